Context: an optimization exercise on an open-source flow, tuned for small area, a short achievable clock period and few clock cycles. The choices shown serve that exercise and are no tape-out recipe.
The RTL was checked by simulation tests, not by an equivalence proof against the original design.
Runs are listed by start time; runs that overlapped did not see each other's results, and the first one shown may already differ from the original design.
The series may have gaps, and a smaller design here may also do less where the tests do not look.
No activity file was given, so power comes from the tool's default toggle rates.

<file path="flow/run.sh">
#!/bin/bash
# synth_recipe.tcl (not shown) runs the flow's synth.tcl, then flattens the netlist and writes it again
# the make line also repeats each setting of config.mk as NAME=value (left out here)
make -C /OpenROAD-flow-scripts/flow DESIGN_CONFIG=/design/flow/config.mk WORK_HOME=/design/flow/orfs CLKGATE_MAP_FILE= SYNTH_SCRIPT=/design/flow/synth_recipe.tcl finish
</file>
<file path="flow/config.mk">
export PLATFORM = sky130hd
export DESIGN_NAME = hashed_key_cache_with_hot_entry
export DESIGN_NICKNAME = hashed_key_cache_with_hot_entry
export VERILOG_FILES = /design/flow/design.v
export SDC_FILE = /design/flow/constraint.sdc
export NUM_CORES = 4
export LEC_CHECK = 0
export CAP_MARGIN = 20
export CORE_MARGIN = 2
export CORE_UTILIZATION = 40
export SLEW_MARGIN = 20
</file>
<file path="flow/constraint.sdc">
create_clock -name core_clock -period 8.0 [get_ports {clk}]
set_input_delay 1.6000 -clock core_clock [delete_from_list [all_inputs] [get_ports {clk}]]
set_output_delay 1.6000 -clock core_clock [all_outputs]
set_load 0.01 [all_outputs]
</file>
<file path="flow/design.v">
`default_nettype none
package hkc_pkg;
  localparam int KEY_W            = 32;
  localparam int VAL_W            = 16;
  localparam int DEF_POOL_ENTRIES = 64;
  typedef enum logic {
    OP_LOOKUP = 1'b0,
    OP_INSERT = 1'b1
  } op_t;
  typedef enum logic [1:0] {
    ST_FOUND     = 2'd0,
    ST_NOT_FOUND = 2'd1,
    ST_INSERTED  = 2'd2,
    ST_FULL      = 2'd3
  } status_t;
  typedef struct packed {
    logic             op;
    logic [KEY_W-1:0] key;
    logic [VAL_W-1:0] value;
  } in_item_t;
  typedef struct packed {
    logic [1:0]       status;
    logic [VAL_W-1:0] found_value;
    logic             from_hot;
  } out_item_t;
endpackage
`default_nettype wire
`default_nettype none
module hkc_ctrl
#(
  parameter int POOL_ENTRIES = hkc_pkg::DEF_POOL_ENTRIES
) (
  input  logic                      clk,
  input  logic                      rst_n,
  input  logic                      start,
  input  logic                      op,
  input  logic                      found,
  input  logic                      hot_hit,
  input  logic [hkc_pkg::VAL_W-1:0] found_val,
  output logic                      req_v,
  output logic                      is_insert,
  output logic                      full,
  output logic                      busy,
  output logic                      out_valid,
  output hkc_pkg::out_item_t        out_item
);
  localparam int CNT_W = $clog2(POOL_ENTRIES + 1);
  logic               req_v_r;
  logic               op_r;
  logic [CNT_W-1:0]   used_r;
  logic               out_valid_r;
  hkc_pkg::out_item_t out_r;
  always_ff @(posedge clk) begin
    req_v_r <= rst_n & start;
    op_r    <= op;
  end
  assign req_v     = req_v_r;
  assign is_insert = (op_r == hkc_pkg::OP_INSERT);
  assign full      = (used_r == CNT_W'(POOL_ENTRIES));
  always_ff @(posedge clk) begin
    if (!rst_n) begin
      used_r <= '0;
    end else if (req_v_r && is_insert && !full) begin
      used_r <= used_r + 1'b1;
    end
  end
  always_ff @(posedge clk) begin
    out_valid_r <= rst_n & req_v_r;
    if (is_insert) begin
      out_r.status      <= full ? hkc_pkg::ST_FULL : hkc_pkg::ST_INSERTED;
      out_r.found_value <= '0;
      out_r.from_hot    <= 1'b0;
    end else begin
      out_r.status      <= found ? hkc_pkg::ST_FOUND : hkc_pkg::ST_NOT_FOUND;
      out_r.found_value <= found_val;
      out_r.from_hot    <= hot_hit;
    end
  end
  assign busy      = 1'b0;
  assign out_valid = out_valid_r;
  assign out_item  = out_r;
endmodule
`default_nettype wire
`default_nettype none
module hkc_dpath
#(
  parameter int POOL_ENTRIES = hkc_pkg::DEF_POOL_ENTRIES
) (
  input  logic                      clk,
  input  logic                      rst_n,
  input  logic [hkc_pkg::KEY_W-1:0] key_in,
  input  logic [hkc_pkg::VAL_W-1:0] value_in,
  input  logic                      req_v,
  input  logic                      is_insert,
  input  logic                      full,
  output logic                      found,
  output logic                      hot_hit,
  output logic [hkc_pkg::VAL_W-1:0] found_val
);
  logic [hkc_pkg::KEY_W-1:0] key_r;
  logic [hkc_pkg::VAL_W-1:0] value_r;
  logic [hkc_pkg::KEY_W-1:0] key_mem [POOL_ENTRIES];
  logic [hkc_pkg::VAL_W-1:0] val_mem [POOL_ENTRIES];
  logic [POOL_ENTRIES-1:0]   valid_r;
  logic [POOL_ENTRIES-1:0]   match;
  logic                      hot_valid_r;
  logic [hkc_pkg::KEY_W-1:0] hot_key_r;
  always_ff @(posedge clk) begin
    key_r   <= key_in;
    value_r <= value_in;
  end
  always_comb begin
    found_val = '0;
    for (int i = 0; i < POOL_ENTRIES; i++) begin
      match[i]  = valid_r[i] && (key_mem[i] == key_r);
      found_val = found_val | ({hkc_pkg::VAL_W{match[i]}} & val_mem[i]);
    end
    found = |match;
  end
  assign hot_hit = hot_valid_r && (hot_key_r == key_r);
  always_ff @(posedge clk) begin
    for (int i = 0; i < POOL_ENTRIES; i++) begin
      if (!valid_r[i]) begin
        key_mem[i] <= key_r;
        val_mem[i] <= value_r;
      end
    end
  end
  always_ff @(posedge clk) begin
    if (!rst_n) begin
      valid_r <= '0;
    end else if (req_v && is_insert && !full && !found) begin
      valid_r <= {valid_r[POOL_ENTRIES-2:0], 1'b1};
    end
  end
  always_ff @(posedge clk) begin
    if (!rst_n) begin
      hot_valid_r <= 1'b0;
    end else if (req_v && !is_insert && found) begin
      hot_valid_r <= 1'b1;
    end
  end
  always_ff @(posedge clk) begin
    if (req_v && !is_insert && found) begin
      hot_key_r <= key_r;
    end
  end
endmodule
`default_nettype wire
`default_nettype none
module hashed_key_cache_with_hot_entry
#(
  parameter int POOL_ENTRIES = hkc_pkg::DEF_POOL_ENTRIES
) (
  input  logic      clk,
  input  logic      rst_n,
  input  logic      start,
  input  hkc_pkg::in_item_t  in_item,
  output logic      busy,
  output logic      out_valid,
  output hkc_pkg::out_item_t out_item
);
  logic                      req_v;
  logic                      is_insert;
  logic                      found;
  logic                      hot_hit;
  logic                      full;
  logic [hkc_pkg::VAL_W-1:0] found_val;
  hkc_ctrl #(
    .POOL_ENTRIES (POOL_ENTRIES)
  ) u_ctrl (
    .clk       (clk),
    .rst_n     (rst_n),
    .start     (start),
    .op        (in_item.op),
    .found     (found),
    .hot_hit   (hot_hit),
    .found_val (found_val),
    .req_v     (req_v),
    .is_insert (is_insert),
    .full      (full),
    .busy      (busy),
    .out_valid (out_valid),
    .out_item  (out_item)
  );
  hkc_dpath #(
    .POOL_ENTRIES (POOL_ENTRIES)
  ) u_dpath (
    .clk       (clk),
    .rst_n     (rst_n),
    .key_in    (in_item.key),
    .value_in  (in_item.value),
    .req_v     (req_v),
    .is_insert (is_insert),
    .full      (full),
    .found     (found),
    .hot_hit   (hot_hit),
    .found_val (found_val)
  );
endmodule
`default_nettype wire
</file>
==> flow_metrics.py, run 1 <==
metrics = {
    "worst_setup_path": {
        "rr_startpoint": "u_dpath.key_r[29]",
        "crit_arrival_ps": 5690,
        "cp_common_cell": "buf_4",
        "worst_r2r_path_depth": 12,
        "cpPeakStageDelay_ps": 970,
        "cp_max_fo": 32,
        "crit_type": "register to register",
        "r2r-end": "u_ctrl.out_r[11]",
        "worstPathRequired_ps": 8800,
        "worstSetupEndpointType": "register",
        "cp_cell_sequence": "buf_4, buf_4, xor2_1, nor4_1, nand4_1, nor3_4, buf_4, a22o_1, a221oi_1, nand4_1, nor4_1, nor2_1",
        "worst_path_max_delay_cell": "dfxtp_4",
        "path_delay_family": "simple AND/OR/NAND/NOR gates",
        "r2r_slack_ps": 3110,
        "startpoint_type": "register",
        "cp_num_buf_inv": 3,
    },
    "timing": {
        "tns_ps": 0,
        "worst_slew_pin_slew_ps": 1160,
        "finalCriticalPeriod_ps": 4890,
        "setup_viol": 0,
        "fmax_ghz": 0.204,
        "slew_headroom_pct": 22.5,
        "skew_ps": 93.6,
        "hold_viol_final": 0,
        "slew_viol_final": 0,
        "grt_setup_unrepaired": "no",
        "finalCritPeriodShare_pct": 61.2,
    },
    "logic_synthesis": {
        "ys_types": 46,
        "syn-num-nets": 7418,
        "synthCells": 7364,
        "seq_area_frac_synth_pct": 75.1,
        "synthFlopType": "edfxtp_1",
        "synth_edf_count": 3104,
        "netlist_top_cells_area": "edfxtp_1 (73%), xor2_1 (13%), nor4_1 (2.3%)",
        "synth_top_area_share_pct": 72.9,
        "ys_ff_latch": 3246,
        "avgSynthCellArea_um2": 17.4,
        "synth-warning-count": 4,
        "async_flop_share_pct": 0,
        "yosys.area.top_type": "edfxtp_1",
        "synth_area_mm2": 0.128,
    },
    "finish": {
        "final_cell_mix": "edfxtp_1 (3,104), xor2_1 (1,916), nor4_1 (466), clkbuf_16 (350), buf_4 (280)",
        "fin_area_mm2": 0.146,
        "nets": 7830,
        "final_common_cell": "edfxtp_1",
        "final_cell_count_no_fill": 12200,
        "drive_above_1_share_pct": 12.2,
        "syn_to_final_growth_pct": 14.4,
    },
    "global_route": {
        "grt_pass1_vias": 68100,
        "met1_usage_pct": 33.0,
        "busiest_layer": "met2",
        "grt_use_total_pct": 24.0,
        "grt_pass1_wl_um": 549000,
        "grtUsageMet3_pct": 5.01,
        "gr-usage-met2_pct": 37.8,
        "grt_max_degree": 71,
        "grt.overflow.total": 0,
        "antenna_found_initial": 20,
    },
    "clocking": {
        "cts.sinks": 3246,
        "insertion_delay_ps": 950,
        "cts.reportedPaths.clkPinSlew_ps": 60,
        "tritoncts": "done",
        "cts_buffers": 348,
        "cts_setup_buffers": 0,
        "htreeDepth": 5,
        "clockBufferDepth": 4,
        "cts.hold.buffers_added": 0,
        "clock-root-buffer": "clkbuf_16",
        "ctsResizeCount": 0,
    },
    "detailed_routing": {
        "via_per_inst": 5.79,
        "drt_wl_total_um": 397000,
        "ant_nets": 0,
        "detailroute.via_count": 70900,
        "drt-initial-drc-count": 10800,
        "drcViolationCount": 0,
        "wl_per_cell_um": 32.4,
        "dr.pass1.iters": 8,
    },
    "die": {
        "chipHeight_um": 569,
        "fp.dieW_um": 569,
        "num_rows": 207,
        "num_io_pins": 73,
        "dieArea_mm2": 0.324,
        "core-area_mm2": 0.318,
        "initial_core_util_pct": 40.2,
    },
    "min_path": {
        "holdPathStages": 0,
        "hold_class": "register to register",
        "min_to": "u_ctrl.out_r[18]",
        "worstHoldStart": "u_ctrl.op_r",
    },
    "pwr": {
        "p_leak_uw": 0.0530,
        "peakVddDrop_mv": 0.172,
        "powerDensity_mw_per_mm2": 255,
    },
    "placed_design": {
        "hpwl_um": 226000,
        "placed_area_mm2": 0.135,
        "routabilityCongestion": 0.887,
        "dp_cells": 11600,
        "io_buffers": 71,
    },
    "job": {
        "drv_cap": 0,
    },
    "status": {
        "status": "timing/DRC/antenna clean",
    },
}
-- cell families after synthesis --
| group | Yosys count | share of synthesized area (%) |
|---|---|---|
| other | 1 | 0.00293 |
| and+or+nand+nor | 969 | 4.69 |
| adders and majority gates | 2 | 0.0196 |
| buffers and inverters | 410 | 1.80 |
| xor gates and xnor gates | 2074 | 14.2 |
| DFF | 3246 | 75.1 |
| AOI/OAI and AO/OA | 662 | 4.16 |
-- synthesized netlist by cell type, types with 2 or more instances --
cell       number
clkbuf_1       86
a221oi_1      257
and2_1          3
edfxtp_1     3104
nor3_2         57
dfxtp_1       142
and3_1          2
a22o_1        256
nand2_1         5
and4_1          4
ha_1            2
o21ai_0        60
nand4_1       154
clkbuf_2        6
nor3_4          4
a2111oi_0       5
a21oi_1        67
a211o_1         2
o21ai_1         3
nand3_1       182
xor2_1       1916
nor4_1        466
nor2_1         25
buf_4         104
xnor2_1       158
and4_4          2
buf_6          32
nor3_1         59
buf_2          99
buf_1           6
o211a_1         6
inv_1          76
-- worst max-delay path by stage --
stage	endpoint	cells past startpoint	start
6_report	u_ctrl.out_r[11]	12	u_dpath.key_r[29]
5_1_grt	u_dpath.hot_key_r[26]	10	u_dpath.key_r[20]
4_1_cts	u_dpath.hot_key_r[26]	10	u_dpath.key_r[18]
3_5_place_dp	u_dpath.hot_key_r[23]	10	u_dpath.key_r[18]
3_3_place_gp	u_dpath.hot_key_r[2]	10	u_dpath.key_r[18]
2_1_floorplan	u_dpath.hot_key_r[0]	11	u_dpath.key_r[15]
-- area by class of cell --
cell class,count,area (um^2)
Multi-Input combinational cell,3708,29800
Tap cell,4180,5230
Inverter,77,323
Clock inverter,176,1830
Antenna cell,5,12.5
Fill cell,27000,172000
Timing Repair Buffer,395,3640
Clock buffer,454,9250
Sequential cell,3246,96200
-- stage by stage --
step	setup slack [ps]	power (uW)	utilization, %	hold WS, ps
6_report	3110	37300	46.0	423
5_1_grt	3020	38300	46.0	428
4_1_cts	3160	37500	46.0	430
3_5_place_dp	3170	21900	42.5	423
3_3_place_gp	3040	21800	42.5	420
2_1_floorplan	3160	21200	-	350
-- routing by layer --
layer | routed length, um | part of all wire, % | vias up
li1 | - | - | 29100
met1 | 160000 | 40 | 37000
met2 | 183000 | 46 | 3971
met3 | 38900 | 9.8 | 812
met4 | 15300 | 3.9 | 12
met5 | 77 | 0.019 | -
-- flip-flops by register name (all words and copies together), names as in the netlist --
signal               count
u_dpath.val_mem       1024
u_dpath.hot_key_r       32
u_ctrl.out_valid_r       1
u_ctrl.used_r            7
u_ctrl.out_r            19
u_ctrl.op_r              1
u_dpath.valid_r         64
u_dpath.value_r         16
u_dpath.key_r           32
u_dpath.hot_valid_r      1
u_ctrl.req_v_r           1
u_dpath.key_mem       2048
-- power breakdown --
part / internal [uW] / total (uW) / leakage (uW) / switching [uW]
Sequential: 19500 / 19900 / 0.0340 / 464
Clock: 8910 / 15700 / 0.00539 / 6820
Combinational: 597 / 1630 / 0.0136 / 1030
Total: 29000 / 37300 / 0.0530 / 8310
Testbench counts, summed over its fixed seeds: cycles 18,142.
==> run 2: changes to the inputs <==
--- a/flow/design.v
+++ b/flow/design.v
@@ -45,27 +45,31 @@
   output hkc_pkg::out_item_t        out_item
 );
   localparam int CNT_W = $clog2(POOL_ENTRIES + 1);
-  logic               req_v_r;
-  logic               op_r;
+  logic               s2_v_r;
+  logic               s2_op_r;
+  logic               s3_v_r;
+  logic               s3_op_r;
   logic [CNT_W-1:0]   used_r;
   logic               out_valid_r;
   hkc_pkg::out_item_t out_r;
   always_ff @(posedge clk) begin
-    req_v_r <= rst_n & start;
-    op_r    <= op;
-  end
-  assign req_v     = req_v_r;
-  assign is_insert = (op_r == hkc_pkg::OP_INSERT);
+    s2_v_r  <= rst_n & start;
+    s2_op_r <= op;
+    s3_v_r  <= rst_n & s2_v_r;
+    s3_op_r <= s2_op_r;
+  end
+  assign req_v     = s3_v_r;
+  assign is_insert = (s3_op_r == hkc_pkg::OP_INSERT);
   assign full      = (used_r == CNT_W'(POOL_ENTRIES));
   always_ff @(posedge clk) begin
     if (!rst_n) begin
       used_r <= '0;
-    end else if (req_v_r && is_insert && !full) begin
+    end else if (s3_v_r && is_insert && !full) begin
       used_r <= used_r + 1'b1;
     end
   end
   always_ff @(posedge clk) begin
-    out_valid_r <= rst_n & req_v_r;
+    out_valid_r <= rst_n & s3_v_r;
     if (is_insert) begin
       out_r.status      <= full ? hkc_pkg::ST_FULL : hkc_pkg::ST_INSERTED;
       out_r.found_value <= '0;
@@ -97,52 +101,81 @@
   output logic                      hot_hit,
   output logic [hkc_pkg::VAL_W-1:0] found_val
 );
-  logic [hkc_pkg::KEY_W-1:0] key_r;
-  logic [hkc_pkg::VAL_W-1:0] value_r;
+  logic [hkc_pkg::KEY_W-1:0] s2_key_r;
+  logic [hkc_pkg::VAL_W-1:0] s2_val_r;
+  logic [hkc_pkg::KEY_W-1:0] s3_key_r;
+  logic [hkc_pkg::VAL_W-1:0] s3_val_r;
+  logic [POOL_ENTRIES-1:0]   s3_match_r;
+  logic                      s3_hot_eq_r;
+  logic                      s3_prev_eq_r;
+  logic                      prev_new_r;
+  logic                      prev_hot_r;
+  logic [hkc_pkg::VAL_W-1:0] prev_val_r;
   logic [hkc_pkg::KEY_W-1:0] key_mem [POOL_ENTRIES];
   logic [hkc_pkg::VAL_W-1:0] val_mem [POOL_ENTRIES];
   logic [POOL_ENTRIES-1:0]   valid_r;
   logic [POOL_ENTRIES-1:0]   match;
   logic                      hot_valid_r;
   logic [hkc_pkg::KEY_W-1:0] hot_key_r;
-  always_ff @(posedge clk) begin
-    key_r   <= key_in;
-    value_r <= value_in;
-  end
+  logic                      new_ins;
+  logic                      hot_upd;
+  logic                      pool_found;
+  logic [hkc_pkg::VAL_W-1:0] pool_val;
   always_comb begin
-    found_val = '0;
     for (int i = 0; i < POOL_ENTRIES; i++) begin
-      match[i]  = valid_r[i] && (key_mem[i] == key_r);
-      found_val = found_val | ({hkc_pkg::VAL_W{match[i]}} & val_mem[i]);
-    end
-    found = |match;
-  end
-  assign hot_hit = hot_valid_r && (hot_key_r == key_r);
+      match[i] = valid_r[i] && (key_mem[i] == s2_key_r);
+    end
+  end
+  always_ff @(posedge clk) begin
+    s2_key_r     <= key_in;
+    s2_val_r     <= value_in;
+    s3_key_r     <= s2_key_r;
+    s3_val_r     <= s2_val_r;
+    s3_match_r   <= match;
+    s3_hot_eq_r  <= hot_valid_r && (hot_key_r == s2_key_r);
+    s3_prev_eq_r <= (s3_key_r == s2_key_r);
+  end
+  always_comb begin
+    pool_val = '0;
+    for (int i = 0; i < POOL_ENTRIES; i++) begin
+      pool_val = pool_val | ({hkc_pkg::VAL_W{s3_match_r[i]}} & val_mem[i]);
+    end
+    pool_found = |s3_match_r;
+  end
+  assign found     = pool_found || (prev_new_r && s3_prev_eq_r);
+  assign found_val = (prev_new_r && s3_prev_eq_r) ? prev_val_r : pool_val;
+  assign hot_hit   = prev_hot_r ? s3_prev_eq_r : s3_hot_eq_r;
+  assign new_ins = req_v && is_insert && !full && !found;
+  assign hot_upd = req_v && !is_insert && found;
   always_ff @(posedge clk) begin
     for (int i = 0; i < POOL_ENTRIES; i++) begin
       if (!valid_r[i]) begin
-        key_mem[i] <= key_r;
-        val_mem[i] <= value_r;
+        key_mem[i] <= s3_key_r;
+        val_mem[i] <= s3_val_r;
       end
     end
   end
   always_ff @(posedge clk) begin
     if (!rst_n) begin
-      valid_r <= '0;
-    end else if (req_v && is_insert && !full && !found) begin
-      valid_r <= {valid_r[POOL_ENTRIES-2:0], 1'b1};
-    end
-  end
-  always_ff @(posedge clk) begin
-    if (!rst_n) begin
+      valid_r     <= '0;
       hot_valid_r <= 1'b0;
-    end else if (req_v && !is_insert && found) begin
-      hot_valid_r <= 1'b1;
-    end
-  end
-  always_ff @(posedge clk) begin
-    if (req_v && !is_insert && found) begin
-      hot_key_r <= key_r;
+      prev_new_r  <= 1'b0;
+      prev_hot_r  <= 1'b0;
+    end else begin
+      if (new_ins) begin
+        valid_r <= {valid_r[POOL_ENTRIES-2:0], 1'b1};
+      end
+      if (hot_upd) begin
+        hot_valid_r <= 1'b1;
+      end
+      prev_new_r <= new_ins;
+      prev_hot_r <= hot_upd;
+    end
+  end
+  always_ff @(posedge clk) begin
+    prev_val_r <= s3_val_r;
+    if (hot_upd) begin
+      hot_key_r <= s3_key_r;
     end
   end
 endmodule
--- a/flow/config.mk
+++ b/flow/config.mk
@@ -8,4 +8,5 @@
 export CAP_MARGIN = 20
 export CORE_MARGIN = 2
 export CORE_UTILIZATION = 40
+export SETUP_SLACK_MARGIN = 5
 export SLEW_MARGIN = 20
==> run 2 against run 1 <==
  * Via count is 11% higher
  * Hold slack got worse by 100 ps
  * First-iteration DRC count increased by 44%
  * Still clean
  * Critical endpoint is now u_dpath.s3_match_r[43]
  * Total power up 5.1%
  * Setup slack gained 1800 ps
  * Sequential share of layout area up 0.59 points
  * Synthesized cell count up 3.6%
  * Critical path type unchanged
  * Fmax grew 60%
==> flow_metrics.py, run 2 <==
metrics = {
    "status": {
        "status": "timing/DRC/antenna clean",
    },
    "finish": {
        "drive_above_1_share_pct": 12.3,
        "syn_to_final_growth_pct": 14.6,
        "largest_register_ffs": 2048,
        "nets": 7990,
        "final_common_cell": "edfxtp_1",
        "final_cell_mix": "edfxtp_1 (3,104), xnor2_1 (1,722), nand4_1 (518), xor2_1 (387), clkbuf_16 (354)",
        "top_regs": "u_dpath.key_mem: 2048 flops, u_dpath.val_mem: 1024 flops",
        "top_register": "u_dpath.key_mem",
    },
    "job": {
        "drv_cap": 0,
    },
    "global_route": {
        "antenna_found_initial": 48,
        "grt_use_total_pct": 29.6,
        "grt_max_degree": 66,
        "grt_pass1_wl_um": 661000,
        "grt.overflow.total": 0,
        "grt_pass1_vias": 73600,
    },
    "logic_synthesis": {
        "synthFlopType": "edfxtp_1",
        "ys_ff_latch": 3380,
        "synth_commonest_cells": "edfxtp_1 (3,104), xnor2_1 (1,722), nand4_1 (518)",
        "synthCells": 7629,
        "synth_top_area_share_pct": 71.5,
        "synth_comb_area_leader": "XOR/XNOR gates",
        "syn-num-nets": 7683,
        "netlist_top_cells_area": "edfxtp_1 (72%), xnor2_1 (12%), dfxtp_1 (4.2%)",
        "synth-adder-area-share_pct": 0.0192,
        "synth-xor-area-share_pct": 14.2,
        "ys_types": 44,
        "synth_area_mm2": 0.130,
        "avgSynthCellArea_um2": 17.1,
        "seq_area_frac_synth_pct": 75.8,
        "async_flop_share_pct": 0,
        "synth-warning-count": 4,
        "synth_compound_area_share_pct": 3.21,
        "synthMuxAreaShare_pct": 0.500,
        "synth-simple-area-share_pct": 4.72,
        "synth_edf_count": 3104,
        "yosys.area.top_type": "edfxtp_1",
        "yosysMostFrequentCell": "edfxtp_1",
    },
    "worst_setup_path": {
        "r2r-end": "u_dpath.s3_match_r[43]",
        "cp_num_buf_inv": 2,
        "path_delay_family": "simple AND/OR/NAND/NOR gates",
        "worst_path_max_delay_cell": "dfxtp_4",
        "startpoint_type": "register",
        "cp_cell_sequence": "buf_6, xnor2_1, nand4_1, nor4_1, nand4_1, nor4_4, buf_6",
        "crit_type": "register to register",
        "worstPathRequired_ps": 8840,
        "rr_startpoint": "u_dpath.s2_key_r[27]",
        "cp_max_fo": 21,
        "r2r_slack_ps": 4950,
        "crit_arrival_ps": 3900,
        "worst_r2r_path_depth": 7,
        "cpPeakStageDelay_ps": 860,
        "worstSetupEndpointType": "register",
    },
    "timing": {
        "setup_viol": 0,
        "grt_setup_unrepaired": "yes",
        "setup_ws_ps": 4950,
        "skew_ps": 103,
        "finalCriticalPeriod_ps": 3050,
        "slew_viol_final": 0,
        "fmax_ghz": 0.328,
        "slew_headroom_pct": 14.3,
        "tns_ps": 0,
        "hold_viol_final": 0,
        "worst_slew_pin_slew_ps": 1280,
        "finalCritPeriodShare_pct": 38.1,
    },
    "pwr": {
        "pwr-share-comb_pct": 5.2,
        "powerDensity_mw_per_mm2": 262,
        "power_frac_clock_pct": 41.8,
        "p_leak_uw": 0.0505,
        "p_int_uw": 30300,
        "peakVddDrop_mv": 0.177,
        "switchingPower_uw": 8900,
        "pwr-share-seq_pct": 53.0,
        "p_sw_share_pct": 22.7,
    },
    "die": {
        "dieArea_mm2": 0.330,
        "fp.dieW_um": 575,
        "initial_core_util_pct": 40.2,
        "chipHeight_um": 575,
        "core-area_mm2": 0.324,
        "num_io_pins": 73,
        "num_rows": 209,
    },
    "placed_design": {
        "io_buffers": 71,
        "hpwl_um": 255000,
        "routabilityCongestion": 0.850,
        "pre_cts_ws_ps": 4380,
    },
    "detailed_routing": {
        "dr.pass1.iters": 9,
        "drt_wl_total_um": 500000,
        "detailroute.via_count": 78400,
        "ant_nets": 0,
        "via_per_inst": 6.24,
        "wl_per_cell_um": 39.8,
        "drt-initial-drc-count": 15500,
        "drcViolationCount": 0,
    },
    "min_path": {
        "hold_class": "register to register",
        "min_to": "u_dpath.s3_val_r[9]",
        "holdPathStages": 0,
        "worstHoldStart": "u_dpath.s2_val_r[9]",
    },
    "clocking": {
        "insertion_delay_ps": 990,
        "tritoncts": "done",
        "clock-root-buffer": "clkbuf_16",
        "clockBufferDepth": 4,
        "cts.reportedPaths.clkPinSlew_ps": 60,
        "cts_buffers": 347,
        "htreeDepth": 5,
        "cts.hold.buffers_added": 0,
        "cts.sinks": 3380,
    },
}
## run 2: cell type report
cell class / count / area, um^2
diodes: 20 / 50.0
clock inverters: 172 / 1780
clock buffers: 470 / 9620
fillers: 27500 / 175000
multi-input cells: 3767 / 29700
repair buffers: 363 / 3420
flip-flops and latches: 3380 / 99000
well taps: 4325 / 5410
inverters: 77 / 328
## run 2: cells by family (layout without fill, tap and decap cells)
logic type	count (synthesis)	in the layout
fa+ha+maj	2	2
simple gates	1059	1060
compound gates	530	530
other cells	1	21
buf+inv	483	1082
flops	3380	3380
mux	65	65
xor+xnor	2109	2109
## run 2: power by group through the flow
| stage | clock network [uW] | registers, uW | logic, uW |
|---|---|---|---|
| final | 16400 | 20700 | 2030 |
| after global routing | 17100 | 20800 | 2090 |
| after floorplan | 0 | 20900 | 1180 |
| after CTS | 16400 | 20700 | 1960 |
| after global placement | 0 | 21100 | 1870 |
| after detailed placement | 0 | 21100 | 1880 |
## run 2: worst max path at each step
stage | slack (ps) | cells after the start | endpoint | start
4_1_cts | 4870 | 7 | u_dpath.s3_match_r[43] | u_dpath.s2_key_r[27]
5_1_grt | 4940 | 7 | u_dpath.s3_match_r[27] | u_dpath.s2_key_r[3]
3_5_place_dp | 4380 | 7 | u_dpath.s3_match_r[43] | u_dpath.s2_key_r[16]
2_1_floorplan | 5280 | 6 | u_dpath.hot_key_r[0] | u_dpath.s3_match_r[42]
3_3_place_gp | 2940 | 6 | u_dpath.s3_match_r[43] | u_dpath.s2_key_r[16]
6_report | 4950 | 7 | u_dpath.s3_match_r[43] | u_dpath.s2_key_r[27]
## run 2: repair_timing
| action | in CTS | in global routing |
|---|---|---|
| cloned | 2 | 0 |
| pin swaps | 1 | 1 |
| endpoints found under the setup margin | 94 | 87 |
| setup buffers | 13 | 11 |
| gates resized for setup | 132 | 43 |
## run 2: through the flow
| step | instance area (um^2) | util, % | total power [uW] | hold WS [ps] | std cells |
|---|---|---|---|---|---|
| finish | 149000 | 46.0 | 39200 | 323 | 12600 |
| global route | 149000 | 46.0 | 40000 | 327 | 12600 |
| CTS | 149000 | 45.9 | 39100 | 327 | 12500 |
| detailed placement | 137000 | 42.3 | 23000 | 313 | 11900 |
| global placement | 137000 | 42.2 | 23000 | 316 | 11900 |
| floorplan | 130000 | - | 22100 | 310 | 7629 |
## run 2: metal layers
metal | up-vias | global-route usage, % | wire length [um]
li1 | 29600 | - | -
met1 | 41000 | 40.0 | 182000
met2 | 6690 | 45.5 | 224000
met3 | 1212 | 7.18 | 69200
met4 | 12 | 13.0 | 25600
met5 | - | 0 | 80
Testbench counts for the RTL of run 2, summed over its fixed seeds: cycles 18,174.
==> run 3: changes to the inputs <==
--- a/flow/design.v
+++ b/flow/design.v
@@ -37,6 +37,7 @@
   input  logic                      found,
   input  logic                      hot_hit,
   input  logic [hkc_pkg::VAL_W-1:0] found_val,
+  input  logic                      no_slot_ahead,
   output logic                      req_v,
   output logic                      is_insert,
   output logic                      full,
@@ -45,6 +46,7 @@
   output hkc_pkg::out_item_t        out_item
 );
   localparam int CNT_W = $clog2(POOL_ENTRIES + 1);
+  logic               busy_r;
   logic               s2_v_r;
   logic               s2_op_r;
   logic               s3_v_r;
@@ -53,7 +55,8 @@
   logic               out_valid_r;
   hkc_pkg::out_item_t out_r;
   always_ff @(posedge clk) begin
-    s2_v_r  <= rst_n & start;
+    busy_r  <= rst_n & !full & no_slot_ahead;
+    s2_v_r  <= rst_n & start & !busy_r;
     s2_op_r <= op;
     s3_v_r  <= rst_n & s2_v_r;
     s3_op_r <= s2_op_r;
@@ -80,7 +83,7 @@
       out_r.from_hot    <= hot_hit;
     end
   end
-  assign busy      = 1'b0;
+  assign busy      = busy_r;
   assign out_valid = out_valid_r;
   assign out_item  = out_r;
 endmodule
@@ -88,7 +91,8 @@
 `default_nettype none
 module hkc_dpath
 #(
-  parameter int POOL_ENTRIES = hkc_pkg::DEF_POOL_ENTRIES
+  parameter int POOL_ENTRIES = hkc_pkg::DEF_POOL_ENTRIES,
+  parameter int NUM_WR       = 8
 ) (
   input  logic                      clk,
   input  logic                      rst_n,
@@ -99,8 +103,10 @@
   input  logic                      full,
   output logic                      found,
   output logic                      hot_hit,
-  output logic [hkc_pkg::VAL_W-1:0] found_val
+  output logic [hkc_pkg::VAL_W-1:0] found_val,
+  output logic                      no_slot_ahead
 );
+  localparam int SPACING = POOL_ENTRIES / NUM_WR;
   logic [hkc_pkg::KEY_W-1:0] s2_key_r;
   logic [hkc_pkg::VAL_W-1:0] s2_val_r;
   logic [hkc_pkg::KEY_W-1:0] s3_key_r;
@@ -115,6 +121,7 @@
   logic [hkc_pkg::VAL_W-1:0] val_mem [POOL_ENTRIES];
   logic [POOL_ENTRIES-1:0]   valid_r;
   logic [POOL_ENTRIES-1:0]   match;
+  logic [NUM_WR-1:0]         wr_first;
   logic                      hot_valid_r;
   logic [hkc_pkg::KEY_W-1:0] hot_key_r;
   logic                      new_ins;
@@ -138,7 +145,8 @@
   always_comb begin
     pool_val = '0;
     for (int i = 0; i < POOL_ENTRIES; i++) begin
-      pool_val = pool_val | ({hkc_pkg::VAL_W{s3_match_r[i]}} & val_mem[i]);
+      pool_val = pool_val |
+                 ({hkc_pkg::VAL_W{s3_match_r[(i + POOL_ENTRIES - 1) % POOL_ENTRIES]}} & val_mem[i]);
     end
     pool_found = |s3_match_r;
   end
@@ -147,24 +155,44 @@
   assign hot_hit   = prev_hot_r ? s3_prev_eq_r : s3_hot_eq_r;
   assign new_ins = req_v && is_insert && !full && !found;
   assign hot_upd = req_v && !is_insert && found;
-  always_ff @(posedge clk) begin
-    for (int i = 0; i < POOL_ENTRIES; i++) begin
-      if (!valid_r[i]) begin
+  always_comb begin
+    logic taken;
+    taken         = 1'b0;
+    no_slot_ahead = 1'b1;
+    for (int j = 0; j < NUM_WR; j++) begin
+      wr_first[j] = !valid_r[(j * SPACING + POOL_ENTRIES - 1) % POOL_ENTRIES] && !taken;
+      taken       = taken || wr_first[j];
+      if (!valid_r[(j * SPACING + POOL_ENTRIES - 4) % POOL_ENTRIES]) no_slot_ahead = 1'b0;
+    end
+  end
+  always_ff @(posedge clk) begin
+    for (int i = 0; i < POOL_ENTRIES; i++) begin
+      if (i % SPACING == 0 && wr_first[i / SPACING]) begin
         key_mem[i] <= s3_key_r;
         val_mem[i] <= s3_val_r;
+      end else begin
+        key_mem[i] <= key_mem[(i + POOL_ENTRIES - 1) % POOL_ENTRIES];
+        val_mem[i] <= val_mem[(i + POOL_ENTRIES - 1) % POOL_ENTRIES];
       end
     end
   end
   always_ff @(posedge clk) begin
+    for (int i = 0; i < POOL_ENTRIES; i++) begin
+      if (!rst_n) begin
+        valid_r[i] <= 1'b0;
+      end else if (i % SPACING == 0 && wr_first[i / SPACING]) begin
+        valid_r[i] <= new_ins;
+      end else begin
+        valid_r[i] <= valid_r[(i + POOL_ENTRIES - 1) % POOL_ENTRIES];
+      end
+    end
+  end
+  always_ff @(posedge clk) begin
     if (!rst_n) begin
-      valid_r     <= '0;
       hot_valid_r <= 1'b0;
       prev_new_r  <= 1'b0;
       prev_hot_r  <= 1'b0;
     end else begin
-      if (new_ins) begin
-        valid_r <= {valid_r[POOL_ENTRIES-2:0], 1'b1};
-      end
       if (hot_upd) begin
         hot_valid_r <= 1'b1;
       end
@@ -198,6 +226,7 @@
   logic                      found;
   logic                      hot_hit;
   logic                      full;
+  logic                      no_slot_ahead;
   logic [hkc_pkg::VAL_W-1:0] found_val;
   hkc_ctrl #(
     .POOL_ENTRIES (POOL_ENTRIES)
@@ -212,6 +241,7 @@
     .req_v     (req_v),
     .is_insert (is_insert),
     .full      (full),
+    .no_slot_ahead (no_slot_ahead),
     .busy      (busy),
     .out_valid (out_valid),
     .out_item  (out_item)
@@ -228,7 +258,8 @@
     .full      (full),
     .found     (found),
     .hot_hit   (hot_hit),
-    .found_val (found_val)
+    .found_val (found_val),
+    .no_slot_ahead (no_slot_ahead)
   );
 endmodule
 `default_nettype wire
--- a/flow/config.mk
+++ b/flow/config.mk
@@ -8,5 +8,7 @@
 export CAP_MARGIN = 20
 export CORE_MARGIN = 2
 export CORE_UTILIZATION = 40
+export CTS_CLUSTER_DIAMETER = 100
+export CTS_CLUSTER_SIZE = 25
 export SETUP_SLACK_MARGIN = 5
 export SLEW_MARGIN = 20
==> run 3 against run 2 <==
  * Still clean
  * Combinational power down 23%
  * Sequential share of layout area down 5.8 points
  * Synthesized cell count up 4.3%
  * Critical path depth down 6
==> flow_metrics.py, run 3 <==
metrics = {
    "worst_setup_path": {
        "startpoint_type": "register",
        "cp_cell_sequence": "buf_6",
        "worstSetupEndpointType": "output port",
        "cpPeakStageDelay_ps": 410,
        "path_delay_family": "flip-flops",
        "cp_max_fo": 1,
        "crit_arrival_ps": 1400,
        "crit_type": "register to output port",
        "worstPathRequired_ps": 6400,
        "cp_num_buf_inv": 1,
        "worst_path_max_delay_cell": "dfxtp_4",
    },
    "detailed_routing": {
        "ant_nets": 0,
        "detailroute.via_count": 63500,
        "drt_wl_total_um": 372000,
        "drt-initial-drc-count": 8335,
        "dr.pass1.iters": 8,
        "via_per_inst": 5.58,
        "wl_per_cell_um": 32.7,
        "drcViolationCount": 0,
    },
    "logic_synthesis": {
        "ys_types": 46,
        "synth-simple-area-share_pct": 6.04,
        "seq_area_frac_synth_pct": 65.4,
        "async_flop_share_pct": 0,
        "netlist_top_cells_area": "dfxtp_1 (64%), xnor2_1 (15%), mux2_2 (4.2%)",
        "yosysMostFrequentCell": "dfxtp_1",
        "synth-xor-area-share_pct": 17.8,
        "syn-num-nets": 8014,
        "yosys.area.top_type": "dfxtp_1",
        "synth_compound_area_share_pct": 4.13,
        "synth-warning-count": 4,
        "avgSynthCellArea_um2": 13.1,
        "ys_ff_latch": 3381,
        "synth_edf_count": 32,
        "synth_commonest_cells": "dfxtp_1 (3,349), xnor2_1 (1,745), nand4_1 (532)",
        "synth_area_mm2": 0.104,
        "synth_comb_area_leader": "XOR/XNOR gates",
        "synth-adder-area-share_pct": 0.0241,
        "synth_top_area_share_pct": 64.5,
        "synthFlopType": "dfxtp_1",
        "synthMuxAreaShare_pct": 4.17,
        "synthCells": 7960,
    },
    "pwr": {
        "peakVddDrop_mv": 0.230,
        "pwr-share-comb_pct": 5.4,
        "power_uw": 28800,
        "power_frac_clock_pct": 31.4,
        "p_int_uw": 21900,
        "pwr-share-seq_pct": 63.1,
        "powerDensity_mw_per_mm2": 256,
        "p_sw_share_pct": 24.0,
        "switchingPower_uw": 6930,
        "p_leak_uw": 0.0403,
    },
    "timing": {
        "slew_headroom_pct": 24.3,
        "setup_viol": 0,
        "skew_ps": 43.6,
        "worst_slew_pin_slew_ps": 1140,
        "finalCritPeriodShare_pct": 37.5,
        "grt_setup_unrepaired": "yes",
        "slew_viol_final": 0,
        "tns_ps": 0,
        "finalCriticalPeriod_ps": 3000,
        "hold_viol_final": 0,
        "setup_ws_ps": 5000,
        "fmax_ghz": 0.333,
    },
    "placed_design": {
        "pre_cts_ws_ps": 4200,
        "routabilityCongestion": 0.904,
        "hpwl_um": 235000,
        "io_buffers": 72,
    },
    "finish": {
        "fillers": 23300,
        "drive_above_1_share_pct": 10.8,
        "top_register": "u_dpath.key_mem",
        "nets": 7938,
        "syn_to_final_growth_pct": 8.43,
        "top_regs": "u_dpath.key_mem: 2048 flops, u_dpath.val_mem: 1024 flops",
        "largest_register_ffs": 2048,
        "final_cell_mix": "dfxtp_1 (3,277), xnor2_1 (1,745), nand4_1 (532), mux2_2 (384), xor2_1 (357)",
        "final_common_cell": "dfxtp_1",
    },
    "clocking": {
        "insertion_delay_ps": 880,
        "clockBufferDepth": 3,
        "cts.reportedPaths.clkPinSlew_ps": 100,
        "clock-root-buffer": "clkbuf_16",
        "cts.hold.buffers_added": 0,
        "cts.sinks": 3381,
        "tritoncts": "done",
        "cts_buffers": 155,
        "htreeDepth": 4,
    },
    "die": {
        "initial_core_util_pct": 40.1,
        "core-area_mm2": 0.259,
        "num_rows": 187,
        "num_io_pins": 73,
        "chipHeight_um": 514,
        "fp.dieW_um": 514,
        "dieArea_mm2": 0.264,
    },
    "global_route": {
        "grt_use_total_pct": 27.3,
        "grt_max_degree": 57,
        "grt_pass1_vias": 63900,
        "grt_pass1_wl_um": 508000,
        "antenna_found_initial": 42,
        "grt.overflow.total": 0,
    },
    "min_path": {
        "hold_class": "register to register",
    },
    "status": {
        "status": "timing/DRC/antenna clean",
    },
    "job": {
        "drv_cap": 0,
    },
}
## run 3: path summary, 6_finish.rpt
path / from / to / slack, ps / cells past startpoint
max: u_ctrl.out_valid_r / out_valid / 5000 / 1
min: u_dpath.s2_val_r[6] / u_dpath.s3_val_r[6] / 310 / 0
max reg2reg: u_dpath.valid_r[63] / u_dpath.val_mem[40][5] / 5020 / 6
min reg2reg: u_dpath.s2_val_r[6] / u_dpath.s3_val_r[6] / 310 / 0
## run 3: power by group through the flow
stage	registers, uW	logic [uW]	clock network (uW)
2_1_floorplan	18200	1170	0
3_3_place_gp	18600	1510	0
3_5_place_dp	18600	1510	0
4_1_cts	18200	1540	9100
5_1_grt	18200	1650	9690
6_report	18200	1570	9060
## run 3: what timing repair did
item	CTS	global route
resized for setup	148	27
cloned	2	0
setup buffers	8	6
endpoints found under the setup margin	239	74
pin swaps	2	0
## run 3: worst register-to-register path: stages (launching register included)
cell	delay, ps
dfxtp_4	620
nand3_1	360
nor2_2	370
nand2_1	380
nor2_4	350
buf_6	380
mux2_2	420
## run 3: metal layers
layer	track usage (%)	part of all wire [%]
met2	42.3	44
met4	11.6	4.6
met1	37.3	42
met3	5.19	9.3
met5	0	0.012
## run 3: layout make-up
type | instances | area (um^2) | share of cell area (%)
Sequential cell | 3381 | 68200 | 60.5
Tap cell | 3402 | 4260 | 3.78
Antenna cell | 42 | 105 | 0.0932
Multi-Input combinational cell | 4093 | 33500 | 29.7
Clock buffer | 182 | 4070 | 3.61
Inverter | 21 | 78.8 | 0.0699
Timing Repair Buffer | 232 | 2250 | 2.00
Clock inverter | 15 | 256 | 0.228
## run 3: stage by stage
step | hold WS [ps] | util [%] | instance area (um^2) | instances
6_report | 309 | 43.5 | 113000 | 11400
5_1_grt | 318 | 43.5 | 113000 | 11300
4_1_cts | 312 | 43.4 | 112000 | 11300
3_5_place_dp | 312 | 41.7 | 108000 | 11100
3_3_place_gp | 317 | 41.7 | 108000 | 11100
2_1_floorplan | 310 | - | 104000 | 7960
## run 3: logic make-up (layout without fill, tap and decap cells)
| logic type | Yosys count | after routing |
|---|---|---|
| AOI/OAI and AO/OA | 539 | 539 |
| xor gates and xnor gates | 2105 | 2105 |
| adders and majority gates | 2 | 2 |
| buffers and inverters | 488 | 450 |
| DFF | 3381 | 3381 |
| muxes | 385 | 385 |
| other | 0 | 42 |
| and+or+nand+nor | 1060 | 1062 |
Testbench counts for the RTL of run 3, summed over its fixed seeds: cycles 18,971.
==> run 4: changes to the inputs <==
--- a/flow/config.mk
+++ b/flow/config.mk
@@ -7,7 +7,7 @@
 export LEC_CHECK = 0
 export CAP_MARGIN = 20
 export CORE_MARGIN = 2
-export CORE_UTILIZATION = 40
+export CORE_UTILIZATION = 60
 export CTS_CLUSTER_DIAMETER = 100
 export CTS_CLUSTER_SIZE = 25
 export SETUP_SLACK_MARGIN = 5
==> run 4 against run 3 <==
  * Largest cell class unchanged
  * Final area fell by 1.4%
  * Clock power fell by 2.6%
  * Setup slack got worse by 81 ps
  * Clock skew fell by 14 ps
  * Sequential cell count did not move
  * Combinational power barely moved
==> flow_metrics.py, run 4 <==
metrics = {
    "timing": {
        "finalCritPeriodShare_pct": 38.5,
        "grt_setup_unrepaired": "yes",
        "finalCriticalPeriod_ps": 3080,
        "tns_ps": 0,
        "slew_viol_final": 0,
        "setup_viol": 0,
        "slew_headroom_pct": 23.7,
        "hold_viol_final": 0,
        "fmax_ghz": 0.324,
        "worst_slew_pin_slew_ps": 1140,
        "skew_ps": 29.3,
    },
    "detailed_routing": {
        "detailroute.via_count": 63800,
        "ant_nets": 0,
        "drt-initial-drc-count": 8566,
        "dr.pass1.iters": 8,
        "drcViolationCount": 0,
        "wl_per_cell_um": 35.1,
        "via_per_inst": 6.21,
        "drt_wl_total_um": 360000,
    },
    "logic_synthesis": {
        "synth_edf_count": 32,
        "synthFlopType": "dfxtp_1",
        "yosysMostFrequentCell": "dfxtp_1",
        "netlist_top_cells_area": "dfxtp_1 (64%), xnor2_1 (15%), mux2_2 (4.2%)",
        "synth_area_mm2": 0.104,
        "synthCells": 7960,
        "synth_top_area_share_pct": 64.5,
        "ys_ff_latch": 3381,
        "ys_types": 46,
        "async_flop_share_pct": 0,
        "avgSynthCellArea_um2": 13.1,
        "seq_area_frac_synth_pct": 65.4,
        "yosys.area.top_type": "dfxtp_1",
        "syn-num-nets": 8014,
        "synth_commonest_cells": "dfxtp_1 (3,349), xnor2_1 (1,745), nand4_1 (532)",
        "synth-warning-count": 4,
    },
    "global_route": {
        "grt.overflow.total": 0,
        "grt_pass1_wl_um": 491000,
        "grt_max_degree": 69,
        "grt_pass1_vias": 62700,
        "grt_use_total_pct": 40.0,
        "antenna_found_initial": 36,
    },
    "die": {
        "chipHeight_um": 420,
        "initial_core_util_pct": 60.5,
        "fp.dieW_um": 420,
        "dieArea_mm2": 0.177,
        "num_io_pins": 73,
        "num_rows": 152,
        "core-area_mm2": 0.172,
    },
    "worst_setup_path": {
        "startpoint_type": "register",
        "worstPathRequired_ps": 8680,
        "worstSetupEndpointType": "register",
        "r2r_slack_ps": 4920,
        "crit_arrival_ps": 3770,
        "crit_type": "register to register",
        "cp_max_fo": 25,
    },
    "clocking": {
        "cts.hold.buffers_added": 0,
        "htreeDepth": 4,
        "tritoncts": "done",
        "clock-root-buffer": "clkbuf_16",
        "insertion_delay_ps": 870,
        "clockBufferDepth": 3,
        "cts_buffers": 153,
        "cts.reportedPaths.clkPinSlew_ps": 90,
        "cts.sinks": 3381,
    },
    "pwr": {
        "powerDensity_mw_per_mm2": 257,
        "p_int_uw": 21800,
        "switchingPower_uw": 6760,
        "pwr-share-seq_pct": 63.6,
        "peakVddDrop_mv": 0.204,
        "pwr-share-comb_pct": 5.5,
        "p_sw_share_pct": 23.6,
        "power_frac_clock_pct": 30.8,
        "p_leak_uw": 0.0403,
    },
    "finish": {
        "drive_above_1_share_pct": 10.7,
        "largest_register_ffs": 2048,
        "top_regs": "u_dpath.key_mem: 2048 flops, u_dpath.val_mem: 1024 flops",
        "top_register": "u_dpath.key_mem",
        "final_cell_mix": "dfxtp_1 (3,291), xnor2_1 (1,745), nand4_1 (532), mux2_2 (384), xor2_1 (357)",
        "final_common_cell": "dfxtp_1",
        "syn_to_final_growth_pct": 6.91,
        "fillers": 13300,
        "fin_area_mm2": 0.111,
        "nets": 7946,
    },
    "placed_design": {
        "routabilityCongestion": 0.938,
        "hpwl_um": 236000,
        "io_buffers": 72,
        "placed_area_mm2": 0.107,
    },
    "status": {
        "status": "timing/DRC/antenna clean",
    },
    "job": {
        "drv_cap": 0,
    },
    "min_path": {
        "hold_class": "register to register",
    },
}
## run 4: final timing paths
| check | from | endpoint | cells after the start |
|---|---|---|---|
| max | u_dpath.s2_key_r[9] | u_dpath.s3_match_r[37] | 6 |
| max reg2reg | u_dpath.s2_key_r[9] | u_dpath.s3_match_r[37] | 6 |
| min | u_dpath.s2_val_r[4] | u_dpath.s3_val_r[4] | 0 |
| min reg2reg | u_dpath.s2_val_r[4] | u_dpath.s3_val_r[4] | 0 |
## run 4: metrics by stage
step | cells | power (uW) | utilization (%) | setup WS, ps | hold slack (ps)
2_1_floorplan | 7960 | 19300 | - | 5670 | 310
3_3_place_gp | 10000 | 20100 | 61.9 | 4030 | 310
3_5_place_dp | 10000 | 20100 | 62.0 | 4320 | 312
4_1_cts | 10200 | 28600 | 64.5 | 4860 | 324
5_1_grt | 10200 | 29300 | 64.6 | 4960 | 331
6_report | 10300 | 28600 | 64.7 | 4920 | 308
## run 4: worst max-delay path: stages, from the launching register on
cell	delay, ps
dfxtp_4	770
buf_6	460
xnor2_1	180
nand4_1	110
nor4_1	500
nand4_1	200
nor4_1	530
## run 4: final cells by class
class | count | area [um^2] | share of cell area, %
tap | 2310 | 2890 | 2.60
sequential | 3381 | 68200 | 61.3
multi-input combinational | 4092 | 33600 | 30.2
clock inverter | 10 | 106 | 0.0957
timing repair buffer | 243 | 2200 | 1.98
antenna | 31 | 77.6 | 0.0698
clock buffer | 178 | 4040 | 3.63
inverter | 21 | 78.8 | 0.0709
## run 4: kinds of logic after synthesis
logic type,Yosys count,synth area share (%)
flip-flops,3381,65.4
XOR/XNOR,2105,17.8
AND/OR/NAND/NOR,1060,6.04
AO/OA/AOI/OAI,539,4.13
buffers and inverters,488,2.47
multiplexers,385,4.17
adder cells (fa/ha/maj),2,0.0241
## run 4: timing repair
item | 4_1_cts | 5_1_grt
gates resized for setup | 128 | 27
pin swaps | 1 | 0
endpoints found under the setup margin | 73 | 110
cloned | 1 | 0
setup buffers | 6 | 7
## run 4: power by group through the flow
stage                     clock [uW]  sequential (uW)  combinational [uW]
after detailed placement           0            18600                1500
after CTS                       8840            18200                1540
final                           8820            18200                1580
after global routing            9440            18200                1650
after global placement             0            18600                1510
after floorplan                    0            18200                1170
## run 4: metal layers
layer  wire, um  GRT usage, %  vias up
met5        106             0        -
met4      20800          20.1       14
met3      36200          8.54     1031
met2     157000          60.8     3976
met1     146000          54.1    31900
li1           -             -    26900
==> run 5: changes to the inputs <==
--- a/flow/design.v
+++ b/flow/design.v
@@ -37,7 +37,10 @@
   input  logic                      found,
   input  logic                      hot_hit,
   input  logic [hkc_pkg::VAL_W-1:0] found_val,
-  input  logic                      no_slot_ahead,
+  input  logic                      pend_block,
+  output logic                      s2_ins,
+  output logic                      s3_ins,
+  output logic                      in_ins,
   output logic                      req_v,
   output logic                      is_insert,
   output logic                      full,
@@ -54,8 +57,11 @@
   logic [CNT_W-1:0]   used_r;
   logic               out_valid_r;
   hkc_pkg::out_item_t out_r;
-  always_ff @(posedge clk) begin
-    busy_r  <= rst_n & !full & no_slot_ahead;
+  assign s3_ins = s3_v_r && (s3_op_r == hkc_pkg::OP_INSERT);
+  assign s2_ins = s2_v_r && (s2_op_r == hkc_pkg::OP_INSERT);
+  assign in_ins = start && !busy_r && (op == hkc_pkg::OP_INSERT);
+  always_ff @(posedge clk) begin
+    busy_r  <= rst_n & !full & pend_block;
     s2_v_r  <= rst_n & start & !busy_r;
     s2_op_r <= op;
     s3_v_r  <= rst_n & s2_v_r;
@@ -92,7 +98,7 @@
 module hkc_dpath
 #(
   parameter int POOL_ENTRIES = hkc_pkg::DEF_POOL_ENTRIES,
-  parameter int NUM_WR       = 8
+  parameter int NUM_WR       = 4
 ) (
   input  logic                      clk,
   input  logic                      rst_n,
@@ -104,7 +110,10 @@
   output logic                      found,
   output logic                      hot_hit,
   output logic [hkc_pkg::VAL_W-1:0] found_val,
-  output logic                      no_slot_ahead
+  input  logic                      s2_ins,
+  input  logic                      s3_ins,
+  input  logic                      in_ins,
+  output logic                      pend_block
 );
   localparam int SPACING = POOL_ENTRIES / NUM_WR;
   logic [hkc_pkg::KEY_W-1:0] s2_key_r;
@@ -122,6 +131,15 @@
   logic [POOL_ENTRIES-1:0]   valid_r;
   logic [POOL_ENTRIES-1:0]   match;
   logic [NUM_WR-1:0]         wr_first;
+  logic [3:0]                free_at;
+  logic [hkc_pkg::KEY_W-1:0] wr_key;
+  logic [hkc_pkg::VAL_W-1:0] wr_val;
+  logic                      wr_valid;
+  logic                      pend_v_r;
+  logic [hkc_pkg::KEY_W-1:0] pend_key_r;
+  logic [hkc_pkg::VAL_W-1:0] pend_val_r;
+  logic                      s3_pend_eq_r;
+  logic [hkc_pkg::VAL_W-1:0] s3_pend_val_r;
   logic                      hot_valid_r;
   logic [hkc_pkg::KEY_W-1:0] hot_key_r;
   logic                      new_ins;
@@ -141,6 +159,8 @@
     s3_match_r   <= match;
     s3_hot_eq_r  <= hot_valid_r && (hot_key_r == s2_key_r);
     s3_prev_eq_r <= (s3_key_r == s2_key_r);
+    s3_pend_eq_r <= pend_v_r && (pend_key_r == s2_key_r);
+    s3_pend_val_r <= pend_val_r;
   end
   always_comb begin
     pool_val = '0;
@@ -150,26 +170,54 @@
     end
     pool_found = |s3_match_r;
   end
-  assign found     = pool_found || (prev_new_r && s3_prev_eq_r);
-  assign found_val = (prev_new_r && s3_prev_eq_r) ? prev_val_r : pool_val;
+  assign found     = pool_found || s3_pend_eq_r || (prev_new_r && s3_prev_eq_r);
+  assign found_val = pool_val |
+                     ({hkc_pkg::VAL_W{s3_pend_eq_r}} & s3_pend_val_r) |
+                     ({hkc_pkg::VAL_W{prev_new_r && s3_prev_eq_r}} & prev_val_r);
   assign hot_hit   = prev_hot_r ? s3_prev_eq_r : s3_hot_eq_r;
   assign new_ins = req_v && is_insert && !full && !found;
   assign hot_upd = req_v && !is_insert && found;
   always_comb begin
     logic taken;
-    taken         = 1'b0;
-    no_slot_ahead = 1'b1;
+    taken   = 1'b0;
+    free_at = '0;
     for (int j = 0; j < NUM_WR; j++) begin
       wr_first[j] = !valid_r[(j * SPACING + POOL_ENTRIES - 1) % POOL_ENTRIES] && !taken;
       taken       = taken || wr_first[j];
-      if (!valid_r[(j * SPACING + POOL_ENTRIES - 4) % POOL_ENTRIES]) no_slot_ahead = 1'b0;
+      for (int k = 0; k < 4; k++) begin
+        if (!valid_r[(j * SPACING + POOL_ENTRIES - 1 - k) % POOL_ENTRIES]) free_at[k] = 1'b1;
+      end
+    end
+  end
+  assign wr_key   = pend_v_r ? pend_key_r : s3_key_r;
+  assign wr_val   = pend_v_r ? pend_val_r : s3_val_r;
+  assign wr_valid = pend_v_r || new_ins;
+  function automatic logic pend_next(logic pv, logic free, logic ins);
+    pend_next = (pv && !free) || (ins && (pv || !free));
+  endfunction
+  always_comb begin
+    logic pv1, pv2, pv3;
+    pv1        = pend_next(pend_v_r, free_at[0], s3_ins);
+    pv2        = pend_next(pv1, free_at[1], s2_ins);
+    pv3        = pend_next(pv2, free_at[2], in_ins);
+    pend_block = pv3 && !free_at[3];
+  end
+  always_ff @(posedge clk) begin
+    if (!rst_n) begin
+      pend_v_r <= 1'b0;
+    end else begin
+      pend_v_r <= pend_next(pend_v_r, free_at[0], new_ins);
+    end
+    if (!(pend_v_r && !free_at[0])) begin
+      pend_key_r <= s3_key_r;
+      pend_val_r <= s3_val_r;
     end
   end
   always_ff @(posedge clk) begin
     for (int i = 0; i < POOL_ENTRIES; i++) begin
       if (i % SPACING == 0 && wr_first[i / SPACING]) begin
-        key_mem[i] <= s3_key_r;
-        val_mem[i] <= s3_val_r;
+        key_mem[i] <= wr_key;
+        val_mem[i] <= wr_val;
       end else begin
         key_mem[i] <= key_mem[(i + POOL_ENTRIES - 1) % POOL_ENTRIES];
         val_mem[i] <= val_mem[(i + POOL_ENTRIES - 1) % POOL_ENTRIES];
@@ -181,7 +229,7 @@
       if (!rst_n) begin
         valid_r[i] <= 1'b0;
       end else if (i % SPACING == 0 && wr_first[i / SPACING]) begin
-        valid_r[i] <= new_ins;
+        valid_r[i] <= wr_valid;
       end else begin
         valid_r[i] <= valid_r[(i + POOL_ENTRIES - 1) % POOL_ENTRIES];
       end
@@ -226,7 +274,10 @@
   logic                      found;
   logic                      hot_hit;
   logic                      full;
-  logic                      no_slot_ahead;
+  logic                      pend_block;
+  logic                      s2_ins;
+  logic                      s3_ins;
+  logic                      in_ins;
   logic [hkc_pkg::VAL_W-1:0] found_val;
   hkc_ctrl #(
     .POOL_ENTRIES (POOL_ENTRIES)
@@ -241,7 +292,10 @@
     .req_v     (req_v),
     .is_insert (is_insert),
     .full      (full),
-    .no_slot_ahead (no_slot_ahead),
+    .pend_block (pend_block),
+    .s2_ins    (s2_ins),
+    .s3_ins    (s3_ins),
+    .in_ins    (in_ins),
     .busy      (busy),
     .out_valid (out_valid),
     .out_item  (out_item)
@@ -259,7 +313,10 @@
     .found     (found),
     .hot_hit   (hot_hit),
     .found_val (found_val),
-    .no_slot_ahead (no_slot_ahead)
+    .s2_ins    (s2_ins),
+    .s3_ins    (s3_ins),
+    .in_ins    (in_ins),
+    .pend_block (pend_block)
   );
 endmodule
 `default_nettype wire
--- a/flow/config.mk
+++ b/flow/config.mk
@@ -7,7 +7,7 @@
 export LEC_CHECK = 0
 export CAP_MARGIN = 20
 export CORE_MARGIN = 2
-export CORE_UTILIZATION = 60
+export CORE_UTILIZATION = 40
 export CTS_CLUSTER_DIAMETER = 100
 export CTS_CLUSTER_SIZE = 25
 export SETUP_SLACK_MARGIN = 5
==> run 5 against run 4 <==
  * Highest routed layer unchanged
  * Final cell count up 11%
  * Via count fell by 0.36%
  * Clock-buffer cell count up 19
  * Non-clock buffer count is 5 lower
  * Sequential power grew 2%
  * Critical path type is now register to output port
  * Synthesized area fell by 0.50%
  * Sequential share of layout area increased by 0.74 points
==> flow_metrics.py, run 5 <==
metrics = {
    "status": {
        "status": "timing/DRC/antenna clean",
    },
    "timing": {
        "tns_ps": 0,
        "skew_ps": 43.0,
        "grt_setup_unrepaired": "yes",
        "slew_headroom_pct": 16.8,
        "hold_viol_final": 0,
        "finalCritPeriodShare_pct": 37.5,
        "setup_viol": 0,
        "finalCriticalPeriod_ps": 3000,
        "fmax_ghz": 0.333,
        "worst_slew_pin_slew_ps": 1210,
        "slew_viol_final": 0,
    },
    "die": {
        "initial_core_util_pct": 40.3,
        "fp.dieW_um": 513,
        "chipHeight_um": 513,
        "num_io_pins": 73,
        "core-area_mm2": 0.257,
        "dieArea_mm2": 0.263,
        "num_rows": 186,
    },
    "placed_design": {
        "hpwl_um": 233000,
        "routabilityCongestion": 0.932,
        "io_buffers": 72,
    },
    "worst_setup_path": {
        "path_delay_family": "flip-flops",
        "worst_path_max_delay_cell": "dfxtp_4",
        "cp_max_fo": 1,
        "cp_num_buf_inv": 1,
        "cpPeakStageDelay_ps": 420,
        "crit_arrival_ps": 1400,
        "startpoint_type": "register",
        "worstPathRequired_ps": 6400,
        "worstSetupEndpointType": "output port",
        "crit_type": "register to output port",
        "cp_cell_sequence": "buf_6",
    },
    "logic_synthesis": {
        "synth-warning-count": 4,
        "synthCells": 8039,
        "yosys.area.top_type": "dfxtp_1",
        "netlist_top_cells_area": "dfxtp_1 (65%), xnor2_1 (14%), xor2_1 (4.1%)",
        "ys_ff_latch": 3447,
        "synth_commonest_cells": "dfxtp_1 (3,367), xnor2_1 (1,656), xor2_1 (484)",
        "seq_area_frac_synth_pct": 67.5,
        "async_flop_share_pct": 0,
        "synth_top_area_share_pct": 65.2,
        "syn-num-nets": 8093,
        "avgSynthCellArea_um2": 12.9,
        "synthFlopType": "dfxtp_1",
        "yosysMostFrequentCell": "dfxtp_1",
        "synth_edf_count": 80,
        "synth_area_mm2": 0.103,
        "ys_types": 37,
    },
    "clocking": {
        "htreeDepth": 4,
        "cts.sinks": 3447,
        "cts.reportedPaths.clkPinSlew_ps": 100,
        "insertion_delay_ps": 870,
        "cts_buffers": 156,
        "clock-root-buffer": "clkbuf_16",
        "cts.hold.buffers_added": 0,
        "clockBufferDepth": 3,
        "tritoncts": "done",
    },
    "detailed_routing": {
        "ant_nets": 0,
        "drcViolationCount": 0,
        "drt-initial-drc-count": 8476,
        "drt_wl_total_um": 365000,
        "via_per_inst": 5.56,
        "detailroute.via_count": 63600,
        "wl_per_cell_um": 31.9,
        "dr.pass1.iters": 9,
    },
    "global_route": {
        "grt.overflow.total": 0,
        "antenna_found_initial": 17,
        "grt_pass1_wl_um": 499000,
        "grt_use_total_pct": 26.8,
        "grt_max_degree": 70,
        "grt_pass1_vias": 62500,
    },
    "pwr": {
        "powerDensity_mw_per_mm2": 259,
        "pwr-share-seq_pct": 63.6,
        "peakVddDrop_mv": 0.245,
        "p_sw_share_pct": 23.7,
        "power_frac_clock_pct": 31.2,
        "power_uw": 29200,
        "switchingPower_uw": 6920,
        "pwr-share-comb_pct": 5.2,
        "p_int_uw": 22300,
        "p_leak_uw": 0.0407,
    },
    "min_path": {
        "hold_class": "register to register",
    },
    "finish": {
        "final_cell_mix": "dfxtp_1 (3,323), xnor2_1 (1,656), xor2_1 (484), nand4_1 (479), nor4_1 (253)",
        "nets": 8048,
        "drive_above_1_share_pct": 5.22,
        "top_regs": "u_dpath.key_mem: 2048 flops, u_dpath.val_mem: 1024 flops",
        "top_register": "u_dpath.key_mem",
        "final_common_cell": "dfxtp_1",
        "largest_register_ffs": 2048,
        "syn_to_final_growth_pct": 8.96,
    },
    "job": {
        "drv_cap": 0,
    },
}
## run 5: changes by cell type after synthesis, sizes merged, moves of 95 or more
| cell | previous run | this run |
|---|---|---|
| nand2 | 32 | 150 |
| a22oi | 352 | 163 |
| xor2 | 357 | 484 |
| o21ai | 8 | 153 |
| mux2i | 1 | 97 |
| mux2 | 384 | 0 |
| a22o | 65 | 160 |
## run 5: cell families after synthesis
| kind of cell | count (synthesis) | share of synthesized area (%) |
|---|---|---|
| buffers and inverters | 502 | 1.94 |
| xor gates and xnor gates | 2140 | 18.1 |
| DFF | 3447 | 67.5 |
| adders and majority gates | 2 | 0.0242 |
| muxes | 97 | 0.939 |
| AOI/OAI and AO/OA | 707 | 5.16 |
| and+or+nand+nor | 1144 | 6.34 |
## run 5: metal layers
layer	up-vias	track usage (%)	share of wire [%]
met5	-	0	0.016
met2	3594	40.2	43
li1	27100	-	-
met3	794	5.13	9.1
met1	32100	37.7	44
met4	8	10.6	4.4
## run 5: final timing paths
kind / from / slack [ps] / to / cells past startpoint
max: u_ctrl.out_valid_r / 5000 / out_valid / 1
min: u_dpath.s2_val_r[1] / 330 / u_dpath.s3_val_r[1] / 0
max reg2reg: u_dpath.s2_key_r[7] / 5050 / u_dpath.s3_match_r[33] / 6
min reg2reg: u_dpath.s2_val_r[1] / 330 / u_dpath.s3_val_r[1] / 0
## run 5: what timing repair did
item | in CTS | in global routing
cloned | 0 | 0
gates resized for setup | 116 | 10
setup endpoints to repair | 43 | 17
setup buffers | 11 | 4
## run 5: area by class of cell
| class | count | area (um^2) |
|---|---|---|
| Clock inverter | 14 | 206 |
| Timing Repair Buffer | 238 | 2210 |
| Antenna cell | 6 | 15.0 |
| Inverter | 61 | 229 |
| Clock buffer | 197 | 4160 |
| Multi-Input combinational cell | 4090 | 31700 |
| Sequential cell | 3447 | 70000 |
| Fill cell | 23400 | 144000 |
| Tap cell | 3384 | 4230 |
## run 5: through the flow
| stage | util [%] | worst slack (ps) | hold WS, ps | cell area (um^2) | instances |
|---|---|---|---|---|---|
| floorplan | - | 5320 | 310 | 103000 | 8039 |
| CTS | 43.8 | 4930 | 340 | 113000 | 11400 |
| global placement | 42.0 | 3310 | 313 | 108000 | 11200 |
| detailed placement | 42.0 | 4610 | 315 | 108000 | 11200 |
| finish | 43.9 | 5000 | 333 | 113000 | 11400 |
| global route | 43.9 | 4920 | 337 | 113000 | 11400 |
## run 5: power groups by stage
stage                     registers, uW  clock network [uW]  logic, uW
after floorplan                   18600                   0       1090
after global placement            19000                   0       1430
after detailed placement          18900                   0       1430
after CTS                         18600                9150       1480
after global routing              18600                9770       1600
final                             18600                9110       1520
Testbench counts for the RTL of run 5, summed over its fixed seeds: cycles 18,615.
==> run 6: changes to the inputs <==
--- a/flow/design.v
+++ b/flow/design.v
@@ -38,7 +38,6 @@
   input  logic                      hot_hit,
   input  logic [hkc_pkg::VAL_W-1:0] found_val,
   input  logic                      pend_block,
-  output logic                      s2_ins,
   output logic                      s3_ins,
   output logic                      in_ins,
   output logic                      req_v,
@@ -50,22 +49,17 @@
 );
   localparam int CNT_W = $clog2(POOL_ENTRIES + 1);
   logic               busy_r;
-  logic               s2_v_r;
-  logic               s2_op_r;
   logic               s3_v_r;
   logic               s3_op_r;
   logic [CNT_W-1:0]   used_r;
   logic               out_valid_r;
   hkc_pkg::out_item_t out_r;
   assign s3_ins = s3_v_r && (s3_op_r == hkc_pkg::OP_INSERT);
-  assign s2_ins = s2_v_r && (s2_op_r == hkc_pkg::OP_INSERT);
   assign in_ins = start && !busy_r && (op == hkc_pkg::OP_INSERT);
   always_ff @(posedge clk) begin
     busy_r  <= rst_n & !full & pend_block;
-    s2_v_r  <= rst_n & start & !busy_r;
-    s2_op_r <= op;
-    s3_v_r  <= rst_n & s2_v_r;
-    s3_op_r <= s2_op_r;
+    s3_v_r  <= rst_n & start & !busy_r;
+    s3_op_r <= op;
   end
   assign req_v     = s3_v_r;
   assign is_insert = (s3_op_r == hkc_pkg::OP_INSERT);
@@ -110,14 +104,11 @@
   output logic                      found,
   output logic                      hot_hit,
   output logic [hkc_pkg::VAL_W-1:0] found_val,
-  input  logic                      s2_ins,
   input  logic                      s3_ins,
   input  logic                      in_ins,
   output logic                      pend_block
 );
   localparam int SPACING = POOL_ENTRIES / NUM_WR;
-  logic [hkc_pkg::KEY_W-1:0] s2_key_r;
-  logic [hkc_pkg::VAL_W-1:0] s2_val_r;
   logic [hkc_pkg::KEY_W-1:0] s3_key_r;
   logic [hkc_pkg::VAL_W-1:0] s3_val_r;
   logic [POOL_ENTRIES-1:0]   s3_match_r;
@@ -131,7 +122,7 @@
   logic [POOL_ENTRIES-1:0]   valid_r;
   logic [POOL_ENTRIES-1:0]   match;
   logic [NUM_WR-1:0]         wr_first;
-  logic [3:0]                free_at;
+  logic [2:0]                free_at;
   logic [hkc_pkg::KEY_W-1:0] wr_key;
   logic [hkc_pkg::VAL_W-1:0] wr_val;
   logic                      wr_valid;
@@ -148,18 +139,16 @@
   logic [hkc_pkg::VAL_W-1:0] pool_val;
   always_comb begin
     for (int i = 0; i < POOL_ENTRIES; i++) begin
-      match[i] = valid_r[i] && (key_mem[i] == s2_key_r);
+      match[i] = valid_r[i] && (key_mem[i] == key_in);
     end
   end
   always_ff @(posedge clk) begin
-    s2_key_r     <= key_in;
-    s2_val_r     <= value_in;
-    s3_key_r     <= s2_key_r;
-    s3_val_r     <= s2_val_r;
+    s3_key_r     <= key_in;
+    s3_val_r     <= value_in;
     s3_match_r   <= match;
-    s3_hot_eq_r  <= hot_valid_r && (hot_key_r == s2_key_r);
-    s3_prev_eq_r <= (s3_key_r == s2_key_r);
-    s3_pend_eq_r <= pend_v_r && (pend_key_r == s2_key_r);
+    s3_hot_eq_r  <= hot_valid_r && (hot_key_r == key_in);
+    s3_prev_eq_r <= (s3_key_r == key_in);
+    s3_pend_eq_r <= pend_v_r && (pend_key_r == key_in);
     s3_pend_val_r <= pend_val_r;
   end
   always_comb begin
@@ -184,7 +173,7 @@
     for (int j = 0; j < NUM_WR; j++) begin
       wr_first[j] = !valid_r[(j * SPACING + POOL_ENTRIES - 1) % POOL_ENTRIES] && !taken;
       taken       = taken || wr_first[j];
-      for (int k = 0; k < 4; k++) begin
+      for (int k = 0; k < 3; k++) begin
         if (!valid_r[(j * SPACING + POOL_ENTRIES - 1 - k) % POOL_ENTRIES]) free_at[k] = 1'b1;
       end
     end
@@ -196,11 +185,10 @@
     pend_next = (pv && !free) || (ins && (pv || !free));
   endfunction
   always_comb begin
-    logic pv1, pv2, pv3;
+    logic pv1, pv2;
     pv1        = pend_next(pend_v_r, free_at[0], s3_ins);
-    pv2        = pend_next(pv1, free_at[1], s2_ins);
-    pv3        = pend_next(pv2, free_at[2], in_ins);
-    pend_block = pv3 && !free_at[3];
+    pv2        = pend_next(pv1, free_at[1], in_ins);
+    pend_block = pv2 && !free_at[2];
   end
   always_ff @(posedge clk) begin
     if (!rst_n) begin
@@ -275,7 +263,6 @@
   logic                      hot_hit;
   logic                      full;
   logic                      pend_block;
-  logic                      s2_ins;
   logic                      s3_ins;
   logic                      in_ins;
   logic [hkc_pkg::VAL_W-1:0] found_val;
@@ -293,7 +280,6 @@
     .is_insert (is_insert),
     .full      (full),
     .pend_block (pend_block),
-    .s2_ins    (s2_ins),
     .s3_ins    (s3_ins),
     .in_ins    (in_ins),
     .busy      (busy),
@@ -313,7 +299,6 @@
     .found     (found),
     .hot_hit   (hot_hit),
     .found_val (found_val),
-    .s2_ins    (s2_ins),
     .s3_ins    (s3_ins),
     .in_ins    (in_ins),
     .pend_block (pend_block)
==> run 6 against run 5 <==
  * Register-to-register slack gained 70 ps
  * Highest routed layer unchanged
  * Sequential share of layout area shrank 0.45 points
  * Clock power shrank 1%
  * Synthesized area shrank 0.94%
  * Fmax shrank 1.4%
  * Still clean on timing, DRC and antenna
  * Sequential power shrank 2%
  * Setup slack lost 42 ps
  * Clock skew grew 17 ps
  * Critical endpoint is now u_dpath.s3_match_r[20]
==> flow_metrics.py, run 6 <==
metrics = {
    "logic_synthesis": {
        "yosysMostFrequentCell": "dfxtp_1",
        "seq_area_frac_synth_pct": 67.1,
        "synth_area_mm2": 0.102,
        "netlist_top_cells_area": "dfxtp_1 (65%), xnor2_1 (15%), xor2_1 (3.4%)",
        "synth_edf_count": 80,
        "synth-warning-count": 4,
        "async_flop_share_pct": 0,
        "ys_ff_latch": 3397,
        "yosys.area.top_type": "dfxtp_1",
        "synth_top_area_share_pct": 64.8,
        "synthCells": 7983,
        "synthFlopType": "dfxtp_1",
        "synth_commonest_cells": "dfxtp_1 (3,317), xnor2_1 (1,731), nand4_1 (496)",
        "syn-num-nets": 8037,
        "ys_types": 44,
        "avgSynthCellArea_um2": 12.8,
    },
    "finish": {
        "fillers": 23000,
        "drive_above_1_share_pct": 5.11,
        "syn_to_final_growth_pct": 9.03,
        "area.sequential_mm2": 0.0688,
        "final_common_cell": "dfxtp_1",
        "multiInputGateArea_mm2": 0.0317,
        "largest_register_ffs": 2048,
        "nets": 7978,
        "final_cell_mix": "dfxtp_1 (3,303), xnor2_1 (1,731), nand4_1 (496), xor2_1 (402), nor4_1 (235)",
        "top_regs": "u_dpath.key_mem: 2048 flops, u_dpath.val_mem: 1024 flops",
        "top_register": "u_dpath.key_mem",
    },
    "global_route": {
        "grt_use_total_pct": 27.6,
        "grt.overflow.total": 0,
        "antenna_found_initial": 20,
        "grt_pass1_vias": 62900,
        "grt_pass1_wl_um": 503000,
        "grt_max_degree": 65,
    },
    "timing": {
        "hold_viol_final": 0,
        "worst_slew_pin_slew_ps": 1250,
        "fmax_ghz": 0.328,
        "tns_ps": 0,
        "setup_ws_ps": 4960,
        "finalCritPeriodShare_pct": 38.1,
        "setup_viol": 0,
        "grt_setup_unrepaired": "yes",
        "slew_viol_final": 0,
        "slew_headroom_pct": 14.1,
        "finalCriticalPeriod_ps": 3040,
        "skew_ps": 59.7,
    },
    "pwr": {
        "peakVddDrop_mv": 0.238,
        "power_frac_clock_pct": 31.2,
        "p_sw_share_pct": 24.1,
        "powerDensity_mw_per_mm2": 259,
        "p_leak_uw": 0.0403,
        "p_int_uw": 22000,
        "switchingPower_uw": 6960,
        "pwr-share-seq_pct": 63.0,
        "pwr-share-comb_pct": 5.8,
    },
    "clocking": {
        "cts_buffers": 154,
        "tritoncts": "done",
        "cts.sinks": 3397,
        "cts.hold.buffers_added": 0,
        "cts.reportedPaths.clkPinSlew_ps": 100,
        "clockBufferDepth": 3,
        "insertion_delay_ps": 880,
        "clock-root-buffer": "clkbuf_16",
        "htreeDepth": 4,
    },
    "detailed_routing": {
        "dr.pass1.iters": 6,
        "drcViolationCount": 0,
        "detailroute.via_count": 62300,
        "ant_nets": 0,
        "via_per_inst": 5.49,
        "drt-initial-drc-count": 7741,
        "wl_per_cell_um": 32.5,
        "drt_wl_total_um": 369000,
    },
    "worst_setup_path": {
        "crit_arrival_ps": 3780,
        "crit_type": "primary input to register",
        "worstSetupEndpointType": "register",
        "startpoint_type": "primary input",
        "worstPathRequired_ps": 8740,
        "cp_max_fo": 24,
    },
    "die": {
        "num_io_pins": 73,
        "chipHeight_um": 510,
        "num_rows": 185,
        "fp.dieW_um": 510,
        "dieArea_mm2": 0.260,
        "core-area_mm2": 0.254,
        "initial_core_util_pct": 40.3,
    },
    "placed_design": {
        "routabilityCongestion": 0.997,
        "hpwl_um": 240000,
        "pre_cts_ws_ps": 3500,
        "io_buffers": 72,
    },
    "job": {
        "drv_cap": 0,
    },
    "status": {
        "status": "timing/DRC/antenna clean",
    },
    "min_path": {
        "hold_class": "register to register",
    },
}
==> run 6: cell count changes after synthesis, sizes merged, moves of 11 or more <==
cell,previous run,this run
xor2,484,402
xnor2,1656,1731
dfxtp,3367,3317
a22oi,163,144
nor4,257,239
nand4,479,496
a221oi,159,170
==> run 6: cell type report <==
cell class	instances	share of cell area, %
Multi-Input combinational cell	4080	28.4
Timing Repair Buffer	225	2.17
Clock inverter	17	0.276
Sequential cell	3397	61.6
Antenna cell	4	0.00896
Clock buffer	180	3.57
Tap cell	3366	3.77
Inverter	66	0.222
==> run 6: critical path, cell delays in order <==
cell     delay, ps
buf_6          350
buf_6          390
xnor2_1        230
nand4_1        140
nor4_1         360
nand4_1        160
nor4_2         470
==> run 6: path summary, 6_finish.rpt <==
kind	from	to	slack, ps	depth (start not counted)
setup / recovery	in_item[28]	u_dpath.s3_match_r[20]	4960	7
hold / removal	u_dpath.val_mem[5][1]	u_dpath.val_mem[6][1]	300	0
setup reg to reg	u_dpath.s3_match_r[12]	u_dpath.hot_key_r[29]	5120	7
hold reg to reg	u_dpath.val_mem[5][1]	u_dpath.val_mem[6][1]	300	0
==> run 6: logic make-up after synthesis <==
group | Yosys count | synth area share, %
DFF | 3397 | 67.1
buffers and inverters | 506 | 1.98
muxes | 97 | 0.948
xor gates and xnor gates | 2133 | 18.2
and+or+nand+nor | 1138 | 6.40
AOI/OAI and AO/OA | 710 | 5.27
adders and majority gates | 2 | 0.0244
==> run 6: timing repair <==
item,4_1_cts,5_1_grt
resized for setup,166,65
endpoints found under the setup margin,188,79
setup buffers,1,0
cloned,1,2
==> run 6: power groups by stage <==
| stage | sequential [uW] | combinational, uW | clock [uW] |
|---|---|---|---|
| final | 18200 | 1680 | 9020 |
| after global routing | 18300 | 1760 | 9650 |
| after CTS | 18200 | 1640 | 9060 |
| after detailed placement | 18600 | 1610 | 0 |
| after global placement | 18600 | 1620 | 0 |
| after floorplan | 18300 | 1120 | 0 |
==> run 6: routing by layer <==
metal	routed length, um	track usage [%]	vias to the layer above
met5	126	0	-
met4	19600	12.8	14
met3	29400	5.01	900
met1	152000	35.7	31200
met2	168000	44.6	3251
li1	-	-	26900
==> run 6: metrics by stage <==
stage,power [uW],hold slack [ps],util [%],cell area (um^2),instances
floorplan,19400,330,-,103000,7983
global placement,20200,332,42.0,107000,11100
detailed placement,20200,335,42.0,107000,11100
CTS,28900,306,43.8,111000,11300
global route,29700,320,43.9,112000,11300
finish,28900,305,43.9,112000,11300
Testbench counts for the RTL of run 6, summed over its fixed seeds: cycles 18,563.
==> run 7: changes to the inputs <==
--- a/flow/config.mk
+++ b/flow/config.mk
@@ -5,10 +5,11 @@
 export SDC_FILE = /design/flow/constraint.sdc
 export NUM_CORES = 4
 export LEC_CHECK = 0
-export CAP_MARGIN = 20
+export CAP_MARGIN = 10
 export CORE_MARGIN = 2
 export CORE_UTILIZATION = 40
 export CTS_CLUSTER_DIAMETER = 100
 export CTS_CLUSTER_SIZE = 25
+export PLACE_DENSITY = 0.7
 export SETUP_SLACK_MARGIN = 5
-export SLEW_MARGIN = 20
+export SLEW_MARGIN = 10
==> run 7 against run 6 <==
  * Clock-buffer cell count fell by 3
  * Total power fell by 0.42%
  * Clock skew rose by 3.5 ps
  * Fmax fell by 1.2%
  * First-iteration DRC count rose by 11%
  * Non-clock buffer count fell by 18
  * Largest power group unchanged
  * Hold slack improved by 15 ps
==> flow_metrics.py, run 7 <==
metrics = {
    "timing": {
        "hold_viol_final": 0,
        "finalCriticalPeriod_ps": 3080,
        "slew_headroom_pct": 20.2,
        "grt_setup_unrepaired": "yes",
        "worst_slew_pin_slew_ps": 1160,
        "tns_ps": 0,
        "fmax_ghz": 0.324,
        "setup_viol": 0,
        "finalCritPeriodShare_pct": 38.5,
        "skew_ps": 63.2,
        "slew_viol_final": 0,
        "timing.hold.ws_ps": 320,
    },
    "finish": {
        "syn_to_final_growth_pct": 8.67,
        "drive_above_1_share_pct": 4.92,
        "largest_register_ffs": 2048,
        "fin_area_mm2": 0.111,
        "top_regs": "u_dpath.key_mem: 2048 flops, u_dpath.val_mem: 1024 flops",
        "utilization_pct": 43.8,
        "final_common_cell": "dfxtp_1",
        "final_cell_mix": "dfxtp_1 (3,299), xnor2_1 (1,731), nand4_1 (496), xor2_1 (402), nor4_1 (239)",
        "top_register": "u_dpath.key_mem",
        "nets": 7960,
    },
    "placed_design": {
        "hpwl_um": 226000,
        "io_buffers": 72,
        "routabilityCongestion": 0.986,
        "placed_area_mm2": 0.107,
    },
    "clocking": {
        "tritoncts": "done",
        "cts_buffers": 154,
        "clock-root-buffer": "clkbuf_16",
        "htreeDepth": 4,
        "cts.sinks": 3397,
        "clockBufferDepth": 3,
        "cts.hold.buffers_added": 0,
        "insertion_delay_ps": 890,
        "cts.reportedPaths.clkPinSlew_ps": 100,
    },
    "logic_synthesis": {
        "synth_edf_count": 80,
        "seq_area_frac_synth_pct": 67.1,
        "synth-warning-count": 4,
        "syn-num-nets": 8037,
        "ys_ff_latch": 3397,
        "yosys.area.top_type": "dfxtp_1",
        "synth_commonest_cells": "dfxtp_1 (3,317), xnor2_1 (1,731), nand4_1 (496)",
        "synth_area_mm2": 0.102,
        "synth_top_area_share_pct": 64.8,
        "synthCells": 7983,
        "netlist_top_cells_area": "dfxtp_1 (65%), xnor2_1 (15%), xor2_1 (3.4%)",
        "yosysMostFrequentCell": "dfxtp_1",
        "async_flop_share_pct": 0,
        "avgSynthCellArea_um2": 12.8,
        "synthFlopType": "dfxtp_1",
        "ys_types": 44,
    },
    "min_path": {
        "hold_class": "register to register",
        "worstHoldStart": "u_dpath.val_mem[2][2]",
        "min_to": "u_dpath.val_mem[3][2]",
        "holdPathStages": 0,
    },
    "die": {
        "num_io_pins": 73,
        "num_rows": 185,
        "core-area_mm2": 0.254,
        "chipHeight_um": 510,
        "initial_core_util_pct": 40.3,
        "dieArea_mm2": 0.260,
        "fp.dieW_um": 510,
    },
    "detailed_routing": {
        "drt_wl_total_um": 351000,
        "ant_nets": 0,
        "dr.pass1.iters": 7,
        "drt-initial-drc-count": 8611,
        "drcViolationCount": 0,
        "wl_per_cell_um": 31.0,
        "detailroute.via_count": 63600,
        "via_per_inst": 5.62,
    },
    "pwr": {
        "p_int_uw": 21900,
        "powerDensity_mw_per_mm2": 259,
        "power_frac_clock_pct": 31.1,
        "p_leak_uw": 0.0401,
        "p_sw_share_pct": 23.8,
        "peakVddDrop_mv": 0.239,
        "pwr-share-comb_pct": 5.6,
        "pwr-share-seq_pct": 63.3,
        "power_uw": 28800,
        "switchingPower_uw": 6860,
    },
    "global_route": {
        "grt.overflow.total": 0,
        "antenna_found_initial": 12,
        "grt_use_total_pct": 26.2,
        "grt_pass1_vias": 63700,
        "grt_pass1_wl_um": 486000,
        "grt_max_degree": 97,
    },
    "worst_setup_path": {
        "worstPathRequired_ps": 8760,
        "worstSetupEndpointType": "register",
        "crit_type": "primary input to register",
        "r2r-end": "u_dpath.pend_key_r[13]",
        "crit_start": "in_item[43]",
        "startpoint_type": "primary input",
        "worst_r2r_path_depth": 4,
        "r2r_slack_ps": 4980,
        "rr_startpoint": "u_dpath.valid_r[63]",
        "cp_max_fo": 32,
        "crit_arrival_ps": 3840,
    },
    "status": {
        "status": "timing/DRC/antenna clean",
    },
    "job": {
        "drv_cap": 0,
    },
}
-- run 7: cell count changes in the layout (fill, tap and decap cells not counted), sizes merged --
cell      change
buf          -19
inv           -1
diode         +1
clkbuf        -1
bufbuf        -1
clkinvlp      +1
bufinv        +1
clkinv        +1
-- run 7: metal layers --
layer | share of wire, % | vias to the layer above | wire length [um] | GRT usage [%]
met5 | 0.020 | - | 70 | 0
met4 | 5.0 | 12 | 17600 | 12.0
met3 | 11 | 969 | 37300 | 6.49
met2 | 44 | 3985 | 153000 | 40.5
met1 | 41 | 31800 | 142000 | 34.6
li1 | - | 26900 | - | -
-- run 7: worst max path at each step --
stage                             endpoint  slack [ps]  cells after the start
global route        u_dpath.s3_match_r[39]        4880                      7
floorplan           u_dpath.s3_match_r[63]        4990                      7
global placement    u_dpath.s3_match_r[10]        3770                      7
detailed placement  u_dpath.s3_match_r[10]        3760                      7
finish              u_dpath.s3_match_r[30]        4920                      6
CTS                                   busy        4830                      1
-- run 7: power groups by stage --
stage | Sequential (uW) | Clock [uW] | Combinational [uW]
after floorplan | 18300 | 0 | 1120
after global placement | 18600 | 0 | 1570
after detailed placement | 18600 | 0 | 1560
after CTS | 18200 | 8970 | 1590
after global routing | 18300 | 9550 | 1700
final | 18200 | 8960 | 1620
-- run 7: stage by stage --
step           cells  setup slack, ps
2_1_floorplan   7983             4990
3_3_place_gp   11100             3770
3_5_place_dp   11100             3760
4_1_cts        11300             4830
5_1_grt        11300             4880
6_report       11300             4920
-- run 7: timing repair --
| item | in CTS | in global routing |
|---|---|---|
| setup buffers | 2 | 0 |
| endpoints found under the setup margin | 170 | 63 |
| gates resized for setup | 161 | 56 |
-- run 7: area by class of cell --
type | instances | area [um^2]
Timing Repair Buffer | 207 | 2090
Antenna cell | 5 | 12.5
Inverter | 66 | 248
Fill cell | 22800 | 143000
Multi-Input combinational cell | 4080 | 31700
Sequential cell | 3397 | 68800
Clock inverter | 19 | 339
Clock buffer | 177 | 3940
Tap cell | 3366 | 4210
-- run 7: kinds of logic (layout without fill, tap and decap cells) --
logic type	Yosys count	in the layout	synth area share (%)
other cells	0	5	0
simple gates	1138	1138	6.40
mux	97	97	0.948
compound gates	710	710	5.27
buf+inv	506	469	1.98
xor+xnor	2133	2133	18.2
flops	3397	3397	67.1
fa+ha+maj	2	2	0.0244
-- run 7: critical path, cell delays in order --
cell	delay, ps
buf_6	440
buf_4	530
xor2_1	140
nor4_1	500
nand4_1	200
nor4_1	310
==> run 8: changes to the inputs <==
--- a/flow/design.v
+++ b/flow/design.v
@@ -111,7 +111,9 @@
   localparam int SPACING = POOL_ENTRIES / NUM_WR;
   logic [hkc_pkg::KEY_W-1:0] s3_key_r;
   logic [hkc_pkg::VAL_W-1:0] s3_val_r;
-  logic [POOL_ENTRIES-1:0]   s3_match_r;
+  logic [POOL_ENTRIES-1:0]   s3_eq_r;
+  logic [POOL_ENTRIES-1:0]   s3_match;
+  logic [NUM_WR-1:0]         wrote_r;
   logic                      s3_hot_eq_r;
   logic                      s3_prev_eq_r;
   logic                      prev_new_r;
@@ -139,13 +141,13 @@
   logic [hkc_pkg::VAL_W-1:0] pool_val;
   always_comb begin
     for (int i = 0; i < POOL_ENTRIES; i++) begin
-      match[i] = valid_r[i] && (key_mem[i] == key_in);
+      match[i] = (key_mem[i] == key_in);
     end
   end
   always_ff @(posedge clk) begin
     s3_key_r     <= key_in;
     s3_val_r     <= value_in;
-    s3_match_r   <= match;
+    s3_eq_r      <= match;
     s3_hot_eq_r  <= hot_valid_r && (hot_key_r == key_in);
     s3_prev_eq_r <= (s3_key_r == key_in);
     s3_pend_eq_r <= pend_v_r && (pend_key_r == key_in);
@@ -154,10 +156,12 @@
   always_comb begin
     pool_val = '0;
     for (int i = 0; i < POOL_ENTRIES; i++) begin
+      s3_match[i] = s3_eq_r[i] && valid_r[(i + 1) % POOL_ENTRIES] &&
+                    !((i + 1) % SPACING == 0 && wrote_r[((i + 1) % POOL_ENTRIES) / SPACING]);
       pool_val = pool_val |
-                 ({hkc_pkg::VAL_W{s3_match_r[(i + POOL_ENTRIES - 1) % POOL_ENTRIES]}} & val_mem[i]);
+                 ({hkc_pkg::VAL_W{s3_match[(i + POOL_ENTRIES - 1) % POOL_ENTRIES]}} & val_mem[i]);
     end
-    pool_found = |s3_match_r;
+    pool_found = |s3_match;
   end
   assign found     = pool_found || s3_pend_eq_r || (prev_new_r && s3_prev_eq_r);
   assign found_val = pool_val |
@@ -191,6 +195,9 @@
     pend_block = pv2 && !free_at[2];
   end
   always_ff @(posedge clk) begin
+    wrote_r <= wr_first;
+  end
+  always_ff @(posedge clk) begin
     if (!rst_n) begin
       pend_v_r <= 1'b0;
     end else begin
--- a/flow/config.mk
+++ b/flow/config.mk
@@ -5,11 +5,10 @@
 export SDC_FILE = /design/flow/constraint.sdc
 export NUM_CORES = 4
 export LEC_CHECK = 0
-export CAP_MARGIN = 10
+export CAP_MARGIN = 20
 export CORE_MARGIN = 2
 export CORE_UTILIZATION = 40
 export CTS_CLUSTER_DIAMETER = 100
 export CTS_CLUSTER_SIZE = 25
-export PLACE_DENSITY = 0.7
 export SETUP_SLACK_MARGIN = 5
-export SLEW_MARGIN = 10
+export SLEW_MARGIN = 20
==> run 8 against run 7 <==
  * Sequential share of layout area grew 0.15 points
  * Synthesized area increased by 0.11%
  * Non-clock buffer count fell by 1
  * Total power is 1.1% lower
  * Sequential power about the same
  * Global-route usage is 0.91 points lower
  * Final area down 0.14%
  * Combinational power is 14% lower
  * Synthesized cell count is 0.81% higher
==> flow_metrics.py, run 8 <==
metrics = {
    "status": {
        "status": "timing/DRC/antenna clean",
    },
    "detailed_routing": {
        "wl_per_cell_um": 29.7,
        "drt-initial-drc-count": 6549,
        "drcViolationCount": 0,
        "via_per_inst": 5.38,
        "dr.pass1.iters": 8,
        "ant_nets": 0,
        "detailroute.via_count": 61200,
        "drt_wl_total_um": 338000,
    },
    "worst_setup_path": {
        "crit_arrival_ps": 3770,
        "crit_type": "register to register",
        "worstSetupEndpointType": "register",
        "worst_r2r_path_depth": 3,
        "r2r_slack_ps": 4850,
        "worstPathRequired_ps": 8630,
        "cp_max_fo": 37,
        "startpoint_type": "register",
    },
    "die": {
        "core-area_mm2": 0.255,
        "num_rows": 185,
        "chipHeight_um": 510,
        "initial_core_util_pct": 40.3,
        "dieArea_mm2": 0.261,
        "num_io_pins": 73,
        "fp.dieW_um": 510,
    },
    "global_route": {
        "grt.overflow.total": 0,
        "grt_pass1_wl_um": 470000,
        "grt_use_total_pct": 25.3,
        "grt_pass1_vias": 62100,
        "grt_max_degree": 80,
        "antenna_found_initial": 18,
    },
    "timing": {
        "worst_slew_pin_slew_ps": 1170,
        "grt_setup_unrepaired": "yes",
        "hold_viol_final": 0,
        "fmax_ghz": 0.318,
        "slew_headroom_pct": 19.7,
        "skew_ps": 35.6,
        "finalCritPeriodShare_pct": 39.3,
        "finalCriticalPeriod_ps": 3150,
        "tns_ps": 0,
        "setup_viol": 0,
        "slew_viol_final": 0,
    },
    "job": {
        "drv_cap": 0,
    },
    "logic_synthesis": {
        "synth-xor-area-share_pct": 18.3,
        "yosysMostFrequentCell": "dfxtp_1",
        "synth-simple-area-share_pct": 6.93,
        "synth_top_area_share_pct": 64.8,
        "synth_area_mm2": 0.103,
        "synthFlopType": "dfxtp_1",
        "synthMuxAreaShare_pct": 0.478,
        "ys_ff_latch": 3401,
        "synth-adder-area-share_pct": 0.0439,
        "syn-num-nets": 8102,
        "synth-warning-count": 4,
        "netlist_top_cells_area": "dfxtp_1 (65%), xor2_1 (18%), nor4_1 (3.4%)",
        "seq_area_frac_synth_pct": 67.2,
        "ys_types": 46,
        "synth_comb_area_leader": "XOR/XNOR gates",
        "async_flop_share_pct": 0,
        "synth_edf_count": 80,
        "avgSynthCellArea_um2": 12.7,
        "yosys.area.top_type": "dfxtp_1",
        "synthCells": 8048,
        "synth_compound_area_share_pct": 5.34,
        "synth_commonest_cells": "dfxtp_1 (3,321), xor2_1 (2,136), nor4_1 (563)",
    },
    "pwr": {
        "p_sw_share_pct": 23.6,
        "switchingPower_uw": 6720,
        "peakVddDrop_mv": 0.209,
        "p_int_uw": 21800,
        "pwr-share-seq_pct": 63.9,
        "pwr-share-comb_pct": 4.9,
        "powerDensity_mw_per_mm2": 256,
        "p_leak_uw": 0.0449,
        "power_frac_clock_pct": 31.2,
    },
    "clocking": {
        "cts.sinks": 3401,
        "cts.hold.buffers_added": 0,
        "clock-root-buffer": "clkbuf_16",
        "cts_setup_buffers": 0,
        "cts.reportedPaths.clkPinSlew_ps": 100,
        "tritoncts": "done",
        "htreeDepth": 4,
        "insertion_delay_ps": 840,
        "clockBufferDepth": 3,
        "cts_buffers": 155,
    },
    "placed_design": {
        "hpwl_um": 217000,
        "io_buffers": 72,
        "routabilityCongestion": 0.891,
        "placed_area_mm2": 0.107,
    },
    "finish": {
        "fillers": 23300,
        "largest_register_ffs": 2048,
        "nets": 8021,
        "fin_area_mm2": 0.111,
        "final_common_cell": "dfxtp_1",
        "top_regs": "u_dpath.key_mem: 2048 flops, u_dpath.val_mem: 1024 flops",
        "top_register": "u_dpath.key_mem",
        "final_cell_mix": "dfxtp_1 (3,307), xor2_1 (2,136), nor4_1 (560), nand4_1 (211), a22oi_1 (183)",
        "syn_to_final_growth_pct": 8.40,
        "drive_above_1_share_pct": 5.03,
    },
    "min_path": {
        "holdPathStages": 0,
        "hold_class": "register to register",
    },
}
run 8: cell types whose count changed in the layout (fill, tap and decap cells not counted), sizes merged, moves of 37 or more:
cell,delta
and2,+54
inv,-57
a21oi,+37
nor4,+327
xnor2,-1721
nand3,-82
nand4,-285
mux2i,-48
nor2,+123
xor2,+1734
a22oi,+39
run 8: final timing paths:
path	startpoint	end
worst max-delay path	u_dpath.pend_v_r	u_dpath.key_mem[16][15]
worst min-delay path	u_dpath.val_mem[44][1]	u_dpath.val_mem[45][1]
worst max register to register	u_dpath.pend_v_r	u_dpath.key_mem[16][15]
worst min register to register	u_dpath.val_mem[44][1]	u_dpath.val_mem[45][1]
run 8: repair_timing:
item / in CTS / in global routing
gates cloned: 0 / 0
endpoints found under the hold margin: 0 / 0
resized for setup: 111 / 33
endpoints found under the setup margin: 60 / 60
run 8: cell families after synthesis:
| logic type | after synthesis |
|---|---|
| AO/OA/AOI/OAI | 739 |
| XOR/XNOR | 2146 |
| adder cells (fa/ha/maj) | 4 |
| buffers and inverters | 453 |
| flip-flops | 3401 |
| multiplexers | 49 |
| AND/OR/NAND/NOR | 1256 |
run 8: metal layers:
metal	track usage, %	wire, um
met4	9.92	14200
met1	33.7	144000
met3	5.29	27500
met5	0	68
met2	40.3	152000
run 8: critical path, stage by stage, from the launching register on:
cell	delay, ps
dfxtp_4	680
buf_4	750
mux2i_1	990
o21ai_0	400
run 8: final cells by class:
type / instances / area [um^2] / area share (%)
flip-flops and latches: 3401 / 68900 / 62.0
multi-input cells: 4194 / 32100 / 28.8
well taps: 3366 / 4210 / 3.79
clock buffers: 181 / 4020 / 3.61
repair buffers: 206 / 1800 / 1.62
clock inverters: 14 / 153 / 0.137
inverters: 9 / 35.0 / 0.0315
diodes: 4 / 10.0 / 0.00900
run 8: power by group through the flow:
stage,Combinational (uW),Sequential [uW],Clock [uW]
2_1_floorplan,932,18300,0
4_1_cts,1380,18200,8970
3_5_place_dp,1370,18600,0
6_report,1390,18200,8890
3_3_place_gp,1370,18600,0
5_1_grt,1480,18300,9570
run 8: per-stage QoR:
step	utilization (%)	setup slack, ps	power [uW]	hold slack (ps)	cells
6_report	43.7	4850	28500	344	11400
5_1_grt	43.7	4960	29300	346	11400
4_1_cts	43.6	4930	28500	332	11400
3_5_place_dp	42.0	4020	19900	336	11200
3_3_place_gp	42.0	4010	19900	333	11200
2_1_floorplan	-	5000	19300	330	8048
Testbench counts for the RTL of run 8, summed over its fixed seeds: cycles 18,563.
==> run 9: changes to the inputs <==
==> flow/flow/run.sh (new file) <==
#!/bin/bash
set -euo pipefail
bash standard.sh finish SETUP_SLACK_MARGIN=5.3 > make_finish.log 2>&1
==> flow/standard.sh (new file) <==
#!/bin/bash
# synth_recipe.tcl (not shown) runs the flow's synth.tcl, then flattens the netlist and writes it again
# the make line also repeats each setting of config.mk as NAME=value (left out here)
make -C /OpenROAD-flow-scripts/flow DESIGN_CONFIG=/design/flow/config.mk WORK_HOME=/design/flow/orfs CLKGATE_MAP_FILE= SYNTH_SCRIPT=/design/flow/synth_recipe.tcl "${@:-finish}"
--- a/flow/config.mk
+++ b/flow/config.mk
@@ -10,5 +10,4 @@
 export CORE_UTILIZATION = 40
 export CTS_CLUSTER_DIAMETER = 100
 export CTS_CLUSTER_SIZE = 25
-export SETUP_SLACK_MARGIN = 5
 export SLEW_MARGIN = 20
removed: flow/run.sh
==> run 9 against run 8 <==
  * Utilization increased by 0.30 points
  * Global-route usage rose by 0.13 points
  * Critical path depth shrank 2
  * Sequential share of layout area shrank 0.40 points
  * Largest cell class unchanged
  * Via count hardly changed
  * Total power rose by 0.79%
  * Wire length increased by 0.71%
  * Largest power group unchanged
  * Sequential power is essentially flat
  * Sequential cell count stayed put
==> flow_metrics.py, run 9 <==
metrics = {
    "status": {
        "status": "timing/DRC/antenna clean",
    },
    "logic_synthesis": {
        "synth-xor-area-share_pct": 18.3,
        "yosysMostFrequentCell": "dfxtp_1",
        "syn-num-nets": 8102,
        "synth-adder-area-share_pct": 0.0439,
        "synth_edf_count": 80,
        "async_flop_share_pct": 0,
        "avgSynthCellArea_um2": 12.7,
        "ys_ff_latch": 3401,
        "seq_area_frac_synth_pct": 67.2,
        "synth_area_mm2": 0.103,
        "netlist_top_cells_area": "dfxtp_1 (65%), xor2_1 (18%), nor4_1 (3.4%)",
        "yosys.area.top_type": "dfxtp_1",
        "synth_commonest_cells": "dfxtp_1 (3,321), xor2_1 (2,136), nor4_1 (563)",
        "synth-warning-count": 4,
        "synth_top_area_share_pct": 64.8,
        "synth_compound_area_share_pct": 5.34,
        "ys_types": 46,
        "synthFlopType": "dfxtp_1",
        "synthCells": 8048,
        "synth-simple-area-share_pct": 6.93,
        "synthMuxAreaShare_pct": 0.478,
        "synth_comb_area_leader": "XOR/XNOR gates",
    },
    "detailed_routing": {
        "drcViolationCount": 0,
        "dr_wl_met3_um": 27100,
        "drt-initial-drc-count": 7541,
        "dr.pass1.iters": 8,
        "detailroute.via_count": 61300,
        "met2_length_um": 154000,
        "drt_wl_total_um": 340000,
        "via_per_inst": 5.39,
        "wl_met1_um": 145000,
        "ant_nets": 0,
        "top_layer_used": "met5",
        "wl_per_cell_um": 29.9,
    },
    "finish": {
        "fin_area_mm2": 0.112,
        "final_cell_mix": "dfxtp_1 (3,287), xor2_1 (2,136), nor4_1 (552), nand4_1 (211), a22oi_1 (183)",
        "utilization_pct": 44.0,
        "fillers": 23200,
        "final_common_cell": "dfxtp_1",
        "top_regs": "u_dpath.key_mem: 2048 flops, u_dpath.val_mem: 1024 flops",
        "syn_to_final_growth_pct": 9.15,
        "drive_above_1_share_pct": 5.44,
        "top_register": "u_dpath.key_mem",
        "nets": 8007,
        "largest_register_ffs": 2048,
    },
    "clocking": {
        "htreeDepth": 4,
        "clock-root-buffer": "clkbuf_16",
        "cts.sinks": 3401,
        "cts_buffers": 156,
        "tritoncts": "done",
        "cts.reportedPaths.clkPinSlew_ps": 90,
        "cts.hold.buffers_added": 0,
        "clockBufferDepth": 3,
        "insertion_delay_ps": 870,
    },
    "pwr": {
        "power_uw": 28700,
        "pwr-share-seq_pct": 63.4,
        "p_sw_share_pct": 23.7,
        "powerDensity_mw_per_mm2": 256,
        "p_int_uw": 21900,
        "peakVddDrop_mv": 0.233,
        "pwr-share-comb_pct": 5.0,
        "switchingPower_uw": 6810,
        "power_frac_clock_pct": 31.6,
        "p_leak_uw": 0.0451,
    },
    "die": {
        "num_rows": 185,
        "core-area_mm2": 0.255,
        "initial_core_util_pct": 40.3,
        "chipHeight_um": 510,
        "dieArea_mm2": 0.261,
        "fp.dieW_um": 510,
        "num_io_pins": 73,
    },
    "worst_setup_path": {
        "crit_arrival_ps": 1380,
        "cp_num_buf_inv": 1,
        "worstPathRequired_ps": 6400,
        "worst_path_max_delay_cell": "dfxtp_4",
        "cpPeakStageDelay_ps": 420,
        "path_delay_family": "flip-flops",
        "worstSetupEndpointType": "output port",
        "crit_type": "register to output port",
        "startpoint_type": "register",
        "cp_cell_sequence": "buf_6",
        "cp_max_fo": 1,
    },
    "placed_design": {
        "placed_area_mm2": 0.107,
        "pre_cts_ws_ps": 3830,
        "hpwl_um": 216000,
        "routabilityCongestion": 0.936,
        "io_buffers": 72,
    },
    "global_route": {
        "grt_use_total_pct": 25.5,
        "grt_pass1_wl_um": 471000,
        "grt_max_degree": 84,
        "grt_pass1_vias": 62400,
        "grt.overflow.total": 0,
        "antenna_found_initial": 31,
    },
    "timing": {
        "finalCriticalPeriod_ps": 2980,
        "slew_headroom_pct": 29.6,
        "tns_ps": 0,
        "finalCritPeriodShare_pct": 37.3,
        "slew_viol_final": 0,
        "hold_viol_final": 0,
        "grt_setup_unrepaired": "yes",
        "fmax_ghz": 0.335,
        "setup_viol": 0,
        "worst_slew_pin_slew_ps": 1030,
        "setup_ws_ps": 5020,
        "skew_ps": 51.8,
    },
    "job": {
        "drv_cap": 0,
    },
    "min_path": {
        "hold_class": "register to register",
    },
}
[run 9: metrics by stage]
stage,hold slack [ps],instances
3_5_place_dp,335,11200
2_1_floorplan,330,8048
3_3_place_gp,332,11200
4_1_cts,333,11400
5_1_grt,342,11400
6_report,334,11400
[run 9: cell families (layout without fill, tap and decap cells)]
kind of cell	after synthesis	in the layout
and+or+nand+nor	1256	1256
adders and majority gates	4	4
DFF	3401	3401
xor gates and xnor gates	2146	2146
buffers and inverters	453	399
muxes	49	49
other	0	4
AOI/OAI and AO/OA	739	739
[run 9: repair_timing]
item | 4_1_cts | 5_1_grt
gates cloned | 0 | 1
setup endpoints to repair | 185 | 94
setup buffers | 0 | 2
pin swaps | 1 | 3
resized for setup | 250 | 70
[run 9: routing by layer]
metal / up-vias / track usage [%]
met3: 700 / 5.11
met5: - / 0
met4: 16 / 9.22
met2: 2908 / 40.7
li1: 27000 / -
met1: 30600 / 34.1
[run 9: worst paths after layout]
| check | start | slack (ps) | endpoint | depth (start not counted) |
|---|---|---|---|---|
| max | u_ctrl.out_r[0] | 5020 | out_item[0] | 1 |
| min | u_dpath.val_mem[0][5] | 330 | u_dpath.val_mem[1][5] | 0 |
| max reg2reg | u_dpath.pend_v_r | 5150 | u_dpath.key_mem[0][2] | 3 |
| min reg2reg | u_dpath.val_mem[0][5] | 330 | u_dpath.val_mem[1][5] | 0 |
[run 9: layout make-up]
cell class / count / area [um^2] / area share [%]
Antenna cell: 4 / 10.0 / 0.00894
Clock buffer: 184 / 4120 / 3.68
Clock inverter: 15 / 254 / 0.227
Inverter: 9 / 36.3 / 0.0324
Multi-Input combinational cell: 4194 / 32200 / 28.7
Sequential cell: 3401 / 68900 / 61.6
Tap cell: 3366 / 4210 / 3.76
Timing Repair Buffer: 191 / 2220 / 1.98
[run 9: power groups by stage]
stage	clock network, uW	registers (uW)	logic [uW]
after floorplan	0	18300	972
after global placement	0	18600	1380
after detailed placement	0	18600	1380
after CTS	9140	18200	1420
after global routing	9750	18200	1530
final	9080	18200	1440
==> run 10: changes to the inputs <==
==> flow/design.v: back to that of run 5 <==
==> run 10 against run 9 <==
  * Still clean on timing, DRC and antenna
  * Clock skew is 12 ps lower
  * Setup slack worse by 15 ps
  * Critical path depth stayed put
  * Die area is 0.84% higher
==> flow_metrics.py, run 10 <==
metrics = {
    "status": {
        "status": "timing/DRC/antenna clean",
    },
    "global_route": {
        "grt.overflow.total": 0,
        "grt_pass1_wl_um": 503000,
        "busiest_layer": "met2",
        "met1_usage_pct": 38.2,
        "grt_use_total_pct": 27.1,
        "gr-usage-met2_pct": 40.9,
        "antenna_found_initial": 13,
        "grt_pass1_vias": 62800,
        "grtUsageMet3_pct": 5.05,
        "grt_max_degree": 70,
    },
    "finish": {
        "fin_area_mm2": 0.114,
        "largest_register_ffs": 2048,
        "fillers": 23300,
        "final_cell_mix": "dfxtp_1 (3,318), xnor2_1 (1,656), xor2_1 (484), nand4_1 (479), nor4_1 (249)",
        "drive_above_1_share_pct": 6.31,
        "top_register": "u_dpath.key_mem",
        "syn_to_final_growth_pct": 10.0,
        "nets": 8133,
        "top_regs": "u_dpath.key_mem: 2048 flops, u_dpath.val_mem: 1024 flops",
        "final_common_cell": "dfxtp_1",
    },
    "detailed_routing": {
        "detailroute.via_count": 64200,
        "wl_per_cell_um": 32.2,
        "drcViolationCount": 0,
        "ant_nets": 0,
        "drt-initial-drc-count": 8823,
        "via_per_inst": 5.58,
        "drt_wl_total_um": 371000,
        "dr.pass1.iters": 6,
    },
    "timing": {
        "finalCriticalPeriod_ps": 3000,
        "tns_ps": 0,
        "skew_ps": 40.2,
        "setup_ws_ps": 5000,
        "worst_slew_pin_slew_ps": 1220,
        "slew_headroom_pct": 16.4,
        "finalCritPeriodShare_pct": 37.5,
        "hold_viol_final": 0,
        "fmax_ghz": 0.334,
        "grt_setup_unrepaired": "yes",
        "slew_viol_final": 0,
        "setup_viol": 0,
    },
    "die": {
        "num_rows": 186,
        "fp.dieW_um": 513,
        "core-area_mm2": 0.257,
        "num_io_pins": 73,
        "chipHeight_um": 513,
        "initial_core_util_pct": 40.3,
        "dieArea_mm2": 0.263,
    },
    "clocking": {
        "cts.hold.buffers_added": 0,
        "cts.sinks": 3447,
        "insertion_delay_ps": 870,
        "clockBufferDepth": 3,
        "cts.reportedPaths.clkPinSlew_ps": 100,
        "cts_buffers": 156,
        "clock-root-buffer": "clkbuf_16",
        "htreeDepth": 4,
        "tritoncts": "done",
    },
    "logic_synthesis": {
        "synth_commonest_cells": "dfxtp_1 (3,367), xnor2_1 (1,656), xor2_1 (484)",
        "ys_types": 37,
        "yosysMostFrequentCell": "dfxtp_1",
        "synth_area_mm2": 0.103,
        "synth-warning-count": 4,
        "avgSynthCellArea_um2": 12.9,
        "netlist_top_cells_area": "dfxtp_1 (65%), xnor2_1 (14%), xor2_1 (4.1%)",
        "synth_edf_count": 80,
        "syn-num-nets": 8093,
        "seq_area_frac_synth_pct": 67.5,
        "synthCells": 8039,
        "synthFlopType": "dfxtp_1",
        "yosys.area.top_type": "dfxtp_1",
        "async_flop_share_pct": 0,
        "ys_ff_latch": 3447,
        "synth_top_area_share_pct": 65.2,
    },
    "worst_setup_path": {
        "cp_num_buf_inv": 1,
        "crit_arrival_ps": 1400,
        "cp_cell_sequence": "buf_6",
        "startpoint_type": "register",
        "worstPathRequired_ps": 6400,
        "worst_path_max_delay_cell": "dfxtp_4",
        "cp_max_fo": 1,
        "cpPeakStageDelay_ps": 410,
        "worstSetupEndpointType": "output port",
        "crit_type": "register to output port",
        "path_delay_family": "flip-flops",
    },
    "placed_design": {
        "hpwl_um": 233000,
        "placed_area_mm2": 0.108,
        "pre_cts_ws_ps": 4610,
        "routabilityCongestion": 0.932,
        "io_buffers": 72,
    },
    "pwr": {
        "powerDensity_mw_per_mm2": 257,
        "p_leak_uw": 0.0413,
        "switchingPower_uw": 6950,
        "p_sw_share_pct": 23.7,
        "peakVddDrop_mv": 0.243,
        "p_int_uw": 22300,
        "power_frac_clock_pct": 31.1,
        "pwr-share-comb_pct": 5.6,
        "pwr-share-seq_pct": 63.2,
    },
    "job": {
        "drv_cap": 0,
    },
    "min_path": {
        "hold_class": "register to register",
    },
}
[run 10: changes by cell type after synthesis, moves of 46 or more]
| cell | change |
|---|---|
| nand4_1 | +268 |
| nor2_1 | -115 |
| xor2_1 | -1652 |
| and2_1 | -57 |
| inv_1 | +53 |
| clkbuf_1 | -78 |
| xnor2_1 | +1646 |
| nand3_1 | +90 |
| mux2i_1 | +48 |
| dfxtp_1 | +46 |
| buf_2 | +65 |
| nor4_1 | -306 |
[run 10: kinds of logic after synthesis]
family                   count (synthesis)  share of synthesized area (%)
AO/OA/AOI/OAI                          707                           5.16
XOR/XNOR                              2140                           18.1
adder cells (fa/ha/maj)                  2                         0.0242
buffers and inverters                  502                           1.94
flip-flops                            3447                           67.5
multiplexers                            97                          0.939
AND/OR/NAND/NOR                       1144                           6.34
[run 10: worst paths after layout]
kind,startpoint,to,slack [ps],cells after the start
min reg2reg,u_dpath.s2_val_r[1],u_dpath.s3_val_r[1],330,0
max,u_ctrl.out_valid_r,out_valid,5000,1
min,u_dpath.s2_val_r[1],u_dpath.s3_val_r[1],330,0
max reg2reg,u_dpath.pend_v_r,u_dpath.key_mem[16][13],5270,2
[run 10: per-stage QoR]
step / power [uW] / instances / utilization [%] / hold WS (ps)
after floorplan: 19700 / 8039 / - / 310
after global placement: 20400 / 11200 / 42.0 / 313
after detailed placement: 20400 / 11200 / 42.0 / 315
after CTS: 29200 / 11400 / 44.0 / 340
after global routing: 30100 / 11500 / 44.3 / 337
final: 29300 / 11500 / 44.3 / 330
[run 10: power by group through the flow]
stage | Clock, uW | Combinational (uW) | Sequential, uW
2_1_floorplan | 0 | 1090 | 18600
3_3_place_gp | 0 | 1430 | 19000
3_5_place_dp | 0 | 1430 | 18900
4_1_cts | 9150 | 1540 | 18500
5_1_grt | 9780 | 1720 | 18600
6_report | 9120 | 1650 | 18500
[run 10: layer usage]
| layer | vias up | routed length [um] |
|---|---|---|
| met4 | 8 | 16800 |
| met2 | 3797 | 158000 |
| met3 | 843 | 34800 |
| met1 | 32300 | 161000 |
| li1 | 27300 | - |
| met5 | - | 168 |
[run 10: layout make-up]
type                            count  area [um^2]  share of cell area [%]
Sequential cell                  3447        70000                    61.5
Multi-Input combinational cell   4090        31700                    27.9
Tap cell                         3384         4230                    3.72
Clock buffer                      197         4160                    3.66
Timing Repair Buffer              323         3260                    2.86
Inverter                           61          229                   0.201
Clock inverter                     14          206                   0.181
Antenna cell                        5         12.5                  0.0110
[run 10: timing repair]
item	in CTS	in global routing
pin swaps	0	1
cloned	0	2
endpoints found under the setup margin	157	83
gates resized for setup	167	30
endpoints found under the hold margin	0	0
setup buffers	29	69
Testbench counts for the RTL of run 10, summed over its fixed seeds: cycles 18,615.
==> run 11: changes to the inputs <==
==> flow/design.v: back to that of run 8 <==
==> flow/flow/run.sh (replaced) <==
#!/bin/bash
set -euo pipefail
bash standard.sh finish SETUP_SLACK_MARGIN=5.6 > make_finish.log 2>&1
==> run 11 against run 10 <==
  * Fmax rose by 1.0%
  * Wire length rose by 0.65%
  * Clock-buffer cell count fell by 10
  * Synthesized area fell by 0.84%
  * Critical path depth did not move
  * Total power fell by 0.82%
  * Synthesized cell count rose by 0.11%
  * Via count fell by 1.4%
  * Hold slack improved by 7.6 ps
==> flow_metrics.py, run 11 <==
metrics = {
    "logic_synthesis": {
        "synth_edf_count": 80,
        "synth_top_area_share_pct": 64.8,
        "synth-adder-area-share_pct": 0.0439,
        "synthMuxAreaShare_pct": 0.478,
        "netlist_top_cells_area": "dfxtp_1 (65%), xor2_1 (18%), nor4_1 (3.4%)",
        "yosysMostFrequentCell": "dfxtp_1",
        "syn-num-nets": 8102,
        "synthFlopType": "dfxtp_1",
        "synth_area_mm2": 0.103,
        "synthCells": 8048,
        "yosys.area.top_type": "dfxtp_1",
        "synth-warning-count": 4,
        "synth_commonest_cells": "dfxtp_1 (3,321), xor2_1 (2,136), nor4_1 (563)",
        "ys_ff_latch": 3401,
        "seq_area_frac_synth_pct": 67.2,
        "synth-simple-area-share_pct": 6.93,
        "synth-xor-area-share_pct": 18.3,
        "avgSynthCellArea_um2": 12.7,
        "async_flop_share_pct": 0,
        "synth_compound_area_share_pct": 5.34,
        "ys_types": 46,
        "synth_comb_area_leader": "XOR/XNOR gates",
    },
    "worst_setup_path": {
        "crit_start": "u_ctrl.out_r[6]",
        "cp_cell_sequence": "buf_6",
        "worstSetupEndpointType": "output port",
        "cp_num_cells": 1,
        "path_delay_family": "flip-flops",
        "worst_r2r_path_depth": 3,
        "startpoint_type": "register",
        "crit_arrival_ps": 1370,
        "rr_startpoint": "u_dpath.pend_v_r",
        "cpPeakStageDelay_ps": 400,
        "r2r-end": "u_dpath.key_mem[32][23]",
        "cp_num_buf_inv": 1,
        "cp-endpoint": "out_item[6]",
        "r2r_slack_ps": 5410,
        "cp_max_fo": 1,
        "worstPathRequired_ps": 6400,
        "crit_type": "register to output port",
        "worst_path_max_delay_cell": "dfxtp_4",
    },
    "finish": {
        "final_cell_mix": "dfxtp_1 (3,265), xor2_1 (2,136), nor4_1 (517), nand4_1 (211), a22oi_1 (183)",
        "top_register": "u_dpath.key_mem",
        "top_regs": "u_dpath.key_mem: 2048 flops, u_dpath.val_mem: 1024 flops",
        "largest_register_ffs": 2048,
        "fin_area_mm2": 0.115,
        "drive_above_1_share_pct": 7.24,
        "syn_to_final_growth_pct": 11.8,
        "nets": 8085,
        "final_common_cell": "dfxtp_1",
        "final_cell_count_no_fill": 11500,
    },
    "placed_design": {
        "routabilityCongestion": 0.982,
        "placed_area_mm2": 0.107,
        "io_buffers": 72,
        "dp_cells": 11200,
        "hpwl_um": 227000,
    },
    "clocking": {
        "htreeDepth": 4,
        "cts.sinks": 3401,
        "insertion_delay_ps": 870,
        "clockBufferDepth": 3,
        "cts.reportedPaths.clkPinSlew_ps": 100,
        "cts_buffers": 157,
        "tritoncts": "done",
        "clock-root-buffer": "clkbuf_16",
    },
    "die": {
        "dieArea_mm2": 0.261,
        "chipHeight_um": 510,
        "num_io_pins": 73,
        "initial_core_util_pct": 40.3,
        "num_rows": 185,
        "core-area_mm2": 0.255,
        "fp.dieW_um": 510,
    },
    "detailed_routing": {
        "ant_nets": 0,
        "detailroute.via_count": 63400,
        "drcViolationCount": 0,
        "drt-initial-drc-count": 8020,
        "via_per_inst": 5.53,
        "wl_per_cell_um": 32.6,
        "drt_wl_total_um": 374000,
        "dr.pass1.iters": 8,
    },
    "timing": {
        "fmax_ghz": 0.337,
        "tns_ps": 0,
        "setup_viol": 0,
        "skew_ps": 44.2,
        "hold_viol_final": 0,
        "slew_headroom_pct": 34.4,
        "slew_viol_final": 0,
        "worst_slew_pin_slew_ps": 974,
        "finalCritPeriodShare_pct": 37.1,
        "grt_setup_unrepaired": "yes",
        "finalCriticalPeriod_ps": 2970,
    },
    "global_route": {
        "grt_pass1_vias": 63000,
        "grt_use_total_pct": 27.1,
        "antenna_found_initial": 33,
        "grt_pass1_wl_um": 495000,
        "grt_max_degree": 80,
        "grt.overflow.total": 0,
    },
    "job": {
        "drv_cap": 0,
    },
    "status": {
        "status": "timing/DRC/antenna clean",
    },
    "pwr": {
        "peakVddDrop_mv": 0.231,
        "p_leak_uw": 0.0462,
        "power_uw": 29000,
        "powerDensity_mw_per_mm2": 253,
    },
    "min_path": {
        "hold_class": "register to register",
    },
}
## run 11: power breakdown
| group | internal (uW) | switching [uW] |
|---|---|---|
| Combinational | 605 | 1020 |
| Clock | 3760 | 5440 |
| Sequential | 17700 | 571 |
| Total | 22000 | 7020 |
## run 11: logic make-up (layout without fill, tap and decap cells)
group,Yosys count,after routing
DFF,3401,3401
xor gates and xnor gates,2146,2146
and+or+nand+nor,1256,1257
AOI/OAI and AO/OA,739,739
buffers and inverters,453,479
muxes,49,49
adders and majority gates,4,4
other,0,12
## run 11: per-stage QoR
step           worst slack [ps]  util, %  hold slack (ps)
2_1_floorplan              5330        -              330
3_3_place_gp               3940     41.9              332
3_5_place_dp               3910     41.9              335
4_1_cts                    4970     44.4              338
5_1_grt                    4990     45.0              344
6_report                   5030     45.0              338
## run 11: layout make-up
class | instances | area (um^2)
Clock inverter | 16 | 270
Sequential cell | 3401 | 69000
Antenna cell | 12 | 30.0
Fill cell | 23000 | 140000
Multi-Input combinational cell | 4195 | 32600
Inverter | 9 | 38.8
Timing Repair Buffer | 267 | 4340
Clock buffer | 187 | 4160
Tap cell | 3366 | 4210
## run 11: timing repair
item / 4_1_cts / 5_1_grt
hold buffers: 0 / 0
setup endpoints to repair: 304 / 112
setup buffers: 8 / 41
resized for setup: 470 / 145
pin swaps: 8 / 11
gates cloned: 14 / 19
## run 11: worst min path at each step
stage	start	slack, ps	cells past startpoint	to
final	u_dpath.val_mem[54][10]	340	0	u_dpath.val_mem[55][10]
after global routing	u_dpath.val_mem[52][9]	340	0	u_dpath.val_mem[53][9]
after CTS	u_dpath.val_mem[46][10]	340	0	u_dpath.val_mem[47][10]
after detailed placement	u_dpath.val_mem[48][5]	340	0	u_dpath.val_mem[49][5]
after global placement	u_dpath.val_mem[7][14]	330	0	u_dpath.val_mem[8][14]
after floorplan	u_dpath.val_mem[11][12]	330	0	u_dpath.val_mem[12][12]
## run 11: routing by layer
| metal | GRT usage, % | vias up | routed length, um |
|---|---|---|---|
| li1 | - | 27200 | - |
| met2 | 42.8 | 3492 | 168000 |
| met5 | 0 | - | 80 |
| met1 | 35.8 | 31800 | 154000 |
| met3 | 5.36 | 900 | 33700 |
| met4 | 12.2 | 12 | 18100 |
Testbench counts for the RTL of run 11, summed over its fixed seeds: cycles 18,563.
==> run 12: changes to the inputs <==
--- a/flow/design.v
+++ b/flow/design.v
@@ -54,6 +54,8 @@
   logic [CNT_W-1:0]   used_r;
   logic               out_valid_r;
   hkc_pkg::out_item_t out_r;
+  logic               out_valid_q;
+  hkc_pkg::out_item_t out_q;
   assign s3_ins = s3_v_r && (s3_op_r == hkc_pkg::OP_INSERT);
   assign in_ins = start && !busy_r && (op == hkc_pkg::OP_INSERT);
   always_ff @(posedge clk) begin
@@ -83,9 +85,13 @@
       out_r.from_hot    <= hot_hit;
     end
   end
+  always_ff @(posedge clk) begin
+    out_valid_q <= rst_n & out_valid_r;
+    out_q       <= out_r;
+  end
   assign busy      = busy_r;
-  assign out_valid = out_valid_r;
-  assign out_item  = out_r;
+  assign out_valid = out_valid_q;
+  assign out_item  = out_q;
 endmodule
 `default_nettype wire
 `default_nettype none
==> run 12 against run 11 <==
  * Still clean
  * Combinational power hardly changed
  * Critical path depth stayed put
  * Final cell count is 0.78% higher
  * Sequential share of layout area is 0.061 points lower
  * Critical path type unchanged
==> flow_metrics.py, run 12 <==
metrics = {
    "worst_setup_path": {
        "cpPeakStageDelay_ps": 420,
        "crit_type": "register to output port",
        "worstPathRequired_ps": 6400,
        "startpoint_type": "register",
        "cp_cell_sequence": "buf_6",
        "crit_arrival_ps": 1390,
        "rr_startpoint": "u_dpath.s3_eq_r[43]",
        "worstSetupEndpointType": "output port",
        "worst_path_max_delay_cell": "dfxtp_4",
        "cp_num_buf_inv": 1,
        "path_delay_family": "flip-flops",
        "cp_max_fo": 3,
        "crit_start": "u_ctrl.busy_r",
    },
    "finish": {
        "largest_register_ffs": 2048,
        "drive_above_1_share_pct": 7.85,
        "final_common_cell": "dfxtp_1",
        "syn_to_final_growth_pct": 12.1,
        "final_cell_mix": "dfxtp_1 (3,284), xor2_1 (2,090), nor4_1 (501), nand4_1 (221), a22oi_1 (177)",
        "top_register": "u_dpath.key_mem",
        "final_cell_count_no_fill": 11500,
        "nets": 8168,
        "fillers": 23200,
        "top_regs": "u_dpath.key_mem: 2048 flops, u_dpath.val_mem: 1024 flops",
    },
    "logic_synthesis": {
        "synth-warning-count": 4,
        "seq_area_frac_synth_pct": 67.3,
        "ys_types": 46,
        "synth_edf_count": 80,
        "synth_area_mm2": 0.103,
        "netlist_top_cells_area": "dfxtp_1 (65%), xor2_1 (18%), nor4_1 (3.4%)",
        "avgSynthCellArea_um2": 12.8,
        "yosysMostFrequentCell": "dfxtp_1",
        "synth_top_area_share_pct": 65.0,
        "synthFlopType": "dfxtp_1",
        "async_flop_share_pct": 0,
        "ys_ff_latch": 3421,
        "syn-num-nets": 8121,
        "yosys.area.top_type": "dfxtp_1",
        "synthCells": 8067,
        "synth_commonest_cells": "dfxtp_1 (3,341), xor2_1 (2,090), nor4_1 (555)",
    },
    "detailed_routing": {
        "drt-initial-drc-count": 8070,
        "drt_wl_total_um": 375000,
        "dr.pass1.iters": 8,
        "wl_per_cell_um": 32.5,
        "ant_nets": 0,
        "detailroute.via_count": 63400,
        "drcViolationCount": 0,
        "via_per_inst": 5.49,
    },
    "clocking": {
        "cts.hold.buffers_added": 0,
        "clockBufferDepth": 3,
        "insertion_delay_ps": 860,
        "cts.reportedPaths.clkPinSlew_ps": 100,
        "clock-root-buffer": "clkbuf_16",
        "cts_buffers": 156,
        "cts.sinks": 3421,
        "htreeDepth": 4,
        "tritoncts": "done",
    },
    "timing": {
        "skew_ps": 38.7,
        "finalCritPeriodShare_pct": 37.3,
        "grt_setup_unrepaired": "yes",
        "setup_ws_ps": 5010,
        "worst_slew_pin_slew_ps": 1030,
        "tns_ps": 0,
        "fmax_ghz": 0.335,
        "slew_viol_final": 0,
        "finalCriticalPeriod_ps": 2990,
        "setup_viol": 0,
        "slew_headroom_pct": 29.0,
        "hold_viol_final": 0,
    },
    "global_route": {
        "grt.overflow.total": 0,
        "grt_max_degree": 80,
        "antenna_found_initial": 27,
        "grt_pass1_vias": 64600,
        "grt_pass1_wl_um": 501000,
        "grt_use_total_pct": 27.1,
    },
    "placed_design": {
        "routabilityCongestion": 0.959,
        "io_buffers": 72,
        "dp_cells": 11200,
        "pre_cts_ws_ps": 3870,
        "hpwl_um": 227000,
    },
    "die": {
        "initial_core_util_pct": 40.1,
        "chipHeight_um": 511,
        "num_io_pins": 73,
        "num_rows": 186,
        "fp.dieW_um": 511,
        "dieArea_mm2": 0.261,
        "core-area_mm2": 0.256,
    },
    "pwr": {
        "powerDensity_mw_per_mm2": 251,
        "p_leak_uw": 0.0466,
        "peakVddDrop_mv": 0.260,
    },
    "status": {
        "status": "timing/DRC/antenna clean",
    },
    "min_path": {
        "hold_class": "register to register",
        "worstHoldStart": "u_ctrl.out_r[13]",
    },
    "job": {
        "drv_cap": 0,
    },
}
run 12: changes by cell type in the layout (fill, tap and decap cells not counted), moves of 10 or more:
cell,previous run,this run
buf_12,46,77
o21ai_1,5,21
mux2i_1,22,49
o21ai_0,146,122
buf_4,58,109
dfxtp_4,24,34
xnor2_1,10,57
xor2_1,2136,2090
nand4_1,211,221
nor4_1,517,501
mux2i_2,19,0
dfxtp_1,3265,3284
run 12: where the power goes:
part / internal, uW / switching [uW] / total [uW] / leakage, uW
sequential: 17800 / 562 / 18300 / 0.0287
combinational: 612 / 1010 / 1630 / 0.0158
clock: 3650 / 5350 / 9000 / 0.00206
run 12: final timing paths:
kind              slack (ps)               endpoint  depth (start not counted)
setup / recovery        5010                   busy                          1
hold / removal           330       u_ctrl.out_q[13]                          0
setup reg to reg        5500  u_dpath.hot_key_r[26]                         10
hold reg to reg          330       u_ctrl.out_q[13]                          0
run 12: kinds of logic after synthesis:
group / Yosys count / share of synthesized area [%]
AND/OR/NAND/NOR: 1262 / 6.93
XOR/XNOR: 2150 / 18.3
adder cells (fa/ha/maj): 3 / 0.0340
buffers and inverters: 452 / 1.70
AO/OA/AOI/OAI: 730 / 5.27
multiplexers: 49 / 0.476
flip-flops: 3421 / 67.3
run 12: timing repair:
action	4_1_cts	5_1_grt
pin swaps	8	6
cloned	13	17
gates resized for setup	579	95
endpoints found under the setup margin	289	147
setup buffers	67	36
run 12: cell type report:
type / instances / area (um^2) / share of cell area [%]
inverter: 7 / 31.3 / 0.0271
clock buffer: 182 / 4070 / 3.52
clock inverter: 12 / 153 / 0.132
antenna: 8 / 20.0 / 0.0173
sequential: 3421 / 69400 / 60.1
multi-input combinational: 4194 / 32500 / 28.1
tap: 3384 / 4230 / 3.67
timing repair buffer: 334 / 5030 / 4.36
run 12: through the flow:
stage / hold WS, ps / area, um^2 / total power, uW / utilization, %
3_5_place_dp: 312 / 107000 / 20100 / 41.8
2_1_floorplan: 310 / 105000 / 19500 / -
3_3_place_gp: 312 / 107000 / 20100 / 41.8
5_1_grt: 333 / 115000 / 29700 / 45.0
4_1_cts: 327 / 114000 / 28900 / 44.5
6_report: 326 / 115000 / 28900 / 45.0
run 12: per-layer routing:
| layer | part of all wire (%) | track usage, % | vias to the layer above | routed length (um) |
|---|---|---|---|---|
| li1 | - | - | 27300 | - |
| met1 | 41 | 35.4 | 31800 | 154000 |
| met2 | 45 | 43.1 | 3361 | 169000 |
| met3 | 8.4 | 5.22 | 857 | 31400 |
| met4 | 5.2 | 12.6 | 20 | 19600 |
| met5 | 0.034 | 0 | - | 129 |
Testbench counts for the RTL of run 12, summed over its fixed seeds: cycles 18,595.
==> run 13: changes to the inputs <==
==> flow/flow/run.sh (replaced) <==
#!/bin/bash
set -euo pipefail
bash standard.sh finish SETUP_SLACK_MARGIN=5.3 > make_finish.log 2>&1
==> run 13 against run 12 <==
  * Highest routed layer unchanged
  * Fmax up 0.30%
  * Die area stayed put
  * Still clean on timing, DRC and antenna
  * Synthesized cell count unchanged
  * Setup slack gained 9.0 ps
==> flow_metrics.py, run 13 <==
metrics = {
    "status": {
        "status": "timing/DRC/antenna clean",
    },
    "logic_synthesis": {
        "netlist_top_cells_area": "dfxtp_1 (65%), xor2_1 (18%), nor4_1 (3.4%)",
        "ys_ff_latch": 3421,
        "synth_area_mm2": 0.103,
        "synthCells": 8067,
        "synth_top_area_share_pct": 65.0,
        "synthFlopType": "dfxtp_1",
        "synth_commonest_cells": "dfxtp_1 (3,341), xor2_1 (2,090), nor4_1 (555)",
        "syn-num-nets": 8121,
        "ys_types": 46,
        "synth_edf_count": 80,
        "yosys.area.top_type": "dfxtp_1",
        "async_flop_share_pct": 0,
        "seq_area_frac_synth_pct": 67.3,
        "synth-warning-count": 4,
        "yosysMostFrequentCell": "dfxtp_1",
        "avgSynthCellArea_um2": 12.8,
    },
    "clocking": {
        "insertion_delay_ps": 860,
        "cts_buffers": 156,
        "htreeDepth": 4,
        "clock-root-buffer": "clkbuf_16",
        "cts_setup_buffers": 0,
        "clockBufferDepth": 3,
        "cts.reportedPaths.clkPinSlew_ps": 100,
        "cts.sinks": 3421,
        "tritoncts": "done",
    },
    "placed_design": {
        "placed_area_mm2": 0.107,
        "pre_cts_ws_ps": 3880,
        "hpwl_um": 224000,
        "routabilityCongestion": 0.978,
        "io_buffers": 72,
    },
    "timing": {
        "skew_ps": 38.2,
        "hold_viol_final": 0,
        "slew_headroom_pct": 25.3,
        "fmax_ghz": 0.336,
        "worst_slew_pin_slew_ps": 1090,
        "setup_viol": 0,
        "finalCriticalPeriod_ps": 2980,
        "slew_viol_final": 0,
        "tns_ps": 0,
        "grt_setup_unrepaired": "yes",
        "finalCritPeriodShare_pct": 37.2,
        "setup_ws_ps": 5020,
        "timing.hold.ws_ps": 329,
    },
    "worst_setup_path": {
        "worst_path_max_delay_cell": "dfxtp_4",
        "worstSetupEndpointType": "output port",
        "cp_cell_sequence": "buf_6",
        "cp_max_fo": 1,
        "worstPathRequired_ps": 6400,
        "cp_num_buf_inv": 1,
        "crit_arrival_ps": 1380,
        "startpoint_type": "register",
        "path_delay_family": "flip-flops",
        "cpPeakStageDelay_ps": 410,
        "crit_type": "register to output port",
    },
    "detailed_routing": {
        "wl_per_cell_um": 30.5,
        "dr.pass1.iters": 6,
        "drt-initial-drc-count": 7244,
        "drcViolationCount": 0,
        "drt_wl_total_um": 348000,
        "ant_nets": 0,
        "detailroute.via_count": 62200,
        "via_per_inst": 5.44,
    },
    "finish": {
        "nets": 8035,
        "final_cell_mix": "dfxtp_1 (3,322), xor2_1 (2,090), nor4_1 (545), nand4_1 (221), a22oi_1 (177)",
        "area.sequential_mm2": 0.0693,
        "top_register": "u_dpath.key_mem",
        "largest_register_ffs": 2048,
        "final_common_cell": "dfxtp_1",
        "drive_above_1_share_pct": 5.26,
        "fin_area_mm2": 0.112,
        "multiInputGateArea_mm2": 0.0321,
        "fillers": 23400,
        "top_regs": "u_dpath.key_mem: 2048 flops, u_dpath.val_mem: 1024 flops",
        "syn_to_final_growth_pct": 8.95,
    },
    "global_route": {
        "grt.overflow.total": 0,
        "grt_pass1_vias": 63200,
        "grt_pass1_wl_um": 481000,
        "grt_max_degree": 80,
        "grt_use_total_pct": 25.8,
        "antenna_found_initial": 23,
    },
    "pwr": {
        "peakVddDrop_mv": 0.242,
        "powerDensity_mw_per_mm2": 256,
        "p_leak_uw": 0.0451,
    },
    "die": {
        "initial_core_util_pct": 40.1,
        "fp.dieW_um": 511,
        "dieArea_mm2": 0.261,
        "num_rows": 186,
        "num_io_pins": 73,
        "core-area_mm2": 0.256,
        "chipHeight_um": 511,
    },
    "min_path": {
        "hold_class": "register to register",
    },
    "job": {
        "drv_cap": 0,
    },
}
## run 13: power breakdown
group          leakage (uW)  internal (uW)  switching, uW  total (uW)
combinational        0.0144            523            918        1440
sequential           0.0287          17800            562       18300
clock               0.00209           3660           5350        9010
total                0.0451          21900           6830       28800
## run 13: metrics by stage
step	power [uW]	instances	util, %
2_1_floorplan	19400	8067	-
3_3_place_gp	20100	11200	41.8
3_5_place_dp	20100	11200	41.8
4_1_cts	28800	11400	43.6
5_1_grt	29600	11400	43.7
6_report	28800	11400	43.7
## run 13: metal layers
layer	vias up	global-route usage [%]	wire [um]
met2	3283	40.5	155000
met1	31000	34.2	146000
li1	27100	-	-
met4	10	10.7	16100
met3	823	5.95	31700
met5	-	0	58
## run 13: timing repair
action                                 4_1_cts  5_1_grt
setup endpoints to repair                  184       97
resized for setup                          195       70
endpoints found under the hold margin        0        0
pin swaps                                    0        1
hold buffers                                 0        0
## run 13: worst paths after layout
check,end,slack (ps),depth (start not counted),start
worst max-delay path,out_item[0],5020,1,u_ctrl.out_q[0]
worst min-delay path,u_dpath.val_mem[1][6],330,0,u_dpath.val_mem[0][6]
worst max register to register,u_dpath.key_mem[48][11],5220,3,u_dpath.pend_v_r
worst min register to register,u_dpath.val_mem[1][6],330,0,u_dpath.val_mem[0][6]
## run 13: final cells by class
class	count	share of cell area, %
flip-flops and latches	3421	61.8
multi-input cells	4194	28.6
well taps	3384	3.77
clock buffers	183	3.61
repair buffers	201	1.91
clock inverters	17	0.209
diodes	13	0.0290
inverters	7	0.0245
## run 13: worst register-to-register path: stages (launching register included)
cell and delay (ps):
dfxtp_4 830, buf_6 500, mux2i_2 910, o21ai_0 350
## run 13: cells by family after synthesis
family | Yosys count | synth area share [%]
simple gates | 1262 | 6.93
fa+ha+maj | 3 | 0.0340
flops | 3421 | 67.3
buf+inv | 452 | 1.70
xor+xnor | 2150 | 18.3
mux | 49 | 0.476
compound gates | 730 | 5.27
==> run 14: changes to the inputs <==
--- a/flow/design.v
+++ b/flow/design.v
@@ -54,8 +54,6 @@
   logic [CNT_W-1:0]   used_r;
   logic               out_valid_r;
   hkc_pkg::out_item_t out_r;
-  logic               out_valid_q;
-  hkc_pkg::out_item_t out_q;
   assign s3_ins = s3_v_r && (s3_op_r == hkc_pkg::OP_INSERT);
   assign in_ins = start && !busy_r && (op == hkc_pkg::OP_INSERT);
   always_ff @(posedge clk) begin
@@ -85,13 +83,9 @@
       out_r.from_hot    <= hot_hit;
     end
   end
-  always_ff @(posedge clk) begin
-    out_valid_q <= rst_n & out_valid_r;
-    out_q       <= out_r;
-  end
   assign busy      = busy_r;
-  assign out_valid = out_valid_q;
-  assign out_item  = out_q;
+  assign out_valid = out_valid_r;
+  assign out_item  = out_r;
 endmodule
 `default_nettype wire
 `default_nettype none
--- a/flow/config.mk
+++ b/flow/config.mk
@@ -5,9 +5,10 @@
 export SDC_FILE = /design/flow/constraint.sdc
 export NUM_CORES = 4
 export LEC_CHECK = 0
-export CAP_MARGIN = 20
+export CAP_MARGIN = 10
 export CORE_MARGIN = 2
 export CORE_UTILIZATION = 40
 export CTS_CLUSTER_DIAMETER = 100
 export CTS_CLUSTER_SIZE = 25
-export SLEW_MARGIN = 20
+export PLACE_DENSITY = 0.7
+export SLEW_MARGIN = 10
==> run 14 against run 13 <==
  * Final area about the same
  * Global-route usage decreased by 0.99 points
  * Total power decreased by 0.48%
  * Sequential share of layout area decreased by 0.29 points
  * Sequential power about the same
  * Utilization increased by 0.29 points
  * Setup slack got worse by 8.9 ps
  * Die area decreased by 0.37%
  * Largest cell class unchanged
  * Synthesized area decreased by 0.37%
  * First-iteration DRC count increased by 21%
==> flow_metrics.py, run 14 <==
metrics = {
    "timing": {
        "finalCritPeriodShare_pct": 37.3,
        "tns_ps": 0,
        "setup_ws_ps": 5010,
        "slew_viol_final": 0,
        "timing.hold.ws_ps": 350,
        "finalCriticalPeriod_ps": 2990,
        "worst_slew_pin_slew_ps": 1120,
        "setup_viol": 0,
        "slew_headroom_pct": 25.1,
        "skew_ps": 43.4,
        "grt_setup_unrepaired": "yes",
        "fmax_ghz": 0.335,
        "hold_viol_final": 0,
    },
    "die": {
        "num_rows": 185,
        "dieArea_mm2": 0.261,
        "fp.dieW_um": 510,
        "num_io_pins": 73,
        "initial_core_util_pct": 40.3,
        "chipHeight_um": 510,
        "core-area_mm2": 0.255,
    },
    "logic_synthesis": {
        "syn-num-nets": 8102,
        "synth_area_mm2": 0.103,
        "ys_types": 46,
        "synthFlopType": "dfxtp_1",
        "avgSynthCellArea_um2": 12.7,
        "yosys.area.top_type": "dfxtp_1",
        "synth-simple-area-share_pct": 6.93,
        "synth_edf_count": 80,
        "synth_commonest_cells": "dfxtp_1 (3,321), xor2_1 (2,136), nor4_1 (563)",
        "synth-warning-count": 4,
        "synthCells": 8048,
        "synth_compound_area_share_pct": 5.34,
        "synthMuxAreaShare_pct": 0.478,
        "ys_ff_latch": 3401,
        "synth-xor-area-share_pct": 18.3,
        "synth_top_area_share_pct": 64.8,
        "synth-adder-area-share_pct": 0.0439,
        "async_flop_share_pct": 0,
        "netlist_top_cells_area": "dfxtp_1 (65%), xor2_1 (18%), nor4_1 (3.4%)",
        "synth_comb_area_leader": "XOR/XNOR gates",
        "yosysMostFrequentCell": "dfxtp_1",
        "seq_area_frac_synth_pct": 67.2,
    },
    "worst_setup_path": {
        "cp_max_fo": 1,
        "cp_cell_sequence": "buf_6",
        "crit_type": "register to output port",
        "path_delay_family": "flip-flops",
        "startpoint_type": "register",
        "worst_r2r_path_depth": 3,
        "cpPeakStageDelay_ps": 410,
        "cp-endpoint": "out_item[6]",
        "worstSetupEndpointType": "output port",
        "crit_arrival_ps": 1390,
        "cp_num_buf_inv": 1,
        "worstPathRequired_ps": 6400,
        "rr_startpoint": "u_dpath.pend_v_r",
        "cp_num_cells": 1,
        "r2r_slack_ps": 5240,
        "worst_path_max_delay_cell": "dfxtp_4",
        "r2r-end": "u_dpath.key_mem[0][22]",
        "crit_start": "u_ctrl.out_r[6]",
    },
    "clocking": {
        "cts_buffers": 156,
        "cts.hold.buffers_added": 0,
        "cts.reportedPaths.clkPinSlew_ps": 100,
        "cts.sinks": 3401,
        "tritoncts": "done",
        "clockBufferDepth": 3,
        "clock-root-buffer": "clkbuf_16",
        "insertion_delay_ps": 860,
        "htreeDepth": 4,
    },
    "global_route": {
        "antenna_found_initial": 40,
        "grt_pass1_wl_um": 464000,
        "grt_use_total_pct": 24.8,
        "grt_max_degree": 98,
        "grt_pass1_vias": 63400,
        "grt.overflow.total": 0,
    },
    "detailed_routing": {
        "via_per_inst": 5.53,
        "drt-initial-drc-count": 8760,
        "wl_per_cell_um": 29.2,
        "drcViolationCount": 0,
        "detailroute.via_count": 63000,
        "drt_wl_total_um": 333000,
        "ant_nets": 0,
        "dr.pass1.iters": 7,
    },
    "placed_design": {
        "routabilityCongestion": 0.965,
        "placed_area_mm2": 0.107,
        "io_buffers": 72,
        "pre_cts_ws_ps": 4020,
        "hpwl_um": 214000,
    },
    "min_path": {
        "hold_class": "register to register",
    },
    "status": {
        "status": "timing/DRC/antenna clean",
    },
    "pwr": {
        "peakVddDrop_mv": 0.256,
        "p_leak_uw": 0.0451,
        "powerDensity_mw_per_mm2": 255,
        "power_uw": 28600,
    },
    "finish": {
        "final_cell_mix": "dfxtp_1 (3,284), xor2_1 (2,136), nor4_1 (552), nand4_1 (211), a22oi_1 (183)",
        "fin_area_mm2": 0.112,
        "top_regs": "u_dpath.key_mem: 2048 flops, u_dpath.val_mem: 1024 flops",
        "largest_register_ffs": 2048,
        "syn_to_final_growth_pct": 9.29,
        "drive_above_1_share_pct": 5.81,
        "top_register": "u_dpath.key_mem",
        "final_common_cell": "dfxtp_1",
        "nets": 8030,
    },
    "job": {
        "drv_cap": 0,
    },
}
[run 14: logic make-up (layout without fill, tap and decap cells)]
group | count (synthesis) | after routing
simple gates | 1256 | 1256
fa+ha+maj | 4 | 4
flops | 3401 | 3401
other cells | 0 | 24
compound gates | 739 | 739
xor+xnor | 2146 | 2146
buf+inv | 453 | 420
mux | 49 | 49
[run 14: per-layer routing]
metal	global-route usage [%]	share of wire, %
met3	6.47	11
met1	33.0	41
met5	0	0.038
met4	11.3	5.0
met2	37.8	43
[run 14: power by group]
| group | total, uW | internal (uW) | switching (uW) |
|---|---|---|---|
| clock | 8990 | 3680 | 5310 |
| combinational | 1440 | 520 | 924 |
| sequential | 18200 | 17700 | 542 |
[run 14: how the worst min path moves through the flow]
| stage | startpoint | endpoint | slack, ps | cells past startpoint |
|---|---|---|---|---|
| 2_1_floorplan | u_dpath.val_mem[11][12] | u_dpath.val_mem[12][12] | 330 | 0 |
| 3_3_place_gp | u_dpath.val_mem[45][6] | u_dpath.val_mem[46][6] | 330 | 0 |
| 3_5_place_dp | u_dpath.val_mem[32][4] | u_dpath.val_mem[33][4] | 330 | 0 |
| 4_1_cts | u_dpath.key_mem[13][23] | u_dpath.key_mem[14][23] | 350 | 0 |
| 5_1_grt | u_dpath.s3_val_r[9] | u_dpath.prev_val_r[9] | 350 | 0 |
| 6_report | u_dpath.val_mem[32][4] | u_dpath.val_mem[33][4] | 350 | 0 |
[run 14: per-stage QoR]
step	util [%]	cells
after detailed placement	42.0	11200
after floorplan	-	8048
after CTS	43.9	11400
after global routing	44.0	11400
final	44.0	11400
after global placement	42.0	11200
[run 14: cell type report]
type                       instances  area [um^2]
fill                           23100       143000
sequential                      3401        68900
multi-input combinational       4194        32300
tap                             3366         4210
clock buffer                     182         4070
timing repair buffer             214         2210
clock inverter                    15          273
antenna                           24         60.1
inverter                           9         36.3
[run 14: worst reg2reg max path, stage by stage (launching register included)]
cell     delay (ps)
dfxtp_4         840
buf_8           540
mux2i_4         750
a21oi_1         410
[run 14: repair_timing]
action                                 CTS  global route
endpoints found under the hold margin    0             0
resized for setup                      188            86
cloned                                   0             0
setup buffers                            5             0
setup endpoints to repair              186           104
pin swaps                                1             1
Testbench counts for the RTL of run 14, summed over its fixed seeds: cycles 18,563.
==> run 15: changes to the inputs <==
--- a/flow/design.v
+++ b/flow/design.v
@@ -54,6 +54,8 @@
   logic [CNT_W-1:0]   used_r;
   logic               out_valid_r;
   hkc_pkg::out_item_t out_r;
+  logic               out_valid_q;
+  hkc_pkg::out_item_t out_q;
   assign s3_ins = s3_v_r && (s3_op_r == hkc_pkg::OP_INSERT);
   assign in_ins = start && !busy_r && (op == hkc_pkg::OP_INSERT);
   always_ff @(posedge clk) begin
@@ -83,9 +85,13 @@
       out_r.from_hot    <= hot_hit;
     end
   end
+  always_ff @(posedge clk) begin
+    out_valid_q <= rst_n & out_valid_r;
+    out_q       <= out_r;
+  end
   assign busy      = busy_r;
-  assign out_valid = out_valid_r;
-  assign out_item  = out_r;
+  assign out_valid = out_valid_q;
+  assign out_item  = out_q;
 endmodule
 `default_nettype wire
 `default_nettype none
==> run 15 against run 14 <==
  * Die area rose by 0.37%
  * Combinational power barely moved
  * Register-to-register slack got worse by 50 ps
  * Clock power fell by 1%
  * Global-route usage fell by 0.57 points
  * Still clean
  * Via count fell by 0.15%
  * Largest power group unchanged
==> flow_metrics.py, run 15 <==
metrics = {
    "min_path": {
        "hold_class": "register to register",
    },
    "detailed_routing": {
        "via_per_inst": 5.51,
        "drt_wl_total_um": 331000,
        "ant_nets": 0,
        "detailroute.via_count": 62900,
        "wl_per_cell_um": 29.0,
        "dr.pass1.iters": 8,
        "drcViolationCount": 0,
        "drt-initial-drc-count": 8071,
    },
    "finish": {
        "final_common_cell": "dfxtp_1",
        "top_register": "u_dpath.key_mem",
        "syn_to_final_growth_pct": 8.91,
        "drive_above_1_share_pct": 5.26,
        "final_cell_mix": "dfxtp_1 (3,316), xor2_1 (2,090), nor4_1 (547), nand4_1 (221), a22oi_1 (177)",
        "utilization_pct": 43.7,
        "nets": 8038,
        "largest_register_ffs": 2048,
        "top_regs": "u_dpath.key_mem: 2048 flops, u_dpath.val_mem: 1024 flops",
    },
    "timing": {
        "setup_viol": 0,
        "hold_viol_final": 0,
        "worst_slew_pin_slew_ps": 1090,
        "skew_ps": 44.3,
        "timing.hold.ws_ps": 331,
        "grt_setup_unrepaired": "yes",
        "slew_headroom_pct": 25.4,
        "slew_viol_final": 0,
        "finalCriticalPeriod_ps": 2960,
        "fmax_ghz": 0.338,
        "tns_ps": 0,
        "finalCritPeriodShare_pct": 37.0,
    },
    "worst_setup_path": {
        "worstPathRequired_ps": 6400,
        "cpPeakStageDelay_ps": 410,
        "crit_type": "register to output port",
        "startpoint_type": "register",
        "worstSetupEndpointType": "output port",
        "r2r_slack_ps": 5190,
        "cp_max_fo": 1,
        "crit_arrival_ps": 1360,
        "cp_cell_sequence": "buf_6",
        "worst_path_max_delay_cell": "dfxtp_4",
        "path_delay_family": "flip-flops",
        "cp_num_buf_inv": 1,
    },
    "clocking": {
        "htreeDepth": 4,
        "insertion_delay_ps": 860,
        "cts.sinks": 3421,
        "clock-root-buffer": "clkbuf_16",
        "clockBufferDepth": 3,
        "cts_buffers": 155,
        "cts.hold.buffers_added": 0,
        "cts.reportedPaths.clkPinSlew_ps": 100,
        "tritoncts": "done",
    },
    "logic_synthesis": {
        "synth_top_area_share_pct": 65.0,
        "synth_area_mm2": 0.103,
        "netlist_top_cells_area": "dfxtp_1 (65%), xor2_1 (18%), nor4_1 (3.4%)",
        "seq_area_frac_synth_pct": 67.3,
        "yosys.area.top_type": "dfxtp_1",
        "synthCells": 8067,
        "synth_commonest_cells": "dfxtp_1 (3,341), xor2_1 (2,090), nor4_1 (555)",
        "synth_edf_count": 80,
        "avgSynthCellArea_um2": 12.8,
        "synthFlopType": "dfxtp_1",
        "syn-num-nets": 8121,
        "async_flop_share_pct": 0,
        "ys_ff_latch": 3421,
        "ys_types": 46,
        "yosysMostFrequentCell": "dfxtp_1",
        "synth-warning-count": 4,
    },
    "die": {
        "num_rows": 186,
        "fp.dieW_um": 511,
        "num_io_pins": 73,
        "initial_core_util_pct": 40.1,
        "core-area_mm2": 0.256,
        "chipHeight_um": 511,
        "dieArea_mm2": 0.261,
    },
    "placed_design": {
        "io_buffers": 72,
        "hpwl_um": 212000,
        "routabilityCongestion": 0.917,
    },
    "global_route": {
        "grt_max_degree": 82,
        "grt_pass1_vias": 62900,
        "grt_use_total_pct": 24.3,
        "antenna_found_initial": 30,
        "grt.overflow.total": 0,
        "grt_pass1_wl_um": 459000,
    },
    "job": {
        "drv_cap": 0,
    },
    "pwr": {
        "power_uw": 28600,
        "peakVddDrop_mv": 0.240,
        "p_leak_uw": 0.0451,
        "powerDensity_mw_per_mm2": 255,
    },
    "status": {
        "status": "timing/DRC/antenna clean",
    },
}
run 15: cell count changes in the layout (fill, tap and decap cells not counted), sizes merged, moves of 4 or more:
cell,change
a22oi,-6
nand3,-4
nand4,+10
xnor2,+50
xor2,-46
inv,-5
a221oi,+4
diode,-17
nor4,-10
o21ai,-7
a22o,+4
dfxtp,+20
buf,-6
run 15: path summary, 6_finish.rpt:
check | startpoint | to | cells past startpoint
worst max-delay path | u_ctrl.out_valid_q | out_valid | 1
worst min-delay path | u_ctrl.out_r[4] | u_ctrl.out_q[4] | 0
worst max register to register | u_dpath.s3_eq_r[26] | u_dpath.hot_key_r[9] | 8
worst min register to register | u_ctrl.out_r[4] | u_ctrl.out_q[4] | 0
run 15: where the power goes:
group	internal, uW	switching (uW)
clock network	3640	5250
registers	17800	536
logic	527	926
total	21900	6710
run 15: final cells by class:
cell class / instances / area (um^2)
fill: 23400 / 144000
sequential: 3421 / 69300
multi-input combinational: 4194 / 32100
tap: 3384 / 4230
clock buffer: 186 / 4070
timing repair buffer: 205 / 2230
clock inverter: 10 / 125
inverter: 7 / 27.5
antenna: 7 / 17.5
run 15: logic make-up after synthesis:
kind of cell | share of synthesized area, %
compound gates | 5.27
xor+xnor | 18.3
fa+ha+maj | 0.0340
buf+inv | 1.70
flops | 67.3
mux | 0.476
simple gates | 6.93
run 15: what timing repair did:
item | CTS | global route
resized for setup | 213 | 66
setup buffers | 0 | 1
pin swaps | 0 | 1
gates cloned | 0 | 1
setup endpoints to repair | 245 | 82
run 15: per-layer routing:
metal / vias to the layer above / GRT usage (%) / wire length, um
li1: 27100 / - / -
met1: 31300 / 32.7 / 137000
met2: 3661 / 36.8 / 142000
met3: 911 / 5.63 / 35100
met4: 30 / 11.2 / 16800
met5: - / 0 / 181
run 15: metrics by stage:
| step | worst slack (ps) | cells | instance area [um^2] |
|---|---|---|---|
| 6_report | 5040 | 11400 | 112000 |
| 5_1_grt | 5020 | 11400 | 112000 |
| 4_1_cts | 5010 | 11400 | 112000 |
| 3_5_place_dp | 3980 | 11200 | 107000 |
| 3_3_place_gp | 3870 | 11200 | 107000 |
| 2_1_floorplan | 5260 | 8067 | 104000 |
Testbench counts for the RTL of run 15, summed over its fixed seeds: cycles 18,595.
==> run 16: changes to the inputs <==
--- a/flow/design.v
+++ b/flow/design.v
@@ -54,8 +54,6 @@
   logic [CNT_W-1:0]   used_r;
   logic               out_valid_r;
   hkc_pkg::out_item_t out_r;
-  logic               out_valid_q;
-  hkc_pkg::out_item_t out_q;
   assign s3_ins = s3_v_r && (s3_op_r == hkc_pkg::OP_INSERT);
   assign in_ins = start && !busy_r && (op == hkc_pkg::OP_INSERT);
   always_ff @(posedge clk) begin
@@ -85,13 +83,9 @@
       out_r.from_hot    <= hot_hit;
     end
   end
-  always_ff @(posedge clk) begin
-    out_valid_q <= rst_n & out_valid_r;
-    out_q       <= out_r;
-  end
   assign busy      = busy_r;
-  assign out_valid = out_valid_q;
-  assign out_item  = out_q;
+  assign out_valid = out_valid_r;
+  assign out_item  = out_r;
 endmodule
 `default_nettype wire
 `default_nettype none
==> flow/flow/run.sh (replaced) <==
#!/bin/bash
set -euo pipefail
bash standard.sh finish SETUP_SLACK_MARGIN=5.4 > make_finish.log 2>&1
==> run 16 against run 15 <==
  * Still clean
  * Via count shrank 0.33%
  * Largest cell class unchanged
  * Sequential cell count down 20
  * Sequential share of layout area fell by 0.33 points
  * Clock-buffer cell count fell by 3
==> flow_metrics.py, run 16 <==
metrics = {
    "finish": {
        "largest_register_ffs": 2048,
        "top_register": "u_dpath.key_mem",
        "syn_to_final_growth_pct": 9.29,
        "drive_above_1_share_pct": 5.55,
        "top_regs": "u_dpath.key_mem: 2048 flops, u_dpath.val_mem: 1024 flops",
        "final_common_cell": "dfxtp_1",
        "final_cell_mix": "dfxtp_1 (3,287), xor2_1 (2,136), nor4_1 (549), nand4_1 (211), a22oi_1 (183)",
        "utilization_pct": 44.0,
        "nets": 8019,
    },
    "worst_setup_path": {
        "cp_max_fo": 1,
        "worst_path_max_delay_cell": "dfxtp_4",
        "cp_cell_sequence": "buf_6",
        "crit_arrival_ps": 1380,
        "worstSetupEndpointType": "output port",
        "cpPeakStageDelay_ps": 410,
        "worstPathRequired_ps": 6400,
        "crit_type": "register to output port",
        "cp_num_buf_inv": 1,
        "startpoint_type": "register",
        "path_delay_family": "flip-flops",
    },
    "logic_synthesis": {
        "ys_types": 46,
        "syn-num-nets": 8102,
        "ys_ff_latch": 3401,
        "synth_commonest_cells": "dfxtp_1 (3,321), xor2_1 (2,136), nor4_1 (563)",
        "synth_edf_count": 80,
        "synthMuxAreaShare_pct": 0.478,
        "seq_area_frac_synth_pct": 67.2,
        "yosys.area.top_type": "dfxtp_1",
        "async_flop_share_pct": 0,
        "synth_top_area_share_pct": 64.8,
        "synth_compound_area_share_pct": 5.34,
        "avgSynthCellArea_um2": 12.7,
        "synthFlopType": "dfxtp_1",
        "synth_comb_area_leader": "XOR/XNOR gates",
        "synth-adder-area-share_pct": 0.0439,
        "synth-xor-area-share_pct": 18.3,
        "synthCells": 8048,
        "yosysMostFrequentCell": "dfxtp_1",
        "synth_area_mm2": 0.103,
        "synth-warning-count": 4,
        "netlist_top_cells_area": "dfxtp_1 (65%), xor2_1 (18%), nor4_1 (3.4%)",
        "synth-simple-area-share_pct": 6.93,
    },
    "global_route": {
        "grt_max_degree": 98,
        "grt_use_total_pct": 24.3,
        "grt_pass1_wl_um": 456000,
        "grt_pass1_vias": 62900,
        "antenna_found_initial": 30,
        "grt.overflow.total": 0,
    },
    "detailed_routing": {
        "wl_per_cell_um": 28.7,
        "ant_nets": 0,
        "drt-initial-drc-count": 7959,
        "drt_wl_total_um": 327000,
        "drcViolationCount": 0,
        "detailroute.via_count": 62700,
        "dr.pass1.iters": 7,
        "via_per_inst": 5.51,
    },
    "clocking": {
        "tritoncts": "done",
        "htreeDepth": 4,
        "cts.reportedPaths.clkPinSlew_ps": 90,
        "cts.sinks": 3401,
        "cts.hold.buffers_added": 0,
        "cts_buffers": 155,
        "clock-root-buffer": "clkbuf_16",
        "clockBufferDepth": 3,
        "insertion_delay_ps": 860,
    },
    "min_path": {
        "hold_class": "register to register",
    },
    "pwr": {
        "p_leak_uw": 0.0451,
        "peakVddDrop_mv": 0.271,
        "power_uw": 28600,
        "powerDensity_mw_per_mm2": 255,
    },
    "placed_design": {
        "routabilityCongestion": 0.917,
        "pre_cts_ws_ps": 3920,
        "io_buffers": 72,
        "hpwl_um": 206000,
    },
    "timing": {
        "hold_viol_final": 0,
        "slew_headroom_pct": 30.7,
        "skew_ps": 39.9,
        "slew_viol_final": 0,
        "grt_setup_unrepaired": "yes",
        "worst_slew_pin_slew_ps": 1020,
        "fmax_ghz": 0.336,
        "finalCriticalPeriod_ps": 2980,
        "setup_viol": 0,
        "setup_ws_ps": 5020,
        "tns_ps": 0,
        "timing.hold.ws_ps": 332,
        "finalCritPeriodShare_pct": 37.3,
    },
    "die": {
        "initial_core_util_pct": 40.3,
        "num_io_pins": 73,
        "dieArea_mm2": 0.261,
        "num_rows": 185,
        "core-area_mm2": 0.255,
        "chipHeight_um": 510,
        "fp.dieW_um": 510,
    },
    "status": {
        "status": "timing/DRC/antenna clean",
    },
    "job": {
        "drv_cap": 0,
    },
}
run 16: per-layer routing:
layer | up-vias | routed length (um) | GRT usage [%]
met4 | 16 | 14500 | 9.59
met1 | 31200 | 135000 | 32.4
met2 | 3592 | 143000 | 37.8
li1 | 27000 | - | -
met5 | - | 166 | 0.219
met3 | 869 | 33300 | 5.82
run 16: through the flow:
stage	cell area (um^2)	std cells
3_5_place_dp	107000	11200
6_report	112000	11400
5_1_grt	112000	11400
3_3_place_gp	107000	11200
2_1_floorplan	104000	8048
4_1_cts	112000	11400
run 16: timing repair:
item | CTS | global route
hold endpoints to repair | 0 | 0
gates cloned | 1 | 1
resized for setup | 257 | 80
pin swaps | 3 | 1
endpoints found under the setup margin | 236 | 125
setup buffers | 1 | 0
run 16: kinds of logic (layout without fill, tap and decap cells):
| group | count (synthesis) | count (layout) |
|---|---|---|
| AOI/OAI and AO/OA | 739 | 739 |
| xor gates and xnor gates | 2146 | 2146 |
| adders and majority gates | 4 | 4 |
| buffers and inverters | 453 | 409 |
| DFF | 3401 | 3401 |
| muxes | 49 | 49 |
| other | 0 | 13 |
| and+or+nand+nor | 1256 | 1258 |
run 16: area by class of cell:
class / instances / area [um^2]
diodes: 13 / 32.5
clock buffers: 183 / 4070
clock inverters: 15 / 230
fillers: 22900 / 143000
inverters: 9 / 35.0
multi-input cells: 4196 / 32200
flip-flops and latches: 3401 / 68900
well taps: 3366 / 4210
repair buffers: 202 / 2360
run 16: report_power, final:
| group | internal [uW] | switching, uW | total (uW) |
|---|---|---|---|
| sequential | 17700 | 533 | 18200 |
| clock | 3670 | 5290 | 8960 |
| combinational | 528 | 901 | 1430 |
| total | 21900 | 6730 | 28600 |
run 16: path summary, 6_finish.rpt:
path,endpoint,slack [ps],from,cells past startpoint
min,u_dpath.val_mem[23][12],330,u_dpath.val_mem[22][12],0
min reg2reg,u_dpath.val_mem[23][12],330,u_dpath.val_mem[22][12],0
max reg2reg,u_dpath.key_mem[32][20],5310,u_dpath.pend_v_r,4
max,out_item[13],5020,u_ctrl.out_r[13],1
Testbench counts for the RTL of run 16, summed over its fixed seeds: cycles 18,563.

## re-timing with driven ports
Ports are ideal in the flow. The routed layouts listed here were re-timed in OpenROAD.
Step 1 assumes that a clkbuf_16 drives the clock port and a buf_2 every other input.
Step 2 adds t to the input delays and takes it off the output delays; t is the mean of the earliest and latest rising clock arrival at the registers after step 1. Input paths then give back, and output paths get back, about the clock's delay inside the block.
Three values: no drivers, after step 1, after step 2; two values: the first two.
run	t, ns	slack for setup (ns)	worst setup path after step 2	worst register clock-pin slew, ns	worst slew at a driven data input, ns
run 1	1.004	3.107 / 3.107 / 3.107	register to register	0.06 / 0.06	0.10
run 2	1.048	4.949 / 4.863 / 4.611	input to register	0.07 / 0.07	0.08
run 3	0.963	4.998 / 4.895 / 4.984	input to register	0.11 / 0.11	0.07
run 4	0.933	4.917 / 4.917 / 4.685	input to register	0.10 / 0.10	0.05
run 5	0.938	4.997 / 4.907 / 4.594	input to register	0.11 / 0.11	0.19
run 6	0.949	4.955 / 4.920 / 4.044	input to register	0.11 / 0.11	0.07
run 7	0.949	4.918 / 4.931 / 4.024	input to register	0.11 / 0.11	0.09
run 8	0.931	4.853 / 4.853 / 4.097	input to register	0.11 / 0.11	0.08
run 9	0.941	5.017 / 4.916 / 4.390	input to register	0.12 / 0.12	0.11
run 10	0.935	5.002 / 4.913 / 4.595	input to register	0.11 / 0.11	0.19
run 11	0.943	5.033 / 4.934 / 4.482	input to register	0.11 / 0.11	0.34
run 12	0.941	5.014 / 4.912 / 4.520	input to register	0.11 / 0.11	0.33
run 13	0.937	5.023 / 4.924 / 4.324	input to register	0.11 / 0.11	0.09
run 14	0.936	5.014 / 4.918 / 4.369	input to register	0.11 / 0.11	0.09
run 15	0.918	5.044 / 4.956 / 4.395	input to register	0.11 / 0.11	0.15
run 16	0.933	5.020 / 4.929 / 4.490	input to register	0.10 / 0.10	0.10
After both steps setup and hold are still met in every run listed. The setup slack of run 6, which loses most, moves by -0.035 ns with the drivers and by -0.911 ns with both steps.
